Source: an optimization exercise on an open RTL-to-GDS flow (aim: small area, a short achievable clock period and few clock cycles per item). Production flows keep margins and buffers that such runs may drop.
Only simulation tests tie the RTL to the original design; equivalence was not proved.
The runs stand in the order in which they began. Some may have run side by side, so a run need not build on the results above it, and the first need not be the original design.
The series may have gaps, and a smaller design here may also do less where the tests do not look.
Power and IR drop assume default switching activity.

## config.mk

```make
export PLATFORM = sky130hd
export DESIGN_NAME = tw_tracker
export DESIGN_NICKNAME = tw_tracker
export VERILOG_FILES = /design/flow/design.v
export SDC_FILE = /design/flow/constraint.sdc
export NUM_CORES = 4
export LEC_CHECK = 0
export CAP_MARGIN = 20
export CORE_MARGIN = 2
export CORE_UTILIZATION = 40
export SLEW_MARGIN = 20
```

## constraint.sdc

```tcl
create_clock -name core_clock -period 7.0 [get_ports {clk}]
set_input_delay 1.4000 -clock core_clock [delete_from_list [all_inputs] [get_ports {clk}]]
set_output_delay 1.4000 -clock core_clock [all_outputs]
set_load 0.01 [all_outputs]
```

## design.v

```verilog
module tw_tracker #(
  parameter int unsigned TW_MEM_SIZE = 16,
  parameter int unsigned ACCID_W     = 8,
  parameter int unsigned TASKID_W    = 64
) (
  input  logic                clk,
  input  logic                rst,
  input  logic                in_valid,
  output logic                in_ready,
  input  logic                in_type,
  input  logic [TASKID_W-1:0] in_taskid,
  input  logic [ACCID_W-1:0]  in_accid,
  input  logic [31:0]         in_components,
  output logic                ack_valid,
  input  logic                ack_ready,
  output logic [ACCID_W-1:0]  ack_accid,
  output logic [7:0]          ack_code,
  output logic                full_err,
  output logic                busy
);
  localparam int unsigned IDX_W  = $clog2(TW_MEM_SIZE);
  localparam logic [7:0]  ACK_OK = 8'h01;
  typedef enum logic [1:0] {
    IDLE,
    SEARCH,
    UPDATE,
    ACK
  } state_t;
  state_t state, state_nxt;
  logic [TW_MEM_SIZE-1:0] ent_valid;
  logic [TW_MEM_SIZE-1:0] ent_armed;
  logic [ACCID_W-1:0]     ent_accid  [TW_MEM_SIZE];
  logic signed [32:0]     ent_cnt    [TW_MEM_SIZE];
  logic [TASKID_W-1:0]    ent_taskid [TW_MEM_SIZE];
  logic                cmd_type;
  logic [TASKID_W-1:0] cmd_taskid;
  logic [ACCID_W-1:0]  cmd_accid;
  logic [31:0]         cmd_comp;
  logic             hit_c, free_c, hit_q, free_q;
  logic [IDX_W-1:0] hit_idx_c, free_idx_c, hit_idx_q, free_idx_q;
  logic [IDX_W-1:0]   upd_idx;
  logic               drop;
  logic               done;
  logic signed [32:0] comp_ext;
  logic signed [32:0] cur_cnt, new_cnt;
  logic               cur_armed, new_armed;
  logic [ACCID_W-1:0] cur_accid, new_accid;
  always_comb begin
    hit_c      = 1'b0;
    hit_idx_c  = '0;
    free_c     = 1'b0;
    free_idx_c = '0;
    for (int unsigned i = 0; i < TW_MEM_SIZE; i++) begin
      if (!hit_c && ent_valid[i] && (ent_taskid[i] == cmd_taskid)) begin
        hit_c     = 1'b1;
        hit_idx_c = IDX_W'(i);
      end
      if (!free_c && !ent_valid[i]) begin
        free_c     = 1'b1;
        free_idx_c = IDX_W'(i);
      end
    end
  end
  always_comb begin
    upd_idx  = hit_q ? hit_idx_q : free_idx_q;
    drop     = !hit_q && !free_q;
    comp_ext = $signed({1'b0, cmd_comp});
    if (hit_q) begin
      cur_cnt   = ent_cnt[upd_idx];
      cur_armed = ent_armed[upd_idx];
      cur_accid = ent_accid[upd_idx];
    end else begin
      cur_cnt   = '0;
      cur_armed = 1'b0;
      cur_accid = '0;
    end
    if (cmd_type) begin
      new_cnt   = cur_cnt + comp_ext;
      new_armed = 1'b1;
      new_accid = cmd_accid;
    end else begin
      new_cnt   = cur_cnt - comp_ext;
      new_armed = cur_armed;
      new_accid = cur_accid;
    end
    done = !drop && new_armed && (new_cnt == '0);
  end
  always_comb begin
    state_nxt = state;
    in_ready  = 1'b0;
    ack_valid = 1'b0;
    busy      = 1'b1;
    ack_code  = ACK_OK;
    case (state)
      IDLE: begin
        busy     = 1'b0;
        in_ready = !rst;
        if (in_valid && !rst) begin
          state_nxt = SEARCH;
        end
      end
      SEARCH: state_nxt = UPDATE;
      UPDATE: state_nxt = done ? ACK : IDLE;
      ACK: begin
        ack_valid = 1'b1;
        if (ack_ready) begin
          state_nxt = IDLE;
        end
      end
      default: state_nxt = IDLE;
    endcase
  end
  always_ff @(posedge clk) begin
    if (rst) begin
      state      <= IDLE;
      cmd_type   <= 1'b0;
      cmd_taskid <= '0;
      cmd_accid  <= '0;
      cmd_comp   <= '0;
      hit_q      <= 1'b0;
      free_q     <= 1'b0;
      hit_idx_q  <= '0;
      free_idx_q <= '0;
      ack_accid  <= '0;
      full_err   <= 1'b0;
    end else begin
      state <= state_nxt;
      if (state == IDLE && in_valid) begin
        cmd_type   <= in_type;
        cmd_taskid <= in_taskid;
        cmd_accid  <= in_accid;
        cmd_comp   <= in_components;
      end
      if (state == SEARCH) begin
        hit_q      <= hit_c;
        free_q     <= free_c;
        hit_idx_q  <= hit_idx_c;
        free_idx_q <= free_idx_c;
      end
      if (state == UPDATE) begin
        if (drop) begin
          full_err <= 1'b1;
        end else if (done) begin
          ack_accid <= new_accid;
        end
      end
    end
  end
  always_ff @(posedge clk) begin
    if (rst) begin
      ent_valid <= '0;
      ent_armed <= '0;
      for (int unsigned i = 0; i < TW_MEM_SIZE; i++) begin
        ent_accid[i]  <= '0;
        ent_cnt[i]    <= '0;
        ent_taskid[i] <= '0;
      end
    end else if (state == UPDATE && !drop) begin
      if (done) begin
        ent_valid[upd_idx] <= 1'b0;
        ent_armed[upd_idx] <= 1'b0;
      end else begin
        ent_valid[upd_idx]  <= 1'b1;
        ent_armed[upd_idx]  <= new_armed;
        ent_accid[upd_idx]  <= new_accid;
        ent_cnt[upd_idx]    <= new_cnt;
        ent_taskid[upd_idx] <= cmd_taskid;
      end
    end
  end
endmodule
```

## run.sh

```bash
#!/bin/bash
# synth_recipe.tcl (not shown) runs the flow's synth.tcl, then flattens the netlist and writes it again
# the make line also repeats each setting of config.mk as NAME=value (left out here)
make -C /OpenROAD-flow-scripts/flow DESIGN_CONFIG=/design/flow/config.mk WORK_HOME=/design/flow/orfs CLKGATE_MAP_FILE= SYNTH_SCRIPT=/design/flow/synth_recipe.tcl finish
```

==> qor.csv, run 1 <==
stage,metric,value,unit
detailed_routing,drtIter0Drc,10100,
floorplan,die_w,471.7,µm
detailed_routing,drt-pass1-iter-count,9,
final_layout,area_delta_synth_final,15.76,%
timing,hold_viol,0,
critical_path,cp-end-kind,flip-flop,
final_layout,drive_above_1_share,0.09817,
synthesis,synth_edf_count,1680,
global_route,gr-total-overflow,0,
cts,cts_sinks,1838,
cts,numCtsBuffers,193,
detailed_routing,drc,0,
synthesis,synth_commonest_cells,"1680 x edfxtp_1, 1473 x nor2_1, 1310 x nand2_1",
cts,clk_path_buf_depth,3,
floorplan,die_h,471.7,µm
final_layout,layout.nets,8494,
timing,slew_headroom,0.1762,
placed_design,dpl_cell_area,94900,µm²
placed_design,hpwlAfterDp,217100,µm
global_route,grt_pass1_wl,459900,µm
cts,clk_latency,0.89,ns
pwr,ir_drop,193.1,µV
timing,worst_slew_pin_slew,1.222,ns
detailed_routing,wirelength,322400,µm
detailed_routing,vias_per_cell,5.941,
floorplan,dieArea,222500,µm²
floorplan,rows,171,
detailed_routing,routed.top_layer,met5,
flow_run,maxCapViolations,0,
pwr,p_leak,34.38,nW
timing,timing.final.ws_setup,0.2106,ns
synthesis,netlist_area,87510,µm²
cts,root_buffer,clkbuf_16,
synthesis,ys.flop_type,edfxtp_1,
detailed_routing,wl_met2,145600,µm
floorplan,ios,129,
critical_path,path_class,flip-flop to flip-flop,
detailed_routing,post_drt_wl_per_cell,28.37,µm
synthesis,synth_top_cells_by_area,"edfxtp_1 58%, nor2_1 6.3%, nand2_1 5.6%",
timing,period_share,0.9699,
placed_design,place_ws,-0.09983,ns
detailed_routing,routed-wl-met3,35890,µm
synthesis,yosysUniqueCellTypes,96,
timing,fmax,0.1473,GHz
critical_path,path_max_fanout,39,
timing,slew_violations,0,
placed_design,portBuffers,120,
detailed_routing,wl_met1,124500,µm
cts,cts_tree,built,
hold_path,hp-class,flip-flop to flip-flop,
detailed_routing,ant_nets,0,
final_layout,num-fill-cells,19960,
synthesis,yosysTopAreaCellShare,0.5765,
critical_path,arrival,7.38,ns
final_layout,fin_area,101300,µm²
synthesis,yosysSeqAreaShare,0.6126,
timing,fin_tns_setup,0,ns
cts,h-tree-depth,4,
critical_path,cp.required,7.59,ns
placed_design,gp_congestion,1.024,
timing,holdWs,0.4579,ns
cts,path_clk_slew,0.06,ns
global_route,grt_pass1_vias,64660,
synthesis,avgSynthCellArea,10.62,µm²
floorplan,start_util,0.4026,
synthesis,postSynth.asyncResetShare,0,
detailed_routing,vias,67510,
critical_path,start_kind,flip-flop,
synthesis,synth_warnings,1,
global_route,grt_usage,0.2819,
synthesis,netlist_instances,8237,
global_route,grt_start_max_net_pins,81,
floorplan,core_area,217400,µm²
timing,setup_violations,0,
synthesis,synth_seq_cells,1838,
synthesis,synth_most_common_cell,edfxtp_1,
timing,finalCriticalPeriod,6.789,ns
status,outcome,no timing/DRC/antenna violations,
global_route,antenna_found_initial,9,
synthesis,yosysTopAreaCell,edfxtp_1,
timing,clock_skew,0.05107,ns
pwr,p_per_area,260.7,nW/µm²
==> sequential cells by signal, summed over array words and instances, names as in the netlist, named ones only <==
signal / count
ack_accid: 8
cmd_accid: 8
cmd_comp: 32
cmd_taskid: 64
cmd_type: 1
ent_accid: 128
ent_armed: 16
ent_cnt: 528
ent_taskid: 1024
free_idx_q: 4
free_q: 1
full_err: 1
hit_idx_q: 4
hit_q: 1
state: 2
==> worst paths after layout <==
kind,start,end,slack (ns),cells after the start
min reg2reg,cmd_taskid[54]$_SDFFE_PP0P_,cmd_taskid[54]$_SDFFE_PP0P_,0.46,2
max,hit_q$_SDFFE_PP0N_,ent_taskid[12][1]$_SDFFCE_PN0P_,0.21,23
max reg2reg,hit_q$_SDFFE_PP0N_,ent_taskid[12][1]$_SDFFCE_PN0P_,0.21,23
min,cmd_taskid[54]$_SDFFE_PP0P_,cmd_taskid[54]$_SDFFE_PP0P_,0.46,2
==> layout make-up <==
| type | instances | area [µm²] | share of cell area |
|---|---|---|---|
| Clock buffer | 256 | 5279 | 0.05211 |
| Clock inverter | 99 | 914.6 | 0.009028 |
| Sequential cell | 1838 | 53640 | 0.5294 |
| Timing Repair inverter | 1 | 8.758 | 0.00008646 |
| Inverter | 126 | 504.2 | 0.004977 |
| Tap cell | 2854 | 3571 | 0.03525 |
| Antenna cell | 3 | 7.507 | 0.00007410 |
| Timing Repair Buffer | 562 | 6212 | 0.06132 |
| Multi-Input combinational cell | 5624 | 31170 | 0.3077 |
==> placed cells by master (no fill, tap or decap), types with 155 or more instances in the layout <==
cell type     n
a21oi_1     222
buf_4       307
clkbuf_16   197
edfxtp_1   1680
nand2_1    1309
nand4_1     155
nor2_1     1473
nor3_1      351
xnor2_1     506
xor2_1      335
==> where the power goes <==
group,internal (mW),total [mW],switching [mW]
clock network,5.78,10.3,4.53
registers,12.3,12.6,0.277
logic,1.11,3.50,2.39
==> cells by family after synthesis <==
| kind of cell | Yosys count | synth area share |
|---|---|---|
| XOR/XNOR | 842 | 0.08436 |
| adder cells (fa/ha/maj) | 39 | 0.005662 |
| AND/OR/NAND/NOR | 3862 | 0.1912 |
| buffers and inverters | 781 | 0.03680 |
| multiplexers | 19 | 0.002502 |
| other | 2 | 0.00008582 |
| AO/OA/AOI/OAI | 854 | 0.06673 |
| flip-flops | 1838 | 0.6126 |
==> per-layer routing <==
| metal | track usage | up-vias |
|---|---|---|
| li1 | - | 29160 |
| met1 | 0.3777 | 33280 |
| met2 | 0.4420 | 4320 |
| met3 | 0.05784 | 751 |
| met4 | 0.1251 | 4 |
| met5 | 0 | - |
==> per-stage QoR <==
| step | total power, mW | utilization | std cells |
|---|---|---|---|
| final | 26.41 | 0.4660 | 11360 |
| after global routing | 27.04 | 0.4660 | 11360 |
| after detailed placement | 16.20 | 0.4366 | 11000 |
| after floorplan | 14.69 | - | 8243 |
| after global placement | 16.18 | 0.4364 | 11000 |
| after CTS | 26.35 | 0.4651 | 11350 |
==> critical path, cell delays in order (launching register included) <==
cell and delay, ns:
dfxtp_4 0.48, mux2i_4 0.40, buf_12 0.24, buf_4 0.24, nand2_1 0.09, a311oi_1 0.34
a31oi_1 0.08, a21oi_1 0.19, buf_4 0.19, ha_2 0.22, fa_2 0.27, a211oi_4 0.09
o211ai_2 0.39, a21oi_1 0.22, o41ai_1 0.52, xnor2_1 0.27, o2111ai_1 0.20, buf_4 0.17
or4_2 0.75, buf_4 0.24, nand3_4 0.21, buf_12 0.28, buf_12 0.26, nor2_1 0.09
==> timing repair <==
| item | 4_1_cts | 5_1_grt |
|---|---|---|
| pin swaps | 0 | 1 |
| setup endpoints to repair | 1753 | 3306 |
| hold buffers | 0 | 0 |
| cloned | 0 | 3 |
| gates resized for setup | 2 | 26 |
| setup buffers | 0 | 3 |
Testbench counts, summed over its fixed seeds: cycles 78,255, items 24,000.
==> inputs of run 2 (changes only) <==
==> design.v (replaced) <==
module tw_tracker #(
  parameter int unsigned TW_MEM_SIZE = 16,
  parameter int unsigned ACCID_W     = 8,
  parameter int unsigned TASKID_W    = 64
) (
  input  logic                clk,
  input  logic                rst,
  input  logic                in_valid,
  output logic                in_ready,
  input  logic                in_type,
  input  logic [TASKID_W-1:0] in_taskid,
  input  logic [ACCID_W-1:0]  in_accid,
  input  logic [31:0]         in_components,
  output logic                ack_valid,
  input  logic                ack_ready,
  output logic [ACCID_W-1:0]  ack_accid,
  output logic [7:0]          ack_code,
  output logic                full_err,
  output logic                busy
);
  localparam int unsigned N = TW_MEM_SIZE;
  logic [N-1:0]        ent_valid;
  logic [N-1:0]        ent_armed;
  logic [ACCID_W-1:0]  ent_accid  [N];
  logic [32:0]         ent_cnt    [N];
  logic [TASKID_W-1:0] ent_taskid [N];
  logic                a_v;
  logic                a_type;
  logic [TASKID_W-1:0] a_taskid;
  logic [ACCID_W-1:0]  a_accid;
  logic [31:0]         a_comp;
  logic                b_v;
  logic                b_type;
  logic [TASKID_W-1:0] b_taskid;
  logic [ACCID_W-1:0]  b_accid;      
  logic [32:0]         b_delta;      
  logic [32:0]         b_zero;       
  logic                b_exists;     
  logic [N-1:0]        b_slot;       
  logic [32:0]         b_cnt;        
  logic                b_armed;
  logic [ACCID_W-1:0]  b_eaccid;
  logic [ACCID_W-1:0]  fq [4];
  logic [2:0]          fcnt;
  logic [N-1:0]        hit;
  logic                hit_any;
  logic [32:0]         rd_cnt;
  logic                rd_armed;
  logic [ACCID_W-1:0]  rd_accid;
  logic                same;
  always_comb begin
    for (int unsigned i = 0; i < N; i++)
      hit[i] = ent_valid[i] && (ent_taskid[i] == a_taskid);
    hit_any  = |hit;
    rd_cnt   = '0;
    rd_armed = 1'b0;
    rd_accid = '0;
    for (int unsigned i = 0; i < N; i++) begin
      rd_cnt   = rd_cnt   | ({33{hit[i]}} & ent_cnt[i]);
      rd_armed = rd_armed | (hit[i] & ent_armed[i]);
      rd_accid = rd_accid | ({ACCID_W{hit[i]}} & ent_accid[i]);
    end
    same = b_v && (b_taskid == a_taskid);
  end
  logic              all_used;
  logic [N-1:0]      free_oh;
  logic              drop;
  logic [N-1:0]      slot;
  logic              new_armed;
  logic [ACCID_W-1:0] new_accid;
  logic [32:0]       new_cnt;
  logic              hits_zero;
  logic              done;
  logic              upd;
  always_comb begin
    all_used = &ent_valid;
    free_oh  = '0;
    for (int i = N - 1; i >= 0; i--)
      if (!ent_valid[i]) free_oh = N'(1) << i;
    drop      = !b_exists && all_used;
    slot      = b_exists ? b_slot : free_oh;
    new_armed = b_type | b_armed;
    new_accid = b_type ? b_accid : b_eaccid;
    new_cnt   = b_cnt + b_delta;
    hits_zero = (b_cnt == b_zero);
    upd       = b_v && !drop;
    done      = upd && new_armed && hits_zero;
  end
  logic accept;
  assign accept = in_valid && in_ready;
  always_ff @(posedge clk) begin
    a_type   <= in_type;
    a_taskid <= in_taskid;
    a_accid  <= in_accid;
    a_comp   <= in_components;
    b_type   <= a_type;
    b_taskid <= a_taskid;
    b_accid  <= a_accid;
    b_delta  <= a_type ? {1'b0, a_comp} : -{1'b0, a_comp};
    b_zero   <= a_type ? -{1'b0, a_comp} : {1'b0, a_comp};
    if (same) begin
      b_exists <= upd && !done;
      b_slot   <= slot;
      b_cnt    <= new_cnt;
      b_armed  <= new_armed && !done;
      b_eaccid <= new_accid;
    end else begin
      b_exists <= hit_any;
      b_slot   <= hit;
      b_cnt    <= rd_cnt;
      b_armed  <= rd_armed;
      b_eaccid <= rd_accid;
    end
  end
  always_ff @(posedge clk) begin
    if (rst) begin
      a_v <= 1'b0;
      b_v <= 1'b0;
    end else begin
      a_v <= accept;
      b_v <= a_v;
    end
  end
  always_ff @(posedge clk) begin
    for (int unsigned i = 0; i < N; i++) begin
      if (upd && slot[i]) begin
        ent_taskid[i] <= b_taskid;
        ent_cnt[i]    <= new_cnt;
        ent_armed[i]  <= new_armed;
        ent_accid[i]  <= new_accid;
      end
    end
  end
  always_ff @(posedge clk) begin
    if (rst) begin
      ent_valid <= '0;
    end else begin
      for (int unsigned i = 0; i < N; i++)
        if (upd && slot[i]) ent_valid[i] <= !done;
    end
  end
  logic       pop;
  logic [2:0] fcnt_nxt;
  logic [2:0] inflight;
  assign pop = ack_valid && ack_ready;
  always_comb begin
    fcnt_nxt = fcnt - {2'b0, pop} + {2'b0, done};
    inflight = fcnt_nxt + {2'b0, accept} + {2'b0, a_v};
  end
  always_ff @(posedge clk) begin
    for (int unsigned j = 0; j < 4; j++) begin
      if (pop) begin
        if (done && fcnt == 3'(j + 1)) fq[j] <= new_accid;
        else if (j < 3)                fq[j] <= fq[j+1];
      end else if (done && fcnt == 3'(j)) begin
        fq[j] <= new_accid;
      end
    end
  end
  always_ff @(posedge clk) begin
    if (rst) begin
      fcnt      <= '0;
      ack_valid <= 1'b0;
      full_err  <= 1'b0;
      in_ready  <= 1'b1;
      busy      <= 1'b0;
    end else begin
      fcnt      <= fcnt_nxt;
      ack_valid <= fcnt_nxt != 3'd0;
      if (b_v && drop) full_err <= 1'b1;
      in_ready  <= inflight <= 3'd3;
      busy      <= accept || a_v || fcnt_nxt != 3'd0;
    end
  end
  assign ack_accid = fq[0];
  assign ack_code  = 8'h01;
endmodule
==> run 2 against run 1 <==
Die area fell by 8.1%; global-route usage rose by 0.45 points; total power rose by 2.4%; via count fell by 25%; first-iteration DRC count fell by 17%; design area fell by 7.9%; area after synthesis fell by 8.1%; critical path depth fell by 12; final cell count fell by 27%; largest power group unchanged.
==> qor.csv, run 2 <==
stage,metric,value,unit
status,outcome,no timing/DRC/antenna violations,
final_layout,most-common-layout-cells,"1712 x edfxtp_1, 485 x xnor2_1, 387 x xor2_1",
synthesis,yosysTopAreaCell,edfxtp_1,
final_layout,num-fill-cells,17200,
timing,finalCriticalPeriod,4.772,ns
placed_design,gp_congestion,1.010,
synthesis,avgSynthCellArea,15.71,µm²
floorplan,core_area,199700,µm²
pwr,intPower,20.72,mW
floorplan,die_w,452.3,µm
synthesis,synth_seq_cells,2055,
detailed_routing,drt-pass1-iter-count,7,
synthesis,synth_commonest_cells,"1712 x edfxtp_1, 494 x xnor2_1, 393 x xor2_1",
detailed_routing,drtIter0Drc,8396,
critical_path,cpPeakStageDelay,0.91,ns
pwr,switching_share,0.2340,
synthesis,yosysUniqueCellTypes,79,
global_route,gr-total-overflow,0,
cts,cts_resized,0,
global_route,grt_pass1_wl,401500,µm
placed_design,hpwlAfterDp,180100,µm
detailed_routing,wirelength,298200,µm
floorplan,rows,164,
placed_design,portBuffers,120,
flow_run,maxCapViolations,0,
critical_path,cp.required,7.82,ns
pwr,p_leak,30.76,nW
final_layout,layout.nets,5608,
final_layout,final_common_cell,edfxtp_1,
synthesis,postSynth.asyncResetShare,0,
synthesis,synth_warnings,5,
final_layout,area_delta_synth_final,16.02,%
cts,ctsHoldBuffers,0,
critical_path,path_max_fanout,26,
floorplan,ios,129,
pwr,power.total,27.05,mW
pwr,p_per_area,290.0,nW/µm²
timing,hold_viol,0,
timing,slew_violations,0,
floorplan,dieArea,204600,µm²
global_route,antenna_found_initial,35,
pwr,seqPwrFrac,0.507,
global_route,grt_usage,0.2864,
floorplan,die_h,452.3,µm
synthesis,netlist_instances,5116,
detailed_routing,vias,50330,
final_layout,reg_top3,"ent_taskid: 1024 flops, ent_cnt: 528 flops, ent_accid: 128 flops",
pwr,power.switching,6.332,mW
placed_design,dpl_cell_area,85980,µm²
synthesis,ys.flop_type,edfxtp_1,
cts,postCtsSetupRepairBufs,0,
synthesis,synth_edf_count,1712,
cts,h-tree-depth,4,
detailed_routing,ant_nets,0,
final_layout,fin_util,0.4672,
timing,clock_skew,0.05409,ns
timing,fin_tns_setup,0,ns
timing,period_share,0.6817,
final_layout,fin_area,93280,µm²
critical_path,worstPathCellList,buf_4 -> xor2_1 -> nor4_1 -> nand4_1 -> nor4_1 -> and4_2 -> buf_4 -> a22oi_1 -> and4_1 -> nand4_1 -> mux2_2,
pwr,ir_drop,258.9,µV
synthesis,synth_top_cells_by_area,"edfxtp_1 64%, dfxtp_1 8.5%, xnor2_1 5.4%",
cts,path_clk_slew,0.06,ns
placed_design,place_ws,2.383,ns
synthesis,yosysSeqAreaShare,0.7249,
timing,timing.final.ws_setup,2.228,ns
timing,worst_slew_pin_slew,1.330,ns
critical_path,path_class,flip-flop to flip-flop,
cts,numCtsBuffers,211,
cts,root_buffer,clkbuf_16,
synthesis,synth_most_common_cell,edfxtp_1,
global_route,grt_pass1_vias,47530,
pwr,p_comb_frac,0.062,
pwr,power_frac_clock,0.431,
global_route,grt_start_max_net_pins,107,
synthesis,netlist_area,80400,µm²
timing,setup_violations,0,
final_layout,regMostFlops,ent_taskid,
cts,cts_tree,built,
timing,slew_headroom,0.1051,
hold_path,hp-class,flip-flop to flip-flop,
final_layout,regArea,58320,µm²
critical_path,start_kind,flip-flop,
detailed_routing,drc,0,
cts,clk_path_buf_depth,3,
detailed_routing,post_drt_wl_per_cell,35.88,µm
cts,cts_sinks,2055,
critical_path,cpMaxStageDelayCell,nor4_1,
critical_path,arrival,5.59,ns
critical_path,cp-end-kind,flip-flop,
cts,clk_latency,0.90,ns
detailed_routing,vias_per_cell,6.055,
final_layout,multi_input_area,20670,µm²
final_layout,drive_above_1_share,0.1287,
floorplan,start_util,0.4027,
timing,rsz0062_at_grt,no,
timing,fmax,0.2096,GHz
final_layout,largest_reg_flops,1024,
synthesis,yosysTopAreaCellShare,0.6394,
## run 2: final cells by class
cell class | count | share of cell area
tap | 2656 | 0.03563
clock inverter | 114 | 0.01466
multi-input combinational | 2673 | 0.2216
clock buffer | 286 | 0.06236
antenna | 9 | 0.0002414
inverter | 151 | 0.006143
timing repair buffer | 368 | 0.03422
sequential | 2055 | 0.6252
## run 2: power by group through the flow
stage | Clock [mW] | Combinational (mW) | Sequential (mW)
after detailed placement | 0 | 1.64 | 14.0
after CTS | 11.8 | 1.65 | 13.7
after global routing | 12.2 | 1.73 | 13.7
final | 11.7 | 1.69 | 13.7
after global placement | 0 | 1.62 | 14.0
after floorplan | 0 | 0.816 | 13.9
## run 2: final timing paths
check,from,endpoint,slack [ns],depth (start not counted)
max reg2reg,a_taskid[59]$_DFF_P_,b_eaccid[1]$_DFF_P_,2.23,11
max,a_taskid[59]$_DFF_P_,b_eaccid[1]$_DFF_P_,2.23,11
min reg2reg,a_accid[6]$_DFF_P_,b_accid[6]$_DFF_P_,0.33,0
min,a_accid[6]$_DFF_P_,b_accid[6]$_DFF_P_,0.33,0
## run 2: metrics by stage
step                      hold slack, ns  instances
after global routing              0.3410       8305
after detailed placement          0.3147       7902
final                             0.3264       8312
after floorplan                   0.3096       5122
after CTS                         0.3288       8302
after global placement            0.3221       7902
## run 2: metal layers
metal,global-route usage,up-vias,part of all wire
li1,-,20340,-
met1,0.3816,25960,0.38
met2,0.4497,3377,0.46
met3,0.05668,648,0.11
met4,0.1372,4,0.054
met5,0,-,0.000097
## run 2: logic make-up (layout without fill, tap and decap cells)
family	Yosys count	after routing	synth area share
compound gates	740	740	0.07109
xor+xnor	887	887	0.09663
fa+ha+maj	39	39	0.006350
buf+inv	394	919	0.02247
flops	2055	2055	0.7249
mux	111	111	0.01482
other cells	2	17	0.00009341
simple gates	888	888	0.06370
## run 2: critical path, delay by kind of cell (launching register included)
kind / cells / cell delay [ns]
flops: 1 / 0.31
simple gates: 6 / 2.80
compound gates: 1 / 0.16
buf+inv: 2 / 1.05
xor+xnor: 1 / 0.14
mux: 1 / 0.15
Testbench counts for the RTL of run 2, summed over its fixed seeds: cycles 24,025, items 24,000.
==> inputs of run 3 (changes only) <==
--- a/config.mk
+++ b/config.mk
@@ -5,7 +5,9 @@
 export SDC_FILE = /design/flow/constraint.sdc
 export NUM_CORES = 4
 export LEC_CHECK = 0
+export ABC_CLOCK_PERIOD_IN_PS = 2500
 export CAP_MARGIN = 20
 export CORE_MARGIN = 2
-export CORE_UTILIZATION = 40
+export CORE_UTILIZATION = 55
+export SETUP_SLACK_MARGIN = 4.2
 export SLEW_MARGIN = 20
==> run 3 against run 2 <==
Still clean; non-clock buffer count is 606 higher; combinational power is 32% higher; utilization is 25 points higher; clock-buffer cell count is 24 higher; synthesized cell count stayed put; via count is 15% higher; design area is 13% higher; die area is 27% lower; clock skew is 0.0067 ns lower; maximum frequency is 34% higher; flip-flop and latch count stayed put; first-iteration DRC count is 24% higher; largest cell class unchanged; largest power group unchanged; highest routed layer unchanged.
==> qor.csv, run 3 <==
stage,metric,value,unit
synthesis,yosysUniqueCellTypes,79,
cts,path_clk_slew,0.06,ns
critical_path,arrival,4.31,ns
timing,rsz0062_at_grt,yes,
timing,timing.final.ws_setup,3.443,ns
synthesis,synth_warnings,5,
critical_path,cp-end-kind,flip-flop,
critical_path,worst_r2r_endpoint,b_cnt[17]$_DFF_P_,
global_route,grt_pass1_vias,51770,
floorplan,core_area,145400,µm²
floorplan,dieArea,149300,µm²
global_route,grt_usage,0.4691,
critical_path,path_class,flip-flop to flip-flop,
synthesis,avgSynthCellArea,15.71,µm²
detailed_routing,drtIter0Drc,10390,
timing,worst_slew_pin_slew,1.311,ns
detailed_routing,vias_per_cell,7.043,
flow_run,maxCapViolations,0,
critical_path,r2r_start,b_taskid[55]$_DFF_P_,
floorplan,ios,129,
pwr,power.total,26.95,mW
detailed_routing,post_drt_wl_per_cell,44.24,µm
final_layout,largest_reg_flops,1024,
hold_path,hp-class,flip-flop to flip-flop,
timing,fin_tns_setup,0,ns
synthesis,yosysSeqAreaShare,0.7249,
critical_path,path_max_fanout,8,
synthesis,synth_most_common_cell,edfxtp_1,
timing,hold_viol,0,
final_layout,regArea,58540,µm²
floorplan,die_w,386.3,µm
detailed_routing,drc,0,
detailed_routing,ant_nets,0,
final_layout,final_common_cell,edfxtp_1,
final_layout,reg_top3,"ent_taskid: 1024 flops, ent_cnt: 528 flops, ent_accid: 128 flops",
critical_path,cp.required,7.75,ns
timing,slew_violations,0,
placed_design,portBuffers,120,
hold_path,hold_depth,0,
final_layout,layout.nets,6218,
global_route,antenna_found_initial,35,
synthesis,synth_top_cells_by_area,"edfxtp_1 64%, dfxtp_1 8.5%, xnor2_1 5.4%",
detailed_routing,drt-pass1-iter-count,10,
synthesis,postSynth.asyncResetShare,0,
pwr,p_leak,36.07,nW
detailed_routing,vias,57680,
cts,clk_latency,0.88,ns
final_layout,most-common-layout-cells,"1712 x edfxtp_1, 433 x xnor2_1, 406 x buf_4",
synthesis,synth_commonest_cells,"1712 x edfxtp_1, 494 x xnor2_1, 393 x xor2_1",
global_route,grt_pass1_wl,460600,µm
global_route,gr-total-overflow,0,
timing,holdWs,0.3269,ns
synthesis,yosysTopAreaCell,edfxtp_1,
timing,fmax,0.2811,GHz
cts,ctsHoldBuffers,0,
final_layout,stdcell_count,8189,
final_layout,area_delta_synth_final,30.56,%
cts,clk_path_buf_depth,3,
final_layout,multi_input_area,23530,µm²
placed_design,place_ws,2.205,ns
critical_path,r2r_setup_slack,3.44,ns
timing,finalCriticalPeriod,3.557,ns
synthesis,yosysTopAreaCellShare,0.6394,
status,outcome,no timing/DRC/antenna violations,
cts,numCtsBuffers,206,
critical_path,rr_worst_depth,10,
pwr,p_per_area,256.8,nW/µm²
hold_path,timing.hold.worst_endpoint,b_accid[3]$_DFF_P_,
timing,slew_headroom,0.1209,
synthesis,netlist_instances,5116,
cts,cts_tree,built,
cts,h-tree-depth,4,
synthesis,synth_edf_count,1712,
final_layout,num-fill-cells,9117,
global_route,grt_start_max_net_pins,81,
hold_path,min_from,a_accid[3]$_DFF_P_,
timing,clock_skew,0.04738,ns
timing,period_share,0.5081,
cts,cts_sinks,2055,
cts,root_buffer,clkbuf_16,
synthesis,synth_seq_cells,2055,
synthesis,netlist_area,80400,µm²
floorplan,start_util,0.5530,
placed_design,place_inst,7135,
detailed_routing,wirelength,362300,µm
synthesis,ys.flop_type,edfxtp_1,
timing,setup_violations,0,
pwr,ir_drop,242.9,µV
final_layout,regMostFlops,ent_taskid,
final_layout,drive_above_1_share,0.2807,
floorplan,die_h,386.3,µm
critical_path,start_kind,flip-flop,
placed_design,gp_congestion,1.036,
floorplan,rows,140,
placed_design,hpwlAfterDp,177300,µm
run 3: cell counts after synthesis:
Identical to the previous run, type by type.
run 3: kinds of logic after synthesis:
logic type      Yosys count  share of synthesized area
other cells               2                 0.00009341
simple gates            888                    0.06370
compound gates          740                    0.07109
flops                  2055                     0.7249
fa+ha+maj                39                   0.006350
xor+xnor                887                    0.09663
mux                     111                    0.01482
buf+inv                 394                    0.02247
run 3: worst max path at each step:
stage	end	slack, ns	cells after the start	start
final	b_cnt[17]$_DFF_P_	3.44	10	b_taskid[55]$_DFF_P_
after global routing	busy$_SDFF_PP0_	3.46	14	b_cnt[4]$_DFF_P_
after CTS	in_ready$_SDFF_PP1_	3.71	15	b_cnt[4]$_DFF_P_
after detailed placement	b_cnt[20]$_DFF_P_	2.20	11	a_taskid[7]$_DFF_P_
after global placement	b_eaccid[7]$_DFF_P_	1.69	11	a_taskid[54]$_DFF_P_
after floorplan	ent_accid[14][0]$_DFFE_PP_	3.39	8	ent_valid[0]$_SDFFE_PP0P_
run 3: worst max-delay path, stage by stage, from the launching register on:
cell and delay, ns:
dfxtp_1 0.84, o221ai_1 0.28, nor4_1 0.43, nand4_1 0.52, nor4_4 0.47, buf_4 0.20, buf_12 0.14, buf_6 0.12
buf_16 0.15, nor2b_1 0.21, nor2_1 0.06
run 3: stage by stage:
step	instance area, µm²	util
after floorplan	80710	-
after global placement	84880	0.5838
after detailed placement	84940	0.5842
after CTS	101900	0.7009
after global routing	104900	0.7216
final	105000	0.7220
run 3: metal layers:
layer,vias to the layer above,part of all wire,GRT usage
met2,5757,0.42,0.6761
li1,21710,-,-
met4,14,0.11,0.3803
met5,-,0.00039,0
met1,28440,0.31,0.5676
met3,1764,0.16,0.1702
run 3: area by class of cell:
type,instances,area share
flip-flops and latches,2055,0.5577
multi-input cells,2682,0.2242
repair buffers,974,0.1245
clock buffers,310,0.05641
well taps,1917,0.02285
inverters,151,0.007128
clock inverters,80,0.006783
diodes,20,0.0004768
run 3: where the power goes:
part / total, mW / leakage (nW) / internal, mW / switching (mW)
Clock: 11.0 / 3.25 / 6.17 / 4.81
Combinational: 2.23 / 14.5 / 0.854 / 1.38
Sequential: 13.7 / 18.3 / 13.5 / 0.210
Total: 27.0 / 36.1 / 20.6 / 6.40
run 3: what timing repair did:
item / CTS / global route
endpoints found under the hold margin: 0 / 0
endpoints found under the setup margin: 2140 / 1396
pin swaps: 170 / 150
setup buffers: 387 / 133
resized for setup: 977 / 255
cloned: 96 / 28
==> inputs of run 4 (changes only) <==
--- a/config.mk
+++ b/config.mk
@@ -9,5 +9,4 @@
 export CAP_MARGIN = 20
 export CORE_MARGIN = 2
 export CORE_UTILIZATION = 55
-export SETUP_SLACK_MARGIN = 4.2
 export SLEW_MARGIN = 20
==> run 4 against run 3 <==
Via count decreased by 12%; first-iteration DRC count decreased by 26%; maximum frequency decreased by 30%; non-clock buffer count decreased by 616; synthesized cell count unchanged; wire length decreased by 18%; total power decreased by 1.7%; register-to-register slack got worse by 1.5 ns; largest cell class unchanged.
==> qor.csv, run 4 <==
stage,metric,value,unit
global_route,grt_pass1_wl,398900,µm
timing,rsz0062_at_grt,no,
synthesis,synth_commonest_cells,"1712 x edfxtp_1, 494 x xnor2_1, 393 x xor2_1",
global_route,grt_pass1_vias,47190,
cts,numCtsBuffers,205,
critical_path,critical_path.most_common_cell,buf_4,
critical_path,cp.required,7.79,ns
final_layout,reg_top3,"ent_taskid: 1024 flops, ent_cnt: 528 flops, ent_accid: 128 flops",
critical_path,cpMaxStageDelayCell,dfxtp_1,
final_layout,layout.nets,5592,
floorplan,ios,129,
critical_path,rr_worst_depth,12,
final_layout,largest_reg_flops,1024,
detailed_routing,drc,0,
synthesis,synth_most_common_cell,edfxtp_1,
final_layout,num-fill-cells,10840,
status,outcome,no timing/DRC/antenna violations,
cts,cts_resized,0,
placed_design,gp_congestion,1.024,
timing,slew_violations,0,
cts,ctsHoldBuffers,0,
timing,setup_violations,0,
floorplan,rows,140,
detailed_routing,wirelength,298800,µm
synthesis,postSynth.asyncResetShare,0,
floorplan,core_area,145400,µm²
final_layout,regMostFlops,ent_taskid,
synthesis,netlist_instances,5116,
detailed_routing,vias_per_cell,6.698,
cts,path_clk_slew,0.06,ns
detailed_routing,drtIter0Drc,7659,
timing,hold_viol,0,
synthesis,yosysTopAreaCellShare,0.6394,
hold_path,hp-class,flip-flop to flip-flop,
global_route,grt_usage,0.3996,
detailed_routing,drt-pass1-iter-count,6,
final_layout,regArea,58300,µm²
critical_path,arrival,5.89,ns
detailed_routing,vias,50600,
detailed_routing,post_drt_wl_per_cell,39.55,µm
flow_run,maxCapViolations,0,
placed_design,hpwlAfterDp,178700,µm
cts,cts_tree,built,
final_layout,most-common-layout-cells,"1712 x edfxtp_1, 486 x xnor2_1, 388 x xor2_1",
pwr,ir_drop,273.8,µV
synthesis,avgSynthCellArea,15.71,µm²
timing,fmax,0.1964,GHz
timing,holdWs,0.3269,ns
floorplan,die_h,386.3,µm
global_route,gr-total-overflow,0,
floorplan,start_util,0.5530,
final_layout,final_common_cell,edfxtp_1,
synthesis,netlist_area,80400,µm²
global_route,antenna_found_initial,36,
critical_path,cp-end-kind,flip-flop,
timing,worst_slew_pin_slew,1.397,ns
timing,finalCriticalPeriod,5.093,ns
final_layout,drive_above_1_share,0.1244,
timing,clock_skew,0.02885,ns
synthesis,synth_top_cells_by_area,"edfxtp_1 64%, dfxtp_1 8.5%, xnor2_1 5.4%",
timing,slew_headroom,0.06031,
critical_path,worstPathCellList,buf_4 -> xnor2_1 -> o221ai_1 -> nor4_2 -> buf_4 -> nand4_1 -> nor4_4 -> buf_4 -> a222oi_1 -> and4_1 -> nand4_1 -> mux2_2,
timing,fin_tns_setup,0,ns
final_layout,multi_input_area,20700,µm²
critical_path,path_max_fanout,44,
final_layout,area_delta_synth_final,14.33,%
critical_path,cpPeakStageDelay,0.87,ns
critical_path,path_class,flip-flop to flip-flop,
cts,h-tree-depth,4,
pwr,p_per_area,288.2,nW/µm²
floorplan,die_w,386.3,µm
timing,period_share,0.7275,
synthesis,yosysSeqAreaShare,0.7249,
cts,root_buffer,clkbuf_16,
synthesis,yosysTopAreaCell,edfxtp_1,
critical_path,start_kind,flip-flop,
synthesis,synth_warnings,5,
synthesis,ys.flop_type,edfxtp_1,
synthesis,synth_edf_count,1712,
global_route,grt_start_max_net_pins,106,
detailed_routing,ant_nets,0,
synthesis,yosysUniqueCellTypes,79,
hold_path,hold_depth,0,
cts,postCtsSetupRepairBufs,0,
placed_design,portBuffers,120,
synthesis,synth_seq_cells,2055,
floorplan,dieArea,149300,µm²
cts,clk_path_buf_depth,3,
cts,clk_latency,0.85,ns
cts,cts_sinks,2055,
pwr,p_leak,30.55,nW
## run 4: logic make-up after synthesis
family                     Yosys count  synth area share
DFF                               2055            0.7249
and+or+nand+nor                    888           0.06370
xor gates and xnor gates           887           0.09663
AOI/OAI and AO/OA                  740           0.07109
buffers and inverters              394           0.02247
muxes                              111           0.01482
adders and majority gates           39          0.006350
other                                2        0.00009341
## run 4: worst paths after layout
path	startpoint	to	slack (ns)
max reg2reg	a_taskid[19]$_DFF_P_	b_cnt[16]$_DFF_P_	1.91
min reg2reg	a_accid[2]$_DFF_P_	b_accid[2]$_DFF_P_	0.33
min	a_accid[2]$_DFF_P_	b_accid[2]$_DFF_P_	0.33
max	a_taskid[19]$_DFF_P_	b_cnt[16]$_DFF_P_	1.91
## run 4: final cells by class
class	instances	area share
antenna	16	0.0004356
clock buffer	294	0.06329
clock inverter	90	0.01048
inverter	151	0.006234
multi-input combinational	2673	0.2251
sequential	2055	0.6343
tap	1917	0.02609
timing repair buffer	358	0.03403
## run 4: report_power, final
group	switching, mW	internal (mW)
clock network	4.76	6.32
logic	1.17	0.532
registers	0.176	13.5
## run 4: stage by stage
| stage | power, mW | setup slack [ns] | area, µm² | cells | utilization |
|---|---|---|---|---|---|
| floorplan | 14.74 | 0.2032 | 80420 | 5122 | - |
| global placement | 15.59 | 0.2906 | 84920 | 7148 | 0.5841 |
| detailed placement | 15.61 | 2.111 | 85000 | 7153 | 0.5847 |
| CTS | 26.50 | 2.094 | 91780 | 7537 | 0.6313 |
| global route | 27.06 | 2.026 | 91880 | 7539 | 0.6320 |
| finish | 26.49 | 1.907 | 91920 | 7554 | 0.6322 |
## run 4: per-layer routing
layer	part of all wire	vias up	global-route usage	wire length, µm
li1	-	20320	-	-
met1	0.36	25790	0.5134	106300
met2	0.46	3602	0.6305	137900
met3	0.11	873	0.08110	32780
met4	0.073	10	0.2394	21680
met5	0.00023	-	0	69
## run 4: critical path: cells and delay by family, from the launching register on
family                    cells  cell delay (ns)
xor gates and xnor gates      1             0.16
buffers and inverters         3             1.38
DFF                           1             0.87
muxes                         1             0.15
AOI/OAI and AO/OA             2             0.45
and+or+nand+nor               5             1.89
==> inputs of run 5 (changes only) <==
--- a/design.v
+++ b/design.v
@@ -42,6 +42,15 @@
   logic [ACCID_W-1:0]  b_eaccid;
   logic [ACCID_W-1:0]  fq [4];
   logic [2:0]          fcnt;
+  logic [N-1:0]        a_eq;
+  logic                a_same, a_same2;
+  logic [N-1:0]        w_oh;
+  always_ff @(posedge clk) begin
+    for (int unsigned i = 0; i < N; i++)
+      a_eq[i] <= (ent_taskid[i] == in_taskid);
+    a_same  <= (a_taskid == in_taskid);
+    a_same2 <= (b_taskid == in_taskid);
+  end
   logic [N-1:0]        hit;
   logic                hit_any;
   logic [32:0]         rd_cnt;
@@ -50,7 +59,7 @@
   logic                same;
   always_comb begin
     for (int unsigned i = 0; i < N; i++)
-      hit[i] = ent_valid[i] && (ent_taskid[i] == a_taskid);
+      hit[i] = ent_valid[i] && (w_oh[i] ? a_same2 : a_eq[i]);
     hit_any  = |hit;
     rd_cnt   = '0;
     rd_armed = 1'b0;
@@ -60,7 +69,7 @@
       rd_armed = rd_armed | (hit[i] & ent_armed[i]);
       rd_accid = rd_accid | ({ACCID_W{hit[i]}} & ent_accid[i]);
     end
-    same = b_v && (b_taskid == a_taskid);
+    same = b_v && a_same;
   end
   logic              all_used;
   logic [N-1:0]      free_oh;
@@ -132,6 +141,9 @@
     end
   end
   always_ff @(posedge clk) begin
+    w_oh <= upd ? slot : '0;
+  end
+  always_ff @(posedge clk) begin
     if (rst) begin
       ent_valid <= '0;
     end else begin
--- a/config.mk
+++ b/config.mk
@@ -9,4 +9,5 @@
 export CAP_MARGIN = 20
 export CORE_MARGIN = 2
 export CORE_UTILIZATION = 55
+export SETUP_SLACK_MARGIN = 4.2
 export SLEW_MARGIN = 20
==> run 5 against run 4 <==
Final cell count rose by 3.2%; first-iteration DRC count rose by 4.7%; synthesized cell count rose by 0.88%; utilization rose by 3.1 points; non-clock buffer count rose by 184; clock skew rose by 0.021 ns; register-to-register slack improved by 1.7 ns; global-route usage fell by 2.1 points; clock power barely moved; total power rose by 2.2%; die area rose by 1.4%; largest cell class unchanged.
==> qor.csv, run 5 <==
stage,metric,value,unit
critical_path,worstPathCellList,and4_4 -> nand4_1 -> or3_4 -> o21ai_4 -> buf_12 -> or3_4 -> buf_12 -> ha_4 -> inv_2 -> ha_4 -> inv_2 -> fa_2 -> xor2_2 -> xnor2_1 -> nor3b_2 -> a21oi_1,
timing,fmax,0.2911,GHz
pwr,ir_drop,302.1,µV
pwr,p_per_area,277.0,nW/µm²
final_layout,multi_input_area,23750,µm²
cts,root_buffer,clkbuf_16,
global_route,grt_pass1_vias,47490,
flow_run,maxCapViolations,0,
timing,fin_tns_setup,0,ns
cts,cts_sinks,2089,
final_layout,regMostFlops,ent_taskid,
global_route,grt_usage,0.3785,
hold_path,hold_depth,0,
cts,cts_tree,built,
hold_path,hp-class,flip-flop to flip-flop,
synthesis,synth_edf_count,1712,
final_layout,most-common-layout-cells,"1712 x edfxtp_1, 1111 x xor2_1, 340 x dfxtp_1",
detailed_routing,wirelength,288900,µm
floorplan,die_w,389.0,µm
global_route,gr-total-overflow,0,
floorplan,core_area,147500,µm²
pwr,p_leak,33.52,nW
final_layout,largest_reg_flops,1024,
detailed_routing,drtIter0Drc,8016,
detailed_routing,vias,50650,
detailed_routing,vias_per_cell,6.501,
timing,finalCriticalPeriod,3.435,ns
placed_design,hpwlAfterDp,165900,µm
synthesis,netlist_instances,5161,
timing,hold_viol,0,
final_layout,regArea,59020,µm²
synthesis,synth_seq_cells,2089,
global_route,grt_start_max_net_pins,108,
synthesis,yosysSeqAreaShare,0.7233,
floorplan,dieArea,151300,µm²
synthesis,yosysTopAreaCell,edfxtp_1,
final_layout,reg_top3,"ent_taskid: 1024 flops, ent_cnt: 528 flops, ent_accid: 128 flops",
synthesis,yosysUniqueCellTypes,66,
hold_path,min_from,a_accid[3]$_DFF_P_,
global_route,antenna_found_initial,33,
critical_path,cpMaxStageDelayCell,or3_4,
final_layout,drive_above_1_share,0.1918,
status,outcome,no timing/DRC/antenna violations,
critical_path,arrival,4.12,ns
floorplan,die_h,389.0,µm
critical_path,cpPeakStageDelay,0.45,ns
cts,path_clk_slew,0.06,ns
cts,h-tree-depth,4,
synthesis,ys.flop_type,edfxtp_1,
synthesis,synth_warnings,5,
synthesis,avgSynthCellArea,15.79,µm²
synthesis,postSynth.asyncResetShare,0,
timing,setup_violations,0,
timing,clock_skew,0.04999,ns
critical_path,path_max_fanout,2,
pwr,power.total,27.08,mW
timing,rsz0062_at_grt,yes,
critical_path,critPathBufInv,4,
cts,clk_latency,0.85,ns
critical_path,cp-end-kind,flip-flop,
critical_path,path_class,flip-flop to flip-flop,
synthesis,netlist_area,81510,µm²
critical_path,worst_r2r_endpoint,busy$_SDFF_PP0_,
detailed_routing,ant_nets,0,
critical_path,startpoint,ent_valid[0]$_SDFFE_PP0P_,
cts,numCtsBuffers,208,
detailed_routing,drc,0,
synthesis,yosysTopAreaCellShare,0.6307,
detailed_routing,post_drt_wl_per_cell,37.08,µm
final_layout,area_delta_synth_final,19.95,%
critical_path,r2r_setup_slack,3.56,ns
final_layout,final_common_cell,edfxtp_1,
critical_path,start_kind,flip-flop,
timing,worst_slew_pin_slew,1.094,ns
cts,ctsHoldBuffers,0,
placed_design,portBuffers,120,
floorplan,start_util,0.5527,
critical_path,path_delay_family,simple AND/OR/NAND/NOR gates,
cts,clk_path_buf_depth,3,
floorplan,ios,129,
hold_path,timing.hold.worst_endpoint,b_accid[3]$_DFF_P_,
timing,period_share,0.4907,
critical_path,rr_worst_depth,16,
critical_path,cp.required,7.68,ns
synthesis,synth_top_cells_by_area,"edfxtp_1 63%, xor2_1 12%, dfxtp_1 9.3%",
timing,slew_violations,0,
global_route,grt_pass1_wl,390100,µm
detailed_routing,drt-pass1-iter-count,5,
placed_design,gp_congestion,0.9311,
synthesis,synth_commonest_cells,"1712 x edfxtp_1, 1121 x xor2_1, 377 x dfxtp_1",
critical_path,r2r_start,ent_valid[0]$_SDFFE_PP0P_,
synthesis,synth_most_common_cell,edfxtp_1,
floorplan,rows,141,
final_layout,layout.nets,5812,
final_layout,num-fill-cells,10500,
timing,slew_headroom,0.2707,
[run 5: per-layer routing]
metal	part of all wire	wire length (µm)	GRT usage
met4	0.031	9012	0.1086
met3	0.15	43340	0.1214
met2	0.42	121800	0.5361
met5	0.000017	5	0
met1	0.40	114700	0.5612
[run 5: cells by family after synthesis]
family,count (synthesis),synth area share
flops,2089,0.7233
xor+xnor,1263,0.1357
simple gates,820,0.05564
compound gates,556,0.05288
buf+inv,301,0.01441
mux,91,0.01170
fa+ha+maj,39,0.006263
other cells,2,0.00009214
[run 5: where the power goes]
part           switching (mW)  total [mW]  internal [mW]
clock                    4.85        11.2           6.30
sequential              0.174        13.9           13.7
combinational            1.29        2.02          0.733
total                    6.32        27.1           20.8
[run 5: what timing repair did]
item	CTS	global route
setup buffers	162	20
cloned	9	2
gates resized for setup	539	140
pin swaps	72	46
endpoints found under the setup margin	2164	1040
[run 5: area by class of cell]
type                            count  area share
Antenna cell                       13   0.0003327
Clock buffer                      301     0.05979
Clock inverter                     94    0.009815
Inverter                           41    0.001612
Multi-Input combinational cell   2782      0.2429
Sequential cell                  2089      0.6037
Tap cell                         1930     0.02470
Timing Repair Buffer              542     0.05714
[run 5: how the worst max path moves through the flow]
stage | to | slack [ns] | depth (start not counted)
CTS | busy$_SDFF_PP0_ | 3.57 | 16
global route | in_ready$_SDFF_PP1_ | 3.48 | 16
finish | busy$_SDFF_PP0_ | 3.56 | 16
detailed placement | a_eq[6]$_DFF_P_ | 2.31 | 6
global placement | a_same$_DFF_P_ | 2.05 | 5
floorplan | ent_accid[13][0]$_DFFE_PP_ | 3.57 | 6
[run 5: through the flow]
| stage | worst slack (ns) | hold WS, ns | cells | instance area (µm²) | util |
|---|---|---|---|---|---|
| after floorplan | 3.565 | 0.3096 | 5167 | 82150 | - |
| after global placement | 2.048 | 0.3109 | 7190 | 86490 | 0.5864 |
| after detailed placement | 2.314 | 0.3146 | 7191 | 86570 | 0.5870 |
| after CTS | 3.573 | 0.3177 | 7757 | 96950 | 0.6574 |
| after global routing | 3.484 | 0.3226 | 7781 | 97750 | 0.6627 |
| final | 3.565 | 0.3205 | 7792 | 97770 | 0.6629 |
Testbench counts for the RTL of run 5, summed over its fixed seeds: cycles 24,025, items 24,000.
==> inputs of run 6 (changes only) <==
--- a/config.mk
+++ b/config.mk
@@ -9,5 +9,4 @@
 export CAP_MARGIN = 20
 export CORE_MARGIN = 2
 export CORE_UTILIZATION = 55
-export SETUP_SLACK_MARGIN = 4.2
 export SLEW_MARGIN = 20
==> run 6 against run 5 <==
Still clean on timing, DRC and antenna; area after synthesis stayed put; clock skew shrank 0.019 ns; hold slack improved by 0.0038 ns; register-to-register slack got worse by 1.4 ns; maximum frequency shrank 28%; total power is 1.8% lower; sequential power is essentially flat; synthesized cell count unchanged; non-clock buffer count is 189 lower; flip-flop and latch count stayed put; combinational power decreased by 15%; clock power about the same; largest power group unchanged.
==> qor.csv, run 6 <==
stage,metric,value,unit
critical_path,path_class,flip-flop to flip-flop,
synthesis,synth_warnings,5,
global_route,grt_start_max_net_pins,100,
cts,root_buffer,clkbuf_16,
final_layout,final_common_cell,edfxtp_1,
detailed_routing,drtIter0Drc,7475,
status,outcome,no timing/DRC/antenna violations,
pwr,power.total,26.58,mW
cts,postCtsSetupRepairBufs,0,
cts,clk_path_buf_depth,3,
synthesis,avgSynthCellArea,15.79,µm²
final_layout,area_delta_synth_final,14.26,%
final_layout,num-fill-cells,10720,
global_route,grt_pass1_wl,375100,µm
synthesis,yosysSeqAreaShare,0.7233,
detailed_routing,vias,49290,
pwr,p_per_area,285.4,nW/µm²
synthesis,synth_commonest_cells,"1712 x edfxtp_1, 1121 x xor2_1, 377 x dfxtp_1",
cts,clk_latency,0.82,ns
global_route,gr-total-overflow,0,
cts,cts_sinks,2089,
pwr,p_comb_frac,0.064,
cts,cts_resized,0,
critical_path,start_kind,flip-flop,
timing,period_share,0.6860,
detailed_routing,post_drt_wl_per_cell,36.49,µm
timing,fin_tns_setup,0,ns
timing,fmax,0.2082,GHz
synthesis,synth_seq_cells,2089,
pwr,power_frac_clock,0.414,
synthesis,ys.flop_type,edfxtp_1,
synthesis,netlist_area,81510,µm²
synthesis,synth_edf_count,1712,
placed_design,gp_congestion,0.9375,
timing,finalCriticalPeriod,4.802,ns
timing,rsz0062_at_grt,no,
final_layout,regMostFlops,ent_taskid,
floorplan,start_util,0.5527,
pwr,ir_drop,292.0,µV
final_layout,regArea,58980,µm²
critical_path,cp-end-kind,flip-flop,
timing,worst_slew_pin_slew,1.229,ns
global_route,grt_pass1_vias,45730,
global_route,grt_usage,0.3628,
final_layout,reg_top3,"ent_taskid: 1024 flops, ent_cnt: 528 flops, ent_accid: 128 flops",
synthesis,synth_top_cells_by_area,"edfxtp_1 63%, xor2_1 12%, dfxtp_1 9.3%",
timing,hold_viol,0,
cts,numCtsBuffers,208,
global_route,antenna_found_initial,31,
synthesis,yosysTopAreaCell,edfxtp_1,
critical_path,arrival,5.48,ns
synthesis,yosysTopAreaCellShare,0.6307,
detailed_routing,ant_nets,0,
pwr,seqPwrFrac,0.522,
final_layout,most-common-layout-cells,"1712 x edfxtp_1, 1115 x xor2_1, 362 x dfxtp_1",
timing,clock_skew,0.03111,ns
floorplan,die_h,389.0,µm
detailed_routing,drc,0,
synthesis,synth_most_common_cell,edfxtp_1,
pwr,intPower,20.52,mW
final_layout,largest_reg_flops,1024,
synthesis,netlist_instances,5161,
cts,h-tree-depth,4,
final_layout,drive_above_1_share,0.1155,
detailed_routing,vias_per_cell,6.497,
pwr,switching_share,0.2280,
synthesis,postSynth.asyncResetShare,0,
flow_run,maxCapViolations,0,
timing,slew_violations,0,
detailed_routing,wirelength,276800,µm
critical_path,cp.required,7.68,ns
floorplan,rows,141,
floorplan,ios,129,
timing,setup_violations,0,
synthesis,yosysUniqueCellTypes,66,
final_layout,stdcell_count,7586,
floorplan,die_w,389.0,µm
pwr,p_leak,31.68,nW
detailed_routing,drt-pass1-iter-count,5,
pwr,power.switching,6.061,mW
final_layout,multi_input_area,21880,µm²
cts,path_clk_slew,0.06,ns
placed_design,portBuffers,120,
floorplan,dieArea,151300,µm²
critical_path,path_max_fanout,9,
placed_design,place_inst,7188,
placed_design,hpwlAfterDp,166300,µm
timing,slew_headroom,0.1729,
cts,ctsHoldBuffers,0,
hold_path,hp-class,flip-flop to flip-flop,
cts,cts_tree,built,
floorplan,core_area,147500,µm²
final_layout,layout.nets,5618,
==> run 6: power groups by stage <==
stage	registers (mW)	clock network, mW	logic, mW
2_1_floorplan	14.1	0	0.822
3_3_place_gp	14.1	0	1.63
3_5_place_dp	14.1	0	1.64
4_1_cts	13.9	11.1	1.65
5_1_grt	13.9	11.5	1.77
6_report	13.9	11.0	1.71
==> run 6: per-stage QoR <==
step	cell area (µm²)	util	hold slack (ns)	setup WS [ns]
5_1_grt	93110	0.6313	0.3343	2.090
6_report	93130	0.6315	0.3244	2.198
4_1_cts	93000	0.6306	0.3256	2.309
2_1_floorplan	81530	-	0.3096	0.1602
3_5_place_dp	86300	0.5851	0.3138	2.268
3_3_place_gp	86220	0.5846	0.3117	2.272
==> run 6: worst max-delay path, cell delays in order, from the launching register on <==
cell,delay [ns]
dfxtp_1,0.96
nor2_1,0.29
nor3_1,0.20
and4_1,0.24
nand4_1,0.42
or3_1,0.72
ha_1,0.38
inv_1,0.05
ha_1,0.14
inv_1,0.05
fa_1,0.39
xor2_1,0.16
xnor2_1,0.26
nor3b_1,0.30
a21oi_1,0.10
==> run 6: cell families (layout without fill, tap and decap cells) <==
kind of cell	count (synthesis)	in the layout	share of synthesized area
flops	2089	2089	0.7233
xor+xnor	1263	1263	0.1357
simple gates	820	820	0.05564
compound gates	556	556	0.05288
buf+inv	301	781	0.01441
mux	91	91	0.01170
fa+ha+maj	39	39	0.006263
other cells	2	17	0.00009214
==> run 6: area by class of cell <==
type / count / area share
Clock buffer: 291 / 0.06286
Timing Repair Buffer: 353 / 0.03203
Antenna cell: 9 / 0.0002418
Inverter: 41 / 0.001652
Tap cell: 1930 / 0.02593
Multi-Input combinational cell: 2777 / 0.2349
Sequential cell: 2089 / 0.6332
Clock inverter: 96 / 0.009095
==> run 6: path summary, 6_finish.rpt <==
| check | from | to | slack, ns | cells after the start |
|---|---|---|---|---|
| worst max-delay path | b_type$_DFF_P_ | busy$_SDFF_PP0_ | 2.20 | 14 |
| worst min-delay path | a_accid[3]$_DFF_P_ | b_accid[3]$_DFF_P_ | 0.32 | 0 |
| worst max register to register | b_type$_DFF_P_ | busy$_SDFF_PP0_ | 2.20 | 14 |
| worst min register to register | a_accid[3]$_DFF_P_ | b_accid[3]$_DFF_P_ | 0.32 | 0 |
==> run 6: metal layers <==
| layer | up-vias | global-route usage | part of all wire |
|---|---|---|---|
| met5 | - | 0 | 0.00025 |
| met4 | 12 | 0.09267 | 0.026 |
| met3 | 425 | 0.1061 | 0.14 |
| met2 | 3326 | 0.5121 | 0.42 |
| li1 | 20080 | - | - |
| met1 | 25440 | 0.5516 | 0.41 |
==> inputs of run 7 (changes only) <==
--- a/design.v
+++ b/design.v
@@ -34,7 +34,6 @@
   logic [TASKID_W-1:0] b_taskid;
   logic [ACCID_W-1:0]  b_accid;      
   logic [32:0]         b_delta;      
-  logic [32:0]         b_zero;       
   logic                b_exists;     
   logic [N-1:0]        b_slot;       
   logic [32:0]         b_cnt;        
@@ -91,7 +90,7 @@
     new_armed = b_type | b_armed;
     new_accid = b_type ? b_accid : b_eaccid;
     new_cnt   = b_cnt + b_delta;
-    hits_zero = (b_cnt == b_zero);
+    hits_zero = &(~((b_cnt ^ b_delta) ^ {(b_cnt[31:0] | b_delta[31:0]), 1'b0}));
     upd       = b_v && !drop;
     done      = upd && new_armed && hits_zero;
   end
@@ -106,7 +105,6 @@
     b_taskid <= a_taskid;
     b_accid  <= a_accid;
     b_delta  <= a_type ? {1'b0, a_comp} : -{1'b0, a_comp};
-    b_zero   <= a_type ? -{1'b0, a_comp} : {1'b0, a_comp};
     if (same) begin
       b_exists <= upd && !done;
       b_slot   <= slot;
--- a/config.mk
+++ b/config.mk
@@ -9,4 +9,5 @@
 export CAP_MARGIN = 20
 export CORE_MARGIN = 2
 export CORE_UTILIZATION = 55
+export SETUP_SLACK_MARGIN = 4.2
 export SLEW_MARGIN = 20
==> run 7 against run 6 <==
Synthesized cell count fell by 0.89%; combinational power rose by 32%; setup slack improved by 1.2 ns; first-iteration DRC count rose by 13%; die area fell by 0.74%; final cell count rose by 3.7%; clock power barely moved; design area rose by 6.1%; flip-flop and latch count fell by 32; utilization rose by 4.5 points; hold slack barely moved.
==> qor.csv, run 7 <==
stage,metric,value,unit
status,outcome,no timing/DRC/antenna violations,
floorplan,die_h,387.5,µm
placed_design,gp_congestion,0.9356,
cts,path_clk_slew,0.06,ns
floorplan,die_w,387.5,µm
final_layout,area_delta_synth_final,22.09,%
cts,numCtsBuffers,205,
floorplan,start_util,0.5544,
final_layout,layout.nets,5926,
synthesis,synth_edf_count,1712,
critical_path,critPathBufInv,2,
pwr,ir_drop,240.3,µV
detailed_routing,drtIter0Drc,8412,
final_layout,reg_top3,"ent_taskid: 1024 flops, ent_cnt: 528 flops, ent_accid: 128 flops",
timing,rsz0062_at_grt,yes,
cts,clk_path_buf_depth,3,
synthesis,netlist_area,80900,µm²
final_layout,regMostFlops,ent_taskid,
cts,clk_latency,0.83,ns
synthesis,yosysTopAreaCellShare,0.6355,
synthesis,ys.flop_type,edfxtp_1,
final_layout,multi_input_area,23830,µm²
placed_design,hpwlAfterDp,165500,µm
critical_path,arrival,4.31,ns
final_layout,regArea,58430,µm²
critical_path,path_class,flip-flop to flip-flop,
global_route,grt_usage,0.3832,
hold_path,hp-class,flip-flop to flip-flop,
final_layout,most-common-layout-cells,"1712 x edfxtp_1, 1098 x xor2_1, 381 x buf_4",
cts,cts_sinks,2057,
detailed_routing,ant_nets,0,
detailed_routing,drc,0,
timing,fmax,0.2764,GHz
global_route,antenna_found_initial,32,
critical_path,cpMaxStageDelayCell,dfxtp_1,
cts,root_buffer,clkbuf_16,
flow_run,maxCapViolations,0,
floorplan,dieArea,150200,µm²
critical_path,path_max_fanout,11,
detailed_routing,vias,51050,
synthesis,synth_most_common_cell,edfxtp_1,
global_route,grt_pass1_vias,46930,
global_route,gr-total-overflow,0,
timing,slew_violations,0,
timing,hold_viol,0,
synthesis,postSynth.asyncResetShare,0,
synthesis,synth_seq_cells,2057,
detailed_routing,wirelength,295200,µm
critical_path,worstPathCellList,nand2_8 -> or4_4 -> ha_4 -> inv_2 -> ha_4 -> inv_2 -> fa_2 -> xor2_2 -> xnor2_1 -> nor3b_2 -> a21oi_1,
timing,fin_tns_setup,0,ns
cts,h-tree-depth,4,
pwr,p_leak,34.42,nW
critical_path,path_delay_family,simple AND/OR/NAND/NOR gates,
timing,period_share,0.5169,
synthesis,synth_warnings,5,
pwr,p_per_area,273.0,nW/µm²
synthesis,netlist_instances,5115,
final_layout,fin_area,98770,µm²
timing,worst_slew_pin_slew,1.254,ns
critical_path,cpPeakStageDelay,1.00,ns
floorplan,core_area,145900,µm²
detailed_routing,vias_per_cell,6.492,
floorplan,rows,140,
synthesis,synth_top_cells_by_area,"edfxtp_1 64%, xor2_1 12%, dfxtp_1 8.5%",
synthesis,yosysUniqueCellTypes,73,
synthesis,yosysSeqAreaShare,0.7208,
detailed_routing,post_drt_wl_per_cell,37.54,µm
synthesis,avgSynthCellArea,15.82,µm²
synthesis,yosysTopAreaCell,edfxtp_1,
timing,clock_skew,0.02854,ns
detailed_routing,drt-pass1-iter-count,6,
final_layout,final_common_cell,edfxtp_1,
critical_path,start_kind,flip-flop,
timing,slew_headroom,0.1625,
final_layout,num-fill-cells,10090,
placed_design,portBuffers,120,
floorplan,ios,129,
cts,ctsHoldBuffers,0,
timing,setup_violations,0,
synthesis,synth_commonest_cells,"1712 x edfxtp_1, 1121 x xor2_1, 345 x dfxtp_1",
placed_design,dpl_cell_area,85790,µm²
timing,finalCriticalPeriod,3.618,ns
global_route,grt_pass1_wl,391900,µm
final_layout,largest_reg_flops,1024,
final_layout,drive_above_1_share,0.2221,
critical_path,cp.required,7.69,ns
global_route,grt_start_max_net_pins,72,
cts,cts_tree,built,
critical_path,cp-end-kind,flip-flop,
==> run 7: cell count changes in the layout (fill, tap and decap cells not counted), sizes merged, moves of 23 or more <==
cell	before	now
buf	240	566
clkdlybuf4s50	113	46
inv	48	104
nand2	114	72
clkbuf	291	328
dfxtp	377	345
ha	36	68
a22oi	91	114
==> run 7: kinds of logic after synthesis <==
| kind of cell | share of synthesized area |
|---|---|
| XOR/XNOR | 0.1345 |
| AND/OR/NAND/NOR | 0.05257 |
| AO/OA/AOI/OAI | 0.05101 |
| multiplexers | 0.01245 |
| flip-flops | 0.7208 |
| other | 0.00009283 |
| buffers and inverters | 0.01734 |
| adder cells (fa/ha/maj) | 0.01126 |
==> run 7: metal layers <==
metal  routed length (µm)  track usage
met5                  296            0
met1               116000       0.5661
met2               125300       0.5417
met3                44120       0.1262
met4                 9537       0.1109
==> run 7: area by class of cell <==
| cell class | count | share of cell area |
|---|---|---|
| antenna | 16 | 0.0004054 |
| clock buffer | 302 | 0.05987 |
| clock inverter | 89 | 0.008386 |
| inverter | 96 | 0.003648 |
| multi-input combinational | 2720 | 0.2413 |
| sequential | 2057 | 0.5916 |
| tap | 1917 | 0.02428 |
| timing repair buffer | 666 | 0.07046 |
==> run 7: repair_timing <==
| action | 4_1_cts | 5_1_grt |
|---|---|---|
| resized for setup | 589 | 234 |
| endpoints found under the setup margin | 1722 | 1022 |
| setup buffers | 207 | 104 |
| pin swaps | 105 | 86 |
| gates cloned | 10 | 15 |
==> run 7: worst paths after layout <==
check / from / end / slack, ns / depth (start not counted)
setup / recovery: b_v$_SDFF_PP0_ / busy$_SDFF_PP0_ / 3.38 / 11
hold / removal: a_accid[4]$_DFF_P_ / b_accid[4]$_DFF_P_ / 0.32 / 0
setup reg to reg: b_v$_SDFF_PP0_ / busy$_SDFF_PP0_ / 3.38 / 11
hold reg to reg: a_accid[4]$_DFF_P_ / b_accid[4]$_DFF_P_ / 0.32 / 0
==> run 7: metrics by stage <==
stage	setup WS [ns]	hold slack, ns	std cells	utilization	power (mW)
2_1_floorplan	3.580	0.3096	5121	-	14.82
3_3_place_gp	2.192	0.3130	7119	0.5874	15.62
3_5_place_dp	2.199	0.3121	7120	0.5880	15.64
4_1_cts	3.471	0.3256	7728	0.6628	26.77
5_1_grt	3.315	0.3292	7852	0.6767	27.58
6_report	3.382	0.3240	7863	0.6769	26.97
==> run 7: where the power goes <==
| group | internal [mW] | switching [mW] | total [mW] |
|---|---|---|---|
| logic | 0.870 | 1.38 | 2.25 |
| registers | 13.5 | 0.164 | 13.7 |
| clock network | 6.30 | 4.73 | 11.0 |
==> run 7: worst reg2reg max path: stages, from the launching register on <==
cell and delay, ns:
dfxtp_1 1.00, nand2_8 0.25, or4_4 0.75, ha_4 0.27, inv_2 0.06, ha_4 0.11, inv_2 0.03, fa_2 0.34
xor2_2 0.15, xnor2_1 0.19, nor3b_2 0.24, a21oi_1 0.09
Testbench counts for the RTL of run 7, summed over its fixed seeds: cycles 24,025, items 24,000.
==> inputs of run 8 (changes only) <==
--- a/design.v
+++ b/design.v
@@ -42,14 +42,7 @@
   logic [ACCID_W-1:0]  fq [4];
   logic [2:0]          fcnt;
   logic [N-1:0]        a_eq;
-  logic                a_same, a_same2;
-  logic [N-1:0]        w_oh;
-  always_ff @(posedge clk) begin
-    for (int unsigned i = 0; i < N; i++)
-      a_eq[i] <= (ent_taskid[i] == in_taskid);
-    a_same  <= (a_taskid == in_taskid);
-    a_same2 <= (b_taskid == in_taskid);
-  end
+  logic                a_same;
   logic [N-1:0]        hit;
   logic                hit_any;
   logic [32:0]         rd_cnt;
@@ -58,7 +51,7 @@
   logic                same;
   always_comb begin
     for (int unsigned i = 0; i < N; i++)
-      hit[i] = ent_valid[i] && (w_oh[i] ? a_same2 : a_eq[i]);
+      hit[i] = ent_valid[i] && a_eq[i];
     hit_any  = |hit;
     rd_cnt   = '0;
     rd_armed = 1'b0;
@@ -68,7 +61,7 @@
       rd_armed = rd_armed | (hit[i] & ent_armed[i]);
       rd_accid = rd_accid | ({ACCID_W{hit[i]}} & ent_accid[i]);
     end
-    same = b_v && a_same;
+    same = a_same;
   end
   logic              all_used;
   logic [N-1:0]      free_oh;
@@ -80,6 +73,18 @@
   logic              hits_zero;
   logic              done;
   logic              upd;
+  logic [32:0] sum, ag, ap;
+  always_comb begin
+    ag = b_cnt & b_delta;
+    ap = b_cnt ^ b_delta;
+    for (int unsigned d = 1; d < 33; d = d * 2) begin
+      for (int i = 32; i >= int'(d); i--) begin
+        ag[i] = ag[i] | (ap[i] & ag[i - int'(d)]);
+        ap[i] = ap[i] & ap[i - int'(d)];
+      end
+    end
+    sum = (b_cnt ^ b_delta) ^ {ag[31:0], 1'b0};
+  end
   always_comb begin
     all_used = &ent_valid;
     free_oh  = '0;
@@ -89,10 +94,17 @@
     slot      = b_exists ? b_slot : free_oh;
     new_armed = b_type | b_armed;
     new_accid = b_type ? b_accid : b_eaccid;
-    new_cnt   = b_cnt + b_delta;
+    new_cnt   = sum;
     hits_zero = &(~((b_cnt ^ b_delta) ^ {(b_cnt[31:0] | b_delta[31:0]), 1'b0}));
     upd       = b_v && !drop;
     done      = upd && new_armed && hits_zero;
+  end
+  logic eq_b;
+  assign eq_b = (b_taskid == in_taskid);
+  always_ff @(posedge clk) begin
+    for (int unsigned i = 0; i < N; i++)
+      a_eq[i] <= (upd && slot[i]) ? eq_b : (ent_taskid[i] == in_taskid);
+    a_same <= a_v && (a_taskid == in_taskid);
   end
   logic accept;
   assign accept = in_valid && in_ready;
@@ -139,9 +151,6 @@
     end
   end
   always_ff @(posedge clk) begin
-    w_oh <= upd ? slot : '0;
-  end
-  always_ff @(posedge clk) begin
     if (rst) begin
       ent_valid <= '0;
     end else begin
==> run 8 against run 7 <==
First-iteration DRC count is 3.4% lower; clock-buffer cell count is 25 lower; hold slack better by 0.0016 ns; non-clock buffer count is 76 lower; register-to-register slack better by 0.13 ns; clock skew is 0.0033 ns lower; still clean; total power is 1.3% lower; final cell count is 1.0% lower; maximum frequency is 3.8% higher; synthesized cell count is 0.16% higher; combinational power is 6% lower.
==> qor.csv, run 8 <==
stage,metric,value,unit
timing,slew_headroom,0.2251,
detailed_routing,drt-pass1-iter-count,6,
final_layout,layout.nets,5857,
floorplan,start_util,0.5538,
synthesis,yosysTopAreaCellShare,0.6377,
critical_path,r2r_setup_slack,3.51,ns
floorplan,rows,140,
final_layout,largest_reg_flops,1024,
critical_path,r2r_start,b_cnt[2]$_DFF_P_,
timing,finalCriticalPeriod,3.486,ns
synthesis,yosysTopAreaCell,edfxtp_1,
detailed_routing,post_drt_wl_per_cell,38.20,µm
global_route,grt_start_max_net_pins,86,
floorplan,core_area,145600,µm²
synthesis,synth_most_common_cell,edfxtp_1,
synthesis,synth_edf_count,1712,
timing,fin_tns_setup,0,ns
timing,fmax,0.2869,GHz
timing,setup_violations,0,
critical_path,startpoint,b_cnt[2]$_DFF_P_,
synthesis,avgSynthCellArea,15.74,µm²
pwr,ir_drop,221.9,µV
hold_path,hold_depth,0,
final_layout,drive_above_1_share,0.2145,
placed_design,gp_congestion,0.9463,
synthesis,synth_commonest_cells,"1712 x edfxtp_1, 680 x xnor2_1, 545 x xor2_1",
cts,cts_sinks,2040,
synthesis,ys.flop_type,edfxtp_1,
pwr,p_leak,32.85,nW
cts,cts_tree,built,
timing,worst_slew_pin_slew,1.161,ns
synthesis,synth_top_cells_by_area,"edfxtp_1 64%, dfxtp_1 8.1%, xnor2_1 7.4%",
final_layout,fin_util,0.6699,
global_route,grt_pass1_wl,394400,µm
synthesis,postSynth.asyncResetShare,0,
critical_path,cp-end-kind,flip-flop,
timing,slew_violations,0,
flow_run,maxCapViolations,0,
timing,timing.final.ws_setup,3.514,ns
synthesis,yosysSeqAreaShare,0.7192,
synthesis,synth_warnings,5,
final_layout,area_delta_synth_final,20.97,%
synthesis,netlist_area,80610,µm²
placed_design,place_ws,2.062,ns
final_layout,regMostFlops,ent_taskid,
detailed_routing,vias,51070,
timing,holdWs,0.3256,ns
critical_path,arrival,4.21,ns
cts,clk_latency,0.85,ns
timing,period_share,0.4980,
critical_path,worst_r2r_endpoint,busy$_SDFF_PP0_,
final_layout,final_common_cell,edfxtp_1,
status,outcome,no timing/DRC/antenna violations,
hold_path,min_from,a_accid[4]$_DFF_P_,
final_layout,most-common-layout-cells,"1712 x edfxtp_1, 658 x xnor2_1, 523 x xor2_1",
synthesis,yosysUniqueCellTypes,71,
critical_path,path_max_fanout,3,
global_route,antenna_found_initial,33,
cts,clk_path_buf_depth,3,
global_route,grt_usage,0.3868,
hold_path,timing.hold.worst_endpoint,b_accid[4]$_DFF_P_,
detailed_routing,drtIter0Drc,8129,
detailed_routing,vias_per_cell,6.562,
timing,clock_skew,0.02527,ns
cts,root_buffer,clkbuf_16,
cts,path_clk_slew,0.06,ns
floorplan,ios,129,
detailed_routing,drc,0,
cts,h-tree-depth,4,
critical_path,rr_worst_depth,16,
final_layout,reg_top3,"ent_taskid: 1024 flops, ent_cnt: 528 flops, ent_accid: 128 flops",
timing,rsz0062_at_grt,yes,
floorplan,die_w,386.8,µm
timing,hold_viol,0,
detailed_routing,wirelength,297300,µm
cts,numCtsBuffers,204,
placed_design,hpwlAfterDp,168100,µm
critical_path,start_kind,flip-flop,
critical_path,cp.required,7.72,ns
detailed_routing,ant_nets,0,
global_route,grt_pass1_vias,47300,
floorplan,die_h,386.8,µm
synthesis,synth_seq_cells,2040,
synthesis,netlist_instances,5123,
floorplan,dieArea,149600,µm²
hold_path,hp-class,flip-flop to flip-flop,
pwr,p_per_area,273.1,nW/µm²
global_route,gr-total-overflow,0,
placed_design,portBuffers,120,
cts,ctsHoldBuffers,0,
critical_path,path_class,flip-flop to flip-flop,
-- run 8: cell types whose count changed after synthesis, sizes merged, moves of 28 or more --
cell,delta
mux2,+28
nand4,+159
xnor2,+559
a22oi,+33
and3,-31
xor2,-575
nor4,-132
-- run 8: power by group --
group | leakage [nW] | internal, mW | switching, mW
combinational | 11.4 | 0.816 | 1.31
sequential | 18.2 | 13.4 | 0.216
clock | 3.26 | 6.15 | 4.71
-- run 8: cell families after synthesis --
logic type | after synthesis | share of synthesized area
AOI/OAI and AO/OA | 534 | 0.05002
xor gates and xnor gates | 1226 | 0.1333
adders and majority gates | 71 | 0.01130
buffers and inverters | 378 | 0.01836
DFF | 2040 | 0.7192
muxes | 104 | 0.01417
other | 2 | 0.00009316
and+or+nand+nor | 768 | 0.05356
-- run 8: worst max path at each step --
stage	to	slack (ns)
CTS	busy$_SDFF_PP0_	3.58
detailed placement	a_eq[10]$_DFF_P_	2.06
global placement	a_eq[12]$_DFF_P_	1.91
global route	busy$_SDFF_PP0_	3.41
finish	busy$_SDFF_PP0_	3.51
floorplan	ent_accid[14][0]$_DFFE_PP_	3.41
-- run 8: critical path, cell delays in order, from the launching register on --
cell and delay [ns]:
dfxtp_2 0.35, inv_2 0.05, ha_4 0.30, xor2_4 0.18, nand4_1 0.20, nor4_4 0.43
nand4_4 0.16, buf_12 0.19, ha_4 0.21, inv_2 0.06, ha_4 0.12, inv_2 0.04
fa_2 0.37, xor2_2 0.17, xnor2_2 0.22, nor3b_2 0.22, a21oi_1 0.08
-- run 8: routing by layer --
layer	part of all wire	vias up	global-route usage
met1	0.38	26210	0.5616
met5	0.00030	-	0
li1	-	20360	-
met2	0.43	3853	0.5637
met3	0.15	633	0.1090
met4	0.042	14	0.1291
-- run 8: per-stage QoR --
step,power (mW),instances,cell area [µm²]
2_1_floorplan,14.76,5129,81180
3_3_place_gp,15.56,7115,84990
3_5_place_dp,15.58,7117,85050
4_1_cts,26.45,7652,95290
5_1_grt,27.18,7771,97490
6_report,26.63,7783,97520
-- run 8: repair_timing --
action / 4_1_cts / 5_1_grt
pin swaps: 93 / 95
cloned: 17 / 24
resized for setup: 523 / 246
setup buffers: 139 / 90
endpoints found under the setup margin: 2050 / 1384
endpoints found under the hold margin: 0 / 0
-- run 8: layout make-up --
| class | count | area [µm²] |
|---|---|---|
| clock inverter | 102 | 879.6 |
| fill | 10140 | 48040 |
| tap | 1917 | 2399 |
| timing repair inverter | 4 | 30.03 |
| inverter | 115 | 461.7 |
| antenna | 16 | 40.04 |
| sequential | 2040 | 58080 |
| clock buffer | 277 | 5715 |
| multi-input combinational | 2722 | 23560 |
| timing repair buffer | 590 | 6359 |
Testbench counts for the RTL of run 8, summed over its fixed seeds: cycles 24,025, items 24,000.
==> inputs of run 9 (changes only) <==
--- a/design.v
+++ b/design.v
@@ -40,7 +40,7 @@
   logic                b_armed;
   logic [ACCID_W-1:0]  b_eaccid;
   logic [ACCID_W-1:0]  fq [4];
-  logic [2:0]          fcnt;
+  logic [3:0]          focc;
   logic [N-1:0]        a_eq;
   logic                a_same;
   logic [N-1:0]        hit;
@@ -159,36 +159,36 @@
     end
   end
   logic       pop;
-  logic [2:0] fcnt_nxt;
-  logic [2:0] inflight;
+  logic [3:0] focc_nxt;
   assign pop = ack_valid && ack_ready;
   always_comb begin
-    fcnt_nxt = fcnt - {2'b0, pop} + {2'b0, done};
-    inflight = fcnt_nxt + {2'b0, accept} + {2'b0, a_v};
+    if (done && !pop)      focc_nxt = {focc[2:0], 1'b1};
+    else if (pop && !done) focc_nxt = {1'b0, focc[3:1]};
+    else                   focc_nxt = focc;
   end
   always_ff @(posedge clk) begin
     for (int unsigned j = 0; j < 4; j++) begin
       if (pop) begin
-        if (done && fcnt == 3'(j + 1)) fq[j] <= new_accid;
-        else if (j < 3)                fq[j] <= fq[j+1];
-      end else if (done && fcnt == 3'(j)) begin
+        if (done && (j == 3 ? focc[3] : (focc[j] && !focc[j+1]))) fq[j] <= new_accid;
+        else if (j < 3)                                           fq[j] <= fq[j+1];
+      end else if (done && (j == 0 ? !focc[0] : (focc[j-1] && !focc[j]))) begin
         fq[j] <= new_accid;
       end
     end
   end
   always_ff @(posedge clk) begin
     if (rst) begin
-      fcnt      <= '0;
+      focc      <= '0;
       ack_valid <= 1'b0;
       full_err  <= 1'b0;
       in_ready  <= 1'b1;
       busy      <= 1'b0;
     end else begin
-      fcnt      <= fcnt_nxt;
-      ack_valid <= fcnt_nxt != 3'd0;
+      focc      <= focc_nxt;
+      ack_valid <= focc_nxt[0];
       if (b_v && drop) full_err <= 1'b1;
-      in_ready  <= inflight <= 3'd3;
-      busy      <= accept || a_v || fcnt_nxt != 3'd0;
+      in_ready  <= !focc_nxt[1];
+      busy      <= accept || a_v || focc_nxt[0];
     end
   end
   assign ack_accid = fq[0];
==> run 9 against run 8 <==
Critical path type unchanged; synthesized cell count up 0.98%; first-iteration DRC count increased by 15%; via count increased by 4.1%; flip-flop and latch count did not move; setup slack improved by 0.21 ns; critical path depth down 6; clock skew rose by 0.0096 ns; clock power hardly changed; global-route usage rose by 0.68 points; hold slack got worse by 0.0021 ns; non-clock buffer count grew 116.
==> qor.csv, run 9 <==
stage,metric,value,unit
synthesis,yosysSeqAreaShare,0.7194,
detailed_routing,drc,0,
timing,setup_violations,0,
cts,numCtsBuffers,202,
synthesis,netlist_area,80580,µm²
placed_design,portBuffers,120,
floorplan,core_area,145600,µm²
critical_path,start_kind,flip-flop,
timing,slew_violations,0,
final_layout,reg_top3,"ent_taskid: 1024 flops, ent_cnt: 528 flops, ent_accid: 128 flops",
final_layout,fin_util,0.6882,
final_layout,final_common_cell,edfxtp_1,
detailed_routing,ant_nets,0,
floorplan,ios,129,
placed_design,gp_congestion,0.9802,
pwr,power.total,26.18,mW
critical_path,cp.required,7.58,ns
synthesis,yosysTopAreaCell,edfxtp_1,
synthesis,synth_top_cells_by_area,"edfxtp_1 64%, xor2_1 9.2%, dfxtp_1 8.1%",
critical_path,critical_path.most_common_cell,or4_4,
placed_design,dpl_cell_area,85030,µm²
critical_path,arrival,3.85,ns
synthesis,avgSynthCellArea,15.58,µm²
hold_path,hp-class,flip-flop to flip-flop,
global_route,grt_pass1_vias,46980,
synthesis,synth_most_common_cell,edfxtp_1,
final_layout,layout.nets,6014,
pwr,ir_drop,264.0,µV
synthesis,synth_seq_cells,2040,
timing,period_share,0.4674,
final_layout,regArea,58060,µm²
synthesis,yosysTopAreaCellShare,0.6380,
critical_path,cpPeakStageDelay,0.53,ns
critical_path,path_max_fanout,8,
final_layout,num-fill-cells,9728,
final_layout,fin_area,100200,µm²
synthesis,synth_warnings,5,
placed_design,place_inst,7160,
synthesis,postSynth.asyncResetShare,0,
synthesis,synth_edf_count,1712,
timing,holdWs,0.3234,ns
cts,path_clk_slew,0.06,ns
cts,h-tree-depth,4,
pwr,p_leak,34.58,nW
final_layout,stdcell_count,7944,
timing,clock_skew,0.03483,ns
timing,fin_tns_setup,0,ns
final_layout,most-common-layout-cells,"1712 x edfxtp_1, 839 x xor2_1, 325 x buf_4",
detailed_routing,vias_per_cell,6.690,
cts,ctsHoldBuffers,0,
flow_run,maxCapViolations,0,
timing,hold_viol,0,
floorplan,rows,140,
global_route,grt_pass1_wl,399200,µm
final_layout,drive_above_1_share,0.2334,
timing,rsz0062_at_grt,yes,
global_route,gr-total-overflow,0,
floorplan,die_w,386.8,µm
detailed_routing,wirelength,317000,µm
global_route,grt_usage,0.3936,
final_layout,area_delta_synth_final,24.31,%
global_route,grt_start_max_net_pins,65,
critical_path,cp-end-kind,flip-flop,
cts,root_buffer,clkbuf_16,
floorplan,die_h,386.8,µm
final_layout,largest_reg_flops,1024,
detailed_routing,vias,53150,
placed_design,hpwlAfterDp,168100,µm
synthesis,netlist_instances,5173,
critical_path,path_class,flip-flop to flip-flop,
final_layout,regMostFlops,ent_taskid,
timing,timing.final.ws_setup,3.728,ns
synthesis,synth_commonest_cells,"1712 x edfxtp_1, 850 x xor2_1, 353 x xnor2_1",
timing,fmax,0.3056,GHz
cts,clk_path_buf_depth,3,
floorplan,dieArea,149600,µm²
timing,slew_headroom,0.2262,
cts,clk_latency,0.86,ns
synthesis,ys.flop_type,edfxtp_1,
global_route,antenna_found_initial,32,
final_layout,multi_input_area,23750,µm²
status,outcome,no timing/DRC/antenna violations,
cts,cts_sinks,2040,
timing,worst_slew_pin_slew,1.159,ns
critical_path,cpMaxStageDelayCell,or4_4,
placed_design,place_ws,2.264,ns
detailed_routing,drtIter0Drc,9335,
timing,finalCriticalPeriod,3.272,ns
critical_path,worstPathCellList,inv_2 -> ha_4 -> xnor2_2 -> nor4_1 -> nand4_1 -> or4_4 -> buf_12 -> or4_4 -> nand2_8 -> mux2_4,
detailed_routing,post_drt_wl_per_cell,39.90,µm
synthesis,yosysUniqueCellTypes,77,
detailed_routing,drt-pass1-iter-count,6,
pwr,p_per_area,261.3,nW/µm²
cts,cts_tree,built,
floorplan,start_util,0.5536,
==> run 9: changes by cell type after synthesis, moves of 28 or more <==
cell	change
mux2i_1	-28
nand4_1	-81
xor2_1	+305
xnor2_1	-327
a22oi_1	+45
nor4_1	+79
==> run 9: area by class of cell <==
class / count / share of cell area
clock inverters: 78 / 0.007319
inverters: 142 / 0.005883
well taps: 1917 / 0.02394
multi-input cells: 2739 / 0.2371
repair inverters: 6 / 0.0004496
diodes: 12 / 0.0002998
repair buffers: 706 / 0.08698
clock buffers: 304 / 0.05844
flip-flops and latches: 2040 / 0.5796
==> run 9: power breakdown <==
part	total, mW	internal, mW	switching [mW]	leakage, nW
clock network	10.9	6.13	4.74	3.25
registers	13.4	13.3	0.123	18.2
logic	1.87	0.658	1.21	13.2
total	26.2	20.1	6.08	34.6
==> run 9: path summary, 6_finish.rpt <==
| check | startpoint | end | slack (ns) | depth (start not counted) |
|---|---|---|---|---|
| worst max-delay path | b_delta[1]$_DFF_P_ | fq[0][0]$_DFFE_PP_ | 3.73 | 10 |
| worst min-delay path | a_accid[6]$_DFF_P_ | b_accid[6]$_DFF_P_ | 0.32 | 0 |
| worst max register to register | b_delta[1]$_DFF_P_ | fq[0][0]$_DFFE_PP_ | 3.73 | 10 |
| worst min register to register | a_accid[6]$_DFF_P_ | b_accid[6]$_DFF_P_ | 0.32 | 0 |
==> run 9: cells by family (layout without fill, tap and decap cells) <==
family	count (synthesis)	count (layout)	share of synthesized area
other cells	2	20	0.00009319
simple gates	813	817	0.05639
fa+ha+maj	68	68	0.01065
compound gates	577	577	0.05420
buf+inv	404	1236	0.01950
mux	66	66	0.008974
xor+xnor	1203	1203	0.1307
flops	2040	2040	0.7194
==> run 9: critical path, delay by kind of cell (launching register included) <==
kind,cells,cell delay [ns]
buffers and inverters,2,0.25
XOR/XNOR,1,0.19
flip-flops,1,0.37
adder cells (fa/ha/maj),1,0.26
AND/OR/NAND/NOR,5,1.57
multiplexers,1,0.34
==> run 9: repair_timing <==
item | 4_1_cts | 5_1_grt
setup endpoints to repair | 2133 | 1712
gates resized for setup | 654 | 357
pin swaps | 93 | 108
gates cloned | 22 | 74
setup buffers | 145 | 149
==> run 9: metal layers <==
layer / part of all wire / GRT usage
met5: 0.00039 / 0
met4: 0.050 / 0.1597
met3: 0.16 / 0.1175
met2: 0.42 / 0.5504
met1: 0.38 / 0.5764
Testbench counts for the RTL of run 9, summed over its fixed seeds: cycles 24,025, items 24,000.
==> inputs of run 10 (changes only) <==
==> design.v (replaced) <==
module tw_tracker #(
  parameter int unsigned TW_MEM_SIZE = 16,
  parameter int unsigned ACCID_W     = 8,
  parameter int unsigned TASKID_W    = 64
) (
  input  logic                clk,
  input  logic                rst,
  input  logic                in_valid,
  output logic                in_ready,
  input  logic                in_type,
  input  logic [TASKID_W-1:0] in_taskid,
  input  logic [ACCID_W-1:0]  in_accid,
  input  logic [31:0]         in_components,
  output logic                ack_valid,
  input  logic                ack_ready,
  output logic [ACCID_W-1:0]  ack_accid,
  output logic [7:0]          ack_code,
  output logic                full_err,
  output logic                busy
);
  localparam int unsigned N  = TW_MEM_SIZE;
  localparam int unsigned FD = 5;    
  logic [N-1:0]        ent_valid;
  logic [N-1:0]        ent_armed;
  logic [ACCID_W-1:0]  ent_accid  [N];
  logic [32:0]         ent_cnt    [N];
  logic [TASKID_W-1:0] ent_taskid [N];
  logic                a_v;
  logic                a_type;
  logic [TASKID_W-1:0] a_taskid;
  logic [ACCID_W-1:0]  a_accid;
  logic [31:0]         a_comp;
  logic [N-1:0]        a_eq;         
  logic                a_same;       
  logic                a_same2;      
  logic                b_v;
  logic                b_type;
  logic [TASKID_W-1:0] b_taskid;
  logic [ACCID_W-1:0]  b_accid;      
  logic [32:0]         b_delta;      
  logic                b_exists;     
  logic [N-1:0]        b_slot;       
  logic [32:0]         b_cnt;        
  logic                b_armed;
  logic [ACCID_W-1:0]  b_eaccid;
  logic                w_upd;        
  logic                w_done;       
  logic [N-1:0]        w_slot;
  logic [32:0]         w_cnt;
  logic                w_armed;      
  logic [ACCID_W-1:0]  w_accid;
  logic [ACCID_W-1:0]  fq [FD];
  logic [FD-1:0]       focc;         
  logic               all_used;
  logic [N-1:0]       free_oh;
  logic               drop;
  logic [N-1:0]       slot;
  logic               new_armed;
  logic [ACCID_W-1:0] new_accid;
  logic [32:0]        new_cnt;
  logic               hits_zero;
  logic               done;
  logic               upd;
  logic [32:0] ag, ap;
  always_comb begin
    ag = b_cnt & b_delta;
    ap = b_cnt ^ b_delta;
    for (int unsigned d = 1; d < 33; d = d * 2) begin
      for (int i = 32; i >= int'(d); i--) begin
        ag[i] = ag[i] | (ap[i] & ag[i - int'(d)]);
        ap[i] = ap[i] & ap[i - int'(d)];
      end
    end
    new_cnt = (b_cnt ^ b_delta) ^ {ag[31:0], 1'b0};
  end
  always_comb begin
    all_used = &ent_valid;
    free_oh  = '0;
    for (int i = N - 1; i >= 0; i--)
      if (!ent_valid[i]) free_oh = N'(1) << i;
    drop      = !b_exists && all_used;
    slot      = b_exists ? b_slot : free_oh;
    new_armed = b_type | b_armed;
    new_accid = b_type ? b_accid : b_eaccid;
    hits_zero = &(~((b_cnt ^ b_delta) ^ {(b_cnt[31:0] | b_delta[31:0]), 1'b0}));
    upd       = b_v && !drop;
    done      = upd && new_armed && hits_zero;
  end
  logic eq_b;
  assign eq_b = (b_taskid == in_taskid);
  always_ff @(posedge clk) begin
    for (int unsigned i = 0; i < N; i++)
      a_eq[i] <= (upd && slot[i]) ? eq_b : (ent_taskid[i] == in_taskid);
    a_same  <= a_v && (a_taskid == in_taskid);
    a_same2 <= upd && eq_b;
  end
  logic [N-1:0]        hit;
  logic                hit_any;
  logic [32:0]         rd_cnt;
  logic                rd_armed;
  logic [ACCID_W-1:0]  rd_accid;
  always_comb begin
    for (int unsigned i = 0; i < N; i++)
      hit[i] = ent_valid[i] && a_eq[i];
    hit_any  = |hit;
    rd_cnt   = '0;
    rd_armed = 1'b0;
    rd_accid = '0;
    for (int unsigned i = 0; i < N; i++) begin
      rd_cnt   = rd_cnt   | ({33{hit[i]}} & ent_cnt[i]);
      rd_armed = rd_armed | (hit[i] & ent_armed[i]);
      rd_accid = rd_accid | ({ACCID_W{hit[i]}} & ent_accid[i]);
    end
  end
  logic accept;
  assign accept = in_valid && in_ready;
  always_ff @(posedge clk) begin
    a_type   <= in_type;
    a_taskid <= in_taskid;
    a_accid  <= in_accid;
    a_comp   <= in_components;
    b_type   <= a_type;
    b_taskid <= a_taskid;
    b_accid  <= a_accid;
    b_delta  <= a_type ? {1'b0, a_comp} : -{1'b0, a_comp};
    if (a_same) begin
      b_exists <= upd && !done;
      b_slot   <= slot;
      b_cnt    <= new_cnt;
      b_armed  <= new_armed && !done;
      b_eaccid <= new_accid;
    end else begin
      b_exists <= hit_any;
      b_slot   <= hit;
      b_cnt    <= a_same2 ? w_cnt   : rd_cnt;
      b_armed  <= a_same2 ? w_armed : rd_armed;
      b_eaccid <= a_same2 ? w_accid : rd_accid;
    end
    w_slot  <= slot;
    w_cnt   <= new_cnt;
    w_armed <= new_armed && !done;
    w_accid <= new_accid;
  end
  always_ff @(posedge clk) begin
    if (rst) begin
      a_v    <= 1'b0;
      b_v    <= 1'b0;
      w_upd  <= 1'b0;
      w_done <= 1'b0;
    end else begin
      a_v    <= accept;
      b_v    <= a_v;
      w_upd  <= upd;
      w_done <= done;
    end
  end
  always_ff @(posedge clk) begin
    for (int unsigned i = 0; i < N; i++) begin
      if (upd && slot[i]) ent_taskid[i] <= b_taskid;
      if (w_upd && w_slot[i]) begin
        ent_cnt[i]   <= w_cnt;
        ent_armed[i] <= w_armed;
        ent_accid[i] <= w_accid;
      end
    end
  end
  always_ff @(posedge clk) begin
    if (rst) begin
      ent_valid <= '0;
    end else begin
      for (int unsigned i = 0; i < N; i++)
        if (upd && slot[i]) ent_valid[i] <= !done;
    end
  end
  logic          pop;
  logic [FD-1:0] focc_nxt;
  assign pop = ack_valid && ack_ready;
  always_comb begin
    if (w_done && !pop)      focc_nxt = {focc[FD-2:0], 1'b1};
    else if (pop && !w_done) focc_nxt = {1'b0, focc[FD-1:1]};
    else                     focc_nxt = focc;
  end
  always_ff @(posedge clk) begin
    for (int unsigned j = 0; j < FD; j++) begin
      if (pop) begin
        if (w_done && (j == FD - 1 ? focc[j] : (focc[j] && !focc[j+1]))) fq[j] <= w_accid;
        else if (j < FD - 1)                                             fq[j] <= fq[j+1];
      end else if (w_done && (j == 0 ? !focc[0] : (focc[j-1] && !focc[j]))) begin
        fq[j] <= w_accid;
      end
    end
  end
  always_ff @(posedge clk) begin
    if (rst) begin
      focc      <= '0;
      ack_valid <= 1'b0;
      full_err  <= 1'b0;
      in_ready  <= 1'b1;
      busy      <= 1'b0;
    end else begin
      focc      <= focc_nxt;
      ack_valid <= focc_nxt[0];
      if (b_v && drop) full_err <= 1'b1;
      in_ready  <= !focc_nxt[1];
      busy      <= accept || a_v || b_v || focc_nxt[0];
    end
  end
  assign ack_accid = fq[0];
  assign ack_code  = 8'h01;
endmodule
==> run 10 against run 9 <==
Now fails the layout checks on capacitance limit, slew limit; utilization is 0.51 points lower; largest power group unchanged; global-route usage rose by 1.5 points; highest routed layer unchanged; first-iteration DRC count shrank 14%; largest cell class unchanged; register-to-register slack better by 0.29 ns; design area up 1.1%; critical path type unchanged; hold slack improved by 0.0045 ns; non-clock buffer count down 24; clock power up 5%; total power increased by 3.1%; combinational power down 11%; via count up 0.69%.
==> qor.csv, run 10 <==
stage,metric,value,unit
detailed_routing,drt-pass1-iter-count,6,
synthesis,avgSynthCellArea,15.47,µm²
pwr,p_leak,34.82,nW
timing,hold_viol,0,
synthesis,synth_top_cells_by_area,"edfxtp_1 62%, dfxtp_1 9.7%, xor2_1 8.8%",
timing,worst_slew_pin_slew,1.542,ns
detailed_routing,wirelength,324400,µm
placed_design,gp_congestion,0.9789,
status,so_faults,"capacitance limit, slew limit",
hold_path,min_from,a_accid[2]$_DFF_P_,
synthesis,ys.flop_type,edfxtp_1,
detailed_routing,drtIter0Drc,8006,
critical_path,r2r_start,ent_valid[5]$_SDFFE_PP0P_,
global_route,antenna_found_initial,28,
final_layout,layout.nets,6154,
global_route,grt.busiest_layer,met2,
detailed_routing,vias,53510,
hold_path,hp-class,flip-flop to flip-flop,
cts,root_buffer,clkbuf_16,
synthesis,postSynth.asyncResetShare,0,
critical_path,worstPathCellList,inv_1 -> or4_4 -> or4_4 -> nor2_4 -> buf_6 -> a21boi_4 -> buf_12 -> nand2_8 -> clkinvlp_4 -> buf_8 -> buf_12 -> buf_16,
global_route,grt_start_max_net_pins,57,
synthesis,synth_fa_ha_area_frac,0.01043,
detailed_routing,vias_per_cell,6.599,
synthesis,yosysTopAreaCellShare,0.6247,
global_route,gr-usage-met1,0.5046,
flow_run,maxCapViolations,1,
floorplan,core_area,148200,µm²
synthesis,synth_comb_area_leader,XOR/XNOR gates,
synthesis,synth.area.mux_share,0.006918,
timing,fmax,0.3358,GHz
floorplan,die_w,390.8,µm
critical_path,cpPeakStageDelay,0.56,ns
floorplan,ios,129,
final_layout,regMostFlops,ent_taskid,
floorplan,rows,141,
floorplan,start_util,0.5553,
synthesis,netlist_instances,5319,
cts,cts_tree,built,
critical_path,path_class,flip-flop to flip-flop,
final_layout,area_delta_synth_final,23.01,%
cts,cts_sinks,2110,
synthesis,synth_xor_xnor_area_share,0.1315,
global_route,grt_usage,0.4083,
cts,clk_latency,0.85,ns
final_layout,most-common-layout-cells,"1712 x edfxtp_1, 823 x xor2_1, 396 x xnor2_1",
critical_path,critPathBufInv,7,
floorplan,die_h,390.8,µm
critical_path,cpMaxStageDelayCell,or4_4,
synthesis,yosys.area_share.simple,0.05233,
cts,numCtsBuffers,208,
cts,h-tree-depth,4,
final_layout,final_common_cell,edfxtp_1,
pwr,p_per_area,266.6,nW/µm²
final_layout,largest_reg_flops,1024,
critical_path,rr_worst_depth,12,
critical_path,arrival,3.57,ns
cts,ctsHoldBuffers,0,
synthesis,yosysTopAreaCell,edfxtp_1,
timing,clock_skew,0.03085,ns
global_route,grt_util_met3,0.08853,
detailed_routing,ant_nets,0,
timing,timing.final.ws_setup,4.022,ns
timing,period_share,0.4254,
placed_design,portBuffers,120,
cts,path_clk_slew,0.06,ns
global_route,grtUsageMet2,0.6253,
synthesis,yosysSeqAreaShare,0.7215,
timing,finalCriticalPeriod,2.978,ns
cts,clk_path_buf_depth,3,
global_route,grt_pass1_wl,417300,µm
hold_path,timing.hold.worst_endpoint,b_accid[2]$_DFF_P_,
final_layout,drive_above_1_share,0.2073,
synthesis,netlist_area,82290,µm²
critical_path,path_delay_family,simple AND/OR/NAND/NOR gates,
final_layout,reg_top3,"ent_taskid: 1024 flops, ent_cnt: 528 flops, ent_accid: 128 flops",
floorplan,dieArea,152700,µm²
timing,rsz0062_at_grt,yes,
synthesis,synth_commonest_cells,"1712 x edfxtp_1, 829 x xor2_1, 407 x xnor2_1",
global_route,grt_pass1_vias,49040,
timing,slew_headroom,-0.02793,
synthesis,synth_compound_area_frac,0.05890,
critical_path,r2r_setup_slack,4.02,ns
timing,fin_tns_setup,0,ns
synthesis,synth_warnings,5,
critical_path,start_kind,flip-flop,
synthesis,synth_seq_cells,2110,
critical_path,path_max_fanout,6,
synthesis,yosysUniqueCellTypes,64,
placed_design,place_ws,2.189,ns
timing,setup_violations,0,
hold_path,hold_depth,0,
critical_path,cp-end-kind,flip-flop,
critical_path,worst_r2r_endpoint,ent_taskid[14][23]$_DFFE_PP_,
critical_path,cp.required,7.59,ns
global_route,gr-total-overflow,0,
synthesis,synth_most_common_cell,edfxtp_1,
pwr,ir_drop,265.7,µV
placed_design,hpwlAfterDp,181700,µm
synthesis,synth_edf_count,1712,
detailed_routing,drc,0,
status,outcome,"complete, but fails checks",
detailed_routing,post_drt_wl_per_cell,40.01,µm
timing,slew_violations,6,
-- run 10: cell type report --
| cell class | count | area, µm² |
|---|---|---|
| Sequential cell | 2110 | 59440 |
| Tap cell | 1930 | 2415 |
| Timing Repair Buffer | 682 | 8292 |
| Fill cell | 10220 | 46960 |
| Clock buffer | 293 | 5813 |
| Timing Repair inverter | 24 | 295.3 |
| Clock inverter | 101 | 1091 |
| Multi-Input combinational cell | 2832 | 23200 |
| Antenna cell | 18 | 45.04 |
| Inverter | 119 | 638.1 |
-- run 10: repair_timing --
action	in CTS	in global routing
setup buffers	171	101
pin swaps	63	60
hold endpoints to repair	0	0
endpoints found under the setup margin	1124	934
gates cloned	40	61
gates resized for setup	590	234
-- run 10: logic make-up after synthesis --
kind of cell,Yosys count
buf+inv,389
flops,2110
mux,53
compound gates,675
other cells,2
fa+ha+maj,68
xor+xnor,1236
simple gates,786
-- run 10: report_power, final --
part           internal [mW]  switching (mW)  total (mW)
registers               13.7           0.214        14.0
clock network           6.44            4.93        11.4
logic                  0.566            1.11        1.67
-- run 10: per-stage QoR --
step	std cells	util	instance area, µm²	power, mW	hold WS [ns]
2_1_floorplan	5325	-	82590	14.80	0.3096
3_3_place_gp	7321	0.5844	86600	15.56	0.3105
3_5_place_dp	7324	0.5850	86700	15.57	0.3147
4_1_cts	7929	0.6631	98270	26.84	0.3288
5_1_grt	8094	0.6828	101200	27.49	0.3313
6_report	8109	0.6831	101200	26.99	0.3279
-- run 10: metal layers --
layer,part of all wire,up-vias
met5,0.00035,-
met4,0.10,14
met3,0.12,1181
met2,0.44,4175
met1,0.34,26890
li1,-,21260
-- run 10: how the worst max path moves through the flow --
stage / endpoint / cells after the start / slack, ns / from
floorplan: ent_taskid[12][0]$_DFFE_PP_ / 8 / 3.74 / ent_valid[0]$_SDFFE_PP0P_
global placement: a_eq[7]$_DFF_P_ / 8 / 1.64 / in_taskid[33]
detailed placement: a_eq[7]$_DFF_P_ / 8 / 2.19 / in_taskid[48]
CTS: ent_taskid[11][40]$_DFFE_PP_ / 9 / 4.06 / ent_valid[2]$_SDFFE_PP0P_
global route: ent_taskid[11][40]$_DFFE_PP_ / 9 / 3.95 / ent_valid[2]$_SDFFE_PP0P_
finish: ent_taskid[14][23]$_DFFE_PP_ / 12 / 4.02 / ent_valid[5]$_SDFFE_PP0P_
Testbench counts for the RTL of run 10, summed over its fixed seeds: cycles 24,033, items 24,000.
==> inputs of run 11 (changes only) <==
--- a/config.mk
+++ b/config.mk
@@ -9,5 +9,5 @@
 export CAP_MARGIN = 20
 export CORE_MARGIN = 2
 export CORE_UTILIZATION = 55
-export SETUP_SLACK_MARGIN = 4.2
+export SETUP_SLACK_MARGIN = 4.5
 export SLEW_MARGIN = 20
==> run 11 against run 10 <==
Still fails the layout checks on capacitance limit, slew limit; hold slack worse by 0.0025 ns; wire length is 3.4% higher; sequential share of layout area down 2.7 points; setup slack lost 0.49 ns; register-to-register slack got worse by 0.11 ns; clock skew increased by 0.0041 ns; flip-flop and latch count is the same; global-route usage is 2.4 points higher; non-clock buffer count rose by 212; critical path type is now input pin to flip-flop.
==> qor.csv, run 11 <==
stage,metric,value,unit
critical_path,worstPathCellList,clkdlybuf4s15_2 -> buf_12 -> xor2_1 -> nor4_1 -> nand4_1 -> nor4_2 -> nand2_2 -> o21ai_1,
final_layout,drive_above_1_share,0.2583,
detailed_routing,drc,0,
final_layout,reg_top3,"ent_taskid: 1024 flops, ent_cnt: 528 flops, ent_accid: 128 flops",
hold_path,hold_depth,0,
timing,timing.final.ws_setup,3.529,ns
cts,clk_path_buf_depth,3,
cts,clk_latency,0.83,ns
final_layout,regMostFlops,ent_taskid,
detailed_routing,vias_per_cell,6.557,
cts,path_clk_slew,0.06,ns
detailed_routing,post_drt_wl_per_cell,40.37,µm
synthesis,synth_most_common_cell,edfxtp_1,
global_route,antenna_found_initial,25,
synthesis,yosysTopAreaCellShare,0.6247,
timing,fmax,0.2881,GHz
floorplan,die_w,390.8,µm
final_layout,fin_util,0.7168,
synthesis,netlist_area,82290,µm²
final_layout,fin_area,106200,µm²
synthesis,avgSynthCellArea,15.47,µm²
floorplan,rows,141,
synthesis,yosysSeqAreaShare,0.7215,
timing,slew_violations,2,
timing,fin_tns_setup,0,ns
final_layout,stdcell_count,8305,
timing,finalCriticalPeriod,3.471,ns
critical_path,path_delay_family,simple AND/OR/NAND/NOR gates,
critical_path,cp.depth,8,
status,outcome,"complete, but fails checks",
detailed_routing,drtIter0Drc,7705,
synthesis,synth_top_cells_by_area,"edfxtp_1 62%, dfxtp_1 9.7%, xor2_1 8.8%",
cts,h-tree-depth,4,
placed_design,portBuffers,120,
detailed_routing,ant_nets,0,
synthesis,synth_commonest_cells,"1712 x edfxtp_1, 829 x xor2_1, 407 x xnor2_1",
critical_path,cp.required,7.76,ns
detailed_routing,wirelength,335300,µm
cts,root_buffer,clkbuf_16,
synthesis,postSynth.asyncResetShare,0,
placed_design,place_ws,2.035,ns
floorplan,core_area,148200,µm²
final_layout,num-fill-cells,9381,
global_route,grt_usage,0.4328,
timing,rsz0062_at_grt,yes,
critical_path,critPathBufInv,2,
synthesis,synth_warnings,5,
critical_path,start_kind,input pin,
timing,holdWs,0.3254,ns
final_layout,final_common_cell,edfxtp_1,
flow_run,maxCapViolations,1,
critical_path,cpPeakStageDelay,1.42,ns
global_route,gr-total-overflow,0,
cts,numCtsBuffers,209,
critical_path,path_class,input pin to flip-flop,
placed_design,dpl_cell_area,86970,µm²
floorplan,ios,129,
detailed_routing,drt-pass1-iter-count,6,
floorplan,die_h,390.8,µm
critical_path,path_max_fanout,10,
timing,setup_violations,0,
detailed_routing,vias,54450,
floorplan,start_util,0.5553,
pwr,p_per_area,252.6,nW/µm²
critical_path,cp-end-kind,flip-flop,
pwr,power.total,26.83,mW
timing,clock_skew,0.03491,ns
pwr,ir_drop,276.6,µV
timing,period_share,0.4959,
placed_design,gp_congestion,0.9560,
synthesis,yosysUniqueCellTypes,64,
synthesis,netlist_instances,5319,
global_route,grt_pass1_vias,50320,
synthesis,yosysTopAreaCell,edfxtp_1,
final_layout,layout.nets,6361,
hold_path,hp-class,flip-flop to flip-flop,
global_route,grt_pass1_wl,439200,µm
floorplan,dieArea,152700,µm²
final_layout,area_delta_synth_final,29.09,%
timing,slew_headroom,-0.1725,
critical_path,arrival,4.23,ns
final_layout,most-common-layout-cells,"1712 x edfxtp_1, 814 x xor2_1, 359 x buf_4",
pwr,p_leak,37.02,nW
placed_design,place_inst,7322,
timing,worst_slew_pin_slew,1.743,ns
synthesis,ys.flop_type,edfxtp_1,
final_layout,largest_reg_flops,1024,
status,so_faults,"capacitance limit, slew limit",
cts,cts_tree,built,
cts,cts_sinks,2110,
critical_path,cpMaxStageDelayCell,nor4_1,
cts,ctsHoldBuffers,0,
critical_path,rr_worst_depth,10,
global_route,grt_start_max_net_pins,70,
timing,hold_viol,0,
placed_design,hpwlAfterDp,174200,µm
synthesis,synth_seq_cells,2110,
synthesis,synth_edf_count,1712,
==> run 11: cell counts after synthesis <==
No cell type changed its count.
==> run 11: timing repair <==
item | in CTS | in global routing
endpoints found under the setup margin | 1149 | 1135
resized for setup | 1072 | 285
gates cloned | 110 | 32
setup buffers | 300 | 138
pin swaps | 134 | 121
==> run 11: layer usage <==
layer  global-route usage  share of wire  wire length, µm  up-vias
met5                    0        0.00039              131        -
met4               0.3424           0.10            34610       20
met3               0.1340           0.12            41430     1294
met2               0.6587           0.45           150000     4228
met1               0.5116           0.33           109100    27240
li1                     -              -                -    21670
==> run 11: worst paths after layout <==
check                                                 end                      start  slack [ns]
worst max register to register  ent_valid[2]$_SDFFE_PP0P_  ent_valid[3]$_SDFFE_PP0P_        3.91
worst min register to register         b_accid[1]$_DFF_P_         a_accid[1]$_DFF_P_        0.33
worst min-delay path                   b_accid[1]$_DFF_P_         a_accid[1]$_DFF_P_        0.33
worst max-delay path                      a_eq[6]$_DFF_P_              in_taskid[23]        3.53
==> run 11: cell families after synthesis <==
kind of cell	count (synthesis)	synth area share
multiplexers	53	0.006918
flip-flops	2110	0.7215
AO/OA/AOI/OAI	675	0.05890
XOR/XNOR	1236	0.1315
adder cells (fa/ha/maj)	68	0.01043
other	2	0.00009126
buffers and inverters	389	0.01823
AND/OR/NAND/NOR	786	0.05233
==> run 11: power breakdown <==
part | internal (mW) | total [mW] | switching (mW) | leakage, nW
sequential | 13.7 | 13.9 | 0.190 | 18.8
clock | 6.17 | 11.0 | 4.80 | 3.26
combinational | 0.730 | 1.94 | 1.20 | 15.0
total | 20.6 | 26.8 | 6.20 | 37.0
==> run 11: area by class of cell <==
class | instances | area [µm²] | area share
Timing Repair inverter | 16 | 297.8 | 0.002803
Clock buffer | 294 | 5888 | 0.05543
Tap cell | 1930 | 2415 | 0.02273
Clock inverter | 97 | 721.9 | 0.006796
Timing Repair Buffer | 894 | 12190 | 0.1147
Sequential cell | 2110 | 59500 | 0.5601
Antenna cell | 11 | 27.53 | 0.0002591
Inverter | 119 | 656.9 | 0.006184
Multi-Input combinational cell | 2834 | 24530 | 0.2309
==> inputs of run 12 (changes only) <==
--- a/design.v
+++ b/design.v
@@ -30,7 +30,10 @@
   logic [TASKID_W-1:0] a_taskid;
   logic [ACCID_W-1:0]  a_accid;
   logic [31:0]         a_comp;
-  logic [N-1:0]        a_eq;         
+  logic [N-1:0]        a_eq_lo;      
+  logic [N-1:0]        a_eq_hi;      
+  logic [N-1:0]        a_fix;        
+  logic                a_eqb;        
   logic                a_same;       
   logic                a_same2;      
   logic                b_v;
@@ -89,8 +92,12 @@
   logic eq_b;
   assign eq_b = (b_taskid == in_taskid);
   always_ff @(posedge clk) begin
-    for (int unsigned i = 0; i < N; i++)
-      a_eq[i] <= (upd && slot[i]) ? eq_b : (ent_taskid[i] == in_taskid);
+    for (int unsigned i = 0; i < N; i++) begin
+      a_eq_lo[i] <= (ent_taskid[i][TASKID_W/2-1:0] == in_taskid[TASKID_W/2-1:0]);
+      a_eq_hi[i] <= (ent_taskid[i][TASKID_W-1:TASKID_W/2] == in_taskid[TASKID_W-1:TASKID_W/2]);
+    end
+    a_fix   <= upd ? slot : '0;
+    a_eqb   <= eq_b;
     a_same  <= a_v && (a_taskid == in_taskid);
     a_same2 <= upd && eq_b;
   end
@@ -101,7 +108,7 @@
   logic [ACCID_W-1:0]  rd_accid;
   always_comb begin
     for (int unsigned i = 0; i < N; i++)
-      hit[i] = ent_valid[i] && a_eq[i];
+      hit[i] = ent_valid[i] && (a_fix[i] ? a_eqb : (a_eq_lo[i] && a_eq_hi[i]));
     hit_any  = |hit;
     rd_cnt   = '0;
     rd_armed = 1'b0;
--- a/config.mk
+++ b/config.mk
@@ -6,8 +6,8 @@
 export NUM_CORES = 4
 export LEC_CHECK = 0
 export ABC_CLOCK_PERIOD_IN_PS = 2500
-export CAP_MARGIN = 20
+export CAP_MARGIN = 35
 export CORE_MARGIN = 2
 export CORE_UTILIZATION = 55
-export SETUP_SLACK_MARGIN = 4.5
-export SLEW_MARGIN = 20
+export SETUP_SLACK_MARGIN = 4.2
+export SLEW_MARGIN = 35
==> run 12 against run 11 <==
Now clean on timing, DRC and antenna; global-route usage down 11 points; non-clock buffer count shrank 474; synthesized cell count rose by 0.38%; sequential share of layout area increased by 6.0 points; largest power group unchanged; clock-buffer cell count up 22; critical endpoint is now b_cnt[32]$_DFF_P_; area after synthesis rose by 1.0%; final cell count down 4.5%; utilization is 7.0 points lower.
==> qor.csv, run 12 <==
stage,metric,value,unit
timing,period_share,0.4169,
floorplan,dieArea,154300,µm²
synthesis,synth_most_common_cell,edfxtp_1,
final_layout,area_delta_synth_final,16.65,%
final_layout,final_common_cell,edfxtp_1,
timing,slew_violations,0,
placed_design,portBuffers,120,
cts,numCtsBuffers,212,
global_route,grt_usage,0.3242,
synthesis,synth_top_cells_by_area,"edfxtp_1 62%, xor2_1 12%, dfxtp_1 10%",
timing,clock_skew,0.02948,ns
synthesis,synth_commonest_cells,"1712 x edfxtp_1, 1173 x xor2_1, 431 x dfxtp_1",
cts,ctsHoldBuffers,0,
cts,root_buffer,clkbuf_16,
floorplan,die_h,392.8,µm
detailed_routing,drc,0,
floorplan,core_area,150000,µm²
floorplan,rows,142,
global_route,grt_pass1_vias,46350,
timing,fin_tns_setup,0,ns
detailed_routing,vias_per_cell,6.087,
global_route,antenna_found_initial,7,
pwr,p_leak,33.41,nW
final_layout,drive_above_1_share,0.1538,
pwr,p_per_area,274.4,nW/µm²
final_layout,stdcell_count,7929,
cts,h-tree-depth,4,
pwr,ir_drop,215.4,µV
cts,cts_tree,built,
timing,finalCriticalPeriod,2.918,ns
synthesis,synth_edf_count,1712,
detailed_routing,wirelength,251800,µm
synthesis,yosysTopAreaCellShare,0.6184,
synthesis,synth_warnings,5,
placed_design,gp_congestion,0.8331,
timing,setup_violations,0,
critical_path,start_kind,flip-flop,
synthesis,yosysSeqAreaShare,0.7222,
timing,hold_viol,0,
detailed_routing,drt-pass1-iter-count,6,
detailed_routing,ant_nets,0,
final_layout,reg_top3,"ent_taskid: 1024 flops, ent_cnt: 528 flops, ent_accid: 128 flops",
timing,worst_slew_pin_slew,1.007,ns
global_route,gr-total-overflow,0,
flow_run,maxCapViolations,0,
synthesis,postSynth.asyncResetShare,0,
synthesis,yosysTopAreaCell,edfxtp_1,
detailed_routing,vias,48260,
cts,path_clk_slew,0.06,ns
synthesis,ys.flop_type,edfxtp_1,
synthesis,netlist_area,83130,µm²
placed_design,place_inst,7396,
critical_path,cp-end-kind,flip-flop,
critical_path,cp.required,7.71,ns
final_layout,regMostFlops,ent_taskid,
cts,clk_path_buf_depth,3,
synthesis,yosysUniqueCellTypes,77,
floorplan,start_util,0.5544,
timing,slew_headroom,0.3224,
status,outcome,no timing/DRC/antenna violations,
detailed_routing,drtIter0Drc,4905,
critical_path,arrival,3.62,ns
synthesis,synth_seq_cells,2143,
final_layout,largest_reg_flops,1024,
critical_path,path_max_fanout,3,
synthesis,netlist_instances,5339,
critical_path,path_class,flip-flop to flip-flop,
cts,cts_sinks,2143,
placed_design,hpwlAfterDp,142800,µm
final_layout,layout.nets,5899,
hold_path,hp-class,flip-flop to flip-flop,
synthesis,avgSynthCellArea,15.57,µm²
detailed_routing,post_drt_wl_per_cell,31.76,µm
timing,rsz0062_at_grt,yes,
final_layout,most-common-layout-cells,"1712 x edfxtp_1, 1169 x xor2_1, 388 x dfxtp_1",
timing,fmax,0.3427,GHz
global_route,grt_start_max_net_pins,66,
floorplan,ios,129,
global_route,grt_pass1_wl,348700,µm
floorplan,die_w,392.8,µm
cts,clk_latency,0.83,ns
[run 12: changes by cell type after synthesis, sizes merged, moves of 9 or more]
cell    before   now
buf         54    82
nand4      157    80
and3        40    74
xor2       829  1173
clkbuf     216   184
dfxtp      398   431
and2        38    28
nor4       247   301
xnor2      407    72
inv        118   100
mux2i       22    13
[run 12: layout make-up]
| type | count | area, µm² |
|---|---|---|
| inverter | 101 | 379.1 |
| sequential | 2143 | 60130 |
| clock inverter | 88 | 724.4 |
| tap | 2016 | 2522 |
| fill | 11060 | 52980 |
| clock buffer | 316 | 6157 |
| timing repair buffer | 420 | 4329 |
| antenna | 1 | 2.502 |
| multi-input combinational | 2844 | 22730 |
[run 12: worst max-delay path, cell delays in order (launching register included)]
cell and delay (ns):
dfxtp_4 0.37, ha_4 0.14, inv_2 0.03, fa_2 0.33
nand2b_4 0.15, a21o_1 0.17, a21o_1 0.24, o21ai_4 0.21
a21oi_4 0.10, o41ai_4 0.30, a41oi_2 0.20, xor2_2 0.21
buf_6 0.15, a21o_1 0.18
[run 12: what timing repair did]
action	CTS	global route
pin swaps	32	40
setup buffers	41	69
gates cloned	9	6
endpoints found under the setup margin	1145	625
gates resized for setup	258	171
[run 12: logic make-up (layout without fill, tap and decap cells)]
logic type | Yosys count | count (layout) | share of synthesized area
AO/OA/AOI/OAI | 673 | 673 | 0.05865
XOR/XNOR | 1245 | 1245 | 0.1312
other | 2 | 9 | 0.00009034
AND/OR/NAND/NOR | 795 | 804 | 0.05368
buffers and inverters | 367 | 925 | 0.01788
flip-flops | 2143 | 2143 | 0.7222
multiplexers | 46 | 46 | 0.006035
adder cells (fa/ha/maj) | 68 | 68 | 0.01032
[run 12: where the power goes]
part	switching (mW)	internal (mW)	total (mW)
Clock	4.82	6.41	11.2
Combinational	0.796	0.439	1.23
Sequential	0.222	13.9	14.1
[run 12: path summary, 6_finish.rpt]
kind	slack [ns]	end	from	cells past startpoint
max	4.08	b_cnt[32]$_DFF_P_	b_delta[0]$_DFF_P_	13
min	0.32	b_accid[2]$_DFF_P_	a_accid[2]$_DFF_P_	0
max reg2reg	4.08	b_cnt[32]$_DFF_P_	b_delta[0]$_DFF_P_	13
min reg2reg	0.32	b_accid[2]$_DFF_P_	a_accid[2]$_DFF_P_	0
[run 12: routing by layer]
| layer | share of wire | GRT usage |
|---|---|---|
| met5 | 0.000052 | 0 |
| met3 | 0.077 | 0.04631 |
| met1 | 0.40 | 0.4390 |
| met2 | 0.49 | 0.5352 |
| met4 | 0.039 | 0.1193 |
[run 12: through the flow]
stage	util	instance area, µm²	total power [mW]	setup WS [ns]	hold WS, ns
4_1_cts	0.6380	95670	26.64	4.010	0.3245
5_1_grt	0.6467	96970	27.29	4.021	0.3299
2_1_floorplan	-	83290	14.95	3.901	0.3096
3_3_place_gp	0.5820	87280	15.52	2.651	0.3109
6_report	0.6467	96980	26.61	4.082	0.3209
3_5_place_dp	0.5837	87530	15.54	2.604	0.3132
Testbench counts for the RTL of run 12, summed over its fixed seeds: cycles 24,033, items 24,000.
==> inputs of run 13 (changes only) <==
--- a/config.mk
+++ b/config.mk
@@ -9,5 +9,5 @@
 export CAP_MARGIN = 35
 export CORE_MARGIN = 2
 export CORE_UTILIZATION = 55
-export SETUP_SLACK_MARGIN = 4.2
+export SETUP_SLACK_MARGIN = 4.4
 export SLEW_MARGIN = 35
==> run 13 against run 12 <==
Still clean on timing, DRC and antenna; sequential share of layout area shrank 2.7 points; combinational power grew 11%; clock power hardly changed; utilization rose by 3.0 points; synthesized cell count is the same; sequential power about the same; area after synthesis is the same; non-clock buffer count grew 269; hold slack improved by 0.0050 ns; global-route usage up 1.2 points; first-iteration DRC count up 25%; largest cell class unchanged.
==> qor.csv, run 13 <==
stage,metric,value,unit
status,outcome,no timing/DRC/antenna violations,
placed_design,portBuffers,120,
detailed_routing,wirelength,269400,µm
final_layout,multi_input_area,23600,µm²
placed_design,hpwlAfterDp,146900,µm
cts,clk_path_buf_depth,3,
critical_path,path_class,flip-flop to flip-flop,
global_route,grt_usage,0.3361,
final_layout,area_delta_synth_final,22.04,%
final_layout,most-common-layout-cells,"1712 x edfxtp_1, 1167 x xor2_1, 369 x dfxtp_1",
final_layout,drive_above_1_share,0.2078,
final_layout,final_common_cell,edfxtp_1,
synthesis,synth_commonest_cells,"1712 x edfxtp_1, 1173 x xor2_1, 431 x dfxtp_1",
timing,clock_skew,0.03462,ns
pwr,power.switching,5.893,mW
critical_path,start_kind,flip-flop,
critical_path,cp.required,7.72,ns
placed_design,gp_congestion,0.8539,
critical_path,path_max_fanout,2,
cts,cts_tree,built,
cts,ctsHoldBuffers,0,
timing,finalCriticalPeriod,2.873,ns
pwr,p_leak,35.53,nW
timing,rsz0062_at_grt,yes,
timing,slew_violations,0,
final_layout,layout.nets,6177,
detailed_routing,drc,0,
detailed_routing,vias_per_cell,6.125,
synthesis,ys.flop_type,edfxtp_1,
synthesis,yosysUniqueCellTypes,77,
timing,setup_violations,0,
timing,worst_slew_pin_slew,0.9690,ns
final_layout,reg_top3,"ent_taskid: 1024 flops, ent_cnt: 528 flops, ent_accid: 128 flops",
pwr,intPower,20.76,mW
hold_path,hold_depth,0,
global_route,grt_start_max_net_pins,65,
detailed_routing,drt-pass1-iter-count,6,
critical_path,r2r_start,b_delta[0]$_DFF_P_,
detailed_routing,ant_nets,0,
critical_path,worst_r2r_endpoint,b_cnt[28]$_DFF_P_,
floorplan,core_area,150000,µm²
detailed_routing,vias,50240,
global_route,grt_pass1_wl,360300,µm
critical_path,r2r_setup_slack,4.13,ns
floorplan,die_h,392.8,µm
synthesis,synth_top_cells_by_area,"edfxtp_1 62%, xor2_1 12%, dfxtp_1 10%",
global_route,gr-total-overflow,0,
flow_run,maxCapViolations,0,
pwr,switching_share,0.2211,
pwr,seqPwrFrac,0.533,
timing,fmax,0.3480,GHz
critical_path,arrival,3.59,ns
cts,path_clk_slew,0.06,ns
hold_path,min_from,a_accid[4]$_DFF_P_,
synthesis,yosysTopAreaCellShare,0.6184,
synthesis,postSynth.asyncResetShare,0,
pwr,p_comb_frac,0.051,
timing,slew_headroom,0.3518,
timing,fin_tns_setup,0,ns
cts,clk_latency,0.84,ns
cts,h-tree-depth,4,
cts,numCtsBuffers,212,
timing,period_share,0.4105,
pwr,ir_drop,243.8,µV
synthesis,synth_seq_cells,2143,
synthesis,yosysSeqAreaShare,0.7222,
floorplan,ios,129,
final_layout,regMostFlops,ent_taskid,
synthesis,netlist_area,83130,µm²
detailed_routing,post_drt_wl_per_cell,32.84,µm
floorplan,dieArea,154300,µm²
global_route,antenna_found_initial,6,
final_layout,num-fill-cells,10530,
floorplan,die_w,392.8,µm
final_layout,largest_reg_flops,1024,
synthesis,netlist_instances,5339,
critical_path,rr_worst_depth,14,
detailed_routing,drtIter0Drc,6152,
floorplan,start_util,0.5544,
critical_path,cp-end-kind,flip-flop,
cts,cts_sinks,2143,
timing,hold_viol,0,
hold_path,hp-class,flip-flop to flip-flop,
hold_path,timing.hold.worst_endpoint,b_accid[4]$_DFF_P_,
synthesis,synth_most_common_cell,edfxtp_1,
cts,root_buffer,clkbuf_16,
pwr,power_frac_clock,0.416,
synthesis,synth_warnings,5,
pwr,power.total,26.65,mW
synthesis,avgSynthCellArea,15.57,µm²
pwr,p_per_area,262.7,nW/µm²
final_layout,regArea,60150,µm²
synthesis,synth_edf_count,1712,
synthesis,yosysTopAreaCell,edfxtp_1,
global_route,grt_pass1_vias,47250,
floorplan,rows,142,
run 13: cell types whose count changed in the layout (fill, tap and decap cells not counted), sizes merged, moves of 8 or more:
cell	delta
dlygate4sd2	+8
and3	+9
clkdlybuf4s50	-19
dlymetal6s2s	+9
buf	+255
clkbuf	+26
run 13: cells by family (layout without fill, tap and decap cells):
kind of cell	after synthesis	after routing	share of synthesized area
AOI/OAI and AO/OA	673	673	0.05865
buffers and inverters	367	1187	0.01788
muxes	46	46	0.006035
xor gates and xnor gates	1245	1245	0.1312
and+or+nand+nor	795	813	0.05368
adders and majority gates	68	68	0.01032
DFF	2143	2143	0.7222
other	2	11	0.00009034
run 13: area by class of cell:
class                      count  area share
sequential                  2143      0.5928
multi-input combinational   2853      0.2326
timing repair buffer         689     0.07926
clock buffer                 323     0.06101
tap                         2016     0.02486
clock inverter                74    0.005599
inverter                     101    0.003737
antenna                        3  0.00007399
run 13: worst max path at each step:
| stage | startpoint | end | slack, ns | cells past startpoint |
|---|---|---|---|---|
| after global routing | b_delta[0]$_DFF_P_ | b_cnt[20]$_DFF_P_ | 4.06 | 15 |
| after floorplan | b_exists$_DFF_P_ | ent_valid[14]$_SDFFE_PP0P_ | 3.92 | 10 |
| after detailed placement | in_taskid[61] | a_same2$_DFF_P_ | 2.61 | 7 |
| after CTS | b_delta[0]$_DFF_P_ | b_cnt[32]$_DFF_P_ | 4.02 | 13 |
| final | b_delta[0]$_DFF_P_ | b_cnt[28]$_DFF_P_ | 4.13 | 14 |
| after global placement | in_taskid[61] | a_same2$_DFF_P_ | 2.63 | 7 |
run 13: power by group through the flow:
| stage | clock network (mW) | logic [mW] | registers (mW) |
|---|---|---|---|
| final | 11.1 | 1.36 | 14.2 |
| after global routing | 11.7 | 1.41 | 14.2 |
| after CTS | 11.2 | 1.22 | 14.2 |
| after global placement | 0 | 1.07 | 14.5 |
| after detailed placement | 0 | 1.07 | 14.5 |
| after floorplan | 0 | 0.616 | 14.3 |
run 13: repair_timing:
item | in CTS | in global routing
setup buffers | 156 | 189
endpoints found under the setup margin | 1160 | 697
cloned | 23 | 44
pin swaps | 88 | 74
gates resized for setup | 535 | 237
run 13: critical path, stage by stage, from the launching register on:
cell,delay (ns)
dfxtp_4,0.37
ha_4,0.15
inv_2,0.04
fa_2,0.33
nand2b_4,0.15
a21o_1,0.17
a21o_1,0.22
o21ai_4,0.21
a21oi_4,0.10
o41ai_4,0.30
buf_4,0.19
a21oi_4,0.06
xnor2_2,0.16
buf_12,0.14
a21o_1,0.18
run 13: routing by layer:
| layer | global-route usage | vias up | wire, µm |
|---|---|---|---|
| li1 | - | 21310 | - |
| met1 | 0.4564 | 25880 | 104000 |
| met2 | 0.5392 | 2529 | 126600 |
| met3 | 0.05752 | 526 | 25230 |
| met4 | 0.1394 | 0 | 13580 |
| met5 | 0 | - | 0 |
run 13: metrics by stage:
| stage | instances | hold slack [ns] | utilization | area (µm²) | setup slack, ns |
|---|---|---|---|---|---|
| floorplan | 5345 | 0.3096 | - | 83570 | 3.917 |
| global placement | 7384 | 0.3127 | 0.5819 | 87250 | 2.629 |
| detailed placement | 7390 | 0.3121 | 0.5834 | 87490 | 2.611 |
| CTS | 7966 | 0.3261 | 0.6530 | 97920 | 4.022 |
| global route | 8199 | 0.3276 | 0.6766 | 101500 | 4.060 |
| finish | 8202 | 0.3258 | 0.6766 | 101500 | 4.127 |
==> inputs of run 14 (changes only) <==
--- a/config.mk
+++ b/config.mk
@@ -9,5 +9,7 @@
 export CAP_MARGIN = 35
 export CORE_MARGIN = 2
 export CORE_UTILIZATION = 55
-export SETUP_SLACK_MARGIN = 4.4
+export CTS_CLUSTER_DIAMETER = 60
+export CTS_CLUSTER_SIZE = 22
+export SETUP_SLACK_MARGIN = 4.3
 export SLEW_MARGIN = 35
==> run 14 against run 13 <==
Hold slack gained 0.0063 ns; synthesized cell count unchanged; final cell count shrank 3.9%; combinational power down 5%; via count fell by 3.1%; clock skew is 0.0011 ns higher; setup slack improved by 0.020 ns; critical endpoint is now b_cnt[32]$_DFF_P_; highest routed layer unchanged.
==> qor.csv, run 14 <==
stage,metric,value,unit
status,outcome,no timing/DRC/antenna violations,
critical_path,endpoint,b_cnt[32]$_DFF_P_,
synthesis,yosysTopAreaCell,edfxtp_1,
detailed_routing,drtIter0Drc,6187,
placed_design,place_inst,7395,
placed_design,gp_congestion,0.8726,
hold_path,hp-class,flip-flop to flip-flop,
floorplan,core_area,150000,µm²
synthesis,yosysUniqueCellTypes,77,
floorplan,die_h,392.8,µm
cts,clk_latency,0.80,ns
global_route,grt_start_max_net_pins,66,
final_layout,most-common-layout-cells,"1712 x edfxtp_1, 1167 x xor2_1, 381 x dfxtp_1",
global_route,grt_pass1_vias,46310,
cts,root_buffer,clkbuf_16,
critical_path,rr_worst_depth,13,
detailed_routing,drt-pass1-iter-count,6,
final_layout,largest_reg_flops,1024,
detailed_routing,post_drt_wl_per_cell,33.10,µm
timing,slew_violations,0,
final_layout,stdcell_count,7881,
detailed_routing,vias_per_cell,6.179,
placed_design,portBuffers,120,
pwr,power.total,24.70,mW
cts,numCtsBuffers,144,
synthesis,yosysTopAreaCellShare,0.6184,
global_route,grt_pass1_wl,359400,µm
timing,hold_viol,0,
critical_path,path_class,flip-flop to flip-flop,
timing,rsz0062_at_grt,yes,
cts,clk_path_buf_depth,3,
cts,ctsHoldBuffers,0,
synthesis,yosysSeqAreaShare,0.7222,
timing,period_share,0.4076,
synthesis,synth_edf_count,1712,
flow_run,maxCapViolations,0,
detailed_routing,wirelength,260900,µm
critical_path,start_kind,flip-flop,
detailed_routing,ant_nets,0,
critical_path,r2r_setup_slack,4.15,ns
final_layout,regArea,60130,µm²
synthesis,synth_most_common_cell,edfxtp_1,
critical_path,path_max_fanout,2,
cts,cts_sinks,2143,
detailed_routing,drc,0,
critical_path,arrival,3.53,ns
pwr,p_leak,33.21,nW
final_layout,area_delta_synth_final,16.32,%
timing,slew_headroom,0.3391,
critical_path,startpoint,b_cnt[0]$_DFF_P_,
synthesis,synth_warnings,5,
final_layout,regMostFlops,ent_taskid,
timing,fmax,0.3505,GHz
synthesis,netlist_instances,5339,
floorplan,rows,142,
synthesis,synth_seq_cells,2143,
floorplan,die_w,392.8,µm
floorplan,dieArea,154300,µm²
detailed_routing,vias,48700,
synthesis,avgSynthCellArea,15.57,µm²
pwr,ir_drop,222.3,µV
final_layout,num-fill-cells,10970,
timing,clock_skew,0.03573,ns
global_route,antenna_found_initial,6,
cts,h-tree-depth,4,
synthesis,ys.flop_type,edfxtp_1,
placed_design,hpwlAfterDp,149600,µm
timing,setup_violations,0,
synthesis,synth_top_cells_by_area,"edfxtp_1 62%, xor2_1 12%, dfxtp_1 10%",
critical_path,worst_r2r_endpoint,b_cnt[32]$_DFF_P_,
global_route,gr-total-overflow,0,
final_layout,drive_above_1_share,0.1716,
final_layout,multi_input_area,23210,µm²
critical_path,r2r_start,b_cnt[0]$_DFF_P_,
final_layout,final_common_cell,edfxtp_1,
floorplan,ios,129,
timing,fin_tns_setup,0,ns
final_layout,reg_top3,"ent_taskid: 1024 flops, ent_cnt: 528 flops, ent_accid: 128 flops",
synthesis,synth_commonest_cells,"1712 x edfxtp_1, 1173 x xor2_1, 431 x dfxtp_1",
floorplan,start_util,0.5544,
cts,cts_tree,built,
global_route,grt_usage,0.3364,
synthesis,postSynth.asyncResetShare,0,
final_layout,layout.nets,5919,
pwr,p_per_area,255.4,nW/µm²
synthesis,netlist_area,83130,µm²
cts,path_clk_slew,0.08,ns
timing,worst_slew_pin_slew,0.9848,ns
timing,finalCriticalPeriod,2.853,ns
critical_path,cp.required,7.67,ns
critical_path,cp-end-kind,flip-flop,
[run 14: cell counts after synthesis]
Identical to the previous run, type by type.
[run 14: worst min-delay path by stage]
stage | startpoint | endpoint | slack [ns] | cells after the start
floorplan | a_accid[0]$_DFF_P_ | b_accid[0]$_DFF_P_ | 0.31 | 0
global placement | a_accid[0]$_DFF_P_ | b_accid[0]$_DFF_P_ | 0.31 | 0
detailed placement | a_accid[2]$_DFF_P_ | b_accid[2]$_DFF_P_ | 0.31 | 0
CTS | a_accid[4]$_DFF_P_ | b_accid[4]$_DFF_P_ | 0.33 | 0
global route | a_accid[2]$_DFF_P_ | b_accid[2]$_DFF_P_ | 0.34 | 0
finish | a_accid[4]$_DFF_P_ | b_accid[4]$_DFF_P_ | 0.33 | 0
[run 14: repair_timing]
action / in CTS / in global routing
pin swaps: 56 / 52
hold endpoints to repair: 0 / 0
resized for setup: 422 / 194
gates cloned: 16 / 6
setup buffers: 119 / 73
endpoints found under the setup margin: 1154 / 560
[run 14: where the power goes]
group / switching (mW) / internal (mW)
sequential: 0.246 / 13.9
combinational: 0.817 / 0.472
clock: 4.62 / 4.64
[run 14: logic make-up (layout without fill, tap and decap cells)]
kind of cell / Yosys count / in the layout / share of synthesized area
buffers and inverters: 367 / 873 / 0.01788
multiplexers: 46 / 46 / 0.006035
other: 2 / 12 / 0.00009034
adder cells (fa/ha/maj): 68 / 68 / 0.01032
AND/OR/NAND/NOR: 795 / 805 / 0.05368
AO/OA/AOI/OAI: 673 / 673 / 0.05865
flip-flops: 2143 / 2143 / 0.7222
XOR/XNOR: 1245 / 1245 / 0.1312
[run 14: critical path: stages (launching register included)]
cell,delay [ns]
dfxtp_1,0.38
ha_4,0.16
inv_2,0.03
fa_2,0.33
nand2b_4,0.15
a21o_1,0.17
a21o_1,0.24
o21ai_4,0.19
a21oi_4,0.10
o41ai_4,0.32
a41oi_2,0.19
xor2_2,0.17
buf_6,0.14
a21o_1,0.17
[run 14: cell type report]
cell class	count	area share
repair buffers	507	0.05611
clock buffers	174	0.04114
clock inverters	91	0.01086
flip-flops and latches	2143	0.6218
inverters	101	0.003920
diodes	4	0.0001035
well taps	2016	0.02608
multi-input cells	2845	0.2400
[run 14: layer usage]
layer,GRT usage,vias to the layer above,wire [µm]
li1,-,20710,-
met1,0.4648,25120,103000
met2,0.5499,2453,125400
met3,0.05133,414,22200
met4,0.1080,0,10330
met5,0,-,0
[run 14: metrics by stage]
| stage | worst slack (ns) | hold slack (ns) | utilization | cell area (µm²) |
|---|---|---|---|---|
| 6_report | 4.147 | 0.3321 | 0.6449 | 96700 |
| 3_5_place_dp | 2.620 | 0.3121 | 0.5834 | 87480 |
| 5_1_grt | 4.057 | 0.3359 | 0.6448 | 96690 |
| 4_1_cts | 4.038 | 0.3303 | 0.6343 | 95110 |
| 3_3_place_gp | 2.465 | 0.3118 | 0.5821 | 87280 |
| 2_1_floorplan | 3.901 | 0.3096 | - | 83360 |
==> inputs of run 15 (changes only) <==
--- a/config.mk
+++ b/config.mk
@@ -11,5 +11,6 @@
 export CORE_UTILIZATION = 55
 export CTS_CLUSTER_DIAMETER = 60
 export CTS_CLUSTER_SIZE = 22
+export PLACE_DENSITY = 0.7
 export SETUP_SLACK_MARGIN = 4.3
 export SLEW_MARGIN = 35
==> run 15 against run 14 <==
Flip-flop and latch count unchanged; utilization is 0.87 points lower; register-to-register slack worse by 0.02 ns; first-iteration DRC count rose by 1.8%; synthesized cell count did not move; sequential power is essentially flat; critical endpoint is now b_cnt[30]$_DFF_P_; critical path depth increased by 1; global-route usage fell by 2.5 points; non-clock buffer count shrank 94; design area fell by 1.4%; area after synthesis unchanged; total power down 2.4%.
==> qor.csv, run 15 <==
stage,metric,value,unit
status,outcome,no timing/DRC/antenna violations,
synthesis,yosysUniqueCellTypes,77,
critical_path,cpMaxStageDelayCell,fa_2,
critical_path,start_kind,flip-flop,
flow_run,maxCapViolations,0,
final_layout,area_delta_synth_final,14.75,%
floorplan,rows,142,
pwr,p_per_area,252.8,nW/µm²
critical_path,path_delay_family,compound AO/OA/AOI/OAI gates,
synthesis,yosysSeqAreaShare,0.7222,
timing,finalCriticalPeriod,2.878,ns
global_route,antenna_found_initial,8,
cts,cts_sinks,2143,
floorplan,die_w,392.8,µm
final_layout,num-fill-cells,10540,
final_layout,regMostFlops,ent_taskid,
critical_path,worst_r2r_endpoint,b_cnt[30]$_DFF_P_,
critical_path,endpoint,b_cnt[30]$_DFF_P_,
global_route,grt_usage,0.3117,
floorplan,start_util,0.5544,
global_route,gr-total-overflow,0,
global_route,grt_pass1_vias,46750,
timing,clock_skew,0.03518,ns
cts,numCtsBuffers,135,
synthesis,synth_edf_count,1712,
detailed_routing,ant_nets,0,
synthesis,synth_warnings,5,
placed_design,portBuffers,120,
cts,h-tree-depth,4,
critical_path,rr_worst_depth,14,
critical_path,r2r_setup_slack,4.12,ns
final_layout,most-common-layout-cells,"1712 x edfxtp_1, 1170 x xor2_1, 363 x dfxtp_1",
synthesis,synth_top_cells_by_area,"edfxtp_1 62%, xor2_1 12%, dfxtp_1 10%",
detailed_routing,post_drt_wl_per_cell,31.78,µm
cts,clk_latency,0.81,ns
cts,clk_path_buf_depth,3,
cts,path_clk_slew,0.08,ns
pwr,p_leak,32.48,nW
synthesis,synth_seq_cells,2143,
floorplan,ios,129,
synthesis,netlist_instances,5339,
critical_path,path_max_fanout,2,
detailed_routing,vias,48700,
final_layout,layout.nets,5821,
pwr,ir_drop,262.6,µV
synthesis,synth_most_common_cell,edfxtp_1,
critical_path,path_class,flip-flop to flip-flop,
timing,worst_slew_pin_slew,1.003,ns
detailed_routing,vias_per_cell,6.263,
detailed_routing,wirelength,247100,µm
timing,period_share,0.4111,
cts,ctsHoldBuffers,0,
global_route,grt_pass1_wl,338700,µm
final_layout,multi_input_area,23030,µm²
timing,slew_violations,0,
global_route,grt_start_max_net_pins,66,
floorplan,die_h,392.8,µm
critical_path,critical_path.most_common_cell,a21o_1,
synthesis,netlist_area,83130,µm²
final_layout,largest_reg_flops,1024,
synthesis,ys.flop_type,edfxtp_1,
critical_path,r2r_start,b_delta[0]$_DFF_P_,
timing,fmax,0.3475,GHz
synthesis,yosysTopAreaCellShare,0.6184,
cts,root_buffer,clkbuf_16,
placed_design,gp_congestion,0.8474,
synthesis,avgSynthCellArea,15.57,µm²
critical_path,arrival,3.58,ns
hold_path,hp-class,flip-flop to flip-flop,
detailed_routing,drtIter0Drc,6296,
critical_path,startpoint,b_delta[0]$_DFF_P_,
final_layout,reg_top3,"ent_taskid: 1024 flops, ent_cnt: 528 flops, ent_accid: 128 flops",
critical_path,cp-end-kind,flip-flop,
critical_path,cp.depth,14,
synthesis,yosysTopAreaCell,edfxtp_1,
timing,fin_tns_setup,0,ns
critical_path,cpPeakStageDelay,0.40,ns
timing,slew_headroom,0.3268,
critical_path,cp.required,7.70,ns
hold_path,hold_depth,0,
final_layout,regArea,60160,µm²
placed_design,hpwlAfterDp,131500,µm
floorplan,core_area,150000,µm²
synthesis,postSynth.asyncResetShare,0,
floorplan,dieArea,154300,µm²
timing,hold_viol,0,
timing,rsz0062_at_grt,yes,
cts,cts_tree,built,
final_layout,drive_above_1_share,0.1510,
detailed_routing,drc,0,
detailed_routing,drt-pass1-iter-count,6,
timing,setup_violations,0,
timing,holdWs,0.3284,ns
synthesis,synth_commonest_cells,"1712 x edfxtp_1, 1173 x xor2_1, 431 x dfxtp_1",
critical_path,critPathBufInv,3,
final_layout,final_common_cell,edfxtp_1,
critical_path,worstPathCellList,ha_4 -> inv_2 -> fa_2 -> nand2b_4 -> a21o_1 -> a21o_1 -> o21ai_4 -> a21oi_4 -> buf_6 -> o31ai_4 -> a311oi_2 -> xnor2_1 -> buf_4 -> o21a_1,
==> run 15: worst min-delay path by stage <==
stage,from,end
after floorplan,a_accid[0]$_DFF_P_,b_accid[0]$_DFF_P_
after global placement,a_accid[4]$_DFF_P_,b_accid[4]$_DFF_P_
after detailed placement,a_accid[4]$_DFF_P_,b_accid[4]$_DFF_P_
after CTS,a_accid[4]$_DFF_P_,b_accid[4]$_DFF_P_
after global routing,a_accid[1]$_DFF_P_,b_accid[1]$_DFF_P_
final,a_accid[4]$_DFF_P_,b_accid[4]$_DFF_P_
==> run 15: layer usage <==
layer | wire length [µm] | GRT usage | vias up
met5 | 15 | 0 | -
met1 | 91330 | 0.4195 | 24660
met3 | 26950 | 0.05706 | 537
met2 | 116200 | 0.5016 | 3000
met4 | 12630 | 0.1289 | 2
li1 | - | - | 20510
==> run 15: layout make-up <==
class | instances | area share
clock buffer | 173 | 0.03943
inverter | 101 | 0.003987
tap | 2016 | 0.02644
antenna | 4 | 0.0001049
timing repair buffer | 413 | 0.04863
clock inverter | 76 | 0.009325
sequential | 2143 | 0.6306
multi-input combinational | 2850 | 0.2414
==> run 15: power breakdown <==
group | internal [mW] | switching [mW] | total (mW)
combinational | 0.441 | 0.734 | 1.18
sequential | 13.9 | 0.272 | 14.2
clock | 4.32 | 4.44 | 8.76
total | 18.7 | 5.44 | 24.1
==> run 15: repair_timing <==
item                       in CTS  in global routing
pin swaps                      50                 46
setup endpoints to repair    1149                654
cloned                         23                 13
gates resized for setup       342                177
setup buffers                  64                 65
==> run 15: per-stage QoR <==
stage	cells	power [mW]	cell area [µm²]	util	setup WS, ns
detailed placement	7357	15.49	87200	0.5815	2.796
finish	7776	24.12	95400	0.6362	4.122
global route	7772	24.69	95390	0.6361	4.028
global placement	7350	15.47	86980	0.5801	2.637
floorplan	5345	14.95	83360	-	3.901
CTS	7693	24.05	93880	0.6260	3.947
==> run 15: worst reg2reg max path, delay by kind of cell (launching register included) <==
| kind | cells | cell delay (ns) |
|---|---|---|
| AND/OR/NAND/NOR | 1 | 0.16 |
| buffers and inverters | 3 | 0.33 |
| flip-flops | 1 | 0.37 |
| XOR/XNOR | 1 | 0.14 |
| adder cells (fa/ha/maj) | 2 | 0.54 |
| AO/OA/AOI/OAI | 7 | 1.24 |
==> run 15: logic make-up after synthesis <==
family,Yosys count,share of synthesized area
adder cells (fa/ha/maj),68,0.01032
XOR/XNOR,1245,0.1312
flip-flops,2143,0.7222
other,2,0.00009034
buffers and inverters,367,0.01788
multiplexers,46,0.006035
AO/OA/AOI/OAI,673,0.05865
AND/OR/NAND/NOR,795,0.05368
==> inputs of run 16 (changes only) <==
--- a/config.mk
+++ b/config.mk
@@ -10,7 +10,6 @@
 export CORE_MARGIN = 2
 export CORE_UTILIZATION = 55
 export CTS_CLUSTER_DIAMETER = 60
-export CTS_CLUSTER_SIZE = 22
-export PLACE_DENSITY = 0.7
+export CTS_CLUSTER_SIZE = 26
 export SETUP_SLACK_MARGIN = 4.3
 export SLEW_MARGIN = 35
==> run 16 against run 15 <==
Setup slack gained 0.050 ns; design area up 1.7%; non-clock buffer count increased by 97; flip-flop and latch count did not move; hold slack better by 0.0031 ns; clock-buffer cell count fell by 7; wire length increased by 6.7%; total power grew 3.0%.
==> qor.csv, run 16 <==
stage,metric,value,unit
final_layout,most-common-layout-cells,"1712 x edfxtp_1, 1167 x xor2_1, 380 x dfxtp_1",
detailed_routing,vias_per_cell,6.186,
final_layout,drive_above_1_share,0.1743,
detailed_routing,drt-pass1-iter-count,5,
synthesis,yosysTopAreaCellShare,0.6184,
detailed_routing,vias,48810,
floorplan,start_util,0.5544,
critical_path,arrival,3.53,ns
synthesis,netlist_instances,5339,
critical_path,cp.depth,14,
critical_path,rr_worst_depth,14,
detailed_routing,drc,0,
placed_design,gp_congestion,0.8726,
final_layout,layout.nets,5923,
critical_path,start_kind,flip-flop,
cts,cts_tree,built,
critical_path,worst_r2r_endpoint,b_cnt[30]$_DFF_P_,
synthesis,synth_seq_cells,2143,
timing,hold_viol,0,
synthesis,synth_edf_count,1712,
timing,worst_slew_pin_slew,1.031,ns
floorplan,ios,129,
critical_path,cpPeakStageDelay,0.38,ns
synthesis,synth_top_cells_by_area,"edfxtp_1 62%, xor2_1 12%, dfxtp_1 10%",
pwr,p_per_area,256.1,nW/µm²
synthesis,avgSynthCellArea,15.57,µm²
synthesis,yosysTopAreaCell,edfxtp_1,
placed_design,portBuffers,120,
pwr,ir_drop,261.8,µV
synthesis,yosysSeqAreaShare,0.7222,
hold_path,hp-class,flip-flop to flip-flop,
cts,root_buffer,clkbuf_16,
cts,clk_latency,0.81,ns
timing,period_share,0.4039,
floorplan,core_area,150000,µm²
pwr,p_leak,33.33,nW
floorplan,rows,142,
final_layout,final_common_cell,edfxtp_1,
cts,clk_path_buf_depth,3,
placed_design,hpwlAfterDp,149600,µm
synthesis,synth_commonest_cells,"1712 x edfxtp_1, 1173 x xor2_1, 431 x dfxtp_1",
global_route,grt_start_max_net_pins,66,
critical_path,r2r_start,b_cnt[0]$_DFF_P_,
critical_path,path_max_fanout,3,
global_route,grt_usage,0.3348,
final_layout,reg_top3,"ent_taskid: 1024 flops, ent_cnt: 528 flops, ent_accid: 128 flops",
critical_path,cp-end-kind,flip-flop,
critical_path,critPathBufInv,3,
final_layout,area_delta_synth_final,16.68,%
critical_path,path_delay_family,compound AO/OA/AOI/OAI gates,
critical_path,endpoint,b_cnt[30]$_DFF_P_,
critical_path,critical_path.most_common_cell,a21o_1,
synthesis,postSynth.asyncResetShare,0,
critical_path,path_class,flip-flop to flip-flop,
timing,clock_skew,0.04433,ns
timing,slew_headroom,0.3082,
global_route,antenna_found_initial,11,
synthesis,synth_most_common_cell,edfxtp_1,
timing,setup_violations,0,
synthesis,synth_warnings,5,
cts,cts_sinks,2143,
critical_path,cpMaxStageDelayCell,dfxtp_1,
cts,h-tree-depth,4,
final_layout,regMostFlops,ent_taskid,
detailed_routing,wirelength,263600,µm
detailed_routing,ant_nets,0,
synthesis,netlist_area,83130,µm²
floorplan,die_h,392.8,µm
detailed_routing,drtIter0Drc,6011,
cts,path_clk_slew,0.09,ns
cts,numCtsBuffers,144,
global_route,grt_pass1_vias,46110,
detailed_routing,post_drt_wl_per_cell,33.41,µm
floorplan,die_w,392.8,µm
critical_path,worstPathCellList,ha_4 -> inv_2 -> fa_2 -> nand2b_4 -> a21o_1 -> a21o_1 -> o21ai_4 -> a21oi_4 -> buf_6 -> o31ai_4 -> a311oi_2 -> xnor2_1 -> buf_4 -> o21a_1,
status,outcome,no timing/DRC/antenna violations,
global_route,grt_pass1_wl,357500,µm
timing,finalCriticalPeriod,2.828,ns
global_route,gr-total-overflow,0,
final_layout,largest_reg_flops,1024,
floorplan,dieArea,154300,µm²
cts,ctsHoldBuffers,0,
hold_path,hold_depth,0,
timing,fmax,0.3537,GHz
critical_path,r2r_setup_slack,4.17,ns
synthesis,yosysUniqueCellTypes,77,
critical_path,startpoint,b_cnt[0]$_DFF_P_,
critical_path,cp.required,7.70,ns
synthesis,ys.flop_type,edfxtp_1,
timing,rsz0062_at_grt,yes,
timing,slew_violations,0,
timing,fin_tns_setup,0,ns
flow_run,maxCapViolations,0,
final_layout,fin_util,0.6469,
run 16: cell types whose count changed in the layout (fill, tap and decap cells not counted), moves of 15 or more:
cell	before	now
clkbuf_16	150	168
dfxtp_1	363	380
nor4_1	255	240
buf_4	163	239
inv_8	3	21
nor4_2	37	55
buf_12	38	57
run 16: power breakdown:
group          switching, mW  internal (mW)  total (mW)  leakage, nW
Sequential             0.245           13.9        14.2         19.0
Clock                   4.74           4.66        9.40         2.51
Combinational          0.821          0.469        1.29         11.8
run 16: worst reg2reg max path, cell delays in order, from the launching register on:
cell	delay, ns
dfxtp_1	0.38
ha_4	0.16
inv_2	0.03
fa_2	0.33
nand2b_4	0.15
a21o_1	0.17
a21o_1	0.23
o21ai_4	0.20
a21oi_4	0.10
buf_6	0.14
o31ai_4	0.24
a311oi_2	0.16
xnor2_1	0.15
buf_4	0.16
o21a_1	0.16
run 16: how the worst min path moves through the flow:
stage	start	endpoint	slack, ns
finish	a_accid[4]$_DFF_P_	b_accid[4]$_DFF_P_	0.33
global route	a_accid[2]$_DFF_P_	b_accid[2]$_DFF_P_	0.34
global placement	a_accid[0]$_DFF_P_	b_accid[0]$_DFF_P_	0.31
CTS	a_accid[4]$_DFF_P_	b_accid[4]$_DFF_P_	0.33
floorplan	a_accid[0]$_DFF_P_	b_accid[0]$_DFF_P_	0.31
detailed placement	a_accid[2]$_DFF_P_	b_accid[2]$_DFF_P_	0.31
run 16: logic make-up (layout without fill, tap and decap cells):
family | Yosys count | in the layout | synth area share
DFF | 2143 | 2143 | 0.7222
xor gates and xnor gates | 1245 | 1245 | 0.1312
buffers and inverters | 367 | 879 | 0.01788
and+or+nand+nor | 795 | 806 | 0.05368
adders and majority gates | 68 | 68 | 0.01032
muxes | 46 | 46 | 0.006035
AOI/OAI and AO/OA | 673 | 673 | 0.05865
other | 2 | 14 | 0.00009034
run 16: repair_timing:
item | 4_1_cts | 5_1_grt
setup endpoints to repair | 1154 | 657
gates cloned | 13 | 20
pin swaps | 53 | 59
endpoints found under the hold margin | 0 | 0
resized for setup | 412 | 222
setup buffers | 108 | 78
run 16: layer usage:
layer  share of wire  track usage  up-vias
li1                -            -    20720
met3           0.083      0.05310      416
met2            0.48       0.5488     2391
met1            0.40       0.4586    25280
met5         0.00015            0        -
met4           0.038       0.1103        6
run 16: final cells by class:
| type | instances | area, µm² |
|---|---|---|
| inverter | 101 | 379.1 |
| fill | 10940 | 52960 |
| timing repair buffer | 510 | 5507 |
| sequential | 2143 | 60130 |
| clock buffer | 166 | 3929 |
| tap | 2016 | 2522 |
| clock inverter | 102 | 1231 |
| multi-input combinational | 2846 | 23280 |
| antenna | 6 | 15.01 |
run 16: metrics by stage:
| step | instance area (µm²) | cells | setup slack (ns) | power [mW] | hold slack [ns] |
|---|---|---|---|---|---|
| after CTS | 95030 | 7784 | 4.048 | 24.84 | 0.3321 |
| after global routing | 96980 | 7884 | 4.084 | 25.45 | 0.3391 |
| after floorplan | 83360 | 5345 | 3.901 | 14.95 | 0.3096 |
| after detailed placement | 87480 | 7395 | 2.620 | 15.56 | 0.3121 |
| final | 97000 | 7890 | 4.172 | 24.84 | 0.3315 |
| after global placement | 87280 | 7390 | 2.465 | 15.54 | 0.3118 |
==> inputs of run 17 (changes only) <==
--- a/config.mk
+++ b/config.mk
@@ -5,11 +5,12 @@
 export SDC_FILE = /design/flow/constraint.sdc
 export NUM_CORES = 4
 export LEC_CHECK = 0
-export ABC_CLOCK_PERIOD_IN_PS = 2500
+export ABC_AREA = 1
 export CAP_MARGIN = 35
 export CORE_MARGIN = 2
 export CORE_UTILIZATION = 55
 export CTS_CLUSTER_DIAMETER = 60
 export CTS_CLUSTER_SIZE = 26
+export PLACE_DENSITY = 0.7
 export SETUP_SLACK_MARGIN = 4.3
 export SLEW_MARGIN = 35
==> run 17 against run 16 <==
Largest power group unchanged; synthesized cell count up 45%; register-to-register slack worse by 0.04 ns; design area up 1.9%; wire length down 5.7%.
==> qor.csv, run 17 <==
stage,metric,value,unit
cts,ctsHoldBuffers,0,
pwr,p_leak,36.07,nW
synthesis,synth_seq_cells,2143,
synthesis,yosysTopAreaCell,edfxtp_1,
critical_path,cpPeakStageDelay,0.54,ns
hold_path,timing.hold.worst_endpoint,b_accid[5]$_DFF_P_,
synthesis,netlist_instances,7720,
timing,finalCriticalPeriod,2.871,ns
floorplan,dieArea,165500,µm²
timing,fin_tns_setup,0,ns
cts,clk_path_buf_depth,3,
cts,path_clk_slew,0.09,ns
critical_path,cp-end-kind,flip-flop,
hold_path,hold_depth,0,
final_layout,largest_reg_flops,1024,
detailed_routing,drt-pass1-iter-count,6,
synthesis,yosysSeqAreaShare,0.6726,
cts,numCtsBuffers,137,
detailed_routing,ant_nets,0,
synthesis,synth_warnings,5,
critical_path,path_max_fanout,31,
detailed_routing,drc,0,
critical_path,cpMaxStageDelayCell,dfxtp_1,
floorplan,die_h,406.9,µm
floorplan,core_area,160900,µm²
final_layout,regMostFlops,ent_taskid,
critical_path,cp.required,7.72,ns
synthesis,yosysUniqueCellTypes,52,
detailed_routing,vias,57770,
final_layout,num-fill-cells,12330,
timing,worst_slew_pin_slew,0.9631,ns
cts,cts_tree,built,
final_layout,final_common_cell,nand2_1,
hold_path,hp-class,flip-flop to flip-flop,
pwr,power.total,24.33,mW
global_route,grt_pass1_vias,54610,
synthesis,synth_most_common_cell,nand2_1,
critical_path,arrival,3.59,ns
floorplan,die_w,406.9,µm
critical_path,path_class,flip-flop to flip-flop,
critical_path,rr_worst_depth,11,
critical_path,r2r_start,a_eq_lo[15]$_DFF_P_,
final_layout,multi_input_area,26130,µm²
synthesis,synth_top_cells_by_area,"edfxtp_1 58%, dfxtp_1 9.7%, nand2_1 7.3%",
flow_run,maxCapViolations,0,
pwr,seqPwrFrac,0.584,
synthesis,netlist_area,89270,µm²
hold_path,min_from,a_accid[5]$_DFF_P_,
critical_path,start_kind,flip-flop,
pwr,power.switching,5.757,mW
global_route,antenna_found_initial,14,
timing,slew_headroom,0.3579,
synthesis,postSynth.asyncResetShare,0,
synthesis,yosysTopAreaCellShare,0.5759,
timing,slew_violations,0,
timing,hold_viol,0,
synthesis,synth_edf_count,1712,
global_route,grt_pass1_wl,359600,µm
synthesis,ys.flop_type,edfxtp_1,
detailed_routing,post_drt_wl_per_cell,24.50,µm
pwr,switching_share,0.2366,
pwr,power_frac_clock,0.369,
placed_design,portBuffers,120,
critical_path,worst_r2r_endpoint,b_cnt[24]$_DFF_P_,
placed_design,gp_congestion,0.9239,
detailed_routing,drtIter0Drc,7430,
cts,root_buffer,clkbuf_16,
global_route,grt_start_max_net_pins,69,
timing,period_share,0.4101,
detailed_routing,vias_per_cell,5.696,
detailed_routing,wirelength,248500,µm
placed_design,hpwlAfterDp,154300,µm
final_layout,regArea,60070,µm²
pwr,intPower,18.57,mW
pwr,p_per_area,246.3,nW/µm²
global_route,gr-total-overflow,0,
cts,cts_sinks,2143,
global_route,grt_usage,0.2994,
pwr,p_comb_frac,0.046,
final_layout,reg_top3,"ent_taskid: 1024 flops, ent_cnt: 528 flops, ent_accid: 128 flops",
floorplan,ios,129,
timing,fmax,0.3483,GHz
critical_path,critical_path.most_common_cell,nand2_1,
critical_path,r2r_setup_slack,4.13,ns
timing,clock_skew,0.04031,ns
final_layout,most-common-layout-cells,"1733 x nand2_1, 1712 x edfxtp_1, 634 x xnor2_1",
floorplan,start_util,0.5547,
floorplan,rows,147,
timing,rsz0062_at_grt,yes,
critical_path,worstPathCellList,nand2_1 -> nand2_2 -> nand2_1 -> nor2_4 -> buf_6 -> nand2_1 -> nand3_1 -> nor3_1 -> nand2_1 -> nand3_1 -> nand2_1,
final_layout,drive_above_1_share,0.1017,
pwr,ir_drop,252.9,µV
synthesis,avgSynthCellArea,11.56,µm²
final_layout,layout.nets,8039,
final_layout,area_delta_synth_final,10.69,%
cts,clk_latency,0.82,ns
synthesis,synth_commonest_cells,"1745 x nand2_1, 1712 x edfxtp_1, 635 x nor2_1, 635 x xnor2_1, 576 x inv_1",
cts,h-tree-depth,4,
timing,setup_violations,0,
status,outcome,no timing/DRC/antenna violations,
run 17: cell types whose count changed in the layout (fill, tap and decap cells not counted), moves of 125 or more:
cell | previous run | this run
nand3_1 | 12 | 267
inv_1 | 96 | 528
nor2_1 | 141 | 621
or2_2 | 0 | 218
nand4_1 | 78 | 364
nor4_1 | 240 | 55
buf_4 | 239 | 114
nand2_1 | 89 | 1733
xnor2_1 | 59 | 634
xor2_1 | 1167 | 256
run 17: critical path: cells and delay by family (launching register included):
kind	cells	cell delay (ns)
buffers and inverters	1	0.42
AND/OR/NAND/NOR	10	1.80
flip-flops	1	0.54
run 17: metrics by stage:
step / cell area (µm²) / instances / worst slack [ns] / util / hold WS (ns)
after floorplan: 89390 / 7726 / 4.375 / - / 0.3096
after global placement: 92840 / 9838 / 2.627 / 0.5769 / 0.3141
after detailed placement: 92980 / 9841 / 2.739 / 0.5778 / 0.3121
after CTS: 98370 / 10120 / 4.031 / 0.6112 / 0.3339
after global routing: 98800 / 10140 / 4.171 / 0.6139 / 0.3419
final: 98810 / 10140 / 4.129 / 0.6140 / 0.3334
run 17: cell type report:
class,count,area share
clock inverters,99,0.01217
repair inverters,5,0.0003039
repair buffers,268,0.02559
well taps,2160,0.02735
clock buffers,154,0.03714
inverters,596,0.02490
flip-flops and latches,2143,0.6079
multi-input cells,4711,0.2645
diodes,7,0.0001773
run 17: worst max-delay path by stage:
stage                     cells after the start                          end                       from  slack (ns)
final                                        11            b_cnt[24]$_DFF_P_        a_eq_lo[15]$_DFF_P_        4.13
after global routing                         11            b_cnt[24]$_DFF_P_        a_eq_lo[15]$_DFF_P_        4.17
after floorplan                               6  ent_taskid[13][0]$_DFFE_PP_  ent_valid[0]$_SDFFE_PP0P_        4.38
after global placement                        7           a_eq_lo[0]$_DFF_P_               in_taskid[4]        2.63
after CTS                                     1                         busy            busy$_SDFF_PP0_        4.03
after detailed placement                      7          a_eq_hi[15]$_DFF_P_              in_taskid[33]        2.74
run 17: timing repair:
action | in CTS | in global routing
setup endpoints to repair | 1009 | 650
gates cloned | 4 | 1
gates resized for setup | 178 | 93
setup buffers | 19 | 17
pin swaps | 6 | 4
hold endpoints to repair | 0 | 0
run 17: power by group through the flow:
stage               clock [mW]  combinational, mW  sequential, mW
finish                    8.99               1.13            14.2
global route              9.49               1.23            14.2
CTS                       9.05               1.10            14.2
detailed placement           0               1.08            14.5
global placement             0               1.06            14.5
floorplan                    0              0.744            14.3
run 17: cell families (layout without fill, tap and decap cells):
| group | after synthesis | after routing | share of synthesized area |
|---|---|---|---|
| compound gates | 278 | 278 | 0.01776 |
| xor+xnor | 893 | 893 | 0.08762 |
| fa+ha+maj | 68 | 68 | 0.009615 |
| buf+inv | 872 | 1122 | 0.03943 |
| flops | 2143 | 2143 | 0.6726 |
| mux | 22 | 22 | 0.002467 |
| other cells | 2 | 15 | 0.00008413 |
| simple gates | 3442 | 3442 | 0.1705 |
run 17: routing by layer:
layer / GRT usage / wire length [µm]
met1: 0.4279 / 100100
met2: 0.4581 / 112100
met3: 0.06030 / 27580
met4: 0.1050 / 8657
met5: 0 / 34
==> inputs of run 18 (changes only) <==
--- a/config.mk
+++ b/config.mk
@@ -5,7 +5,7 @@
 export SDC_FILE = /design/flow/constraint.sdc
 export NUM_CORES = 4
 export LEC_CHECK = 0
-export ABC_AREA = 1
+export ABC_CLOCK_PERIOD_IN_PS = 2500
 export CAP_MARGIN = 35
 export CORE_MARGIN = 2
 export CORE_UTILIZATION = 55
==> run 18 against run 17 <==
Global-route usage increased by 1.0 points; utilization increased by 2.3 points; setup slack got worse by 0.057 ns; non-clock buffer count increased by 146; largest power group unchanged; still clean.
==> qor.csv, run 18 <==
stage,metric,value,unit
final_layout,drive_above_1_share,0.1533,
status,outcome,no timing/DRC/antenna violations,
synthesis,synth_warnings,5,
global_route,grt_usage,0.3099,
critical_path,critical_path.most_common_cell,a21o_1,
timing,period_share,0.4182,
synthesis,yosysTopAreaCell,edfxtp_1,
cts,numCtsBuffers,130,
floorplan,ios,129,
synthesis,netlist_area,83130,µm²
timing,slew_violations,0,
floorplan,dieArea,154300,µm²
critical_path,start_kind,flip-flop,
detailed_routing,drc,0,
cts,path_clk_slew,0.10,ns
pwr,p_comb_frac,0.048,
final_layout,layout.nets,5819,
critical_path,cp.required,7.69,ns
flow_run,maxCapViolations,0,
placed_design,portBuffers,120,
detailed_routing,ant_nets,0,
synthesis,yosysSeqAreaShare,0.7222,
critical_path,startpoint,b_delta[0]$_DFF_P_,
timing,fmax,0.3416,GHz
final_layout,fin_area,95460,µm²
timing,holdWs,0.3158,ns
synthesis,synth_edf_count,1712,
synthesis,synth_most_common_cell,edfxtp_1,
cts,cts_sinks,2143,
final_layout,most-common-layout-cells,"1712 x edfxtp_1, 1169 x xor2_1, 364 x dfxtp_1",
timing,worst_slew_pin_slew,0.9847,ns
final_layout,regMostFlops,ent_taskid,
floorplan,die_w,392.8,µm
cts,clk_path_buf_depth,3,
placed_design,place_ws,2.796,ns
synthesis,synth_comb_area_leader,XOR/XNOR gates,
critical_path,r2r_setup_slack,4.07,ns
pwr,intPower,18.59,mW
global_route,grt_pass1_vias,46600,
critical_path,path_class,flip-flop to flip-flop,
global_route,grt_pass1_wl,337300,µm
hold_path,hp-class,flip-flop to flip-flop,
critical_path,cpPeakStageDelay,0.38,ns
timing,clock_skew,0.03723,ns
synthesis,synth_commonest_cells,"1712 x edfxtp_1, 1173 x xor2_1, 431 x dfxtp_1",
pwr,ir_drop,269.1,µV
synthesis,synth_xor_xnor_area_share,0.1312,
synthesis,yosysTopAreaCellShare,0.6184,
timing,slew_headroom,0.3435,
floorplan,start_util,0.5544,
placed_design,hpwlAfterDp,131500,µm
critical_path,rr_worst_depth,14,
synthesis,ys.flop_type,edfxtp_1,
detailed_routing,wirelength,247300,µm
timing,rsz0062_at_grt,yes,
synthesis,netlist_instances,5339,
pwr,switching_share,0.2312,
placed_design,gp_congestion,0.8474,
pwr,p_leak,32.51,nW
global_route,gr-total-overflow,0,
timing,fin_tns_setup,0,ns
detailed_routing,vias,48950,
pwr,seqPwrFrac,0.586,
global_route,antenna_found_initial,8,
critical_path,cp-end-kind,flip-flop,
final_layout,final_common_cell,edfxtp_1,
cts,root_buffer,clkbuf_16,
pwr,power.switching,5.590,mW
critical_path,cpMaxStageDelayCell,dfxtp_4,
critical_path,arrival,3.61,ns
synthesis,synth_top_cells_by_area,"edfxtp_1 62%, xor2_1 12%, dfxtp_1 10%",
detailed_routing,drt-pass1-iter-count,6,
critical_path,worst_r2r_endpoint,b_cnt[28]$_DFF_P_,
synthesis,avgSynthCellArea,15.57,µm²
synthesis,yosys.area_share.simple,0.05368,
pwr,power.total,24.18,mW
critical_path,r2r_start,b_delta[0]$_DFF_P_,
timing,timing.final.ws_setup,4.073,ns
floorplan,core_area,150000,µm²
timing,finalCriticalPeriod,2.927,ns
detailed_routing,post_drt_wl_per_cell,31.81,µm
synthesis,synth.area.mux_share,0.006035,
floorplan,rows,142,
cts,ctsHoldBuffers,0,
critical_path,endpoint,b_cnt[28]$_DFF_P_,
cts,cts_tree,built,
synthesis,synth_seq_cells,2143,
critical_path,path_max_fanout,2,
timing,hold_viol,0,
critical_path,worstPathCellList,ha_4 -> inv_2 -> fa_2 -> nand2b_4 -> a21o_1 -> a21o_1 -> o21ai_4 -> a21oi_4 -> o41ai_4 -> buf_4 -> a21oi_4 -> xnor2_2 -> buf_6 -> a21o_1,
timing,setup_violations,0,
detailed_routing,drtIter0Drc,6520,
cts,clk_latency,0.81,ns
global_route,grt_start_max_net_pins,66,
final_layout,largest_reg_flops,1024,
placed_design,dpl_cell_area,87200,µm²
synthesis,yosysUniqueCellTypes,77,
detailed_routing,vias_per_cell,6.297,
synthesis,synth_fa_ha_area_frac,0.01032,
synthesis,postSynth.asyncResetShare,0,
pwr,power_frac_clock,0.365,
final_layout,area_delta_synth_final,14.83,%
synthesis,synth_compound_area_frac,0.05865,
cts,h-tree-depth,4,
pwr,p_per_area,253.3,nW/µm²
floorplan,die_h,392.8,µm
final_layout,reg_top3,"ent_taskid: 1024 flops, ent_cnt: 528 flops, ent_accid: 128 flops",
[run 18: cell families after synthesis]
kind of cell	count (synthesis)
AND/OR/NAND/NOR	795
buffers and inverters	367
adder cells (fa/ha/maj)	68
flip-flops	2143
other	2
XOR/XNOR	1245
AO/OA/AOI/OAI	673
multiplexers	46
[run 18: final cells by class]
cell class / count / area (µm²)
fill: 10520 / 54490
clock buffer: 148 / 3553
timing repair buffer: 414 / 4613
clock inverter: 94 / 1171
sequential: 2143 / 60160
antenna: 6 / 15.01
multi-input combinational: 2852 / 23050
tap: 2016 / 2522
inverter: 101 / 382.9
[run 18: worst min-delay path by stage]
stage / cells past startpoint / slack [ns] / end / startpoint
final: 0 / 0.32 / b_accid[5]$_DFF_P_ / a_accid[5]$_DFF_P_
after global routing: 0 / 0.33 / b_accid[5]$_DFF_P_ / a_accid[5]$_DFF_P_
after CTS: 0 / 0.32 / b_accid[5]$_DFF_P_ / a_accid[5]$_DFF_P_
after detailed placement: 0 / 0.31 / b_accid[4]$_DFF_P_ / a_accid[4]$_DFF_P_
after global placement: 0 / 0.31 / b_accid[4]$_DFF_P_ / a_accid[4]$_DFF_P_
after floorplan: 0 / 0.31 / b_accid[0]$_DFF_P_ / a_accid[0]$_DFF_P_
[run 18: per-stage QoR]
stage               std cells  utilization
CTS                      7681       0.6261
global route             7768       0.6365
detailed placement       7357       0.5815
global placement         7350       0.5801
floorplan                5345            -
finish                   7774       0.6366
[run 18: power groups by stage]
stage | sequential, mW | combinational, mW | clock (mW)
3_5_place_dp | 14.5 | 1.02 | 0
5_1_grt | 14.2 | 1.22 | 9.31
6_report | 14.2 | 1.17 | 8.83
3_3_place_gp | 14.5 | 1.01 | 0
2_1_floorplan | 14.3 | 0.604 | 0
4_1_cts | 14.2 | 1.09 | 8.85
[run 18: worst max-delay path: cells and delay by family (launching register included)]
kind	cells	cell delay [ns]
XOR/XNOR	1	0.15
AO/OA/AOI/OAI	7	1.22
buffers and inverters	3	0.37
adder cells (fa/ha/maj)	2	0.51
AND/OR/NAND/NOR	1	0.16
flip-flops	1	0.38
[run 18: repair_timing]
action                                  4_1_cts  5_1_grt
gates cloned                                 19       17
endpoints found under the setup margin     1149      546
gates resized for setup                     336      181
setup buffers                                63       70
hold endpoints to repair                      0        0
pin swaps                                    53       48
[run 18: layer usage]
metal / up-vias / routed length (µm) / share of wire / GRT usage
li1: 20500 / - / - / -
met1: 24800 / 91630 / 0.37 / 0.4187
met2: 3117 / 116500 / 0.47 / 0.4942
met3: 532 / 26880 / 0.11 / 0.05656
met4: 2 / 12260 / 0.050 / 0.1348
met5: - / 11 / 0.000044 / 0
==> inputs of run 19 (changes only) <==
--- a/design.v
+++ b/design.v
@@ -37,18 +37,16 @@
   logic                a_same;       
   logic                a_same2;      
   logic                b_v;
-  logic                b_type;
   logic [TASKID_W-1:0] b_taskid;
-  logic [ACCID_W-1:0]  b_accid;      
   logic [32:0]         b_delta;      
   logic                b_exists;     
   logic [N-1:0]        b_slot;       
   logic [32:0]         b_cnt;        
-  logic                b_armed;
-  logic [ACCID_W-1:0]  b_eaccid;
+  logic                b_narmed;     
+  logic [ACCID_W-1:0]  b_naccid;     
   logic                w_upd;        
   logic                w_done;       
-  logic [N-1:0]        w_slot;
+  logic [$clog2(N)-1:0] w_sidx;      
   logic [32:0]         w_cnt;
   logic                w_armed;      
   logic [ACCID_W-1:0]  w_accid;
@@ -83,11 +81,17 @@
       if (!ent_valid[i]) free_oh = N'(1) << i;
     drop      = !b_exists && all_used;
     slot      = b_exists ? b_slot : free_oh;
-    new_armed = b_type | b_armed;
-    new_accid = b_type ? b_accid : b_eaccid;
+    new_armed = b_narmed;
+    new_accid = b_naccid;
     hits_zero = &(~((b_cnt ^ b_delta) ^ {(b_cnt[31:0] | b_delta[31:0]), 1'b0}));
     upd       = b_v && !drop;
     done      = upd && new_armed && hits_zero;
+  end
+  logic [$clog2(N)-1:0] slot_idx;
+  always_comb begin
+    slot_idx = '0;
+    for (int unsigned i = 0; i < N; i++)
+      if (slot[i]) slot_idx = slot_idx | $clog2(N)'(i);
   end
   logic eq_b;
   assign eq_b = (b_taskid == in_taskid);
@@ -126,24 +130,22 @@
     a_taskid <= in_taskid;
     a_accid  <= in_accid;
     a_comp   <= in_components;
-    b_type   <= a_type;
     b_taskid <= a_taskid;
-    b_accid  <= a_accid;
     b_delta  <= a_type ? {1'b0, a_comp} : -{1'b0, a_comp};
     if (a_same) begin
       b_exists <= upd && !done;
       b_slot   <= slot;
       b_cnt    <= new_cnt;
-      b_armed  <= new_armed && !done;
-      b_eaccid <= new_accid;
+      b_narmed <= a_type || (new_armed && !done);
+      b_naccid <= a_type ? a_accid : new_accid;
     end else begin
       b_exists <= hit_any;
       b_slot   <= hit;
-      b_cnt    <= a_same2 ? w_cnt   : rd_cnt;
-      b_armed  <= a_same2 ? w_armed : rd_armed;
-      b_eaccid <= a_same2 ? w_accid : rd_accid;
-    end
-    w_slot  <= slot;
+      b_cnt    <= a_same2 ? w_cnt : rd_cnt;
+      b_narmed <= a_type || (a_same2 ? w_armed : rd_armed);
+      b_naccid <= a_type ? a_accid : (a_same2 ? w_accid : rd_accid);
+    end
+    w_sidx  <= slot_idx;
     w_cnt   <= new_cnt;
     w_armed <= new_armed && !done;
     w_accid <= new_accid;
@@ -164,7 +166,7 @@
   always_ff @(posedge clk) begin
     for (int unsigned i = 0; i < N; i++) begin
       if (upd && slot[i]) ent_taskid[i] <= b_taskid;
-      if (w_upd && w_slot[i]) begin
+      if (w_upd && w_sidx == $clog2(N)'(i)) begin
         ent_cnt[i]   <= w_cnt;
         ent_armed[i] <= w_armed;
         ent_accid[i] <= w_accid;
--- a/config.mk
+++ b/config.mk
@@ -11,6 +11,5 @@
 export CORE_UTILIZATION = 55
 export CTS_CLUSTER_DIAMETER = 60
 export CTS_CLUSTER_SIZE = 26
-export PLACE_DENSITY = 0.7
-export SETUP_SLACK_MARGIN = 4.3
+export SETUP_SLACK_MARGIN = 4.35
 export SLEW_MARGIN = 35
==> run 19 against run 18 <==
Die area down 0.19%; still clean; hold slack better by 0.017 ns; sequential share of layout area down 3.1 points; non-clock buffer count up 234; register-to-register slack better by 0.06 ns; wire length up 12%.
==> qor.csv, run 19 <==
stage,metric,value,unit
status,outcome,no timing/DRC/antenna violations,
global_route,antenna_found_initial,13,
cts,root_buffer,clkbuf_16,
synthesis,synth_commonest_cells,"1720 x edfxtp_1, 1168 x xor2_1, 402 x dfxtp_1",
detailed_routing,vias,50350,
detailed_routing,routed-wl-met3,25490,µm
critical_path,r2r_setup_slack,4.13,ns
cts,ctsHoldBuffers,0,
timing,setup_violations,0,
hold_path,timing.hold.worst_endpoint,b_taskid[47]$_DFF_P_,
critical_path,cp.depth,12,
critical_path,path_class,flip-flop to flip-flop,
cts,cts_tree,built,
critical_path,cpMaxStageDelayCell,dfxtp_4,
critical_path,cp.required,7.72,ns
critical_path,path_delay_family,compound AO/OA/AOI/OAI gates,
final_layout,regMostFlops,ent_taskid,
cts,cts_sinks,2122,
floorplan,core_area,149800,µm²
timing,period_share,0.4103,
critical_path,cpPeakStageDelay,0.37,ns
global_route,grt_usage,0.3461,
placed_design,place_inst,7484,
detailed_routing,wirelength,276300,µm
pwr,p_leak,34.59,nW
timing,fin_tns_setup,0,ns
detailed_routing,drtIter0Drc,5968,
timing,worst_slew_pin_slew,1.107,ns
synthesis,synth_seq_cells,2122,
synthesis,netlist_instances,5405,
final_layout,largest_reg_flops,1024,
placed_design,portBuffers,120,
global_route,grt_pass1_wl,367300,µm
final_layout,num-fill-cells,10580,
cts,numCtsBuffers,145,
hold_path,hold_depth,0,
pwr,p_per_area,249.3,nW/µm²
cts,path_clk_slew,0.09,ns
timing,slew_headroom,0.2621,
synthesis,ys.flop_type,edfxtp_1,
synthesis,netlist_area,82980,µm²
timing,finalCriticalPeriod,2.872,ns
final_layout,drive_above_1_share,0.1855,
timing,hold_viol,0,
final_layout,most-common-layout-cells,"1720 x edfxtp_1, 1161 x xor2_1, 350 x dfxtp_1",
detailed_routing,vias_per_cell,6.225,
floorplan,die_w,392.4,µm
detailed_routing,wl_met2,129900,µm
final_layout,area_delta_synth_final,20.38,%
hold_path,hp-class,flip-flop to flip-flop,
floorplan,dieArea,154000,µm²
critical_path,critPathBufInv,2,
timing,slew_violations,0,
critical_path,worst_r2r_endpoint,b_cnt[32]$_DFF_P_,
timing,clock_skew,0.04333,ns
placed_design,dpl_cell_area,87850,µm²
final_layout,reg_top3,"ent_taskid: 1024 flops, ent_cnt: 528 flops, ent_accid: 128 flops",
floorplan,ios,129,
placed_design,hpwlAfterDp,148800,µm
final_layout,stdcell_count,8089,
timing,rsz0062_at_grt,yes,
pwr,ir_drop,227.0,µV
synthesis,yosysTopAreaCellShare,0.6224,
synthesis,postSynth.asyncResetShare,0,
global_route,grt_pass1_vias,47630,
final_layout,fin_util,0.6669,
cts,clk_latency,0.83,ns
global_route,grt_start_max_net_pins,66,
synthesis,yosysTopAreaCell,edfxtp_1,
synthesis,avgSynthCellArea,15.35,µm²
timing,fmax,0.3482,GHz
synthesis,synth_most_common_cell,edfxtp_1,
detailed_routing,post_drt_wl_per_cell,34.16,µm
detailed_routing,wl_met1,104500,µm
critical_path,arrival,3.59,ns
detailed_routing,routed.top_layer,met5,
pwr,power.total,24.90,mW
synthesis,yosysUniqueCellTypes,76,
critical_path,r2r_start,b_delta[0]$_DFF_P_,
synthesis,synth_edf_count,1720,
floorplan,rows,142,
synthesis,synth_top_cells_by_area,"edfxtp_1 62%, xor2_1 12%, dfxtp_1 9.7%",
final_layout,layout.nets,6126,
critical_path,start_kind,flip-flop,
placed_design,gp_congestion,0.8540,
detailed_routing,drt-pass1-iter-count,5,
detailed_routing,ant_nets,0,
final_layout,fin_area,99890,µm²
detailed_routing,drc,0,
final_layout,final_common_cell,edfxtp_1,
critical_path,worstPathCellList,ha_4 -> inv_2 -> fa_2 -> nand2b_4 -> a211oi_4 -> o211ai_1 -> a2111oi_4 -> buf_4 -> nor3_4 -> o31ai_4 -> xnor2_2 -> a21o_1,
synthesis,synth_warnings,5,
critical_path,rr_worst_depth,12,
hold_path,min_from,a_taskid[47]$_DFF_P_,
floorplan,start_util,0.5540,
flow_run,maxCapViolations,0,
global_route,gr-total-overflow,0,
floorplan,die_h,392.4,µm
critical_path,path_max_fanout,4,
critical_path,cp-end-kind,flip-flop,
cts,clk_path_buf_depth,3,
cts,h-tree-depth,4,
synthesis,yosysSeqAreaShare,0.7194,
[run 19: changes by cell type after synthesis, moves of 23 or more]
cell and delta:
a221oi_1 -43, xnor2_1 -23, nor3_1 +32, dfxtp_1 -29
a22o_1 -52, a21oi_1 -35, and3_1 -50, a31oi_1 -40
a22oi_1 +99, nand3_1 +39, and2_1 -25, nand2_1 +45
[run 19: stage by stage]
stage                     setup slack (ns)  hold slack (ns)
after CTS                            4.066           0.3304
after global routing                 4.042           0.3407
after global placement               2.807           0.3244
after detailed placement             2.843           0.3291
after floorplan                      3.817           0.3233
final                                4.128           0.3332
[run 19: worst reg2reg max path: stages (launching register included)]
cell and delay (ns):
dfxtp_4 0.37, ha_4 0.14, inv_2 0.03, fa_2 0.33
nand2b_4 0.16, a211oi_4 0.30, o211ai_1 0.21, a2111oi_4 0.33
buf_4 0.21, nor3_4 0.05, o31ai_4 0.27, xnor2_2 0.20
a21o_1 0.21
[run 19: logic make-up after synthesis]
group,after synthesis,synth area share
fa+ha+maj,68,0.01034
compound gates,664,0.05870
xor+xnor,1217,0.1285
other cells,2,0.00009051
mux,49,0.006393
simple gates,910,0.05867
buf+inv,373,0.01791
flops,2122,0.7194
[run 19: per-layer routing]
metal / up-vias / track usage
li1: 21240 / -
met1: 25840 / 0.4608
met4: 4 / 0.1587
met2: 2741 / 0.5590
met5: - / 0
met3: 525 / 0.05862
[run 19: layout make-up]
cell class	instances	area (µm²)	area share
flip-flops and latches	2122	59800	0.5987
diodes	2	5.005	0.00005010
repair buffers	648	8328	0.08337
clock inverters	102	1266	0.01268
clock buffers	167	4006	0.04011
multi-input cells	2918	23530	0.2356
well taps	2016	2522	0.02525
inverters	114	427.9	0.004284
[run 19: report_power, final]
part | internal (mW) | switching [mW]
clock | 4.70 | 4.75
combinational | 0.537 | 0.907
sequential | 13.8 | 0.212
[run 19: how the worst max path moves through the flow]
stage | end | slack (ns) | from
floorplan | ent_taskid[15][0]$_DFFE_PP_ | 3.82 | b_exists$_DFF_P_
finish | b_cnt[32]$_DFF_P_ | 4.13 | b_delta[0]$_DFF_P_
detailed placement | a_same2$_DFF_P_ | 2.84 | in_taskid[27]
global placement | a_same2$_DFF_P_ | 2.81 | in_taskid[0]
global route | b_cnt[32]$_DFF_P_ | 4.04 | b_delta[0]$_DFF_P_
CTS | b_cnt[32]$_DFF_P_ | 4.07 | b_delta[0]$_DFF_P_
[run 19: repair_timing]
item | in CTS | in global routing
gates resized for setup | 503 | 246
pin swaps | 68 | 70
setup buffers | 95 | 157
endpoints found under the setup margin | 1337 | 1132
gates cloned | 43 | 39
Testbench counts for the RTL of run 19, summed over its fixed seeds: cycles 24,033, items 24,000.
==> inputs of run 20 (changes only) <==
--- a/config.mk
+++ b/config.mk
@@ -11,5 +11,5 @@
 export CORE_UTILIZATION = 55
 export CTS_CLUSTER_DIAMETER = 60
 export CTS_CLUSTER_SIZE = 26
-export SETUP_SLACK_MARGIN = 4.35
+export SETUP_SLACK_MARGIN = 4.3
 export SLEW_MARGIN = 35
==> run 20 against run 19 <==
Clock skew decreased by 0.0013 ns; via count increased by 0.81%; non-clock buffer count increased by 52; critical path type unchanged; largest cell class unchanged.
==> qor.csv, run 20 <==
stage,metric,value,unit
placed_design,place_inst,7501,
synthesis,synth_warnings,5,
timing,rsz0062_at_grt,yes,
pwr,p_per_area,247.9,nW/µm²
cts,clk_latency,0.81,ns
synthesis,yosysSeqAreaShare,0.7194,
critical_path,cp-end-kind,flip-flop,
timing,fin_tns_setup,0,ns
final_layout,regMostFlops,ent_taskid,
cts,cts_sinks,2122,
hold_path,min_from,b_naccid[0]$_DFFE_PP_,
cts,h-tree-depth,4,
synthesis,avgSynthCellArea,15.35,µm²
critical_path,path_max_fanout,8,
final_layout,largest_reg_flops,1024,
flow_run,maxCapViolations,0,
floorplan,ios,129,
synthesis,synth_top_cells_by_area,"edfxtp_1 62%, xor2_1 12%, dfxtp_1 9.7%",
global_route,grt_pass1_vias,47190,
placed_design,gp_congestion,0.8607,
detailed_routing,wirelength,280700,µm
timing,fmax,0.3470,GHz
final_layout,fin_util,0.6692,
synthesis,yosysTopAreaCellShare,0.6224,
pwr,p_leak,34.76,nW
synthesis,postSynth.asyncResetShare,0,
placed_design,hpwlAfterDp,150900,µm
timing,finalCriticalPeriod,2.882,ns
final_layout,final_common_cell,edfxtp_1,
timing,slew_violations,0,
synthesis,synth_commonest_cells,"1720 x edfxtp_1, 1168 x xor2_1, 402 x dfxtp_1",
final_layout,area_delta_synth_final,20.78,%
cts,ctsHoldBuffers,0,
floorplan,die_w,392.4,µm
synthesis,netlist_instances,5405,
critical_path,arrival,3.42,ns
floorplan,start_util,0.5540,
floorplan,rows,142,
critical_path,worst_r2r_endpoint,ent_taskid[0][61]$_DFFE_PP_,
global_route,grtUsageMet2,0.5551,
timing,period_share,0.4117,
detailed_routing,vias_per_cell,6.230,
cts,cts_tree,built,
final_layout,drive_above_1_share,0.1921,
cts,root_buffer,clkbuf_16,
cts,clk_path_buf_depth,3,
detailed_routing,post_drt_wl_per_cell,34.45,µm
global_route,grt_pass1_wl,367900,µm
detailed_routing,drt-pass1-iter-count,5,
timing,worst_slew_pin_slew,1.210,ns
detailed_routing,ant_nets,0,
global_route,gr-total-overflow,0,
critical_path,path_class,flip-flop to flip-flop,
detailed_routing,vias,50760,
floorplan,core_area,149800,µm²
status,outcome,no timing/DRC/antenna violations,
synthesis,netlist_area,82980,µm²
critical_path,rr_worst_depth,10,
timing,hold_viol,0,
timing,setup_violations,0,
cts,numCtsBuffers,147,
detailed_routing,drc,0,
synthesis,ys.flop_type,edfxtp_1,
final_layout,reg_top3,"ent_taskid: 1024 flops, ent_cnt: 528 flops, ent_accid: 128 flops",
pwr,power.total,24.84,mW
synthesis,synth_edf_count,1720,
critical_path,start_kind,flip-flop,
synthesis,synth_most_common_cell,edfxtp_1,
hold_path,hp-class,flip-flop to flip-flop,
timing,clock_skew,0.04201,ns
critical_path,r2r_setup_slack,4.12,ns
global_route,grt_usage,0.3465,
critical_path,cp.required,7.54,ns
global_route,grt_start_max_net_pins,66,
floorplan,dieArea,154000,µm²
final_layout,most-common-layout-cells,"1720 x edfxtp_1, 1161 x xor2_1, 360 x dfxtp_1",
global_route,antenna_found_initial,9,
cts,path_clk_slew,0.07,ns
global_route,grt.busiest_layer,met2,
detailed_routing,drtIter0Drc,6660,
critical_path,r2r_start,b_exists$_DFF_P_,
placed_design,portBuffers,120,
global_route,grt_util_met3,0.06081,
global_route,gr-usage-met1,0.4758,
hold_path,hold_depth,0,
final_layout,stdcell_count,8147,
floorplan,die_h,392.4,µm
synthesis,yosysUniqueCellTypes,76,
pwr,ir_drop,260.3,µV
synthesis,yosysTopAreaCell,edfxtp_1,
final_layout,layout.nets,6180,
synthesis,synth_seq_cells,2122,
timing,slew_headroom,0.1931,
hold_path,timing.hold.worst_endpoint,w_accid[0]$_DFF_P_,
run 20: cell counts after synthesis:
No cell type changed its count.
run 20: final cells by class:
class	count	area (µm²)
sequential	2122	59770
fill	10520	49550
multi-input combinational	2918	23550
timing repair buffer	700	8775
clock buffer	167	3948
tap	2016	2522
clock inverter	105	1219
inverter	114	427.9
antenna	5	12.51
run 20: logic make-up after synthesis:
logic type,count (synthesis),share of synthesized area
AND/OR/NAND/NOR,910,0.05867
multiplexers,49,0.006393
flip-flops,2122,0.7194
AO/OA/AOI/OAI,664,0.05870
buffers and inverters,373,0.01791
adder cells (fa/ha/maj),68,0.01034
XOR/XNOR,1217,0.1285
other,2,0.00009051
run 20: critical path, cell delays in order (launching register included):
cell and delay, ns:
dfxtp_4 0.37, nand2b_4 0.14, or4_4 0.51, or3_4 0.39
o21ai_4 0.21, clkbuf_16 0.18, buf_16 0.11, buf_6 0.09
buf_12 0.13, nor2_4 0.15, clkbuf_16 0.32
run 20: repair_timing:
item                                     CTS  global route
gates resized for setup                  464           242
endpoints found under the setup margin  1224          1047
pin swaps                                 54            57
setup buffers                            106           175
cloned                                    35            53
run 20: layer usage:
| layer | share of wire | up-vias |
|---|---|---|
| li1 | - | 21370 |
| met1 | 0.38 | 25860 |
| met2 | 0.46 | 2996 |
| met3 | 0.10 | 530 |
| met4 | 0.053 | 4 |
| met5 | 0.000096 | - |
run 20: where the power goes:
| part | total (mW) | internal [mW] | switching (mW) |
|---|---|---|---|
| registers | 14.0 | 13.8 | 0.206 |
| logic | 1.45 | 0.532 | 0.919 |
| clock network | 9.39 | 4.67 | 4.71 |
run 20: stage by stage:
stage	hold WS [ns]	worst slack [ns]	area (µm²)
2_1_floorplan	0.3233	3.817	83400
3_3_place_gp	0.3246	2.395	87760
3_5_place_dp	0.3285	2.560	88180
4_1_cts	0.3461	3.977	96780
5_1_grt	0.3473	4.038	100200
6_report	0.3428	4.118	100200
run 20: worst max-delay path by stage:
stage	from	end	slack, ns	cells past startpoint
final	b_exists$_DFF_P_	ent_taskid[0][61]$_DFFE_PP_	4.12	10
after detailed placement	in_taskid[22]	a_same2$_DFF_P_	2.56	7
after global placement	in_taskid[18]	a_eq_lo[14]$_DFF_P_	2.39	6
after global routing	b_delta[0]$_DFF_P_	b_cnt[32]$_DFF_P_	4.04	12
after CTS	b_delta[0]$_DFF_P_	b_cnt[32]$_DFF_P_	3.98	12
after floorplan	b_exists$_DFF_P_	ent_taskid[15][0]$_DFFE_PP_	3.82	6
==> inputs of run 21 (changes only) <==
==> design.v: back to that of run 12 <==
--- a/config.mk
+++ b/config.mk
@@ -13,3 +13,4 @@
 export CTS_CLUSTER_SIZE = 26
 export SETUP_SLACK_MARGIN = 4.3
 export SLEW_MARGIN = 35
+export TNS_END_PERCENT = 20
==> run 21 against run 20 <==
Critical endpoint is now b_cnt[22]$_DFF_P_; critical path type unchanged; clock power fell by 1%; largest cell class unchanged; area after synthesis rose by 0.19%; highest routed layer unchanged; final cell count fell by 4.6%; wire length fell by 10%; via count fell by 6.0%.
==> qor.csv, run 21 <==
stage,metric,value,unit
hold_path,min_from,a_accid[4]$_DFF_P_,
cts,root_buffer,clkbuf_16,
detailed_routing,vias_per_cell,6.135,
critical_path,arrival,3.56,ns
pwr,p_leak,32.38,nW
cts,ctsHoldBuffers,0,
flow_run,maxCapViolations,0,
final_layout,area_delta_synth_final,14.31,%
placed_design,gp_congestion,0.8415,
critical_path,path_class,flip-flop to flip-flop,
floorplan,dieArea,154300,µm²
synthesis,postSynth.asyncResetShare,0,
pwr,power.total,24.59,mW
synthesis,yosysTopAreaCellShare,0.6184,
final_layout,drive_above_1_share,0.1482,
critical_path,worst_r2r_endpoint,b_cnt[22]$_DFF_P_,
timing,fin_tns_setup,0,ns
critical_path,rr_worst_depth,13,
synthesis,netlist_instances,5339,
placed_design,portBuffers,120,
floorplan,ios,129,
critical_path,start_kind,flip-flop,
detailed_routing,drt-pass1-iter-count,5,
cts,cts_sinks,2143,
final_layout,regMostFlops,ent_taskid,
floorplan,core_area,150000,µm²
critical_path,path_max_fanout,3,
timing,finalCriticalPeriod,2.872,ns
synthesis,netlist_area,83130,µm²
floorplan,die_w,392.8,µm
floorplan,die_h,392.8,µm
global_route,grt_start_max_net_pins,66,
synthesis,ys.flop_type,edfxtp_1,
timing,setup_violations,0,
status,outcome,no timing/DRC/antenna violations,
critical_path,cp.required,7.69,ns
hold_path,hp-class,flip-flop to flip-flop,
timing,clock_skew,0.02655,ns
floorplan,rows,142,
timing,worst_slew_pin_slew,0.9984,ns
synthesis,synth_most_common_cell,edfxtp_1,
global_route,grt_pass1_vias,45490,
global_route,antenna_found_initial,14,
synthesis,yosysTopAreaCell,edfxtp_1,
placed_design,place_inst,7392,
global_route,grt_pass1_wl,347400,µm
cts,path_clk_slew,0.10,ns
final_layout,final_common_cell,edfxtp_1,
synthesis,synth_seq_cells,2143,
detailed_routing,wirelength,251800,µm
detailed_routing,drc,0,
final_layout,largest_reg_flops,1024,
pwr,ir_drop,229.3,µV
final_layout,stdcell_count,7774,
placed_design,hpwlAfterDp,145200,µm
timing,period_share,0.4103,
hold_path,hold_depth,0,
placed_design,dpl_cell_area,87450,µm²
cts,clk_latency,0.81,ns
synthesis,avgSynthCellArea,15.57,µm²
timing,hold_viol,0,
final_layout,layout.nets,5810,
cts,h-tree-depth,4,
final_layout,regArea,60130,µm²
timing,rsz0062_at_grt,yes,
timing,slew_headroom,0.3344,
synthesis,synth_commonest_cells,"1712 x edfxtp_1, 1173 x xor2_1, 431 x dfxtp_1",
cts,clk_path_buf_depth,3,
synthesis,synth_top_cells_by_area,"edfxtp_1 62%, xor2_1 12%, dfxtp_1 10%",
cts,cts_tree,built,
timing,slew_violations,0,
floorplan,start_util,0.5544,
final_layout,num-fill-cells,11090,
synthesis,yosysUniqueCellTypes,77,
final_layout,fin_area,95030,µm²
detailed_routing,vias,47700,
synthesis,synth_warnings,5,
critical_path,cp-end-kind,flip-flop,
timing,fmax,0.3481,GHz
cts,numCtsBuffers,144,
global_route,gr-total-overflow,0,
detailed_routing,ant_nets,0,
detailed_routing,post_drt_wl_per_cell,32.39,µm
synthesis,synth_edf_count,1712,
detailed_routing,drtIter0Drc,5570,
global_route,grt_usage,0.3227,
final_layout,multi_input_area,22750,µm²
hold_path,timing.hold.worst_endpoint,b_accid[4]$_DFF_P_,
final_layout,reg_top3,"ent_taskid: 1024 flops, ent_cnt: 528 flops, ent_accid: 128 flops",
critical_path,r2r_setup_slack,4.13,ns
pwr,p_per_area,258.8,nW/µm²
critical_path,r2r_start,b_delta[0]$_DFF_P_,
synthesis,yosysSeqAreaShare,0.7222,
final_layout,most-common-layout-cells,"1712 x edfxtp_1, 1167 x xor2_1, 381 x dfxtp_1",
[run 21: how the worst max path moves through the flow]
stage / from / slack [ns] / end / cells after the start
global placement: in_taskid[13] / 2.63 / a_same2$_DFF_P_ / 7
detailed placement: in_taskid[39] / 2.72 / a_same2$_DFF_P_ / 7
global route: b_delta[0]$_DFF_P_ / 4.05 / b_cnt[32]$_DFF_P_ / 13
finish: b_delta[0]$_DFF_P_ / 4.13 / b_cnt[22]$_DFF_P_ / 13
floorplan: b_exists$_DFF_P_ / 3.88 / ent_valid[14]$_SDFFE_PP0P_ / 10
CTS: b_cnt[7]$_DFF_P_ / 4.05 / b_cnt[14]$_DFF_P_ / 11
[run 21: area by class of cell]
class                      count  area share
sequential                  2143      0.6328
multi-input combinational   2840      0.2394
timing repair buffer         403     0.04385
clock buffer                 158     0.03957
tap                         2016     0.02654
clock inverter               112     0.01379
inverter                     101    0.003990
antenna                        1  0.00002633
[run 21: repair_timing]
| item | 4_1_cts | 5_1_grt |
|---|---|---|
| resized for setup | 176 | 257 |
| cloned | 10 | 7 |
| setup buffers | 49 | 45 |
| pin swaps | 33 | 39 |
| setup endpoints to repair | 1167 | 850 |
[run 21: kinds of logic (layout without fill, tap and decap cells)]
logic type / Yosys count / in the layout / share of synthesized area
flops: 2143 / 2143 / 0.7222
fa+ha+maj: 68 / 68 / 0.01032
buf+inv: 367 / 774 / 0.01788
xor+xnor: 1245 / 1245 / 0.1312
compound gates: 673 / 673 / 0.05865
other cells: 2 / 9 / 0.00009034
mux: 46 / 46 / 0.006035
simple gates: 795 / 800 / 0.05368
[run 21: per-layer routing]
metal / GRT usage / wire length, µm / up-vias / share of wire
li1: - / - / 20480 / -
met1: 0.4430 / 99650 / 24620 / 0.40
met2: 0.5329 / 122600 / 2196 / 0.49
met3: 0.04096 / 19660 / 396 / 0.078
met4: 0.1125 / 9832 / 8 / 0.039
met5: 0 / 50 / - / 0.00020
[run 21: power breakdown]
part	total, mW	internal, mW	switching [mW]
combinational	1.19	0.421	0.773
sequential	14.2	13.9	0.244
clock	9.25	4.49	4.75
[run 21: stage by stage]
stage               hold WS, ns  worst slack (ns)  utilization
floorplan                0.3096             3.876            -
global placement         0.3148             2.632       0.5817
detailed placement       0.3147             2.719       0.5832
CTS                      0.3305             4.049       0.6253
global route             0.3329             4.047       0.6337
finish                   0.3216             4.128       0.6337
[run 21: worst max-delay path, stage by stage, from the launching register on]
cell      delay [ns]
dfxtp_4         0.37
ha_4            0.14
inv_2           0.04
fa_2            0.35
nand2b_4        0.15
a21o_1          0.19
a21o_1          0.23
o21ai_4         0.21
a21oi_4         0.11
buf_4           0.14
buf_6           0.12
xnor2_2         0.41
nor2_1          0.07
a21oi_1         0.22
Testbench counts for the RTL of run 21, summed over its fixed seeds: cycles 24,033, items 24,000.
==> inputs of run 22 (changes only) <==
--- a/config.mk
+++ b/config.mk
@@ -13,4 +13,4 @@
 export CTS_CLUSTER_SIZE = 26
 export SETUP_SLACK_MARGIN = 4.3
 export SLEW_MARGIN = 35
-export TNS_END_PERCENT = 20
+export TNS_END_PERCENT = 5
==> run 22 against run 21 <==
Global-route usage grew 0.54 points; final cell count grew 0.85%; highest routed layer unchanged; die area is the same; combinational power grew 6%; synthesized cell count is the same; non-clock buffer count grew 64; first-iteration DRC count shrank 1.4%; utilization grew 0.62 points; register-to-register slack lost 0.04 ns; setup slack lost 0.041 ns; clock-buffer cell count grew 12; sequential power is essentially flat.
==> qor.csv, run 22 <==
stage,metric,value,unit
critical_path,cpPeakStageDelay,0.52,ns
critical_path,path_class,flip-flop to flip-flop,
timing,setup_violations,0,
critical_path,arrival,3.54,ns
synthesis,yosysSeqAreaShare,0.7222,
global_route,grt_usage,0.3281,
floorplan,core_area,150000,µm²
timing,timing.final.ws_setup,4.087,ns
final_layout,largest_reg_flops,1024,
detailed_routing,post_drt_wl_per_cell,32.60,µm
detailed_routing,drt-pass1-iter-count,5,
floorplan,ios,129,
cts,numCtsBuffers,144,
synthesis,yosysUniqueCellTypes,77,
global_route,grt_pass1_wl,351100,µm
timing,fmax,0.3433,GHz
cts,cts_sinks,2143,
synthesis,netlist_instances,5339,
placed_design,portBuffers,120,
global_route,antenna_found_initial,12,
synthesis,netlist_area,83130,µm²
global_route,gr-total-overflow,0,
status,outcome,no timing/DRC/antenna violations,
timing,clock_skew,0.04325,ns
timing,finalCriticalPeriod,2.913,ns
critical_path,worstPathCellList,nand2_1 -> o21ai_0 -> and2_4 -> buf_6 -> a22o_1 -> a221oi_1 -> a31oi_1 -> a21oi_1 -> o21ai_0,
flow_run,maxCapViolations,0,
placed_design,gp_congestion,0.8549,
detailed_routing,drtIter0Drc,5490,
final_layout,area_delta_synth_final,15.43,%
critical_path,path_max_fanout,23,
cts,path_clk_slew,0.08,ns
final_layout,layout.nets,5878,
synthesis,avgSynthCellArea,15.57,µm²
timing,rsz0062_at_grt,yes,
placed_design,hpwlAfterDp,148400,µm
final_layout,reg_top3,"ent_taskid: 1024 flops, ent_cnt: 528 flops, ent_accid: 128 flops",
synthesis,yosysTopAreaCellShare,0.6184,
synthesis,synth_edf_count,1712,
floorplan,start_util,0.5544,
detailed_routing,vias_per_cell,6.136,
synthesis,synth_most_common_cell,edfxtp_1,
detailed_routing,wirelength,255600,µm
timing,slew_headroom,0.3227,
timing,fin_tns_setup,0,ns
detailed_routing,vias,48110,
timing,slew_violations,0,
pwr,p_per_area,258.9,nW/µm²
critical_path,start_kind,flip-flop,
synthesis,synth_warnings,5,
global_route,grt_pass1_vias,45120,
floorplan,dieArea,154300,µm²
floorplan,die_w,392.8,µm
detailed_routing,drc,0,
final_layout,drive_above_1_share,0.1583,
global_route,grt_start_max_net_pins,66,
timing,worst_slew_pin_slew,1.008,ns
synthesis,yosysTopAreaCell,edfxtp_1,
synthesis,postSynth.asyncResetShare,0,
synthesis,synth_commonest_cells,"1712 x edfxtp_1, 1173 x xor2_1, 431 x dfxtp_1",
cts,root_buffer,clkbuf_16,
placed_design,place_ws,2.479,ns
cts,clk_latency,0.81,ns
critical_path,cp-end-kind,flip-flop,
cts,clk_path_buf_depth,3,
floorplan,die_h,392.8,µm
cts,h-tree-depth,4,
synthesis,synth_seq_cells,2143,
pwr,ir_drop,279.4,µV
final_layout,most-common-layout-cells,"1712 x edfxtp_1, 1170 x xor2_1, 390 x dfxtp_1",
hold_path,hp-class,flip-flop to flip-flop,
final_layout,final_common_cell,edfxtp_1,
critical_path,cpMaxStageDelayCell,dfxtp_1,
floorplan,rows,142,
critical_path,critical_path.most_common_cell,o21ai_0,
final_layout,regMostFlops,ent_taskid,
critical_path,cp.required,7.62,ns
pwr,power.total,24.85,mW
timing,hold_viol,0,
detailed_routing,ant_nets,0,
cts,cts_tree,built,
synthesis,synth_top_cells_by_area,"edfxtp_1 62%, xor2_1 12%, dfxtp_1 10%",
pwr,p_leak,32.98,nW
timing,period_share,0.4162,
synthesis,ys.flop_type,edfxtp_1,
[run 22: changes by cell type in the layout (fill, tap and decap cells not counted), sizes merged, moves of 6 or more]
cell           change
buf               +60
dlymetal6s2s      +10
dlygate4sd2       +10
clkdlybuf4s50     -14
clkinv            -17
inv                +7
clkbuf             +7
clkinvlp           -6
[run 22: power by group]
group | switching, mW | internal [mW]
clock | 4.70 | 4.74
combinational | 0.793 | 0.466
sequential | 0.248 | 13.9
[run 22: through the flow]
| stage | utilization | hold slack [ns] | cell area [µm²] | instances |
|---|---|---|---|---|
| final | 0.6399 | 0.3305 | 95960 | 7840 |
| after global routing | 0.6399 | 0.3393 | 95960 | 7839 |
| after CTS | 0.6266 | 0.3296 | 93960 | 7714 |
| after detailed placement | 0.5831 | 0.3136 | 87440 | 7382 |
| after global placement | 0.5814 | 0.3114 | 87180 | 7378 |
| after floorplan | - | 0.3096 | 83170 | 5345 |
[run 22: what timing repair did]
action,CTS,global route
setup buffers,49,118
setup endpoints to repair,1166,878
pin swaps,33,50
resized for setup,182,283
cloned,15,4
hold buffers,0,0
[run 22: kinds of logic after synthesis]
group	after synthesis	share of synthesized area
multiplexers	46	0.006035
adder cells (fa/ha/maj)	68	0.01032
other	2	0.00009034
AO/OA/AOI/OAI	673	0.05865
AND/OR/NAND/NOR	795	0.05368
flip-flops	2143	0.7222
XOR/XNOR	1245	0.1312
buffers and inverters	367	0.01788
[run 22: per-layer routing]
| metal | part of all wire | GRT usage |
|---|---|---|
| met1 | 0.40 | 0.4547 |
| met2 | 0.47 | 0.5272 |
| met3 | 0.083 | 0.04859 |
| met4 | 0.043 | 0.1244 |
| met5 | 0.00013 | 0 |
[run 22: worst paths after layout]
| check | slack, ns | from | depth (start not counted) | endpoint |
|---|---|---|---|---|
| setup reg to reg | 4.09 | a_eq_hi[3]$_DFF_P_ | 9 | b_cnt[4]$_DFF_P_ |
| hold reg to reg | 0.33 | a_accid[4]$_DFF_P_ | 0 | b_accid[4]$_DFF_P_ |
| hold / removal | 0.33 | a_accid[4]$_DFF_P_ | 0 | b_accid[4]$_DFF_P_ |
| setup / recovery | 4.09 | a_eq_hi[3]$_DFF_P_ | 9 | b_cnt[4]$_DFF_P_ |
[run 22: critical path: cells and delay by family, from the launching register on]
| kind | cells | cell delay [ns] |
|---|---|---|
| compound gates | 6 | 1.14 |
| simple gates | 2 | 0.68 |
| flops | 1 | 0.52 |
| buf+inv | 1 | 0.37 |
[run 22: cell type report]
| type | instances | area, µm² |
|---|---|---|
| Sequential cell | 2143 | 60110 |
| Fill cell | 10950 | 53990 |
| Multi-Input combinational cell | 2844 | 22940 |
| Timing Repair Buffer | 467 | 4827 |
| Clock buffer | 170 | 3995 |
| Tap cell | 2016 | 2522 |
| Clock inverter | 98 | 1175 |
| Inverter | 101 | 381.6 |
| Antenna cell | 1 | 2.502 |
==> inputs of run 23 (changes only) <==
--- a/config.mk
+++ b/config.mk
@@ -13,4 +13,4 @@
 export CTS_CLUSTER_SIZE = 26
 export SETUP_SLACK_MARGIN = 4.3
 export SLEW_MARGIN = 35
-export TNS_END_PERCENT = 5
+export TNS_END_PERCENT = 40
==> run 23 against run 22 <==
Still clean on timing, DRC and antenna; flip-flop and latch count unchanged; setup slack better by 0.037 ns; first-iteration DRC count up 7.4%; clock skew down 0.019 ns; register-to-register slack better by 0.04 ns; critical path depth up 4; design area up 1.2%; wire length up 2.1%; synthesized cell count unchanged; critical path type unchanged; critical endpoint is now b_cnt[32]$_DFF_P_; largest cell class unchanged.
==> qor.csv, run 23 <==
stage,metric,value,unit
status,outcome,no timing/DRC/antenna violations,
synthesis,ys.flop_type,edfxtp_1,
cts,clk_latency,0.80,ns
floorplan,ios,129,
cts,cts_tree,built,
timing,period_share,0.4109,
timing,clock_skew,0.02454,ns
critical_path,cp.depth,13,
global_route,gr-usage-met1,0.4482,
synthesis,postSynth.asyncResetShare,0,
detailed_routing,wirelength,260900,µm
detailed_routing,drc,0,
final_layout,largest_reg_flops,1024,
critical_path,worst_r2r_endpoint,b_cnt[32]$_DFF_P_,
floorplan,core_area,150000,µm²
critical_path,path_delay_family,compound AO/OA/AOI/OAI gates,
timing,rsz0062_at_grt,yes,
final_layout,reg_top3,"ent_taskid: 1024 flops, ent_cnt: 528 flops, ent_accid: 128 flops",
synthesis,yosysSeqAreaShare,0.7222,
hold_path,hp-class,flip-flop to flip-flop,
floorplan,die_w,392.8,µm
synthesis,synth_seq_cells,2143,
timing,fmax,0.3477,GHz
placed_design,gp_congestion,0.8415,
synthesis,synth_edf_count,1712,
pwr,ir_drop,227.3,µV
floorplan,rows,142,
final_layout,most-common-layout-cells,"1712 x edfxtp_1, 1167 x xor2_1, 379 x dfxtp_1",
detailed_routing,ant_nets,0,
timing,finalCriticalPeriod,2.876,ns
detailed_routing,drtIter0Drc,5899,
global_route,grt.busiest_layer,met2,
global_route,grtUsageMet2,0.5406,
synthesis,synth_most_common_cell,edfxtp_1,
critical_path,path_max_fanout,3,
synthesis,yosysTopAreaCellShare,0.6184,
cts,numCtsBuffers,144,
flow_run,maxCapViolations,0,
detailed_routing,vias_per_cell,6.158,
critical_path,endpoint,b_cnt[32]$_DFF_P_,
cts,h-tree-depth,4,
critical_path,rr_worst_depth,13,
timing,slew_violations,0,
detailed_routing,drt-pass1-iter-count,6,
critical_path,critPathBufInv,2,
global_route,grt_pass1_wl,348900,µm
critical_path,startpoint,b_delta[0]$_DFF_P_,
cts,clk_path_buf_depth,3,
final_layout,area_delta_synth_final,16.87,%
global_route,grt_pass1_vias,45550,
synthesis,yosysTopAreaCell,edfxtp_1,
placed_design,portBuffers,120,
placed_design,hpwlAfterDp,145200,µm
detailed_routing,vias,48670,
critical_path,path_class,flip-flop to flip-flop,
final_layout,regMostFlops,ent_taskid,
final_layout,stdcell_count,7903,
pwr,p_leak,33.39,nW
pwr,power.total,24.68,mW
global_route,grt_util_met3,0.03700,
final_layout,drive_above_1_share,0.1727,
critical_path,arrival,3.58,ns
global_route,grt_start_max_net_pins,66,
floorplan,die_h,392.8,µm
critical_path,r2r_setup_slack,4.12,ns
synthesis,synth_warnings,5,
cts,cts_sinks,2143,
timing,setup_violations,0,
synthesis,avgSynthCellArea,15.57,µm²
synthesis,yosysUniqueCellTypes,77,
cts,path_clk_slew,0.10,ns
critical_path,cp.required,7.70,ns
critical_path,cpPeakStageDelay,0.37,ns
global_route,gr-total-overflow,0,
synthesis,synth_commonest_cells,"1712 x edfxtp_1, 1173 x xor2_1, 431 x dfxtp_1",
critical_path,start_kind,flip-flop,
floorplan,start_util,0.5544,
critical_path,critical_path.most_common_cell,a21o_1,
critical_path,cpMaxStageDelayCell,dfxtp_4,
pwr,p_per_area,254.0,nW/µm²
final_layout,fin_util,0.6479,
synthesis,netlist_area,83130,µm²
cts,root_buffer,clkbuf_16,
critical_path,cp-end-kind,flip-flop,
timing,worst_slew_pin_slew,0.9935,ns
final_layout,layout.nets,5937,
synthesis,synth_top_cells_by_area,"edfxtp_1 62%, xor2_1 12%, dfxtp_1 10%",
timing,fin_tns_setup,0,ns
final_layout,final_common_cell,edfxtp_1,
timing,slew_headroom,0.3376,
critical_path,worstPathCellList,ha_4 -> inv_2 -> fa_2 -> nand2b_4 -> a21o_1 -> a21o_1 -> o21ai_4 -> a21oi_4 -> o41ai_4 -> a41oi_2 -> xor2_2 -> buf_6 -> a21o_1,
synthesis,netlist_instances,5339,
global_route,grt_usage,0.3244,
critical_path,r2r_start,b_delta[0]$_DFF_P_,
timing,hold_viol,0,
cts,ctsHoldBuffers,0,
placed_design,place_inst,7392,
floorplan,dieArea,154300,µm²
detailed_routing,post_drt_wl_per_cell,33.01,µm
global_route,antenna_found_initial,14,
[run 23: final cells by class]
cell class,instances,area [µm²]
Sequential cell,2143,60140
Fill cell,10880,52800
Multi-Input combinational cell,2843,23060
Timing Repair Buffer,527,5976
Clock buffer,158,3760
Tap cell,2016,2522
Clock inverter,112,1310
Inverter,101,381.6
Antenna cell,3,7.507
[run 23: repair_timing]
action,4_1_cts,5_1_grt
resized for setup,273,279
pin swaps,42,43
cloned,14,33
setup buffers,64,127
endpoints found under the setup margin,1167,761
[run 23: logic make-up after synthesis]
group	synth area share
DFF	0.7222
xor gates and xnor gates	0.1312
and+or+nand+nor	0.05368
AOI/OAI and AO/OA	0.05865
buffers and inverters	0.01788
adders and majority gates	0.01032
muxes	0.006035
other	0.00009034
[run 23: where the power goes]
part | leakage (nW) | switching, mW | internal (mW)
registers | 19.0 | 0.245 | 13.9
clock network | 2.44 | 4.77 | 4.49
logic | 11.9 | 0.798 | 0.466
[run 23: per-layer routing]
| layer | share of wire | routed length (µm) |
|---|---|---|
| met1 | 0.39 | 102400 |
| met2 | 0.49 | 126700 |
| met3 | 0.082 | 21470 |
| met4 | 0.040 | 10340 |
| met5 | 0.000050 | 13 |
[run 23: metrics by stage]
| step | hold WS (ns) | cell area, µm² | setup slack [ns] |
|---|---|---|---|
| after floorplan | 0.3096 | 83180 | 3.876 |
| after global placement | 0.3148 | 87230 | 2.632 |
| after detailed placement | 0.3147 | 87450 | 2.719 |
| after CTS | 0.3305 | 94350 | 4.058 |
| after global routing | 0.3329 | 97150 | 4.040 |
| final | 0.3201 | 97160 | 4.124 |
[run 23: worst min path at each step]
stage                             startpoint  slack, ns                  to  depth (start not counted)
after global routing      a_accid[4]$_DFF_P_       0.33  b_accid[4]$_DFF_P_                          0
after CTS                 a_accid[4]$_DFF_P_       0.33  b_accid[4]$_DFF_P_                          0
after floorplan           a_accid[0]$_DFF_P_       0.31  b_accid[0]$_DFF_P_                          0
after global placement    a_accid[2]$_DFF_P_       0.31  b_accid[2]$_DFF_P_                          0
final                     a_accid[4]$_DFF_P_       0.32  b_accid[4]$_DFF_P_                          0
after detailed placement  a_accid[5]$_DFF_P_       0.31  b_accid[5]$_DFF_P_                          0
[run 23: worst register-to-register path: stages (launching register included)]
cell,delay [ns]
dfxtp_4,0.37
ha_4,0.15
inv_2,0.04
fa_2,0.34
nand2b_4,0.15
a21o_1,0.17
a21o_1,0.21
o21ai_4,0.21
a21oi_4,0.11
o41ai_4,0.31
a41oi_2,0.21
xor2_2,0.21
buf_6,0.16
a21o_1,0.17
==> inputs of run 24 (changes only) <==
--- a/config.mk
+++ b/config.mk
@@ -11,6 +11,6 @@
 export CORE_UTILIZATION = 55
 export CTS_CLUSTER_DIAMETER = 60
 export CTS_CLUSTER_SIZE = 26
-export SETUP_SLACK_MARGIN = 4.3
+export SETUP_SLACK_MARGIN = 4.4
 export SLEW_MARGIN = 35
-export TNS_END_PERCENT = 40
+export TNS_END_PERCENT = 20
==> run 24 against run 23 <==
Area after synthesis is the same; via count fell by 1.2%; final cell count down 0.54%; highest routed layer unchanged; non-clock buffer count is 44 lower; combinational power about the same; synthesized cell count is the same; critical path depth stayed put; utilization is 0.50 points lower; clock-buffer cell count shrank 2; wire length down 2.2%.
==> qor.csv, run 24 <==
stage,metric,value,unit
critical_path,rr_worst_depth,13,
global_route,grt_pass1_vias,45660,
timing,fmax,0.3452,GHz
critical_path,worstPathCellList,ha_4 -> inv_2 -> fa_2 -> nand2b_4 -> a21o_1 -> a21o_1 -> o21ai_4 -> a21oi_4 -> buf_4 -> o21ai_0 -> xor2_1 -> nor2_1 -> a21oi_1,
detailed_routing,drt-pass1-iter-count,6,
synthesis,yosysUniqueCellTypes,77,
final_layout,regMostFlops,ent_taskid,
detailed_routing,drc,0,
cts,cts_tree,built,
floorplan,core_area,150000,µm²
final_layout,final_common_cell,edfxtp_1,
cts,clk_path_buf_depth,3,
cts,clk_latency,0.81,ns
floorplan,rows,142,
hold_path,hp-class,flip-flop to flip-flop,
timing,finalCriticalPeriod,2.896,ns
critical_path,path_class,flip-flop to flip-flop,
synthesis,netlist_area,83130,µm²
global_route,antenna_found_initial,9,
final_layout,drive_above_1_share,0.1653,
synthesis,synth_seq_cells,2143,
critical_path,path_max_fanout,3,
timing,hold_viol,0,
synthesis,synth_warnings,5,
timing,period_share,0.4138,
floorplan,die_w,392.8,µm
pwr,p_leak,33.08,nW
final_layout,layout.nets,5895,
placed_design,place_ws,2.719,ns
timing,timing.final.ws_setup,4.104,ns
placed_design,portBuffers,120,
floorplan,start_util,0.5544,
placed_design,gp_congestion,0.8608,
synthesis,ys.flop_type,edfxtp_1,
global_route,grt_pass1_wl,354000,µm
cts,ctsHoldBuffers,0,
floorplan,ios,129,
timing,fin_tns_setup,0,ns
floorplan,dieArea,154300,µm²
cts,numCtsBuffers,144,
critical_path,cp.required,7.74,ns
final_layout,area_delta_synth_final,15.96,%
placed_design,place_inst,7385,
synthesis,postSynth.asyncResetShare,0,
cts,root_buffer,clkbuf_16,
critical_path,start_kind,flip-flop,
synthesis,synth_commonest_cells,"1712 x edfxtp_1, 1173 x xor2_1, 431 x dfxtp_1",
detailed_routing,vias,48060,
critical_path,critical_path.most_common_cell,a21o_1,
cts,path_clk_slew,0.09,ns
global_route,grt_usage,0.3294,
critical_path,critPathBufInv,2,
global_route,grt_start_max_net_pins,65,
pwr,p_per_area,256.6,nW/µm²
hold_path,hold_depth,0,
synthesis,yosysSeqAreaShare,0.7222,
synthesis,yosysTopAreaCellShare,0.6184,
detailed_routing,post_drt_wl_per_cell,32.47,µm
critical_path,cp.depth,13,
global_route,gr-total-overflow,0,
timing,setup_violations,0,
timing,clock_skew,0.04713,ns
detailed_routing,vias_per_cell,6.114,
final_layout,stdcell_count,7860,
critical_path,cpMaxStageDelayCell,xor2_1,
placed_design,hpwlAfterDp,147300,µm
final_layout,num-fill-cells,11010,
synthesis,synth_most_common_cell,edfxtp_1,
final_layout,largest_reg_flops,1024,
cts,cts_sinks,2143,
detailed_routing,wirelength,255200,µm
critical_path,arrival,3.63,ns
critical_path,cp-end-kind,flip-flop,
timing,slew_violations,0,
critical_path,cpPeakStageDelay,0.53,ns
pwr,ir_drop,250.1,µV
synthesis,synth_edf_count,1712,
timing,slew_headroom,0.2758,
timing,worst_slew_pin_slew,1.079,ns
synthesis,synth_top_cells_by_area,"edfxtp_1 62%, xor2_1 12%, dfxtp_1 10%",
final_layout,most-common-layout-cells,"1712 x edfxtp_1, 1169 x xor2_1, 377 x dfxtp_1",
final_layout,fin_util,0.6429,
timing,holdWs,0.3303,ns
timing,rsz0062_at_grt,yes,
synthesis,netlist_instances,5339,
status,outcome,no timing/DRC/antenna violations,
synthesis,yosysTopAreaCell,edfxtp_1,
cts,h-tree-depth,4,
critical_path,path_delay_family,compound AO/OA/AOI/OAI gates,
final_layout,reg_top3,"ent_taskid: 1024 flops, ent_cnt: 528 flops, ent_accid: 128 flops",
detailed_routing,ant_nets,0,
flow_run,maxCapViolations,0,
floorplan,die_h,392.8,µm
detailed_routing,drtIter0Drc,5949,
synthesis,avgSynthCellArea,15.57,µm²
==> run 24: cell count changes in the layout (fill, tap and decap cells not counted), sizes merged, moves of 4 or more <==
cell | before | now
buf | 393 | 370
dlygate4sd2 | 0 | 4
clkbuf | 203 | 172
clkinv | 43 | 38
clkinvlp | 15 | 9
inv | 145 | 158
==> run 24: layer usage <==
layer	vias up	GRT usage	routed length, µm
met5	-	0	27
met4	4	0.1364	11650
met3	424	0.05217	20210
met2	2154	0.5303	122200
met1	24780	0.4484	101100
li1	20690	-	-
==> run 24: path summary, 6_finish.rpt <==
check                startpoint                  to  slack [ns]
min          a_accid[2]$_DFF_P_  b_accid[2]$_DFF_P_        0.33
max reg2reg  b_delta[0]$_DFF_P_   b_cnt[24]$_DFF_P_        4.10
min reg2reg  a_accid[2]$_DFF_P_  b_accid[2]$_DFF_P_        0.33
max          b_delta[0]$_DFF_P_   b_cnt[24]$_DFF_P_        4.10
==> run 24: kinds of logic (layout without fill, tap and decap cells) <==
| kind of cell | Yosys count | in the layout | synth area share |
|---|---|---|---|
| buffers and inverters | 367 | 851 | 0.01788 |
| adders and majority gates | 68 | 68 | 0.01032 |
| other | 2 | 13 | 0.00009034 |
| AOI/OAI and AO/OA | 673 | 673 | 0.05865 |
| xor gates and xnor gates | 1245 | 1245 | 0.1312 |
| and+or+nand+nor | 795 | 805 | 0.05368 |
| DFF | 2143 | 2143 | 0.7222 |
| muxes | 46 | 46 | 0.006035 |
==> run 24: power by group <==
group	internal [mW]	total, mW	leakage (nW)	switching, mW
Sequential	13.9	14.2	19.0	0.256
Clock	4.48	9.32	2.49	4.83
Combinational	0.473	1.26	11.6	0.786
==> run 24: worst register-to-register path: stages (launching register included) <==
cell,delay (ns)
dfxtp_4,0.37
ha_4,0.14
inv_2,0.03
fa_2,0.34
nand2b_4,0.15
a21o_1,0.17
a21o_1,0.23
o21ai_4,0.22
a21oi_4,0.11
buf_4,0.16
o21ai_0,0.20
xor2_1,0.53
nor2_1,0.08
a21oi_1,0.14
==> run 24: repair_timing <==
action                                  4_1_cts  5_1_grt
setup buffers                               137       42
endpoints found under the hold margin         0        0
pin swaps                                    64       32
resized for setup                           404      146
gates cloned                                 17        6
endpoints found under the setup margin     1160      727
==> run 24: stage by stage <==
step | area, µm² | power, mW
floorplan | 83190 | 14.94
global placement | 87190 | 15.52
detailed placement | 87430 | 15.53
CTS | 95440 | 24.78
global route | 96390 | 25.39
finish | 96410 | 24.74
==> run 24: final cells by class <==
class                   instances  area [µm²]  share of cell area
clock buffers                 156        3807             0.03949
well taps                    2016        2522             0.02616
diodes                          5       12.51           0.0001298
clock inverters               111        1314             0.01363
inverters                     101       379.1            0.003932
multi-input cells            2845       23030              0.2389
repair buffers                483        5204             0.05398
flip-flops and latches       2143       60140              0.6238

==> re-timing with driven ports <==
The flow's constraints put no driver on any port. The routed layouts listed below were extracted and timed again, unchanged, in two steps.
Step 1: set_driving_cell puts a clkbuf_16 on clk and a buf_2 on each other input, an assumption about the parent block.
Step 2, shift: input delay + t, output delay - t, t = (earliest + latest rising clock arrival at the registers) / 2. This alone moves slack from input paths to output paths.
Slacks: ideal ports / drivers / drivers and shift; pairs: ideal ports / drivers.
run	t, ns	setup WS [ns]	clock arrival spread, ns
run 1	0.951	0.211 / 0.211 / 0.211	0.051 / 0.051
run 2	0.960	2.228 / 2.228 / 2.228	0.055 / 0.055
run 3	0.947	3.443 / 3.443 / 2.916	0.053 / 0.053
run 4	0.921	1.907 / 1.907 / 1.907	0.029 / 0.029
run 5	0.907	3.565 / 3.565 / 2.922	0.051 / 0.051
run 6	0.895	2.198 / 2.198 / 2.142	0.036 / 0.037
run 7	0.911	3.382 / 3.381 / 2.800	0.030 / 0.031
run 8	0.920	3.514 / 3.514 / 2.837	0.028 / 0.028
run 9	0.930	3.728 / 3.728 / 3.145	0.038 / 0.038
run 10	0.926	4.022 / 4.022 / 3.118	0.033 / 0.033
run 11	0.909	3.529 / 3.601 / 2.691	0.039 / 0.039
run 12	0.906	4.082 / 4.082 / 3.295	0.030 / 0.030
run 13	0.909	4.127 / 4.127 / 3.493	0.038 / 0.037
run 14	0.863	4.147 / 4.147 / 3.398	0.039 / 0.039
run 15	0.873	4.122 / 4.122 / 3.432	0.044 / 0.045
run 16	0.873	4.172 / 4.172 / 3.408	0.044 / 0.045
run 17	0.892	4.129 / 4.129 / 3.445	0.048 / 0.048
run 18	0.871	4.073 / 4.073 / 3.437	0.040 / 0.039
run 19	0.894	4.128 / 4.128 / 3.410	0.044 / 0.044
run 20	0.877	4.118 / 4.118 / 3.420	0.046 / 0.045
run 21	0.871	4.128 / 4.128 / 3.415	0.033 / 0.033
run 22	0.871	4.087 / 4.029 / 3.367	0.043 / 0.043
run 23	0.879	4.124 / 4.124 / 3.407	0.029 / 0.029
run 24	0.875	4.104 / 4.104 / 3.402	0.047 / 0.047
For run 10, which loses most, drivers alone change the setup slack by 0.000 ns; drivers and shift together by -0.904 ns.
